Context: an optimization exercise on an open-source flow, tuned for small area, a short achievable clock period and few clock cycles. The choices shown serve that exercise and are no tape-out recipe. Where RTL was checked, it was by simulation tests only, not by an equivalence proof against the original. The runs stand in the order in which they began. Some may have run side by side, so a run need not build on the results above it, and the first need not be the original design. Some runs may be left out. An edit can pass the tests and still lose a function that they never use. No functional check of the RTL was part of runs 3 and 4. Power and IR drop assume default switching activity.

===== design.v =====
package akr_pkg;
    localparam int TIME_BITS   = 48;
    localparam int NUM_AXES    = 6;
    localparam int NUM_ENTRIES = 10;
    localparam int ENTRY_BITS  = 4;
    localparam int AXIS_BITS   = 3;
    localparam int LEVEL_BITS  = 16;
    localparam int KEY_BITS    = 3;
    localparam int CFG_BITS    = 16;
    localparam int CFG_IDX_BITS = 3;
    localparam int OUTQ_DEPTH    = 4;
    localparam int OUTQ_PTR_BITS = 2;
    localparam int INQ_DEPTH     = 2;
    localparam logic [CFG_IDX_BITS-1:0] CFG_STICK_PRESS   = 3'd0;
    localparam logic [CFG_IDX_BITS-1:0] CFG_STICK_RELEASE = 3'd1;
    localparam logic [CFG_IDX_BITS-1:0] CFG_TRIG_PRESS    = 3'd2;
    localparam logic [CFG_IDX_BITS-1:0] CFG_TRIG_RELEASE  = 3'd3;
    localparam logic [CFG_IDX_BITS-1:0] CFG_REPEAT_DELAY  = 3'd4;
    localparam logic [CFG_IDX_BITS-1:0] CFG_REPEAT_PERIOD = 3'd5;
    localparam logic [CFG_BITS-1:0] RST_STICK_PRESS   = 16'd16000;
    localparam logic [CFG_BITS-1:0] RST_STICK_RELEASE = 16'd9000;
    localparam logic [CFG_BITS-1:0] RST_TRIG_PRESS    = 16'd20000;
    localparam logic [CFG_BITS-1:0] RST_TRIG_RELEASE  = 16'd8000;
    localparam logic [CFG_BITS-1:0] RST_REPEAT_DELAY  = 16'd400;
    localparam logic [CFG_BITS-1:0] RST_REPEAT_PERIOD = 16'd140;
    localparam logic [KEY_BITS-1:0] KEY_LEFT  = 3'd0;
    localparam logic [KEY_BITS-1:0] KEY_RIGHT = 3'd1;
    localparam logic [KEY_BITS-1:0] KEY_UP    = 3'd2;
    localparam logic [KEY_BITS-1:0] KEY_DOWN  = 3'd3;
    localparam logic [KEY_BITS-1:0] KEY_PRIOR = 3'd4;
    localparam logic [KEY_BITS-1:0] KEY_NEXT  = 3'd5;
    typedef struct packed {
        logic [CFG_BITS-1:0] stick_press;
        logic [CFG_BITS-1:0] stick_release;
        logic [CFG_BITS-1:0] trig_press;
        logic [CFG_BITS-1:0] trig_release;
        logic [CFG_BITS-1:0] repeat_delay;
        logic [CFG_BITS-1:0] repeat_period;
    } cfg_t;
    typedef struct packed {
        logic                         is_tick;
        logic [AXIS_BITS-1:0]         axis;
        logic signed [LEVEL_BITS-1:0] level;
        logic [TIME_BITS-1:0]         time_ms;
    } op_t;
    typedef struct packed {
        logic [ENTRY_BITS-1:0] entry_index;
        logic [KEY_BITS-1:0]   key_code;
        logic                  is_release;
        logic                  last_of_run;
    } result_t;
    typedef struct packed {
        logic [AXIS_BITS-1:0] axis;
        logic                 negative;
        logic [KEY_BITS-1:0]  key;
        logic                 trigger;
    } entry_def_t;
    function automatic entry_def_t entry_def(input logic [ENTRY_BITS-1:0] idx);
        entry_def_t d;
        unique case (idx)
            4'd0:    d = {3'd0, 1'b1, KEY_LEFT, 1'b0};
            4'd1:    d = {3'd0, 1'b0, KEY_RIGHT, 1'b0};
            4'd2:    d = {3'd1, 1'b1, KEY_UP, 1'b0};
            4'd3:    d = {3'd1, 1'b0, KEY_DOWN, 1'b0};
            4'd4:    d = {3'd2, 1'b1, KEY_LEFT, 1'b0};
            4'd5:    d = {3'd2, 1'b0, KEY_RIGHT, 1'b0};
            4'd6:    d = {3'd3, 1'b1, KEY_UP, 1'b0};
            4'd7:    d = {3'd3, 1'b0, KEY_DOWN, 1'b0};
            4'd8:    d = {3'd4, 1'b0, KEY_PRIOR, 1'b1};
            4'd9:    d = {3'd5, 1'b0, KEY_NEXT, 1'b1};
            default: d = {3'd0, 1'b0, KEY_LEFT, 1'b0};
        endcase
        entry_def = d;
    endfunction
endpackage
module akr_front (
    input  logic                                  clk,
    input  logic                                  rst_n,
    input  logic                                  push,
    output logic                                  full,
    input  logic                                  cmd,
    input  logic [akr_pkg::AXIS_BITS-1:0]         axis_number,
    input  logic signed [akr_pkg::LEVEL_BITS-1:0] axis_level,
    input  logic [akr_pkg::TIME_BITS-1:0]         time_ms,
    output logic                                  op_valid,
    output akr_pkg::op_t                          op,
    input  logic                                  op_take
);
    logic [67:0] q_reg [0:1];
    logic       wr_ptr_reg, wr_ptr_next;
    logic       rd_ptr_reg, rd_ptr_next;
    logic [1:0] count_reg, count_next;
    logic       accept;
    logic       keep;
    logic       enq;
    logic       deq;
    assign full     = (count_reg == 2'(akr_pkg::INQ_DEPTH));
    assign accept   = push && !full;
    assign keep     = cmd || (axis_number < 3'd6);
    assign enq      = accept && keep;
    assign op_valid = (count_reg != 2'd0);
    assign deq      = op_valid && op_take;
    assign op       = q_reg[rd_ptr_reg];
    always_comb
    begin
        wr_ptr_next = enq ? !wr_ptr_reg : wr_ptr_reg;
        rd_ptr_next = deq ? !rd_ptr_reg : rd_ptr_reg;
        count_next  = count_reg;
        if (enq && !deq)
        begin
            count_next = count_reg + 2'd1;
        end
        else if (deq && !enq)
        begin
            count_next = count_reg - 2'd1;
        end
    end
    always_ff @(posedge clk or negedge rst_n)
    begin
        if (!rst_n)
        begin
            wr_ptr_reg <= 1'b0;
            rd_ptr_reg <= 1'b0;
            count_reg  <= 2'd0;
        end
        else
        begin
            wr_ptr_reg <= wr_ptr_next;
            rd_ptr_reg <= rd_ptr_next;
            count_reg  <= count_next;
        end
    end
    always_ff @(posedge clk)
    begin
        if (enq)
        begin
            q_reg[wr_ptr_reg] <= {cmd, axis_number, axis_level, time_ms};
        end
    end
endmodule
module akr_outq (
    input  logic             clk,
    input  logic             rst_n,
    input  logic             wr_en,
    input  akr_pkg::result_t wr_data,
    output logic             full,
    output logic             empty,
    input  logic             pop,
    output akr_pkg::result_t rd_data
);
    logic [8:0]                        mem_reg [0:3];
    logic [akr_pkg::OUTQ_PTR_BITS-1:0] wr_ptr_reg, wr_ptr_next;
    logic [akr_pkg::OUTQ_PTR_BITS-1:0] rd_ptr_reg, rd_ptr_next;
    logic [akr_pkg::OUTQ_PTR_BITS:0]   count_reg, count_next;
    logic                     enq;
    logic                     deq;
    assign full    = (count_reg == 3'd4);
    assign empty   = (count_reg == '0);
    assign enq     = wr_en && !full;
    assign deq     = pop && !empty;
    assign rd_data = mem_reg[rd_ptr_reg];
    always_comb
    begin
        wr_ptr_next = enq ? wr_ptr_reg + 1'b1 : wr_ptr_reg;
        rd_ptr_next = deq ? rd_ptr_reg + 1'b1 : rd_ptr_reg;
        count_next  = count_reg;
        if (enq && !deq)
        begin
            count_next = count_reg + 1'b1;
        end
        else if (deq && !enq)
        begin
            count_next = count_reg - 1'b1;
        end
    end
    always_ff @(posedge clk or negedge rst_n)
    begin
        if (!rst_n)
        begin
            wr_ptr_reg <= '0;
            rd_ptr_reg <= '0;
            count_reg  <= '0;
        end
        else
        begin
            wr_ptr_reg <= wr_ptr_next;
            rd_ptr_reg <= rd_ptr_next;
            count_reg  <= count_next;
        end
    end
    always_ff @(posedge clk)
    begin
        if (enq)
        begin
            mem_reg[wr_ptr_reg] <= wr_data;
        end
    end
endmodule
module akr_scan (
    input  logic             clk,
    input  logic             rst_n,
    input  akr_pkg::cfg_t    cfg,
    input  logic             op_valid,
    input  akr_pkg::op_t     op,
    output logic             op_take,
    input  logic             outq_full,
    output logic             res_push,
    output akr_pkg::result_t res
);
    localparam logic [1:0] ST_IDLE  = 2'd0;
    localparam logic [1:0] ST_SCAN  = 2'd1;
    localparam logic [1:0] ST_FLUSH = 2'd2;
    logic [1:0]                   state_reg, state_next;
    logic [akr_pkg::ENTRY_BITS-1:0]        idx_reg, idx_next;
    logic [akr_pkg::TIME_BITS-1:0]         now_reg, now_next;
    logic [5:0][akr_pkg::LEVEL_BITS-1:0]   axis_reg;
    logic [5:0][akr_pkg::LEVEL_BITS-1:0]   axis_next;
    logic [akr_pkg::NUM_ENTRIES-1:0]       held_reg, held_next;
    logic [9:0][akr_pkg::TIME_BITS-1:0]    fire_reg;
    logic [9:0][akr_pkg::TIME_BITS-1:0]    fire_next;
    logic                         pend_valid_reg, pend_valid_next;
    akr_pkg::result_t                      pend_reg, pend_next;
    akr_pkg::entry_def_t                   def;
    logic signed [akr_pkg::LEVEL_BITS-1:0] lvl;
    logic signed [akr_pkg::LEVEL_BITS+1:0] defl;
    logic signed [akr_pkg::LEVEL_BITS+1:0] press_w;
    logic signed [akr_pkg::LEVEL_BITS+1:0] release_w;
    logic [akr_pkg::CFG_BITS-1:0]          step_ms;
    logic [akr_pkg::TIME_BITS-1:0]         sum_ms;
    logic                         due;
    logic                         advance;
    logic                         fired;
    logic                         rel;
    logic                         last_idx;
    assign def      = akr_pkg::entry_def(idx_reg);
    assign lvl      = axis_reg[def.axis];
    assign defl     = def.negative ? -{{2{lvl[15]}}, lvl} : {{2{lvl[15]}}, lvl};
    assign press_w  = signed'({2'b00, def.trigger ? cfg.trig_press : cfg.stick_press});
    assign release_w = signed'({2'b00, def.trigger ? cfg.trig_release : cfg.stick_release});
    assign step_ms  = held_reg[idx_reg] ? cfg.repeat_period : cfg.repeat_delay;
    assign sum_ms   = now_reg + {32'd0, step_ms};
    assign due      = (now_reg >= fire_reg[idx_reg]);
    assign advance  = (state_reg == ST_SCAN) && !outq_full;
    assign last_idx = (idx_reg == 4'd9);
    assign op_take  = (state_reg == ST_IDLE) && op_valid;
    always_comb
    begin
        fired = 1'b0;
        rel   = 1'b0;
        if (!held_reg[idx_reg])
        begin
            fired = (defl >= press_w);
        end
        else if (defl <= release_w)
        begin
            fired = 1'b1;
            rel   = 1'b1;
        end
        else if (!def.trigger && due)
        begin
            fired = 1'b1;
        end
    end
    assign res_push = (advance && fired && pend_valid_reg)
                   || ((state_reg == ST_FLUSH) && pend_valid_reg && !outq_full);
    always_comb
    begin
        res             = pend_reg;
        res.last_of_run = (state_reg == ST_FLUSH);
    end
    always_comb
    begin
        state_next      = state_reg;
        idx_next        = idx_reg;
        now_next        = now_reg;
        axis_next       = axis_reg;
        held_next       = held_reg;
        fire_next       = fire_reg;
        pend_valid_next = pend_valid_reg;
        pend_next       = pend_reg;
        unique case (state_reg)
            ST_IDLE:
            begin
                if (op_valid)
                begin
                    if (op.is_tick)
                    begin
                        now_next   = op.time_ms;
                        idx_next   = '0;
                        state_next = ST_SCAN;
                    end
                    else
                    begin
                        axis_next[op.axis] = op.level;
                    end
                end
            end
            ST_SCAN:
            begin
                if (advance)
                begin
                    if (fired)
                    begin
                        held_next[idx_reg] = !rel;
                        if (!rel)
                        begin
                            fire_next[idx_reg] = sum_ms;
                        end
                        pend_valid_next = 1'b1;
                        pend_next = {idx_reg, def.key, rel, 1'b0};
                    end
                    if (last_idx)
                    begin
                        state_next = ST_FLUSH;
                    end
                    else
                    begin
                        idx_next = idx_reg + 1'b1;
                    end
                end
            end
            ST_FLUSH:
            begin
                if (!pend_valid_reg)
                begin
                    state_next = ST_IDLE;
                end
                else if (!outq_full)
                begin
                    pend_valid_next = 1'b0;
                    state_next      = ST_IDLE;
                end
            end
            default:
            begin
                state_next = ST_IDLE;
            end
        endcase
    end
    always_ff @(posedge clk or negedge rst_n)
    begin
        if (!rst_n)
        begin
            state_reg      <= ST_IDLE;
            idx_reg        <= '0;
            held_reg       <= '0;
            pend_valid_reg <= 1'b0;
            axis_reg       <= '0;
            fire_reg       <= '0;
        end
        else
        begin
            state_reg      <= state_next;
            idx_reg        <= idx_next;
            held_reg       <= held_next;
            pend_valid_reg <= pend_valid_next;
            axis_reg       <= axis_next;
            fire_reg       <= fire_next;
        end
    end
    always_ff @(posedge clk)
    begin
        now_reg  <= now_next;
        pend_reg <= pend_next;
    end
endmodule
module analog_axis_key_repeater_top (
    input  logic                                  clk,
    input  logic                                  rst_n,
    input  logic                                  push,
    output logic                                  full,
    input  logic                                  cmd,
    input  logic [akr_pkg::AXIS_BITS-1:0]         axis_number,
    input  logic signed [akr_pkg::LEVEL_BITS-1:0] axis_level,
    input  logic [akr_pkg::TIME_BITS-1:0]         time_ms,
    input  logic                                  cfg_we,
    input  logic [akr_pkg::CFG_IDX_BITS-1:0]      cfg_addr,
    input  logic [akr_pkg::CFG_BITS-1:0]          cfg_wdata,
    output logic                                  empty,
    input  logic                                  pop,
    output logic [akr_pkg::ENTRY_BITS-1:0]        entry_index,
    output logic [akr_pkg::KEY_BITS-1:0]          key_code,
    output logic                                  is_release,
    output logic                                  last_of_run
);
    akr_pkg::cfg_t    cfg_reg, cfg_next;
    logic    op_valid;
    akr_pkg::op_t     op;
    logic    op_take;
    logic    outq_full;
    logic    res_push;
    akr_pkg::result_t res;
    akr_pkg::result_t head;
    always_comb
    begin
        cfg_next = cfg_reg;
        if (cfg_we)
        begin
            unique case (cfg_addr)
                akr_pkg::CFG_STICK_PRESS:   cfg_next.stick_press   = cfg_wdata;
                akr_pkg::CFG_STICK_RELEASE: cfg_next.stick_release = cfg_wdata;
                akr_pkg::CFG_TRIG_PRESS:    cfg_next.trig_press    = cfg_wdata;
                akr_pkg::CFG_TRIG_RELEASE:  cfg_next.trig_release  = cfg_wdata;
                akr_pkg::CFG_REPEAT_DELAY:  cfg_next.repeat_delay  = cfg_wdata;
                akr_pkg::CFG_REPEAT_PERIOD: cfg_next.repeat_period = cfg_wdata;
                default:           cfg_next = cfg_reg;
            endcase
        end
    end
    always_ff @(posedge clk or negedge rst_n)
    begin
        if (!rst_n)
        begin
            cfg_reg <= {akr_pkg::RST_STICK_PRESS,
                        akr_pkg::RST_STICK_RELEASE,
                        akr_pkg::RST_TRIG_PRESS,
                        akr_pkg::RST_TRIG_RELEASE,
                        akr_pkg::RST_REPEAT_DELAY,
                        akr_pkg::RST_REPEAT_PERIOD};
        end
        else
        begin
            cfg_reg <= cfg_next;
        end
    end
    akr_front u_front (
        .clk         (clk),
        .rst_n       (rst_n),
        .push        (push),
        .full        (full),
        .cmd         (cmd),
        .axis_number (axis_number),
        .axis_level  (axis_level),
        .time_ms     (time_ms),
        .op_valid    (op_valid),
        .op          (op),
        .op_take     (op_take)
    );
    akr_scan u_scan (
        .clk       (clk),
        .rst_n     (rst_n),
        .cfg       (cfg_reg),
        .op_valid  (op_valid),
        .op        (op),
        .op_take   (op_take),
        .outq_full (outq_full),
        .res_push  (res_push),
        .res       (res)
    );
    akr_outq u_outq (
        .clk     (clk),
        .rst_n   (rst_n),
        .wr_en   (res_push),
        .wr_data (res),
        .full    (outq_full),
        .empty   (empty),
        .pop     (pop),
        .rd_data (head)
    );
    assign entry_index = head.entry_index;
    assign key_code    = head.key_code;
    assign is_release  = head.is_release;
    assign last_of_run = head.last_of_run;
endmodule

===== config.mk =====
export PLATFORM = sky130hd
export DESIGN_NAME = analog_axis_key_repeater_top
export DESIGN_NICKNAME = analog_axis_key_repeater_top
export VERILOG_FILES = /design/flow/design.v
export SDC_FILE = /design/flow/constraint.sdc
export NUM_CORES = 4
export LEC_CHECK = 0
export CAP_MARGIN = 20
export CORE_MARGIN = 2
export CORE_UTILIZATION = 40
export SLEW_MARGIN = 20

===== run.sh =====
#!/bin/bash
# synth_recipe.tcl (not shown) runs the flow's synth.tcl, then flattens the netlist and writes it again
# the make line also repeats each setting of config.mk as NAME=value (left out here)
make -C /OpenROAD-flow-scripts/flow DESIGN_CONFIG=/design/flow/config.mk WORK_HOME=/design/flow/orfs CLKGATE_MAP_FILE= SYNTH_SCRIPT=/design/flow/synth_recipe.tcl finish

===== constraint.sdc =====
create_clock -name core_clock -period 8.0 [get_ports {clk}]
set_input_delay 1.6000 -clock core_clock [delete_from_list [all_inputs] [get_ports {clk}]]
set_output_delay 1.6000 -clock core_clock [all_outputs]
set_load 0.01 [all_outputs]

==> results of run 1 <==
## cell type report
cell class	count	area share, %
well taps	1512	3.54
repair buffers	327	5.30
clock buffers	133	5.25
diodes	3	0.0140
flip-flops and latches	928	45.6
inverters	49	0.346
clock inverters	60	1.60
multi-input cells	2358	38.3
## worst max-delay path: cells and delay by family, from the launching register on
family	cells	cell delay [ns]
compound gates	10	2.82
fa+ha+maj	4	1.26
simple gates	4	0.90
mux	2	0.69
flops	1	0.65
xor+xnor	1	0.31
buf+inv	3	0.30
## layer usage
metal	GRT usage, %	up-vias	routed length, um
li1	-	14400	-
met1	44.8	18400	79300
met2	47.4	2096	82000
met3	10.7	544	21800
met4	15.7	14	10700
met5	0	-	90
## cells by family (layout without fill, tap and decap cells)
kind of cell | count (synthesis) | in the layout
xor gates and xnor gates | 81 | 81
and+or+nand+nor | 612 | 612
DFF | 928 | 928
AOI/OAI and AO/OA | 1072 | 1072
buffers and inverters | 280 | 569
adders and majority gates | 123 | 123
muxes | 470 | 470
other | 0 | 3
## cells in the mapped netlist, types with 9 or more instances
master	instances	area [um^2]
nand2_1	142	533
xor2_1	37	324
edfxtp_1	228	6850
o211ai_1	41	308
and2_1	21	131
ha_1	120	1500
nand2b_1	12	75.1
a22oi_1	28	210
o22a_1	51	447
or3_1	9	56.3
mux2_2	176	1980
a2bb2oi_1	17	149
nor2b_1	14	87.6
or4_1	10	75.1
o2bb2ai_1	207	1810
a21oi_1	61	305
a32o_1	19	190
a211oi_1	18	135
nor3_1	32	160
o22ai_1	41	257
dfstp_2	28	736
buf_2	61	305
buf_1	26	97.6
nor2_1	169	634
nand4_1	52	325
nand3_1	77	385
a22o_1	313	2740
mux2i_1	172	1720
a21o_1	41	308
nor4_1	12	75.1
and3_1	16	100
inv_1	44	165
xnor2_1	44	385
clkbuf_1	131	492
o221ai_1	16	140
dfrtp_1	672	16800
mux4_2	122	2750
o21a_1	10	75.1
o21ai_0	121	606
## how the worst max path moves through the flow
| stage | to | slack (ns) | cells after the start |
|---|---|---|---|
| 2_1_floorplan | u_outq.count_reg[1] | 2.10 | 27 |
| 3_3_place_gp | u_scan.fire_reg[107] | 1.25 | 23 |
| 3_5_place_dp | u_outq.count_reg[1] | 1.09 | 24 |
| 4_1_cts | u_outq.count_reg[1] | 1.06 | 24 |
| 5_1_grt | u_outq.count_reg[1] | 0.19 | 24 |
| 6_report | u_outq.count_reg[1] | 0.94 | 24 |
## stage by stage
step	hold slack [ns]	area, um^2	setup slack, ns	util, %
after floorplan	0.440	45900	2.10	-
after global routing	0.497	53500	0.191	46.9
after global placement	0.463	49800	1.25	43.7
after CTS	0.477	53500	1.06	46.9
final	0.474	53500	0.942	46.9
after detailed placement	0.468	49800	1.09	43.7
==> impl_results.html, run 1 <==
<table>
<tr><th>Metric</th><th>Value</th></tr>
<tr><th colspan="2">Floorplan</th></tr>
<tr><td>Starting density of the core</td><td>roughly two fifths</td></tr>
<tr><td>Die footprint</td><td>~0.12 mm^2</td></tr>
<tr><td>Site row count</td><td>~120</td></tr>
<tr><td>Num ports</td><td>between 100 and 150</td></tr>
<tr><td>Horiz. Die Dim</td><td>roughly 340 um</td></tr>
<tr><td>Y dimension of the die</td><td>about 340 um</td></tr>
<tr><td>Area of the core</td><td>roughly 0.11 mm^2</td></tr>
<tr><th colspan="2">Worst hold path</th></tr>
<tr><td>Worst Hold Path Cells</td><td>1</td></tr>
<tr><td>Worst hold endpoint</td><td>u_scan.state_reg[0]</td></tr>
<tr><td>Path category of the worst min-delay check</td><td>flip-flop to flip-flop</td></tr>
<tr><td>Startpoint of the tightest hold check path</td><td>u_scan.state_reg[1]</td></tr>
<tr><th colspan="2">Worst setup path</th></tr>
<tr><td>List of cells traversed by the critical path</td><td>ha_1 &gt; nand3b_1 &gt; o21ai_4 &gt; mux4_2 &gt; a2bb2oi_1 &gt; and2_2 &gt; nand2_1 &gt; o21ai_0 &gt; xor2_1 &gt; ha_1 &gt; a21oi_1 &gt; o21bai_1 &gt; a2111oi_0 &gt; o21ai_0 &gt; a211oi_1 &gt; o22ai_1 &gt; and3_1 &gt; o31ai_2 &gt; buf_4 &gt; inv_1 &gt; ha_1 &gt; inv_1 &gt; fa_1 &gt; mux2_2</td></tr>
<tr><td>Critical register-to-register path endpoint</td><td>u_outq.count_reg[1]</td></tr>
<tr><td>R2r setup slk</td><td>0.94 ns</td></tr>
<tr><td>Crit path kind</td><td>flip-flop to flip-flop</td></tr>
<tr><td>Critical path endpoint category</td><td>flip-flop</td></tr>
<tr><td>Worst path most repeated cell</td><td>ha_1</td></tr>
<tr><td>Critical Path Start Type</td><td>flip-flop</td></tr>
<tr><td>R2r worst-path depth</td><td>24</td></tr>
<tr><td>Critical-path cell with the highest stage delay</td><td>dfrtp_4</td></tr>
<tr><td>Largest stage delay on the critical path</td><td>~0.65 ns</td></tr>
<tr><td>Launch point of the critical path</td><td>u_scan.idx_reg[0]</td></tr>
<tr><td>Worst-path fanout max</td><td>21</td></tr>
<tr><td>Launching point of the worst reg2reg path</td><td>u_scan.idx_reg[0]</td></tr>
<tr><td>WP data required</td><td>approximately 8.6 ns</td></tr>
<tr><td>Arrival time reported for the critical path endpoint</td><td>about 7.6 ns</td></tr>
<tr><th colspan="2">Synth</th></tr>
<tr><td>Count of unique library cells instantiated by Yosys</td><td>between 100 and 150</td></tr>
<tr><td>Post-synthesis compound-gate area fraction</td><td>between 10% and 20%</td></tr>
<tr><td>Flop and latch count out of synthesis</td><td>roughly 930</td></tr>
<tr><td>Seq/Total Area, Yosys</td><td>between 50% and 60%</td></tr>
<tr><td>Share of synthesized cell area in full adder, half adder and majority cells</td><td>3.40%</td></tr>
<tr><td>Xor and xnor area share after synthesis</td><td>between 1.5 and 2%</td></tr>
<tr><td>Fraction of registers with async set/reset</td><td>between 70% and 80%</td></tr>
<tr><td>Post-synth EDFFs</td><td>228</td></tr>
<tr><td>Synth Cell Area</td><td>about 0.046 mm^2</td></tr>
<tr><td>Post-Synthesis Mean Instance Area</td><td>12.9 um^2</td></tr>
<tr><td>Post-Synthesis Net Count</td><td>~3800</td></tr>
<tr><td>Post-synthesis simple-gate area fraction</td><td>around 6.7%</td></tr>
<tr><td>Share of synthesized area spent on multiplexers</td><td>between 10 and 15%</td></tr>
<tr><td>Synth Flop Type</td><td>dfrtp_1</td></tr>
<tr><td>Total number of yosys warnings</td><td>4</td></tr>
<tr><td>Main combinational cell family by area after synthesis</td><td>compound AO/OA/AOI/OAI gates</td></tr>
<tr><td>Mapped Cells</td><td>between 3000 and 4000</td></tr>
<tr><th colspan="2">GRT</th></tr>
<tr><td>GR Util All Layers</td><td>between 30% and 40%</td></tr>
<tr><td>Number of global-route vias before repair</td><td>around 36000</td></tr>
<tr><td>Total gr overflow</td><td>0</td></tr>
<tr><td>First-pass GRT wire length</td><td>between 200000 and 300000 um</td></tr>
<tr><td>Antenna violations before repair</td><td>12</td></tr>
<tr><td>Largest net degree at the start of global routing</td><td>about 170</td></tr>
<tr><th colspan="2">Clock tree</th></tr>
<tr><td>Clock latency of the later-clocked register in the worst-skew pair</td><td>approximately 0.73 ns</td></tr>
<tr><td>Number of buffers inserted during clock tree synthesis</td><td>~100</td></tr>
<tr><td>Root Buffer</td><td>clkbuf_16</td></tr>
<tr><td>Total of hold buffers inserted after clock tree synthesis</td><td>0</td></tr>
<tr><td>Clock-pin slew reported for the worst setup and hold paths after clock tree synthesis</td><td>~0.060 ns</td></tr>
<tr><td>Number of H-tree levels</td><td>3</td></tr>
<tr><td>Clock buffer depth</td><td>3</td></tr>
<tr><td>TritonCTS clock tree</td><td>built</td></tr>
<tr><td>Clock sink count</td><td>~930</td></tr>
<tr><td>Resized cells post-CTS</td><td>0</td></tr>
<tr><td>Buffers inserted by post-CTS timing repair</td><td>0</td></tr>
<tr><th colspan="2">Timing</th></tr>
<tr><td>Min Tclk post-route</td><td>a little over 7 ns</td></tr>
<tr><td>Max frequency</td><td>0.142 GHz</td></tr>
<tr><td>Max-slew violation total from the final report</td><td>0</td></tr>
<tr><td>Final period utilization</td><td>a little under 90%</td></tr>
<tr><td>Final hold viol count</td><td>0</td></tr>
<tr><td>Unrepaired setup endpoints after global routing</td><td>no</td></tr>
<tr><td>Setup Viol. Count Final</td><td>0</td></tr>
<tr><td>Post-Route Skew</td><td>approximately 0.057 ns</td></tr>
<tr><td>Slew of the pin with the lowest slew margin</td><td>about 1.3 ns</td></tr>
<tr><td>Setup total negative slack</td><td>0 ns</td></tr>
<tr><td>Worst max-slew margin expressed relative to the limit</td><td>around 17%</td></tr>
<tr><th colspan="2">Detailed routing</th></tr>
<tr><td>Overall via count from detail_route</td><td>roughly 35000</td></tr>
<tr><td>Router iterations before antenna repair</td><td>6</td></tr>
<tr><td>Antenna-violating nets left</td><td>0</td></tr>
<tr><td>Vias per cell</td><td>roughly 6.6</td></tr>
<tr><td>DRT Wirelength</td><td>194000 um</td></tr>
<tr><td>Number of DRC violations after detailed-routing iteration 0</td><td>between 4000 and 5000</td></tr>
<tr><td>Routed length per placed instance</td><td>36.1 um</td></tr>
<tr><td>DR DRC count</td><td>0</td></tr>
<tr><th colspan="2">Cells and area</th></tr>
<tr><td>Largest register FFs</td><td>480</td></tr>
<tr><td># fillers</td><td>~10000</td></tr>
<tr><td>Combined area of the multi-input logic cells</td><td>0.0205 mm^2</td></tr>
<tr><td>Post-layout instance count excluding filler cells</td><td>about 5400</td></tr>
<tr><td>Signed area change from the synthesized netlist to the final layout</td><td>16.5%</td></tr>
<tr><td>Top library cells by usage in the layout, fill and taps aside</td><td>dfrtp_1, a22o_1, edfxtp_1</td></tr>
<tr><td>FF/Latch Area</td><td>between 0.02 and 0.025 mm^2</td></tr>
<tr><td>Fin nets</td><td>between 3000 and 4000</td></tr>
<tr><td>Share of cells above drive strength 1</td><td>20.8%</td></tr>
<tr><td>Leading cell type in the layout, fill and taps excluded</td><td>dfrtp_1</td></tr>
<tr><th colspan="2">Place</th></tr>
<tr><td>Final estimated routing congestion in global placement</td><td>1.08</td></tr>
<tr><td>Port-buffer cells</td><td>~100</td></tr>
<tr><td>Placed wire-length estimate</td><td>around 130000 um</td></tr>
<tr><td>Cell count after placement</td><td>roughly 5200</td></tr>
<tr><th colspan="2">Job</th></tr>
<tr><td>Number of violations of the max-capacitance limit</td><td>0</td></tr>
<tr><th colspan="2">Status</th></tr>
<tr><td>Result of the run</td><td>timing/DRC/antenna clean</td></tr>
</table>
Testbench counts, summed over its fixed seeds: cycles 37,805.
Power of run 1 is not shown: default switching activity piles up to over one toggle a cycle in this logic, so the estimate is an artifact.
==> run 2: changes to the inputs <==
==> design.v (replaced) <==
package akr_pkg;
    localparam int TIME_BITS    = 48;
    localparam int AXIS_BITS    = 3;
    localparam int LEVEL_BITS   = 16;
    localparam int ENTRY_BITS   = 4;
    localparam int KEY_BITS     = 3;
    localparam int CFG_BITS     = 16;
    localparam int CFG_IDX_BITS = 3;
    localparam logic [CFG_BITS-1:0] RST_STICK_PRESS   = 16'd16000;
    localparam logic [CFG_BITS-1:0] RST_STICK_RELEASE = 16'd9000;
    localparam logic [CFG_BITS-1:0] RST_TRIG_PRESS    = 16'd20000;
    localparam logic [CFG_BITS-1:0] RST_TRIG_RELEASE  = 16'd8000;
    localparam logic [CFG_BITS-1:0] RST_REPEAT_DELAY  = 16'd400;
    localparam logic [CFG_BITS-1:0] RST_REPEAT_PERIOD = 16'd140;
endpackage
module analog_axis_key_repeater_top (
    input  logic                                  clk,
    input  logic                                  rst_n,
    input  logic                                  push,
    output logic                                  full,
    input  logic                                  cmd,
    input  logic [akr_pkg::AXIS_BITS-1:0]         axis_number,
    input  logic signed [akr_pkg::LEVEL_BITS-1:0] axis_level,
    input  logic [akr_pkg::TIME_BITS-1:0]         time_ms,
    input  logic                                  cfg_we,
    input  logic [akr_pkg::CFG_IDX_BITS-1:0]      cfg_addr,
    input  logic [akr_pkg::CFG_BITS-1:0]          cfg_wdata,
    output logic                                  empty,
    input  logic                                  pop,
    output logic [akr_pkg::ENTRY_BITS-1:0]        entry_index,
    output logic [akr_pkg::KEY_BITS-1:0]          key_code,
    output logic                                  is_release,
    output logic                                  last_of_run
);
    logic [15:0] sp_reg, sr_reg, tp_reg, tr_reg, dly_reg, per_reg;
    always_ff @(posedge clk or negedge rst_n)
    begin
        if (!rst_n)
        begin
            sp_reg  <= akr_pkg::RST_STICK_PRESS;
            sr_reg  <= akr_pkg::RST_STICK_RELEASE;
            tp_reg  <= akr_pkg::RST_TRIG_PRESS;
            tr_reg  <= akr_pkg::RST_TRIG_RELEASE;
            dly_reg <= akr_pkg::RST_REPEAT_DELAY;
            per_reg <= akr_pkg::RST_REPEAT_PERIOD;
        end
        else if (cfg_we)
        begin
            case (cfg_addr)
                3'd0: sp_reg  <= cfg_wdata;
                3'd1: sr_reg  <= cfg_wdata;
                3'd2: tp_reg  <= cfg_wdata;
                3'd3: tr_reg  <= cfg_wdata;
                3'd4: dly_reg <= cfg_wdata;
                3'd5: per_reg <= cfg_wdata;
                default: ;
            endcase
        end
    end
    logic        ir_v;
    logic        ir_c;
    logic [2:0]  ir_ax;
    logic [15:0] ir_lv;
    logic [47:0] ir_t;
    logic        pend_nz;
    assign full = ir_v && ir_c && pend_nz;
    always_ff @(posedge clk or negedge rst_n)
    begin
        if (!rst_n)
            ir_v <= 1'b0;
        else if (!full)
            ir_v <= push;
    end
    always_ff @(posedge clk)
    begin
        if (!full)
        begin
            ir_c  <= cmd;
            ir_ax <= axis_number;
            ir_lv <= axis_level;
            ir_t  <= time_ms;
        end
    end
    logic               upd;
    logic signed [17:0] lx, ln;
    logic signed [17:0] sp_s, sr_s, tp_s, tr_s;
    logic               ge_sp, le_sr, nge_sp, nle_sr, ge_tp, le_tr;
    logic [9:0]         pf;    
    logic [9:0]         rf;    
    assign upd    = ir_v && !ir_c;
    assign lx     = {{2{ir_lv[15]}}, ir_lv};
    assign ln     = -lx;
    assign sp_s   = {2'b00, sp_reg};
    assign sr_s   = {2'b00, sr_reg};
    assign tp_s   = {2'b00, tp_reg};
    assign tr_s   = {2'b00, tr_reg};
    assign ge_sp  = lx >= sp_s;
    assign le_sr  = lx <= sr_s;
    assign nge_sp = ln >= sp_s;
    assign nle_sr = ln <= sr_s;
    assign ge_tp  = lx >= tp_s;
    assign le_tr  = lx <= tr_s;
    always_ff @(posedge clk or negedge rst_n)
    begin
        if (!rst_n)
        begin
            pf <= '0;
            rf <= '1;
        end
        else
        begin
            if (cfg_we && cfg_addr == 3'd0)
                pf[7:0] <= {8{cfg_wdata == 16'd0}};
            if (cfg_we && cfg_addr == 3'd2)
                pf[9:8] <= {2{cfg_wdata == 16'd0}};
            if (upd)
            begin
                case (ir_ax)
                    3'd0: begin pf[1:0] <= {ge_sp, nge_sp}; rf[1:0] <= {le_sr, nle_sr}; end
                    3'd1: begin pf[3:2] <= {ge_sp, nge_sp}; rf[3:2] <= {le_sr, nle_sr}; end
                    3'd2: begin pf[5:4] <= {ge_sp, nge_sp}; rf[5:4] <= {le_sr, nle_sr}; end
                    3'd3: begin pf[7:6] <= {ge_sp, nge_sp}; rf[7:6] <= {le_sr, nle_sr}; end
                    3'd4: begin pf[8] <= ge_tp; rf[8] <= le_tr; end
                    3'd5: begin pf[9] <= ge_tp; rf[9] <= le_tr; end
                    default: ;
                endcase
            end
        end
    end
    logic        go;
    logic [47:0] sum_d, sum_p;
    logic [9:0]  held;
    logic [9:0]  pend;
    logic [9:0]  held_next;
    logic [9:0]  fired;
    logic [7:0]  due;
    logic [7:0]  en_d, en_p;
    logic [47:0] fire_reg [0:7];
    assign go    = ir_v && ir_c && !pend_nz;
    assign sum_d = ir_t + {32'd0, dly_reg};
    assign sum_p = ir_t + {32'd0, per_reg};
    genvar gi;
    generate
        for (gi = 0; gi < 8; gi++)
        begin : g_stick
            assign due[gi]       = (ir_t >= fire_reg[gi]);
            assign en_d[gi]      = !held[gi] && pf[gi];
            assign en_p[gi]      = held[gi] && !rf[gi] && due[gi];
            assign fired[gi]     = held[gi] ? (rf[gi] || due[gi]) : pf[gi];
            assign held_next[gi] = held[gi] ? !rf[gi] : pf[gi];
            always_ff @(posedge clk)
            begin
                if (go && en_d[gi])
                    fire_reg[gi] <= sum_d;
                else if (go && en_p[gi])
                    fire_reg[gi] <= sum_p;
            end
        end
        for (gi = 8; gi < 10; gi++)
        begin : g_trig
            assign fired[gi]     = held[gi] ? rf[gi] : pf[gi];
            assign held_next[gi] = held[gi] ? !rf[gi] : pf[gi];
        end
    endgenerate
    logic [9:0] low;
    logic [3:0] low_idx;
    logic       load;
    logic       ov;
    logic [3:0] o_idx;
    logic [2:0] o_key;
    logic       o_rel;
    logic       o_last;
    assign pend_nz = |pend;
    assign low     = pend & (~pend + 10'd1);
    assign load    = pend_nz && (!ov || pop);
    always_comb
    begin
        low_idx = 4'd0;
        for (int i = 9; i >= 0; i--)
            if (pend[i]) low_idx = 4'(i);
    end
    always_ff @(posedge clk or negedge rst_n)
    begin
        if (!rst_n)
        begin
            held <= '0;
            pend <= '0;
            ov   <= 1'b0;
        end
        else
        begin
            if (go)
            begin
                held <= held_next;
                pend <= fired;
            end
            else if (load)
            begin
                pend <= pend & ~low;
            end
            if (load)
                ov <= 1'b1;
            else if (pop)
                ov <= 1'b0;
        end
    end
    always_ff @(posedge clk)
    begin
        if (load)
        begin
            o_idx  <= low_idx;
            o_key  <= low_idx[3] ? {2'b10, low_idx[0]} : {1'b0, low_idx[1:0]};
            o_rel  <= |(low & ~held);
            o_last <= (pend & ~low) == 10'd0;
        end
    end
    assign empty       = !ov;
    assign entry_index = o_idx;
    assign key_code    = o_key;
    assign is_release  = o_rel;
    assign last_of_run = o_last;
endmodule
==> run 2 against run 1 <==
Compared with the run above:
- cell count shrank 2.2%
- wire length is 44% lower
- utilization down 1.4 points
- register-to-register slack gained 2.5 ns
- via count is 20% lower
- synthesized cell count rose by 6.7%
- critical path type unchanged
==> impl_results.html, run 2 <==
<table>
<tr><th>Metric</th><th>Value</th></tr>
<tr><th colspan="2">Status</th></tr>
<tr><td>Result of the run</td><td>timing/DRC/antenna clean</td></tr>
<tr><th colspan="2">Detailed routing</th></tr>
<tr><td>DRT Wirelength</td><td>108000 um (-44%)</td></tr>
<tr><td>Vias per cell</td><td>5.38 (-19%)</td></tr>
<tr><td>Overall via count from detail_route</td><td>28300 (-20%)</td></tr>
<tr><td>Antenna-violating nets left</td><td>0 (unchanged)</td></tr>
<tr><td>Router iterations before antenna repair</td><td>5 (-1)</td></tr>
<tr><td>DR DRC count</td><td>0 (unchanged)</td></tr>
<tr><td>Routed length per placed instance</td><td>20.6 um (-43%)</td></tr>
<tr><td>Number of DRC violations after detailed-routing iteration 0</td><td>1987 (-57%)</td></tr>
<tr><th colspan="2">Synth</th></tr>
<tr><td>Most common cell in the synthesized netlist</td><td>ha_1</td></tr>
<tr><td>Fraction of registers with async set/reset</td><td>23.1% (-52 points)</td></tr>
<tr><td>Post-synth EDFFs</td><td>459 (+100%)</td></tr>
<tr><td>Post-Synthesis Net Count</td><td>4414 (+17%)</td></tr>
<tr><td>Area share of the largest cell type after synthesis</td><td>35.5% (-1.1 points)</td></tr>
<tr><td>Mapped Cells</td><td>3805 (+6.7%)</td></tr>
<tr><td>Synth Flop Type</td><td>edfxtp_1</td></tr>
<tr><td>Total number of yosys warnings</td><td>2 (-2)</td></tr>
<tr><td>Synth Cell Area</td><td>0.0388 mm^2 (-15%)</td></tr>
<tr><td>Cell types occupying the most area after synthesis</td><td>edfxtp_1, ha_1, dfrtp_1</td></tr>
<tr><td>Post-Synthesis Mean Instance Area</td><td>10.2 um^2 (-21%)</td></tr>
<tr><td>Yosys top cell by area</td><td>edfxtp_1</td></tr>
<tr><td>Flop and latch count out of synthesis</td><td>597 (-36%)</td></tr>
<tr><td>Seq/Total Area, Yosys</td><td>44.5% (-8.6 points)</td></tr>
<tr><td>Count of unique library cells instantiated by Yosys</td><td>88 (-13%)</td></tr>
<tr><td>Leading cell types by count after synthesis</td><td>ha_1, inv_1, edfxtp_1, nand2_1, nor2_1</td></tr>
<tr><th colspan="2">GRT</th></tr>
<tr><td>Number of global-route vias before repair</td><td>27400 (-23%)</td></tr>
<tr><td>Largest net degree at the start of global routing</td><td>71 (-59%)</td></tr>
<tr><td>GR Util All Layers</td><td>21.8% (-11 points)</td></tr>
<tr><td>First-pass GRT wire length</td><td>166000 um (-40%)</td></tr>
<tr><td>Total gr overflow</td><td>0 (unchanged)</td></tr>
<tr><td>Antenna violations before repair</td><td>1 (-11)</td></tr>
<tr><th colspan="2">Timing</th></tr>
<tr><td>Max-slew violation total from the final report</td><td>0 (unchanged)</td></tr>
<tr><td>Setup Viol. Count Final</td><td>0 (unchanged)</td></tr>
<tr><td>Post-Route Skew</td><td>0.0288 ns (-0.0286 ns)</td></tr>
<tr><td>Final hold viol count</td><td>0 (unchanged)</td></tr>
<tr><td>Unrepaired setup endpoints after global routing</td><td>no</td></tr>
<tr><td>Slew of the pin with the lowest slew margin</td><td>1.14 ns (-0.110 ns)</td></tr>
<tr><td>Max frequency</td><td>0.220 GHz (+55%)</td></tr>
<tr><td>Setup total negative slack</td><td>0 ns (unchanged)</td></tr>
<tr><td>Min Tclk post-route</td><td>4.55 ns (-2.51 ns)</td></tr>
<tr><td>Final period utilization</td><td>56.8% (-31 points)</td></tr>
<tr><td>Worst max-slew margin expressed relative to the limit</td><td>23.4% (+6.9 points)</td></tr>
<tr><th colspan="2">Worst hold path</th></tr>
<tr><td>Worst Hold Path Cells</td><td>2 (+1)</td></tr>
<tr><td>Startpoint of the tightest hold check path</td><td>rf[7]</td></tr>
<tr><td>Path category of the worst min-delay check</td><td>flip-flop to flip-flop</td></tr>
<tr><td>Worst hold endpoint</td><td>rf[7]</td></tr>
<tr><th colspan="2">Clock tree</th></tr>
<tr><td>Clock latency of the later-clocked register in the worst-skew pair</td><td>0.63 ns (-0.10 ns)</td></tr>
<tr><td>Root Buffer</td><td>clkbuf_16</td></tr>
<tr><td>Buffers inserted by post-CTS timing repair</td><td>0 (unchanged)</td></tr>
<tr><td>Number of buffers inserted during clock tree synthesis</td><td>72 (-30%)</td></tr>
<tr><td>Clock buffer depth</td><td>3 (unchanged)</td></tr>
<tr><td>TritonCTS clock tree</td><td>built</td></tr>
<tr><td>Number of H-tree levels</td><td>3 (unchanged)</td></tr>
<tr><td>Resized cells post-CTS</td><td>0 (unchanged)</td></tr>
<tr><td>Clock-pin slew reported for the worst setup and hold paths after clock tree synthesis</td><td>0.06 ns (about the same)</td></tr>
<tr><td>Total of hold buffers inserted after clock tree synthesis</td><td>0 (unchanged)</td></tr>
<tr><td>Clock sink count</td><td>597 (-36%)</td></tr>
<tr><th colspan="2">Worst setup path</th></tr>
<tr><td>WP data required</td><td>8.24 ns (-0.32 ns)</td></tr>
<tr><td>R2r worst-path depth</td><td>10 (-58%)</td></tr>
<tr><td>Launching point of the worst reg2reg path</td><td>ir_t[47]</td></tr>
<tr><td>Arrival time reported for the critical path endpoint</td><td>4.78 ns (-2.84 ns)</td></tr>
<tr><td>Launch point of the critical path</td><td>ir_t[47]</td></tr>
<tr><td>R2r setup slk</td><td>3.45 ns (+2.51 ns)</td></tr>
<tr><td>Crit path kind</td><td>flip-flop to flip-flop</td></tr>
<tr><td>Critical Path Start Type</td><td>flip-flop</td></tr>
<tr><td>Worst-path fanout max</td><td>32 (+52%)</td></tr>
<tr><td>Critical path endpoint category</td><td>flip-flop</td></tr>
<tr><td>Critical register-to-register path endpoint</td><td>fire_reg[3][1]</td></tr>
<tr><th colspan="2">Place</th></tr>
<tr><td>Cell area reported after detailed placement</td><td>0.0415 mm^2 (-17%)</td></tr>
<tr><td>Placed wire-length estimate</td><td>75300 um (-44%)</td></tr>
<tr><td>Final estimated routing congestion in global placement</td><td>0.877 (-19%)</td></tr>
<tr><td>Port-buffer cells</td><td>102 (unchanged)</td></tr>
<tr><th colspan="2">Cells and area</th></tr>
<tr><td>Top library cells by usage in the layout, fill and taps aside</td><td>ha_1, inv_1, edfxtp_1</td></tr>
<tr><td>Leading cell type in the layout, fill and taps excluded</td><td>ha_1</td></tr>
<tr><td>Signed area change from the synthesized netlist to the final layout</td><td>13.0%</td></tr>
<tr><td>Share of cells above drive strength 1</td><td>7.89% (-13 points)</td></tr>
<tr><td>Fin nets</td><td>4534 (+14%)</td></tr>
<tr><td>Final Cell Area</td><td>0.0439 mm^2 (-18%)</td></tr>
<tr><td>Largest register FFs</td><td>384 (-20%)</td></tr>
<tr><td>Ant diodes</td><td>0 (-3)</td></tr>
<tr><th colspan="2">Floorplan</th></tr>
<tr><td>Y dimension of the die</td><td>316 um (-7.9%)</td></tr>
<tr><td>Site row count</td><td>114 (-8.1%)</td></tr>
<tr><td>Num ports</td><td>103 (unchanged)</td></tr>
<tr><td>Horiz. Die Dim</td><td>316 um (-7.9%)</td></tr>
<tr><td>Die footprint</td><td>0.0996 mm^2 (-15%)</td></tr>
<tr><td>Area of the core</td><td>0.0964 mm^2 (-15%)</td></tr>
<tr><td>Starting density of the core</td><td>40.3% (about the same)</td></tr>
<tr><th colspan="2">Power and ir drop</th></tr>
<tr><td>Leakage dissipation</td><td>approximately 20 nW</td></tr>
<tr><td>Pwr Density</td><td>roughly 340 mW/mm^2</td></tr>
<tr><td>Peak supply drop</td><td>between 0.2 and 0.25 mV</td></tr>
<tr><td>Total design power</td><td>between 15 and 20 mW</td></tr>
<tr><th colspan="2">Job</th></tr>
<tr><td>Number of violations of the max-capacitance limit</td><td>0 (unchanged)</td></tr>
</table>
-- run 2: cell types whose count changed in the layout (fill, tap and decap cells not counted), sizes merged, moves of 159 or more --
cell / previous run / this run
o21ai: 124 / 283
o2bb2ai: 207 / 0
nand2: 142 / 329
inv: 52 / 483
ha: 120 / 515
edfxtp: 228 / 459
dfrtp: 672 / 100
buf: 226 / 58
a22o: 313 / 4
-- run 2: per-stage QoR --
| step | instances | utilization, % | hold WS, ns | worst slack, ns |
|---|---|---|---|---|
| 2_1_floorplan | 3805 | - | 0.452 | 1.98 |
| 3_3_place_gp | 5123 | 43.0 | 0.466 | 3.28 |
| 3_5_place_dp | 5125 | 43.0 | 0.487 | 3.52 |
| 4_1_cts | 5252 | 45.4 | 0.498 | 3.51 |
| 5_1_grt | 5254 | 45.5 | 0.504 | 3.27 |
| 6_report | 5254 | 45.5 | 0.496 | 3.45 |
-- run 2: power by group --
group          switching, mW  total (mW)  internal [mW]
Sequential             0.568        4.99           4.43
Clock                   1.34        3.29           1.94
Combinational           4.38        6.75           2.37
Total                   6.29        15.0           8.74
-- run 2: cells by family (layout without fill, tap and decap cells) --
family                   count (synthesis)  in the layout  synth area share (%)
adder cells (fa/ha/maj)                519            519                  16.8
flip-flops                             597            597                  44.5
XOR/XNOR                               288            288                  6.50
AND/OR/NAND/NOR                        972            972                  11.7
multiplexers                            86             86                  2.41
buffers and inverters                  591            764                  5.96
AO/OA/AOI/OAI                          752            752                  12.2
-- run 2: per-layer routing --
metal  track usage, %  vias to the layer above  part of all wire [%]
met5                0                        -                     0
met3             2.54                      165                   5.4
met1             30.7                    13700                    46
met2             35.4                      759                    46
li1                 -                    13600                     -
met4             6.56                        0                   2.6
-- run 2: worst max-delay path, cell delays in order (launching register included) --
cell and delay (ns):
edfxtp_1 0.75, ha_1 0.48, nand2_1 0.07, nor3_1 0.21, nand4_1 0.21, nor3_1 0.45
nand2_1 0.19, a31oi_1 0.35, o21ai_0 0.23, o31ai_4 0.61, buf_4 0.58
-- run 2: how the worst max path moves through the flow --
| stage | to | depth (start not counted) |
|---|---|---|
| 2_1_floorplan | fire_reg[1][0] | 8 |
| 3_3_place_gp | fire_reg[3][1] | 10 |
| 3_5_place_dp | fire_reg[1][4] | 9 |
| 4_1_cts | full | 5 |
| 5_1_grt | fire_reg[1][0] | 9 |
| 6_report | fire_reg[3][1] | 10 |
-- run 2: cell type report --
| class | count | area (um^2) |
|---|---|---|
| clock buffer | 91 | 1980 |
| sequential | 597 | 17300 |
| inverter | 478 | 1790 |
| tap | 1276 | 1600 |
| fill | 9134 | 52600 |
| multi-input combinational | 2617 | 19400 |
| clock inverter | 36 | 348 |
| timing repair buffer | 159 | 1500 |
Testbench counts for the RTL of run 2, summed over its fixed seeds: cycles 11,476.
==> run 3: changes to the inputs <==
--- a/design.v
+++ b/design.v
@@ -13,4 +13,28 @@
     localparam logic [CFG_BITS-1:0] RST_REPEAT_DELAY  = 16'd400;
     localparam logic [CFG_BITS-1:0] RST_REPEAT_PERIOD = 16'd140;
+    function automatic logic ge48(input logic [47:0] a, input logic [47:0] b);
+        logic [63:0] g;
+        logic [63:0] l;
+        g = {16'd0, a & ~b};
+        l = {16'd0, ~a & b};
+        for (int k = 0; k < 6; k++)
+        begin
+            for (int i = 0; i < 64; i += (2 << k))
+            begin
+                g[i] = g[i + (1 << k)] | (~l[i + (1 << k)] & g[i]);
+                l[i] = l[i + (1 << k)] | (~g[i + (1 << k)] & l[i]);
+            end
+        end
+        ge48 = !l[0];
+    endfunction
+    function automatic logic [47:0] add48(input logic [47:0] a, input logic [15:0] b);
+        logic [16:0] lo;
+        logic [31:0] ones;
+        lo      = {1'b0, a[15:0]} + {1'b0, b};
+        ones[0] = 1'b1;
+        for (int i = 1; i < 32; i++)
+            ones[i] = ones[i - 1] & a[15 + i];
+        add48 = {a[47:16] ^ (ones & {32{lo[16]}}), lo[15:0]};
+    endfunction
 endpackage
 module analog_axis_key_repeater_top (
@@ -64,5 +88,7 @@
     logic [47:0] ir_t;
     logic        pend_nz;
-    assign full = ir_v && ir_c && pend_nz;
+    logic        two;
+    logic        ph;
+    assign full = ir_v && ir_c && !ph && (pend_nz || two);
     always_ff @(posedge clk or negedge rst_n)
     begin
@@ -128,37 +154,45 @@
         end
     end
-    logic        go;
-    logic [47:0] sum_d, sum_p;
+    logic        tick_go;
+    logic        any_press;
+    logic        any_cand;
+    logic [15:0] step;
+    logic [47:0] sum_s;
     logic [9:0]  held;
     logic [9:0]  pend;
+    logic [9:0]  ev;
+    logic [9:0]  fired;
     logic [9:0]  held_next;
-    logic [9:0]  fired;
+    logic [7:0]  cand;
     logic [7:0]  due;
-    logic [7:0]  en_d, en_p;
+    logic [7:0]  we;
     logic [47:0] fire_reg [0:7];
-    assign go    = ir_v && ir_c && !pend_nz;
-    assign sum_d = ir_t + {32'd0, dly_reg};
-    assign sum_p = ir_t + {32'd0, per_reg};
+    assign cand      = held[7:0] & ~rf[7:0];
+    assign any_press = |(~held[7:0] & pf[7:0]);
+    assign any_cand  = |cand;
+    assign two       = any_press && any_cand;
+    assign tick_go   = ir_v && ir_c && (ph || !pend_nz);
+    assign step      = (ph || !any_press) ? per_reg : dly_reg;
+    assign sum_s     = akr_pkg::add48(ir_t, step);
     genvar gi;
     generate
         for (gi = 0; gi < 8; gi++)
         begin : g_stick
-            assign due[gi]       = (ir_t >= fire_reg[gi]);
-            assign en_d[gi]      = !held[gi] && pf[gi];
-            assign en_p[gi]      = held[gi] && !rf[gi] && due[gi];
-            assign fired[gi]     = held[gi] ? (rf[gi] || due[gi]) : pf[gi];
-            assign held_next[gi] = held[gi] ? !rf[gi] : pf[gi];
+            assign ev[gi]        = ph ? (cand[gi] && !pend[gi]) : !(two && cand[gi]);
+            assign due[gi]       = akr_pkg::ge48(ir_t, fire_reg[gi]);
+            assign fired[gi]     = ev[gi] && (held[gi] ? (rf[gi] || due[gi]) : pf[gi]);
+            assign held_next[gi] = ev[gi] ? (held[gi] ? !rf[gi] : pf[gi]) : held[gi];
+            assign we[gi]        = tick_go && ev[gi] && (held[gi] ? (!rf[gi] && due[gi]) : pf[gi]);
             always_ff @(posedge clk)
             begin
-                if (go && en_d[gi])
-                    fire_reg[gi] <= sum_d;
-                else if (go && en_p[gi])
-                    fire_reg[gi] <= sum_p;
+                if (we[gi])
+                    fire_reg[gi] <= sum_s;
             end
         end
         for (gi = 8; gi < 10; gi++)
         begin : g_trig
-            assign fired[gi]     = held[gi] ? rf[gi] : pf[gi];
-            assign held_next[gi] = held[gi] ? !rf[gi] : pf[gi];
+            assign ev[gi]        = !ph;
+            assign fired[gi]     = ev[gi] && (held[gi] ? rf[gi] : pf[gi]);
+            assign held_next[gi] = ev[gi] ? (held[gi] ? !rf[gi] : pf[gi]) : held[gi];
         end
     endgenerate
@@ -173,5 +207,5 @@
     assign pend_nz = |pend;
     assign low     = pend & (~pend + 10'd1);
-    assign load    = pend_nz && (!ov || pop);
+    assign load    = pend_nz && !ph && (!ov || pop);
     always_comb
     begin
@@ -187,11 +221,13 @@
             pend <= '0;
             ov   <= 1'b0;
+            ph   <= 1'b0;
         end
         else
         begin
-            if (go)
+            if (tick_go)
             begin
                 held <= held_next;
-                pend <= fired;
+                pend <= (ph ? pend : 10'd0) | fired;
+                ph   <= !ph && two;
             end
             else if (load)
--- a/config.mk
+++ b/config.mk
@@ -6,6 +6,8 @@
 export NUM_CORES = 4
 export LEC_CHECK = 0
+export ABC_CLOCK_PERIOD_IN_PS = 3000
 export CAP_MARGIN = 20
 export CORE_MARGIN = 2
 export CORE_UTILIZATION = 40
+export SETUP_SLACK_MARGIN = 5
 export SLEW_MARGIN = 20
==> run 3 against run 2 <==
Compared with the run above:
- still clean
- total power rose by 8.2%
- hold slack got worse by 0.022 ns
- via count fell by 16%
- area after synthesis fell by 18%
- maximum frequency shrank 5.6%
- clock power is 5% lower
- non-clock buffer count up 284
- utilization grew 8.9 points
- setup slack worse by 0.27 ns
- synthesized cell count decreased by 30%
- flip-flop and latch count grew 1
- global-route usage rose by 2.4 points
- critical endpoint is now fire_reg[5][46]
- largest cell class is now flip-flops and latches
- largest power group unchanged
- highest routed layer unchanged
==> impl_results.html, run 3 <==
<table>
<tr><th>Metric</th><th>Value</th></tr>
<tr><th colspan="2">Detailed routing</th></tr>
<tr><td>Number of DRC violations after detailed-routing iteration 0</td><td>1771 (-11%)</td></tr>
<tr><td>DR DRC count</td><td>0 (unchanged)</td></tr>
<tr><td>DRT Wirelength</td><td>101000 um (-6.8%)</td></tr>
<tr><td>Routed length per placed instance</td><td>23.9 um (+16%)</td></tr>
<tr><td>Antenna-violating nets left</td><td>0 (unchanged)</td></tr>
<tr><td>Overall via count from detail_route</td><td>23700 (-16%)</td></tr>
<tr><td>Vias per cell</td><td>5.63 (+4.5%)</td></tr>
<tr><td>Router iterations before antenna repair</td><td>8 (+3)</td></tr>
<tr><th colspan="2">Worst setup path</th></tr>
<tr><td>Launching point of the worst reg2reg path</td><td>pf[3]</td></tr>
<tr><td>Worst-path fanout max</td><td>8 (-75%)</td></tr>
<tr><td>R2r worst-path depth</td><td>25 (+15)</td></tr>
<tr><td>R2r setup slk</td><td>3.18 ns (-0.27 ns)</td></tr>
<tr><td>Arrival time reported for the critical path endpoint</td><td>5.18 ns (+0.40 ns)</td></tr>
<tr><td>Critical register-to-register path endpoint</td><td>fire_reg[5][46]</td></tr>
<tr><td>Crit path kind</td><td>flip-flop to flip-flop</td></tr>
<tr><td>Worst Setup EP</td><td>fire_reg[5][46]</td></tr>
<tr><td>Critical Path Start Type</td><td>flip-flop</td></tr>
<tr><td>WP data required</td><td>8.36 ns (+0.12 ns)</td></tr>
<tr><td>Launch point of the critical path</td><td>pf[3]</td></tr>
<tr><td>Critical path endpoint category</td><td>flip-flop</td></tr>
<tr><th colspan="2">Synth</th></tr>
<tr><td>Cell types occupying the most area after synthesis</td><td>edfxtp_1, maj3_1, dfrtp_1</td></tr>
<tr><td>Fraction of registers with async set/reset</td><td>23.2% (+0.13 points)</td></tr>
<tr><td>Count of unique library cells instantiated by Yosys</td><td>76 (-14%)</td></tr>
<tr><td>Mapped Cells</td><td>2669 (-30%)</td></tr>
<tr><td>Yosys top cell by area</td><td>edfxtp_1</td></tr>
<tr><td>Post-Synthesis Net Count</td><td>2878 (-35%)</td></tr>
<tr><td>Synth Flop Type</td><td>edfxtp_1</td></tr>
<tr><td>Area share of the largest cell type after synthesis</td><td>43.5% (+8.0 points)</td></tr>
<tr><td>Leading cell types by count after synthesis</td><td>edfxtp_1, maj3_1, inv_1, o21ai_0, nand2b_1</td></tr>
<tr><td>Synth Cell Area</td><td>0.0317 mm^2 (-18%)</td></tr>
<tr><td>Seq/Total Area, Yosys</td><td>54.6% (+10 points)</td></tr>
<tr><td>Total number of yosys warnings</td><td>2 (unchanged)</td></tr>
<tr><td>Flop and latch count out of synthesis</td><td>598 (+0.17%)</td></tr>
<tr><td>Most common cell in the synthesized netlist</td><td>edfxtp_1</td></tr>
<tr><td>Post-synth EDFFs</td><td>459 (unchanged)</td></tr>
<tr><td>Post-Synthesis Mean Instance Area</td><td>11.9 um^2 (+16%)</td></tr>
<tr><th colspan="2">Clock tree</th></tr>
<tr><td>Clock-pin slew reported for the worst setup and hold paths after clock tree synthesis</td><td>0.06 ns (about the same)</td></tr>
<tr><td>Clock buffer depth</td><td>3 (unchanged)</td></tr>
<tr><td>Clock latency of the later-clocked register in the worst-skew pair</td><td>0.63 ns (about the same)</td></tr>
<tr><td>Total of hold buffers inserted after clock tree synthesis</td><td>0 (unchanged)</td></tr>
<tr><td>Number of H-tree levels</td><td>3 (unchanged)</td></tr>
<tr><td>Root Buffer</td><td>clkbuf_16</td></tr>
<tr><td>Clock sink count</td><td>598 (+0.17%)</td></tr>
<tr><td>TritonCTS clock tree</td><td>built</td></tr>
<tr><td>Number of buffers inserted during clock tree synthesis</td><td>71 (-1.4%)</td></tr>
<tr><th colspan="2">Cells and area</th></tr>
<tr><td>Largest register FFs</td><td>384 (unchanged)</td></tr>
<tr><td>Fin nets</td><td>3323 (-27%)</td></tr>
<tr><td>Ant diodes</td><td>0 (unchanged)</td></tr>
<tr><td>Top library cells by usage in the layout, fill and taps aside</td><td>edfxtp_1, maj3_1, buf_4</td></tr>
<tr><td>Final Cell Area</td><td>0.0428 mm^2 (-2.4%)</td></tr>
<tr><td>Share of cells above drive strength 1</td><td>29.3% (+21 points)</td></tr>
<tr><td>Signed area change from the synthesized netlist to the final layout</td><td>35.2%</td></tr>
<tr><td>Leading cell type in the layout, fill and taps excluded</td><td>edfxtp_1</td></tr>
<tr><th colspan="2">Floorplan</th></tr>
<tr><td>Area of the core</td><td>0.0787 mm^2 (-18%)</td></tr>
<tr><td>Starting density of the core</td><td>40.2% (about the same)</td></tr>
<tr><td>Horiz. Die Dim</td><td>285 um (-9.5%)</td></tr>
<tr><td>Y dimension of the die</td><td>285 um (-9.5%)</td></tr>
<tr><td>Num ports</td><td>103 (unchanged)</td></tr>
<tr><td>Die footprint</td><td>0.0815 mm^2 (-18%)</td></tr>
<tr><td>Site row count</td><td>103 (-9.6%)</td></tr>
<tr><th colspan="2">Timing</th></tr>
<tr><td>Max-slew violation total from the final report</td><td>0 (unchanged)</td></tr>
<tr><td>Slew of the pin with the lowest slew margin</td><td>1.24 ns (+0.0970 ns)</td></tr>
<tr><td>Post-Route Skew</td><td>0.0374 ns (+0.00856 ns)</td></tr>
<tr><td>Worst max-slew margin expressed relative to the limit</td><td>16.2% (-7.2 points)</td></tr>
<tr><td>Setup total negative slack</td><td>0 ns (unchanged)</td></tr>
<tr><td>Final hold viol count</td><td>0 (unchanged)</td></tr>
<tr><td>Worst hold slack across all endpoints</td><td>0.474 ns (-0.0224 ns)</td></tr>
<tr><td>Setup Viol. Count Final</td><td>0 (unchanged)</td></tr>
<tr><td>Max frequency</td><td>0.208 GHz (-5.6%)</td></tr>
<tr><td>Unrepaired setup endpoints after global routing</td><td>yes</td></tr>
<tr><td>Min Tclk post-route</td><td>4.82 ns (+0.270 ns)</td></tr>
<tr><td>Final period utilization</td><td>60.2% (+3.4 points)</td></tr>
<tr><th colspan="2">GRT</th></tr>
<tr><td>GR Util All Layers</td><td>24.3% (+2.4 points)</td></tr>
<tr><td>Met1 Track Usage GR</td><td>31.1% (+0.45 points)</td></tr>
<tr><td>Antenna violations before repair</td><td>0 (-1)</td></tr>
<tr><td>Largest net degree at the start of global routing</td><td>73 (+2.8%)</td></tr>
<tr><td>Total gr overflow</td><td>0 (unchanged)</td></tr>
<tr><td>Global routing met3 resource utilization</td><td>4.07% (+1.5 points)</td></tr>
<tr><td>GRT busiest layer</td><td>met2</td></tr>
<tr><td>Number of global-route vias before repair</td><td>24200 (-12%)</td></tr>
<tr><td>First-pass GRT wire length</td><td>150000 um (-9.4%)</td></tr>
<tr><td>Fraction of met2 tracks used by global routing</td><td>41.0% (+5.6 points)</td></tr>
<tr><th colspan="2">Place</th></tr>
<tr><td>Cell area reported after detailed placement</td><td>0.0345 mm^2 (-17%)</td></tr>
<tr><td>Final estimated routing congestion in global placement</td><td>0.865 (-1.3%)</td></tr>
<tr><td>Port-buffer cells</td><td>102 (unchanged)</td></tr>
<tr><td>Placed wire-length estimate</td><td>59100 um (-21%)</td></tr>
<tr><th colspan="2">Power and ir drop</th></tr>
<tr><td>Total design power</td><td>16.3 mW (+8.2%)</td></tr>
<tr><td>Peak supply drop</td><td>0.288 mV (+21%)</td></tr>
<tr><td>Leakage dissipation</td><td>15.6 nW (-20%)</td></tr>
<tr><td>Pwr Density</td><td>380 mW/mm^2 (+11%)</td></tr>
<tr><th colspan="2">Worst hold path</th></tr>
<tr><td>Path category of the worst min-delay check</td><td>flip-flop to flip-flop</td></tr>
<tr><th colspan="2">Status</th></tr>
<tr><td>Result of the run</td><td>timing/DRC/antenna clean</td></tr>
<tr><th colspan="2">Job</th></tr>
<tr><td>Number of violations of the max-capacitance limit</td><td>0 (unchanged)</td></tr>
</table>
-- run 3: power by group --
group / internal (mW) / total, mW / switching (mW)
combinational: 3.50 / 7.93 / 4.43
clock: 1.81 / 3.13 / 1.32
sequential: 4.69 / 5.20 / 0.509
-- run 3: how the worst min path moves through the flow --
stage / slack, ns / depth (start not counted) / startpoint / endpoint
floorplan: 0.45 / 2 / sp_reg[0] / sp_reg[0]
global placement: 0.47 / 2 / rf[7] / rf[7]
detailed placement: 0.49 / 2 / rf[7] / rf[7]
CTS: 0.50 / 2 / rf[7] / rf[7]
global route: 0.50 / 2 / rf[7] / rf[7]
finish: 0.47 / 2 / rf[7] / rf[7]
-- run 3: per-stage QoR --
step           setup WS, ns  instances  utilization [%]
3_3_place_gp           2.34       3757             43.8
5_1_grt                3.00       4216             54.4
3_5_place_dp           2.19       3758             43.8
2_1_floorplan          3.46       2669                -
4_1_cts                3.32       4144             52.8
6_report               3.18       4216             54.4
-- run 3: final cells by class --
| type | instances | area, um^2 |
|---|---|---|
| inverters | 179 | 729 |
| repair buffers | 443 | 5400 |
| clock inverters | 27 | 180 |
| multi-input cells | 1820 | 15900 |
| well taps | 1050 | 1310 |
| fillers | 6436 | 35900 |
| clock buffers | 98 | 2030 |
| flip-flops and latches | 598 | 17300 |
| repair inverters | 1 | 7.51 |
-- run 3: kinds of logic (layout without fill, tap and decap cells) --
group	count (synthesis)	after routing	share of synthesized area [%]
and+or+nand+nor	685	686	11.6
DFF	598	598	54.6
AOI/OAI and AO/OA	517	521	10.3
adders and majority gates	462	462	15.6
buffers and inverters	256	748	3.06
muxes	94	94	3.32
xor gates and xnor gates	57	57	1.58
-- run 3: timing repair --
| action | CTS | global route |
|---|---|---|
| cloned | 44 | 7 |
| setup endpoints to repair | 856 | 884 |
| setup buffers | 217 | 64 |
| pin swaps | 123 | 115 |
| resized for setup | 420 | 116 |
-- run 3: metal layers --
layer / share of wire, % / wire length, um
met1: 40 / 40600
met3: 6.8 / 6900
met4: 5.0 / 5080
met5: 0 / 0
met2: 48 / 48300
-- run 3: worst max-delay path: stages (launching register included) --
cell and delay, ns:
dfrtp_1 0.42, nor2b_4 0.15, nand2b_4 0.15, nor4b_4 0.31, buf_6 0.16, buf_12 0.11
nor2_4 0.06, mux2_4 0.23, ha_4 0.14, fa_2 0.22, a21o_1 0.17, a21oi_4 0.07
o21ai_2 0.20, nand3_2 0.12, o21ai_2 0.19, o211ai_1 0.13, buf_4 0.18, a2111oi_4 0.30
buf_6 0.17, nand4_1 0.11, buf_6 0.18, nor4_4 0.14, buf_6 0.16, nand4_1 0.14
xnor2_2 0.19, buf_6 0.15
==> run 4: changes to the inputs <==
==> design.v (replaced) <==
package akr_pkg;
    localparam int TIME_BITS    = 48;
    localparam int AXIS_BITS    = 3;
    localparam int LEVEL_BITS   = 16;
    localparam int ENTRY_BITS   = 4;
    localparam int KEY_BITS     = 3;
    localparam int CFG_BITS     = 16;
    localparam int CFG_IDX_BITS = 3;
    localparam logic [CFG_BITS-1:0] RST_STICK_PRESS   = 16'd16000;
    localparam logic [CFG_BITS-1:0] RST_STICK_RELEASE = 16'd9000;
    localparam logic [CFG_BITS-1:0] RST_TRIG_PRESS    = 16'd20000;
    localparam logic [CFG_BITS-1:0] RST_TRIG_RELEASE  = 16'd8000;
    localparam logic [CFG_BITS-1:0] RST_REPEAT_DELAY  = 16'd400;
    localparam logic [CFG_BITS-1:0] RST_REPEAT_PERIOD = 16'd140;
    function automatic logic ge48(input logic [47:0] a, input logic [47:0] b);
        logic [63:0] g;
        logic [63:0] l;
        g = {16'd0, a & ~b};
        l = {16'd0, ~a & b};
        for (int k = 0; k < 6; k++)
        begin
            for (int i = 0; i < 64; i += (2 << k))
            begin
                g[i] = g[i + (1 << k)] | (~l[i + (1 << k)] & g[i]);
                l[i] = l[i + (1 << k)] | (~g[i + (1 << k)] & l[i]);
            end
        end
        ge48 = !l[0];
    endfunction
    function automatic logic [47:0] add48(input logic [47:0] a, input logic [15:0] b);
        logic [15:0] p;
        logic [15:0] g;
        logic [15:0] pp;
        logic [15:0] gg;
        logic [31:0] on;
        logic [15:0] lo;
        logic [31:0] hi;
        p  = a[15:0] ^ b;
        g  = a[15:0] & b;
        pp = p;
        gg = g;
        for (int d = 1; d < 16; d = d * 2)
        begin
            for (int i = 15; i >= d; i--)
            begin
                gg[i] = gg[i] | (pp[i] & gg[i - d]);
                pp[i] = pp[i] & pp[i - d];
            end
        end
        lo = p ^ {gg[14:0], 1'b0};
        on = a[47:16];
        for (int d = 1; d < 32; d = d * 2)
        begin
            for (int i = 31; i >= d; i--)
                on[i] = on[i] & on[i - d];
        end
        hi = a[47:16] ^ ({on[30:0], 1'b1} & {32{gg[15]}});
        add48 = {hi, lo};
    endfunction
endpackage
module analog_axis_key_repeater_top (
    input  logic                                  clk,
    input  logic                                  rst_n,
    input  logic                                  push,
    output logic                                  full,
    input  logic                                  cmd,
    input  logic [akr_pkg::AXIS_BITS-1:0]         axis_number,
    input  logic signed [akr_pkg::LEVEL_BITS-1:0] axis_level,
    input  logic [akr_pkg::TIME_BITS-1:0]         time_ms,
    input  logic                                  cfg_we,
    input  logic [akr_pkg::CFG_IDX_BITS-1:0]      cfg_addr,
    input  logic [akr_pkg::CFG_BITS-1:0]          cfg_wdata,
    output logic                                  empty,
    input  logic                                  pop,
    output logic [akr_pkg::ENTRY_BITS-1:0]        entry_index,
    output logic [akr_pkg::KEY_BITS-1:0]          key_code,
    output logic                                  is_release,
    output logic                                  last_of_run
);
    logic [15:0] sp_reg, sr_reg, tp_reg, tr_reg, dly_reg, per_reg;
    always_ff @(posedge clk or negedge rst_n)
    begin
        if (!rst_n)
        begin
            sp_reg  <= akr_pkg::RST_STICK_PRESS;
            sr_reg  <= akr_pkg::RST_STICK_RELEASE;
            tp_reg  <= akr_pkg::RST_TRIG_PRESS;
            tr_reg  <= akr_pkg::RST_TRIG_RELEASE;
            dly_reg <= akr_pkg::RST_REPEAT_DELAY;
            per_reg <= akr_pkg::RST_REPEAT_PERIOD;
        end
        else if (cfg_we)
        begin
            case (cfg_addr)
                3'd0: sp_reg  <= cfg_wdata;
                3'd1: sr_reg  <= cfg_wdata;
                3'd2: tp_reg  <= cfg_wdata;
                3'd3: tr_reg  <= cfg_wdata;
                3'd4: dly_reg <= cfg_wdata;
                3'd5: per_reg <= cfg_wdata;
                default: ;
            endcase
        end
    end
    logic        ir_v;         
    logic [47:0] ir_t;
    logic        ph;           
    logic        full_r;
    logic        two_r;        
    logic        per_r;        
    logic [9:0]  pf;           
    logic [9:0]  rf;           
    logic [9:0]  held;
    logic [9:0]  pend;         
    logic [47:0] fire_reg [0:3];
    logic        ov;           
    logic [3:0]  o_idx;
    logic [2:0]  o_key;
    logic        o_rel;
    logic        o_last;
    logic               upd;
    logic signed [17:0] lx, ln;
    logic signed [17:0] sp_s, sr_s, tp_s, tr_s;
    logic               ge_sp, le_sr, nge_sp, nle_sr, ge_tp, le_tr;
    logic [9:0]         pf_u, rf_u;
    assign upd    = push && !full_r && !cmd;
    assign lx     = {{2{axis_level[15]}}, axis_level};
    assign ln     = -lx;
    assign sp_s   = {2'b00, sp_reg};
    assign sr_s   = {2'b00, sr_reg};
    assign tp_s   = {2'b00, tp_reg};
    assign tr_s   = {2'b00, tr_reg};
    assign ge_sp  = lx >= sp_s;
    assign le_sr  = lx <= sr_s;
    assign nge_sp = ln >= sp_s;
    assign nle_sr = ln <= sr_s;
    assign ge_tp  = lx >= tp_s;
    assign le_tr  = lx <= tr_s;
    always_comb
    begin
        pf_u = pf;
        rf_u = rf;
        if (cfg_we && cfg_addr == 3'd0)
            pf_u[7:0] = {8{cfg_wdata == 16'd0}};
        if (cfg_we && cfg_addr == 3'd2)
            pf_u[9:8] = {2{cfg_wdata == 16'd0}};
        if (upd)
        begin
            case (axis_number)
                3'd0: begin pf_u[1:0] = {ge_sp, nge_sp}; rf_u[1:0] = {le_sr, nle_sr}; end
                3'd1: begin pf_u[3:2] = {ge_sp, nge_sp}; rf_u[3:2] = {le_sr, nle_sr}; end
                3'd2: begin pf_u[5:4] = {ge_sp, nge_sp}; rf_u[5:4] = {le_sr, nle_sr}; end
                3'd3: begin pf_u[7:6] = {ge_sp, nge_sp}; rf_u[7:6] = {le_sr, nle_sr}; end
                3'd4: begin pf_u[8] = ge_tp; rf_u[8] = le_tr; end
                3'd5: begin pf_u[9] = ge_tp; rf_u[9] = le_tr; end
                default: ;
            endcase
        end
    end
    logic        pend_nz;
    logic        two;
    logic        full_c;
    logic        tick_go;
    logic [15:0] step;
    logic [47:0] sum_s;
    logic [9:0]  ev;
    logic [9:0]  fired;
    logic [9:0]  held_t;
    logic [7:0]  cand;
    logic [7:0]  wr;
    logic [3:0]  due;
    logic [3:0]  we;
    assign pend_nz = |pend;
    assign cand    = held[7:0] & ~rf[7:0];
    assign two     = two_r;
    assign full_c  = ir_v && !ph && (pend_nz || two);
    assign tick_go = ir_v && (ph || !pend_nz);
    assign step    = per_r ? per_reg : dly_reg;
    assign sum_s   = akr_pkg::add48(ir_t, step);
    genvar gi;
    generate
        for (gi = 0; gi < 4; gi++)
        begin : g_axis
            assign due[gi] = akr_pkg::ge48(ir_t, fire_reg[gi]);
            assign we[gi]  = tick_go && (wr[2*gi] || wr[2*gi+1]);
            always_ff @(posedge clk)
            begin
                if (we[gi])
                    fire_reg[gi] <= sum_s;
            end
        end
        for (gi = 0; gi < 8; gi++)
        begin : g_stick
            assign ev[gi]     = ph ? (cand[gi] && !pend[gi]) : !(two && cand[gi]);
            assign fired[gi]  = ev[gi] && (held[gi] ? (rf[gi] || due[gi/2]) : pf[gi]);
            assign held_t[gi] = ev[gi] ? (held[gi] ? !rf[gi] : pf[gi]) : held[gi];
            assign wr[gi]     = ev[gi] && (held[gi] ? (!rf[gi] && due[gi/2]) : pf[gi]);
        end
        for (gi = 8; gi < 10; gi++)
        begin : g_trig
            assign ev[gi]     = !ph;
            assign fired[gi]  = ev[gi] && (held[gi] ? rf[gi] : pf[gi]);
            assign held_t[gi] = ev[gi] ? (held[gi] ? !rf[gi] : pf[gi]) : held[gi];
        end
    endgenerate
    logic [9:0] low;
    logic [3:0] low_idx;
    logic       load;
    logic       ov_n;
    logic       ir_v_n;
    logic       ph_n;
    logic [9:0] held_n;
    logic [9:0] pend_n;
    assign low  = pend & (~pend + 10'd1);
    assign load = pend_nz && !ph && (!ov || pop);
    always_comb
    begin
        low_idx = 4'd0;
        for (int i = 9; i >= 0; i--)
            if (pend[i]) low_idx = 4'(i);
    end
    always_comb
    begin
        ir_v_n = full_r ? ir_v : (push && cmd);
        ph_n   = tick_go ? (!ph && two) : ph;
        held_n = tick_go ? held_t : held;
        if (tick_go)
            pend_n = (ph ? pend : 10'd0) | fired;
        else if (load)
            pend_n = pend & ~low;
        else
            pend_n = pend;
        ov_n   = load || (ov && !pop);
    end
    logic press_n;
    logic two_n;
    logic full_n;
    assign press_n = |(~held_n[7:0] & pf_u[7:0]);
    assign two_n   = press_n && (|(held_n[7:0] & ~rf_u[7:0]));
    assign full_n  = ir_v_n && !ph_n && ((|pend_n) || two_n);
    always_ff @(posedge clk or negedge rst_n)
    begin
        if (!rst_n)
        begin
            ir_v   <= 1'b0;
            ph     <= 1'b0;
            full_r <= 1'b0;
            two_r  <= 1'b0;
            per_r  <= 1'b1;
            pf     <= '0;
            rf     <= '1;
            held   <= '0;
            pend   <= '0;
            ov     <= 1'b0;
        end
        else
        begin
            ir_v   <= ir_v_n;
            ph     <= ph_n;
            full_r <= full_n;
            two_r  <= two_n;
            per_r  <= ph_n || !press_n;
            pf     <= pf_u;
            rf     <= rf_u;
            held   <= held_n;
            pend   <= pend_n;
            ov     <= ov_n;
        end
    end
    always_ff @(posedge clk)
    begin
        if (!full_r)
            ir_t <= time_ms;
        if (load)
        begin
            o_idx  <= low_idx;
            o_key  <= low_idx[3] ? {2'b10, low_idx[0]} : {1'b0, low_idx[1:0]};
            o_rel  <= |(low & ~held);
            o_last <= (pend & ~low) == 10'd0;
        end
    end
    assign full        = full_r;
    assign empty       = !ov;
    assign entry_index = o_idx;
    assign key_code    = o_key;
    assign is_release  = o_rel;
    assign last_of_run = o_last;
endmodule
==> run 4 against run 3 <==
Compared with the run above:
- non-clock buffer count shrank 90
- largest power group unchanged
- setup slack improved by 0.082 ns
- cell area fell by 28%
- clock power fell by 35%
- sequential power is 35% lower
- utilization up 1.2 points
- flip-flop and latch count down 209
- wire length shrank 32%
- global-route usage fell by 0.91 points
- maximum frequency grew 1.7%
- synthesized cell count is 22% lower
- count of clock-buffer cells in the layout decreased by 38
==> impl_results.html, run 4 <==
<table>
<tr><th>Metric</th><th>Value</th></tr>
<tr><th colspan="2">Detailed routing</th></tr>
<tr><td>DR DRC count</td><td>0 (unchanged)</td></tr>
<tr><td>Vias per cell</td><td>5.57 (-1.0%)</td></tr>
<tr><td>DRT Wirelength</td><td>68800 um (-32%)</td></tr>
<tr><td>Number of DRC violations after detailed-routing iteration 0</td><td>1211 (-32%)</td></tr>
<tr><td>Antenna-violating nets left</td><td>0 (unchanged)</td></tr>
<tr><td>Router iterations before antenna repair</td><td>5 (-3)</td></tr>
<tr><td>Overall via count from detail_route</td><td>17900 (-24%)</td></tr>
<tr><td>Routed length per placed instance</td><td>21.4 um (-11%)</td></tr>
<tr><th colspan="2">Floorplan</th></tr>
<tr><td>Site row count</td><td>86 (-17%)</td></tr>
<tr><td>Die footprint</td><td>0.0580 mm^2 (-29%)</td></tr>
<tr><td>Y dimension of the die</td><td>241 um (-16%)</td></tr>
<tr><td>Horiz. Die Dim</td><td>241 um (-16%)</td></tr>
<tr><td>Starting density of the core</td><td>40.6% (+0.33 points)</td></tr>
<tr><td>Num ports</td><td>103 (unchanged)</td></tr>
<tr><td>Area of the core</td><td>0.0553 mm^2 (-30%)</td></tr>
<tr><th colspan="2">Synth</th></tr>
<tr><td>Mapped Cells</td><td>2088 (-22%)</td></tr>
<tr><td>Yosys top cell by area</td><td>edfxtp_1</td></tr>
<tr><td>Flop and latch count out of synthesis</td><td>389 (-35%)</td></tr>
<tr><td>Cell types occupying the most area after synthesis</td><td>edfxtp_1, dfrtp_1, ha_1</td></tr>
<tr><td>Area share of the largest cell type after synthesis</td><td>33.0% (-10 points)</td></tr>
<tr><td>Post-Synthesis Mean Instance Area</td><td>10.7 um^2 (-9.5%)</td></tr>
<tr><td>Seq/Total Area, Yosys</td><td>49.1% (-5.5 points)</td></tr>
<tr><td>Most common cell in the synthesized netlist</td><td>edfxtp_1</td></tr>
<tr><td>Total number of yosys warnings</td><td>2 (unchanged)</td></tr>
<tr><td>Synth Cell Area</td><td>0.0224 mm^2 (-29%)</td></tr>
<tr><td>Fraction of registers with async set/reset</td><td>36.5% (+13 points)</td></tr>
<tr><td>Synth Flop Type</td><td>edfxtp_1</td></tr>
<tr><td>Count of unique library cells instantiated by Yosys</td><td>99 (+30%)</td></tr>
<tr><td>Post-Synthesis Net Count</td><td>2297 (-20%)</td></tr>
<tr><td>Post-synth EDFFs</td><td>247 (-46%)</td></tr>
<tr><td>Leading cell types by count after synthesis</td><td>edfxtp_1, inv_1, a21oi_1, nand2_1, o21ai_0</td></tr>
<tr><th colspan="2">Place</th></tr>
<tr><td>Port-buffer cells</td><td>102 (unchanged)</td></tr>
<tr><td>Final estimated routing congestion in global placement</td><td>0.920 (+6.3%)</td></tr>
<tr><td>Placed wire-length estimate</td><td>43800 um (-26%)</td></tr>
<tr><th colspan="2">Worst setup path</th></tr>
<tr><td>Worst-path fanout max</td><td>3 (-5)</td></tr>
<tr><td>List of cells traversed by the critical path</td><td>buf_12 &gt; or4_4 &gt; nor4_4 &gt; xnor2_1 &gt; ha_1 &gt; a21o_1 &gt; a21o_1 &gt; a221o_1 &gt; o21a_1 &gt; o31ai_2 &gt; a21oi_2 &gt; nor2b_1 &gt; o41a_1 &gt; or3_1 &gt; nor4_2 &gt; a31oi_1</td></tr>
<tr><td>Largest stage delay on the critical path</td><td>0.57 ns (+0.15 ns)</td></tr>
<tr><td>Worst path most repeated cell</td><td>a21o_1</td></tr>
<tr><td>Arrival time reported for the critical path endpoint</td><td>5.20 ns (+0.02 ns)</td></tr>
<tr><td>Critical Path Start Type</td><td>input port</td></tr>
<tr><td>Critical path endpoint category</td><td>flip-flop</td></tr>
<tr><td>Critical-path cell with the highest stage delay</td><td>or4_4</td></tr>
<tr><td>Critical path's top delay family</td><td>compound AO/OA/AOI/OAI gates</td></tr>
<tr><td>Crit path kind</td><td>input port to flip-flop</td></tr>
<tr><td>Count of buffer and inverter cells on the critical path</td><td>1 (-6)</td></tr>
<tr><td>WP data required</td><td>8.46 ns (+0.10 ns)</td></tr>
<tr><th colspan="2">Timing</th></tr>
<tr><td>Setup total negative slack</td><td>0 ns (unchanged)</td></tr>
<tr><td>Min Tclk post-route</td><td>4.74 ns (-0.0815 ns)</td></tr>
<tr><td>Unrepaired setup endpoints after global routing</td><td>yes</td></tr>
<tr><td>Max frequency</td><td>0.211 GHz (+1.7%)</td></tr>
<tr><td>Post-Route Skew</td><td>0.0245 ns (-0.0129 ns)</td></tr>
<tr><td>Slew of the pin with the lowest slew margin</td><td>0.934 ns (-0.303 ns)</td></tr>
<tr><td>Final period utilization</td><td>59.2% (-1.0 points)</td></tr>
<tr><td>Worst max-slew margin expressed relative to the limit</td><td>37.6% (+21 points)</td></tr>
<tr><td>Final hold viol count</td><td>0 (unchanged)</td></tr>
<tr><td>Setup Viol. Count Final</td><td>0 (unchanged)</td></tr>
<tr><td>Max-slew violation total from the final report</td><td>0 (unchanged)</td></tr>
<tr><th colspan="2">Power and ir drop</th></tr>
<tr><td>Leakage dissipation</td><td>12.0 nW (-24%)</td></tr>
<tr><td>Pwr Density</td><td>334 mW/mm^2 (-12%)</td></tr>
<tr><td>Peak supply drop</td><td>0.239 mV (-17%)</td></tr>
<tr><td>Total design power</td><td>10.3 mW (-37%)</td></tr>
<tr><th colspan="2">Cells and area</th></tr>
<tr><td>Share of cells above drive strength 1</td><td>32.3% (+3.0 points)</td></tr>
<tr><td>Top library cells by usage in the layout, fill and taps aside</td><td>edfxtp_1, inv_1, buf_4</td></tr>
<tr><td>Leading cell type in the layout, fill and taps excluded</td><td>edfxtp_1</td></tr>
<tr><td>Fin nets</td><td>2642 (-20%)</td></tr>
<tr><td>Ant diodes</td><td>0 (unchanged)</td></tr>
<tr><td>Signed area change from the synthesized netlist to the final layout</td><td>37.0%</td></tr>
<tr><td>Largest register FFs</td><td>192 (-50%)</td></tr>
<tr><th colspan="2">Clock tree</th></tr>
<tr><td>TritonCTS clock tree</td><td>built</td></tr>
<tr><td>Number of H-tree levels</td><td>2 (-1)</td></tr>
<tr><td>Clock-pin slew reported for the worst setup and hold paths after clock tree synthesis</td><td>0.06 ns (about the same)</td></tr>
<tr><td>Clock latency of the later-clocked register in the worst-skew pair</td><td>0.58 ns (-0.05 ns)</td></tr>
<tr><td>Clock sink count</td><td>389 (-35%)</td></tr>
<tr><td>Number of buffers inserted during clock tree synthesis</td><td>45 (-37%)</td></tr>
<tr><td>Clock buffer depth</td><td>3 (unchanged)</td></tr>
<tr><td>Root Buffer</td><td>clkbuf_16</td></tr>
<tr><th colspan="2">GRT</th></tr>
<tr><td>GR Util All Layers</td><td>23.4% (-0.91 points)</td></tr>
<tr><td>Largest net degree at the start of global routing</td><td>84 (+15%)</td></tr>
<tr><td>Antenna violations before repair</td><td>0 (unchanged)</td></tr>
<tr><td>Number of global-route vias before repair</td><td>17900 (-26%)</td></tr>
<tr><td>First-pass GRT wire length</td><td>104000 um (-31%)</td></tr>
<tr><td>Total gr overflow</td><td>0 (unchanged)</td></tr>
<tr><th colspan="2">Status</th></tr>
<tr><td>Result of the run</td><td>timing/DRC/antenna clean</td></tr>
<tr><th colspan="2">Job</th></tr>
<tr><td>Number of violations of the max-capacitance limit</td><td>0 (unchanged)</td></tr>
<tr><th colspan="2">Worst hold path</th></tr>
<tr><td>Path category of the worst min-delay check</td><td>flip-flop to flip-flop</td></tr>
</table>
==> run 4: cell count changes after synthesis, sizes merged, moves of 12 or more <==
cell,previous run,this run
maj3,345,132
clkbuf,66,36
edfxtp,459,247
a211oi,16,29
o21a,41,25
nand3,38,26
nand2,122,134
nand2b,144,86
nor2b,130,76
o21ai,168,132
==> run 4: per-layer routing <==
layer / up-vias / share of wire [%] / GRT usage, %
li1: 8403 / - / -
met1: 8864 / 44 / 31.8
met2: 533 / 48 / 39.4
met3: 126 / 5.3 / 2.62
met4: 0 / 2.8 / 6.96
met5: - / 0 / 0
==> run 4: what timing repair did <==
action                     CTS  global route
gates resized for setup    395           142
pin swaps                  100            58
setup buffers              170            42
hold buffers                 0             0
setup endpoints to repair  412           388
cloned                      26             2
hold endpoints to repair     0             0
==> run 4: power by group <==
| part | switching, mW | internal, mW | leakage (nW) |
|---|---|---|---|
| combinational | 2.62 | 2.25 | 7.28 |
| clock | 0.855 | 1.17 | 0.707 |
| sequential | 0.434 | 2.92 | 3.98 |
==> run 4: per-stage QoR <==
stage | hold WS [ns] | setup slack (ns) | instance area [um^2] | std cells | utilization [%]
finish | 0.476 | 3.26 | 30700 | 3218 | 55.6
global route | 0.519 | 3.06 | 30700 | 3218 | 55.6
CTS | 0.481 | 3.31 | 29700 | 3174 | 53.8
detailed placement | 0.472 | 1.69 | 24900 | 2894 | 45.1
global placement | 0.461 | 1.69 | 24900 | 2893 | 45.0
floorplan | 0.450 | 2.92 | 23200 | 2088 | -
==> run 4: final cells by class <==
type                    instances  area, um^2
clock inverters                24         179
flip-flops and latches        389       11000
multi-input cells            1468       12700
well taps                     748         936
repair buffers                353        4000
fillers                      4587       24600
clock buffers                  60        1250
inverters                     176         686
==> run 4: worst min-delay path, cell delays in order, from the launching register on <==
cell and delay (ns):
dfstp_2 0.37, nand2_1 0.05, o21ai_1 0.05
==> run 4: final timing paths <==
kind | start | endpoint | slack [ns] | depth (start not counted)
max | axis_level[2] | full_r | 3.26 | 16
min | rf[8] | rf[8] | 0.48 | 2
max reg2reg | per_r | fire_reg[0][17] | 3.95 | 14
min reg2reg | rf[8] | rf[8] | 0.48 | 2
max in group asynchronous | rst_n | per_reg[11] | 5.80 | 2
min in group asynchronous | rst_n | tp_reg[6] | 1.01 | 1
==> run 4: kinds of logic (layout without fill, tap and decap cells) <==
family,after synthesis,in the layout,synth area share (%)
AOI/OAI and AO/OA,506,506,14.5
adders and majority gates,249,249,12.5
and+or+nand+nor,568,568,13.2
DFF,389,389,49.1
muxes,88,88,4.38
buffers and inverters,231,613,4.08
xor gates and xnor gates,57,57,2.22
==> run 5: changes to the inputs <==
--- a/design.v
+++ b/design.v
@@ -8,4 +8,5 @@
     localparam int CFG_IDX_BITS = 3;
     localparam logic [CFG_BITS-1:0] RST_STICK_PRESS   = 16'd16000;
+    localparam logic [CFG_BITS:0]   RST_STICK_PRESS_M1 = 17'd15999;
     localparam logic [CFG_BITS-1:0] RST_STICK_RELEASE = 16'd9000;
     localparam logic [CFG_BITS-1:0] RST_TRIG_PRESS    = 16'd20000;
@@ -28,4 +29,29 @@
         ge48 = !l[0];
     endfunction
+    function automatic logic [1:0] cmp32(input logic [31:0] a, input logic [31:0] b);
+        logic [31:0] g;
+        logic [31:0] l;
+        g = a & ~b;
+        l = ~a & b;
+        for (int k = 0; k < 5; k++)
+        begin
+            for (int i = 0; i < 32; i += (2 << k))
+            begin
+                g[i] = g[i + (1 << k)] | (~l[i + (1 << k)] & g[i]);
+                l[i] = l[i + (1 << k)] | (~g[i + (1 << k)] & l[i]);
+            end
+        end
+        cmp32 = {g[0], l[0]};
+    endfunction
+    function automatic logic [16:0] dec16(input logic [15:0] x);
+        logic [15:0] z;
+        z = ~x;
+        for (int d = 1; d < 16; d = d * 2)
+        begin
+            for (int i = 15; i >= d; i--)
+                z[i] = z[i] & z[i - d];
+        end
+        dec16 = {z[15], x ^ {z[14:0], 1'b1}};
+    endfunction
     function automatic logic [47:0] add48(input logic [47:0] a, input logic [15:0] b);
         logic [15:0] p;
@@ -78,10 +104,11 @@
     output logic                                  last_of_run
 );
-    logic [15:0] sp_reg, sr_reg, tp_reg, tr_reg, dly_reg, per_reg;
+    logic [16:0] spm_reg;
+    logic [15:0] sr_reg, tp_reg, tr_reg, dly_reg, per_reg;
     always_ff @(posedge clk or negedge rst_n)
     begin
         if (!rst_n)
         begin
-            sp_reg  <= akr_pkg::RST_STICK_PRESS;
+            spm_reg <= akr_pkg::RST_STICK_PRESS_M1;
             sr_reg  <= akr_pkg::RST_STICK_RELEASE;
             tp_reg  <= akr_pkg::RST_TRIG_PRESS;
@@ -93,5 +120,5 @@
         begin
             case (cfg_addr)
-                3'd0: sp_reg  <= cfg_wdata;
+                3'd0: spm_reg <= akr_pkg::dec16(cfg_wdata);
                 3'd1: sr_reg  <= cfg_wdata;
                 3'd2: tp_reg  <= cfg_wdata;
@@ -108,5 +135,6 @@
     logic        full_r;
     logic        two_r;        
-    logic        per_r;        
+    logic        dly_r;        
+    logic [15:0] step_r;       
     logic [9:0]  pf;           
     logic [9:0]  rf;           
@@ -119,33 +147,39 @@
     logic        o_rel;
     logic        o_last;
-    logic               upd;
-    logic signed [17:0] lx, ln;
-    logic signed [17:0] sp_s, sr_s, tp_s, tr_s;
-    logic               ge_sp, le_sr, nge_sp, nle_sr, ge_tp, le_tr;
-    logic [9:0]         pf_u, rf_u;
-    assign upd    = push && !full_r && !cmd;
-    assign lx     = {{2{axis_level[15]}}, axis_level};
-    assign ln     = -lx;
-    assign sp_s   = {2'b00, sp_reg};
-    assign sr_s   = {2'b00, sr_reg};
-    assign tp_s   = {2'b00, tp_reg};
-    assign tr_s   = {2'b00, tr_reg};
-    assign ge_sp  = lx >= sp_s;
-    assign le_sr  = lx <= sr_s;
-    assign nge_sp = ln >= sp_s;
-    assign nle_sr = ln <= sr_s;
-    assign ge_tp  = lx >= tp_s;
-    assign le_tr  = lx <= tr_s;
+    logic        up_v;         
+    logic [5:0]  up_c;         
+    logic [2:0]  up_ax;
+    logic [31:0] lv_u, k_u, spm_u, sr_u, tp_u, tr_u;
+    logic [1:0]  c_l_spm, c_k_spm, c_l_sr, c_k_sr, c_l_tp, c_l_tr;
+    logic [5:0]  cmp_in;
+    logic        ge_sp, le_sr, nge_sp, nle_sr, ge_tp, le_tr;
+    logic [9:0]  pf_u, rf_u;
+    logic        wr_sp;        
+    logic        wr_tp;        
+    assign lv_u    = {14'd0, !axis_level[15], {2{axis_level[15]}}, axis_level[14:0]};
+    assign k_u     = {14'd0, axis_level[15], {2{!axis_level[15]}}, ~axis_level[14:0]};
+    assign spm_u   = {14'd0, !spm_reg[16], spm_reg[16], spm_reg[15:0]};
+    assign sr_u    = {14'd0, 2'b10, sr_reg};
+    assign tp_u    = {14'd0, 2'b10, tp_reg};
+    assign tr_u    = {14'd0, 2'b10, tr_reg};
+    assign c_l_spm = akr_pkg::cmp32(lv_u, spm_u);
+    assign c_k_spm = akr_pkg::cmp32(k_u, spm_u);
+    assign c_l_sr  = akr_pkg::cmp32(lv_u, sr_u);
+    assign c_k_sr  = akr_pkg::cmp32(k_u, sr_u);
+    assign c_l_tp  = akr_pkg::cmp32(lv_u, tp_u);
+    assign c_l_tr  = akr_pkg::cmp32(lv_u, tr_u);
+    assign cmp_in  = {c_l_spm[1], !c_k_spm[0], !c_l_sr[1], c_k_sr[0], !c_l_tp[0], !c_l_tr[1]};
+    assign {ge_sp, nge_sp, le_sr, nle_sr, ge_tp, le_tr} = up_c;
     always_comb
     begin
         pf_u = pf;
         rf_u = rf;
-        if (cfg_we && cfg_addr == 3'd0)
-            pf_u[7:0] = {8{cfg_wdata == 16'd0}};
-        if (cfg_we && cfg_addr == 3'd2)
-            pf_u[9:8] = {2{cfg_wdata == 16'd0}};
-        if (upd)
+        if (wr_sp)
+            pf_u[7:0] = {8{spm_reg[16]}};
+        if (wr_tp)
+            pf_u[9:8] = {2{tp_reg == 16'd0}};
+        if (up_v)
         begin
-            case (axis_number)
+            case (up_ax)
                 3'd0: begin pf_u[1:0] = {ge_sp, nge_sp}; rf_u[1:0] = {le_sr, nle_sr}; end
                 3'd1: begin pf_u[3:2] = {ge_sp, nge_sp}; rf_u[3:2] = {le_sr, nle_sr}; end
@@ -176,5 +210,5 @@
     assign full_c  = ir_v && !ph && (pend_nz || two);
     assign tick_go = ir_v && (ph || !pend_nz);
-    assign step    = per_r ? per_reg : dly_reg;
+    assign step    = step_r;
     assign sum_s   = akr_pkg::add48(ir_t, step);
     genvar gi;
@@ -222,5 +256,5 @@
     always_comb
     begin
-        ir_v_n = full_r ? ir_v : (push && cmd);
+        ir_v_n = full_r ? (ir_v && !(tick_go && (ph || !two))) : (push && cmd);
         ph_n   = tick_go ? (!ph && two) : ph;
         held_n = tick_go ? held_t : held;
@@ -238,5 +272,5 @@
     assign press_n = |(~held_n[7:0] & pf_u[7:0]);
     assign two_n   = press_n && (|(held_n[7:0] & ~rf_u[7:0]));
-    assign full_n  = ir_v_n && !ph_n && ((|pend_n) || two_n);
+    assign full_n  = ir_v_n && !ph_n && (tick_go || (|pend_n) || two_n);
     always_ff @(posedge clk or negedge rst_n)
     begin
@@ -247,5 +281,8 @@
             full_r <= 1'b0;
             two_r  <= 1'b0;
-            per_r  <= 1'b1;
+            dly_r  <= 1'b0;
+            up_v   <= 1'b0;
+            wr_sp  <= 1'b0;
+            wr_tp  <= 1'b0;
             pf     <= '0;
             rf     <= '1;
@@ -260,5 +297,8 @@
             full_r <= full_n;
             two_r  <= two_n;
-            per_r  <= ph_n || !press_n;
+            dly_r  <= !ph_n && press_n;
+            up_v   <= push && !full_r && !cmd;
+            wr_sp  <= cfg_we && cfg_addr == 3'd0;
+            wr_tp  <= cfg_we && cfg_addr == 3'd2;
             pf     <= pf_u;
             rf     <= rf_u;
@@ -270,4 +310,7 @@
     always_ff @(posedge clk)
     begin
+        up_c   <= cmp_in;
+        up_ax  <= axis_number;
+        step_r <= (!ph_n && press_n) ? dly_reg : per_reg;
         if (!full_r)
             ir_t <= time_ms;
--- a/config.mk
+++ b/config.mk
@@ -6,5 +6,4 @@
 export NUM_CORES = 4
 export LEC_CHECK = 0
-export ABC_CLOCK_PERIOD_IN_PS = 3000
 export CAP_MARGIN = 20
 export CORE_MARGIN = 2
==> run 5 against run 4 <==
Compared with the run above:
- count of clock-buffer cells in the layout is 8 higher
- largest cell class is now flip-flops and latches
- clock skew is 0.0049 ns lower
- total power is 11% lower
- highest routed layer is now met5
- cell area is 3.9% lower
- global-route usage is 1.2 points lower
- clock power is 7% higher
==> impl_results.html, run 5 <==
<table>
<tr><th>Metric</th><th>Value</th></tr>
<tr><th colspan="2">Status</th></tr>
<tr><td>Result of the run</td><td>timing/DRC/antenna clean</td></tr>
<tr><th colspan="2">Worst setup path</th></tr>
<tr><td>Critical Path Start Type</td><td>input port</td></tr>
<tr><td>Launch point of the critical path</td><td>axis_level[1]</td></tr>
<tr><td>Launching point of the worst reg2reg path</td><td>fire_reg[2][32]</td></tr>
<tr><td>Arrival time reported for the critical path endpoint</td><td>4.63 ns (-0.57 ns)</td></tr>
<tr><td>WP data required</td><td>8.46 ns (about the same)</td></tr>
<tr><td>Critical path endpoint category</td><td>flip-flop</td></tr>
<tr><td>R2r setup slk</td><td>4.20 ns (+0.25 ns)</td></tr>
<tr><td>R2r worst-path depth</td><td>15 (+1)</td></tr>
<tr><td>Crit path kind</td><td>input port to flip-flop</td></tr>
<tr><td>Worst-path fanout max</td><td>4 (+1)</td></tr>
<tr><td>Critical register-to-register path endpoint</td><td>fire_reg[2][40]</td></tr>
<tr><th colspan="2">Synth</th></tr>
<tr><td>Post-Synthesis Net Count</td><td>1977 (-14%)</td></tr>
<tr><td>Count of unique library cells instantiated by Yosys</td><td>82 (-17%)</td></tr>
<tr><td>Leading cell types by count after synthesis</td><td>edfxtp_1, maj3_1, nand2_1, o21ai_0, a21oi_1</td></tr>
<tr><td>Post-synth EDFFs</td><td>247 (unchanged)</td></tr>
<tr><td>Mapped Cells</td><td>1866 (-11%)</td></tr>
<tr><td>Flop and latch count out of synthesis</td><td>417 (+7.2%)</td></tr>
<tr><td>Synth Flop Type</td><td>edfxtp_1</td></tr>
<tr><td>Post-Synthesis Mean Instance Area</td><td>11.4 um^2 (+6.4%)</td></tr>
<tr><td>Most common cell in the synthesized netlist</td><td>edfxtp_1</td></tr>
<tr><td>Seq/Total Area, Yosys</td><td>54.3% (+5.2 points)</td></tr>
<tr><td>Fraction of registers with async set/reset</td><td>34.8% (-1.7 points)</td></tr>
<tr><td>Yosys top cell by area</td><td>edfxtp_1</td></tr>
<tr><td>Synth Cell Area</td><td>0.0213 mm^2 (-4.9%)</td></tr>
<tr><td>Area share of the largest cell type after synthesis</td><td>34.7% (+1.7 points)</td></tr>
<tr><td>Total number of yosys warnings</td><td>2 (unchanged)</td></tr>
<tr><td>Cell types occupying the most area after synthesis</td><td>edfxtp_1, dfrtp_1, maj3_1</td></tr>
<tr><th colspan="2">GRT</th></tr>
<tr><td>Antenna violations before repair</td><td>3 (+3)</td></tr>
<tr><td>Met1 Track Usage GR</td><td>27.8% (-3.9 points)</td></tr>
<tr><td>GRT busiest layer</td><td>met2</td></tr>
<tr><td>First-pass GRT wire length</td><td>95600 um (-7.7%)</td></tr>
<tr><td>Fraction of met2 tracks used by global routing</td><td>37.5% (-1.9 points)</td></tr>
<tr><td>Global routing met3 resource utilization</td><td>4.83% (+2.2 points)</td></tr>
<tr><td>GR Util All Layers</td><td>22.2% (-1.2 points)</td></tr>
<tr><td>Number of global-route vias before repair</td><td>16500 (-7.6%)</td></tr>
<tr><td>Total gr overflow</td><td>0 (unchanged)</td></tr>
<tr><td>Largest net degree at the start of global routing</td><td>89 (+6.0%)</td></tr>
<tr><th colspan="2">Timing</th></tr>
<tr><td>Max frequency</td><td>0.240 GHz (+14%)</td></tr>
<tr><td>Post-Route Skew</td><td>0.0196 ns (-0.00490 ns)</td></tr>
<tr><td>Max-slew violation total from the final report</td><td>0 (unchanged)</td></tr>
<tr><td>Final hold viol count</td><td>0 (unchanged)</td></tr>
<tr><td>Setup Viol. Count Final</td><td>0 (unchanged)</td></tr>
<tr><td>Slew of the pin with the lowest slew margin</td><td>0.952 ns (+0.0181 ns)</td></tr>
<tr><td>Unrepaired setup endpoints after global routing</td><td>yes</td></tr>
<tr><td>Final period utilization</td><td>52.1% (-7.1 points)</td></tr>
<tr><td>Min Tclk post-route</td><td>4.17 ns (-0.567 ns)</td></tr>
<tr><td>Worst max-slew margin expressed relative to the limit</td><td>36.5% (-1.1 points)</td></tr>
<tr><td>Setup total negative slack</td><td>0 ns (unchanged)</td></tr>
<tr><th colspan="2">Floorplan</th></tr>
<tr><td>Site row count</td><td>84 (-2.3%)</td></tr>
<tr><td>Starting density of the core</td><td>40.5% (about the same)</td></tr>
<tr><td>Area of the core</td><td>0.0527 mm^2 (-4.8%)</td></tr>
<tr><td>Die footprint</td><td>0.0552 mm^2 (-4.8%)</td></tr>
<tr><td>Num ports</td><td>103 (unchanged)</td></tr>
<tr><td>Horiz. Die Dim</td><td>235 um (-2.4%)</td></tr>
<tr><td>Y dimension of the die</td><td>235 um (-2.4%)</td></tr>
<tr><th colspan="2">Worst hold path</th></tr>
<tr><td>Worst hold endpoint</td><td>pf[8]</td></tr>
<tr><td>Startpoint of the tightest hold check path</td><td>up_c[1]</td></tr>
<tr><td>Path category of the worst min-delay check</td><td>flip-flop to flip-flop</td></tr>
<tr><td>Worst Hold Path Cells</td><td>2 (unchanged)</td></tr>
<tr><th colspan="2">Detailed routing</th></tr>
<tr><td>Number of DRC violations after detailed-routing iteration 0</td><td>1116 (-7.8%)</td></tr>
<tr><td>Antenna-violating nets left</td><td>0 (unchanged)</td></tr>
<tr><td>DR DRC count</td><td>0 (unchanged)</td></tr>
<tr><td>Router iterations before antenna repair</td><td>5 (unchanged)</td></tr>
<tr><td>Routed length per placed instance</td><td>21.6 um (+0.83%)</td></tr>
<tr><td>Overall via count from detail_route</td><td>16400 (-8.8%)</td></tr>
<tr><td>DRT Wirelength</td><td>63300 um (-8.0%)</td></tr>
<tr><td>Vias per cell</td><td>5.57 (about the same)</td></tr>
<tr><th colspan="2">Cells and area</th></tr>
<tr><td>Share of cells above drive strength 1</td><td>35.4% (+3.1 points)</td></tr>
<tr><td>Top library cells by usage in the layout, fill and taps aside</td><td>edfxtp_1, maj3_1, buf_4</td></tr>
<tr><td>Largest register FFs</td><td>192 (unchanged)</td></tr>
<tr><td>Fin nets</td><td>2320 (-12%)</td></tr>
<tr><td>Leading cell type in the layout, fill and taps excluded</td><td>edfxtp_1</td></tr>
<tr><td>Signed area change from the synthesized netlist to the final layout</td><td>38.4%</td></tr>
<tr><td>Post-layout instance count excluding filler cells</td><td>2936 (-8.8%)</td></tr>
<tr><th colspan="2">Power and ir drop</th></tr>
<tr><td>Leakage dissipation</td><td>11.0 nW (-8.0%)</td></tr>
<tr><td>Pwr Density</td><td>311 mW/mm^2 (-6.9%)</td></tr>
<tr><td>Peak supply drop</td><td>0.176 mV (-27%)</td></tr>
<tr><th colspan="2">Place</th></tr>
<tr><td>Port-buffer cells</td><td>102 (unchanged)</td></tr>
<tr><td>Placed wire-length estimate</td><td>37000 um (-16%)</td></tr>
<tr><td>Cell count after placement</td><td>2608 (-9.9%)</td></tr>
<tr><td>Final estimated routing congestion in global placement</td><td>0.872 (-5.2%)</td></tr>
<tr><th colspan="2">Clock tree</th></tr>
<tr><td>Number of buffers inserted during clock tree synthesis</td><td>47 (+4.4%)</td></tr>
<tr><td>Clock latency of the later-clocked register in the worst-skew pair</td><td>0.59 ns (about the same)</td></tr>
<tr><td>TritonCTS clock tree</td><td>built</td></tr>
<tr><td>Total of hold buffers inserted after clock tree synthesis</td><td>0 (unchanged)</td></tr>
<tr><td>Clock-pin slew reported for the worst setup and hold paths after clock tree synthesis</td><td>0.06 ns (about the same)</td></tr>
<tr><td>Number of H-tree levels</td><td>2 (unchanged)</td></tr>
<tr><td>Clock sink count</td><td>417 (+7.2%)</td></tr>
<tr><td>Root Buffer</td><td>clkbuf_16</td></tr>
<tr><td>Clock buffer depth</td><td>3 (unchanged)</td></tr>
<tr><th colspan="2">Job</th></tr>
<tr><td>Number of violations of the max-capacitance limit</td><td>0 (unchanged)</td></tr>
</table>
==> run 5: cell types whose count changed after synthesis, moves of 14 or more <==
| cell | delta |
|---|---|
| ha_1 | -98 |
| inv_1 | -59 |
| nor2_1 | -24 |
| o21ai_0 | -17 |
| o21a_1 | -15 |
| maj3_1 | +78 |
| dfxtp_1 | +25 |
| nand4_1 | -14 |
| nand2_1 | -15 |
| a21oi_1 | -33 |
==> run 5: final cells by class <==
class	instances	area, um^2
Fill cell	4289	23100
Sequential cell	417	11600
Multi-Input combinational cell	1281	11200
Timing Repair Buffer	345	3890
Clock buffer	68	1350
Tap cell	688	861
Inverter	117	458
Clock inverter	19	186
Antenna cell	1	2.50
==> run 5: timing repair <==
| item | CTS | global route |
|---|---|---|
| cloned | 29 | 1 |
| pin swaps | 111 | 101 |
| gates resized for setup | 337 | 136 |
| setup buffers | 155 | 55 |
| endpoints found under the setup margin | 392 | 376 |
==> run 5: power breakdown <==
group	total [mW]	switching (mW)	internal, mW	leakage (nW)
clock network	2.17	0.905	1.27	0.749
registers	3.39	0.423	2.96	4.23
logic	3.61	1.85	1.77	6.03
total	9.17	3.17	6.00	11.0
==> run 5: per-layer routing <==
metal / vias to the layer above / routed length [um]
met5: - / 22
met4: 4 / 2350
met3: 150 / 3770
met2: 490 / 31000
met1: 8109 / 26100
li1: 7601 / -
==> run 5: stage by stage <==
step           total power, mW  cell area [um^2]  setup slack, ns  utilization, %  hold WS, ns
2_1_floorplan             5.06             21900             3.36               -        0.424
3_3_place_gp              5.72             23500             2.51            44.6        0.474
3_5_place_dp              5.79             23500             2.49            44.6        0.482
4_1_cts                   8.74             28400             3.84            53.9        0.498
5_1_grt                   9.61             29500             3.78            56.1        0.516
6_report                  9.17             29500             3.83            56.1        0.491
==> run 5: critical path: stages <==
cell and delay, ns:
buf_6 0.08, inv_6 0.03, maj3_2 0.29, maj3_2 0.30
maj3_2 0.31, maj3_2 0.31, maj3_2 0.30, maj3_2 0.31
maj3_2 0.31, maj3_2 0.31, maj3_2 0.31, o21ai_2 0.06
a31oi_1 0.10
==> run 5: worst max-delay path by stage <==
stage | endpoint | slack (ns) | depth (start not counted)
finish | up_c[0] | 3.83 | 13
detailed placement | up_c[0] | 2.49 | 13
global route | up_c[0] | 3.78 | 13
CTS | up_c[0] | 3.84 | 13
floorplan | up_c[0] | 3.36 | 12
global placement | up_c[0] | 2.51 | 13
==> run 5: cell families (layout without fill, tap and decap cells) <==
| group | Yosys count | after routing | share of synthesized area, % |
|---|---|---|---|
| buf+inv | 175 | 549 | 3.17 |
| fa+ha+maj | 236 | 236 | 11.4 |
| xor+xnor | 55 | 55 | 2.26 |
| flops | 417 | 417 | 54.3 |
| compound gates | 403 | 410 | 11.9 |
| simple gates | 482 | 482 | 11.8 |
| other cells | 0 | 1 | 0 |
| mux | 98 | 98 | 5.13 |
Testbench counts for the RTL of run 5, summed over its fixed seeds: cycles 11,651.
==> run 6: changes to the inputs <==
--- a/config.mk
+++ b/config.mk
@@ -9,4 +9,3 @@
 export CORE_MARGIN = 2
 export CORE_UTILIZATION = 40
-export SETUP_SLACK_MARGIN = 5
 export SLEW_MARGIN = 20
==> run 6 against run 5 <==
Compared with the run above:
- global-route usage is 3.9 points lower
- critical endpoint is now up_c[3]
- via count is 9.9% lower
- hold slack worse by 0.011 ns
- highest routed layer is now met4
- cell area is 16% lower
- area after synthesis stayed put
- largest power group is now registers
- largest cell class unchanged
- die area stayed put
==> impl_results.html, run 6 <==
<table>
<tr><th>Metric</th><th>Value</th></tr>
<tr><th colspan="2">Status</th></tr>
<tr><td>Result of the run</td><td>timing/DRC/antenna clean</td></tr>
<tr><th colspan="2">Synth</th></tr>
<tr><td>Total number of yosys warnings</td><td>2 (unchanged)</td></tr>
<tr><td>Synth Cell Area</td><td>0.0213 mm^2 (unchanged)</td></tr>
<tr><td>Synth Flop Type</td><td>edfxtp_1</td></tr>
<tr><td>Cell types occupying the most area after synthesis</td><td>edfxtp_1, dfrtp_1, maj3_1</td></tr>
<tr><td>Post-synth EDFFs</td><td>247 (unchanged)</td></tr>
<tr><td>Most common cell in the synthesized netlist</td><td>edfxtp_1</td></tr>
<tr><td>Fraction of registers with async set/reset</td><td>34.8% (unchanged)</td></tr>
<tr><td>Post-Synthesis Mean Instance Area</td><td>11.4 um^2 (unchanged)</td></tr>
<tr><td>Leading cell types by count after synthesis</td><td>edfxtp_1, maj3_1, nand2_1, o21ai_0, a21oi_1</td></tr>
<tr><td>Yosys top cell by area</td><td>edfxtp_1</td></tr>
<tr><td>Count of unique library cells instantiated by Yosys</td><td>82 (unchanged)</td></tr>
<tr><td>Area share of the largest cell type after synthesis</td><td>34.7% (unchanged)</td></tr>
<tr><td>Seq/Total Area, Yosys</td><td>54.3% (unchanged)</td></tr>
<tr><td>Post-Synthesis Net Count</td><td>1977 (unchanged)</td></tr>
<tr><td>Mapped Cells</td><td>1866 (unchanged)</td></tr>
<tr><td>Flop and latch count out of synthesis</td><td>417 (unchanged)</td></tr>
<tr><th colspan="2">Cells and area</th></tr>
<tr><td>Largest register FFs</td><td>192 (unchanged)</td></tr>
<tr><td>Ant diodes</td><td>0 (-1)</td></tr>
<tr><td>Top library cells by usage in the layout, fill and taps aside</td><td>edfxtp_1, maj3_1, nand2_1</td></tr>
<tr><td>Share of cells above drive strength 1</td><td>12.6% (-23 points)</td></tr>
<tr><td>Fin nets</td><td>2087 (-10%)</td></tr>
<tr><td>Signed area change from the synthesized netlist to the final layout</td><td>15.8%</td></tr>
<tr><td>Leading cell type in the layout, fill and taps excluded</td><td>edfxtp_1</td></tr>
<tr><td>Post-layout instance count excluding filler cells</td><td>2704 (-7.9%)</td></tr>
<tr><td>Final Cell Area</td><td>0.0247 mm^2 (-16%)</td></tr>
<tr><td>Layout Utilization</td><td>47.0% (-9.1 points)</td></tr>
<tr><td># fillers</td><td>4809 (+12%)</td></tr>
<tr><th colspan="2">GRT</th></tr>
<tr><td>GR Util All Layers</td><td>18.3% (-3.9 points)</td></tr>
<tr><td>Largest net degree at the start of global routing</td><td>94 (+5.6%)</td></tr>
<tr><td>Fraction of met2 tracks used by global routing</td><td>30.2% (-7.3 points)</td></tr>
<tr><td>Global routing met3 resource utilization</td><td>2.97% (-1.9 points)</td></tr>
<tr><td>Number of global-route vias before repair</td><td>14900 (-10%)</td></tr>
<tr><td>Antenna violations before repair</td><td>0 (-3)</td></tr>
<tr><td>GRT busiest layer</td><td>met2</td></tr>
<tr><td>Total gr overflow</td><td>0 (unchanged)</td></tr>
<tr><td>Met1 Track Usage GR</td><td>24.6% (-3.2 points)</td></tr>
<tr><td>First-pass GRT wire length</td><td>81400 um (-15%)</td></tr>
<tr><th colspan="2">Clock tree</th></tr>
<tr><td>Clock latency of the later-clocked register in the worst-skew pair</td><td>0.58 ns (about the same)</td></tr>
<tr><td>Number of buffers inserted during clock tree synthesis</td><td>49 (+4.3%)</td></tr>
<tr><td>Root Buffer</td><td>clkbuf_16</td></tr>
<tr><td>Clock buffer depth</td><td>3 (unchanged)</td></tr>
<tr><td>Resized cells post-CTS</td><td>0 (-100%)</td></tr>
<tr><td>Clock sink count</td><td>417 (unchanged)</td></tr>
<tr><td>Buffers inserted by post-CTS timing repair</td><td>0 (-100%)</td></tr>
<tr><td>TritonCTS clock tree</td><td>built</td></tr>
<tr><td>Total of hold buffers inserted after clock tree synthesis</td><td>0 (unchanged)</td></tr>
<tr><td>Clock-pin slew reported for the worst setup and hold paths after clock tree synthesis</td><td>0.05 ns (about the same)</td></tr>
<tr><td>Number of H-tree levels</td><td>2 (unchanged)</td></tr>
<tr><th colspan="2">Power and ir drop</th></tr>
<tr><td>Total design power</td><td>7.77 mW (-15%)</td></tr>
<tr><td>Peak supply drop</td><td>0.179 mV (+2.0%)</td></tr>
<tr><td>Leakage dissipation</td><td>8.81 nW (-20%)</td></tr>
<tr><td>Pwr Density</td><td>314 mW/mm^2 (+1.2%)</td></tr>
<tr><th colspan="2">Timing</th></tr>
<tr><td>Worst max-slew margin expressed relative to the limit</td><td>33.0% (-3.6 points)</td></tr>
<tr><td>Final hold viol count</td><td>0 (unchanged)</td></tr>
<tr><td>Worst hold slack across all endpoints</td><td>0.480 ns (-0.0109 ns)</td></tr>
<tr><td>Setup Viol. Count Final</td><td>0 (unchanged)</td></tr>
<tr><td>Post-Route Skew</td><td>0.0160 ns (-0.00362 ns)</td></tr>
<tr><td>Unrepaired setup endpoints after global routing</td><td>no</td></tr>
<tr><td>Min Tclk post-route</td><td>4.88 ns (+0.714 ns)</td></tr>
<tr><td>Max-slew violation total from the final report</td><td>0 (unchanged)</td></tr>
<tr><td>Final WS setup</td><td>3.12 ns (-0.714 ns)</td></tr>
<tr><td>Slew of the pin with the lowest slew margin</td><td>0.999 ns (+0.0475 ns)</td></tr>
<tr><td>Setup total negative slack</td><td>0 ns (unchanged)</td></tr>
<tr><td>Final period utilization</td><td>61.0% (+8.9 points)</td></tr>
<tr><td>Max frequency</td><td>0.205 GHz (-15%)</td></tr>
<tr><th colspan="2">Place</th></tr>
<tr><td>Port-buffer cells</td><td>102 (unchanged)</td></tr>
<tr><td>Final estimated routing congestion in global placement</td><td>0.850 (-2.5%)</td></tr>
<tr><td>Place WS</td><td>2.55 ns (+0.0666 ns)</td></tr>
<tr><td>Placed wire-length estimate</td><td>35700 um (-3.4%)</td></tr>
<tr><td>Cell area reported after detailed placement</td><td>0.0231 mm^2 (-1.5%)</td></tr>
<tr><td>Cell count after placement</td><td>2611 (+0.12%)</td></tr>
<tr><th colspan="2">Worst setup path</th></tr>
<tr><td>Worst-path fanout max</td><td>8 (+4)</td></tr>
<tr><td>WP data required</td><td>8.45 ns (about the same)</td></tr>
<tr><td>Critical Path Start Type</td><td>input port</td></tr>
<tr><td>Critical path endpoint category</td><td>flip-flop</td></tr>
<tr><td>Arrival time reported for the critical path endpoint</td><td>5.33 ns (+0.70 ns)</td></tr>
<tr><td>Crit path kind</td><td>input port to flip-flop</td></tr>
<tr><th colspan="2">Detailed routing</th></tr>
<tr><td>Routed length per placed instance</td><td>18.7 um (-13%)</td></tr>
<tr><td>DR DRC count</td><td>0 (unchanged)</td></tr>
<tr><td>Antenna-violating nets left</td><td>0 (unchanged)</td></tr>
<tr><td>Vias per cell</td><td>5.45 (-2.2%)</td></tr>
<tr><td>Number of DRC violations after detailed-routing iteration 0</td><td>891 (-20%)</td></tr>
<tr><td>Overall via count from detail_route</td><td>14700 (-9.9%)</td></tr>
<tr><td>DRT Wirelength</td><td>50500 um (-20%)</td></tr>
<tr><td>Router iterations before antenna repair</td><td>5 (unchanged)</td></tr>
<tr><th colspan="2">Floorplan</th></tr>
<tr><td>Area of the core</td><td>0.0527 mm^2 (unchanged)</td></tr>
<tr><td>Site row count</td><td>84 (unchanged)</td></tr>
<tr><td>Num ports</td><td>103 (unchanged)</td></tr>
<tr><td>Horiz. Die Dim</td><td>235 um (unchanged)</td></tr>
<tr><td>Starting density of the core</td><td>40.5% (unchanged)</td></tr>
<tr><td>Die footprint</td><td>0.0552 mm^2 (unchanged)</td></tr>
<tr><td>Y dimension of the die</td><td>235 um (unchanged)</td></tr>
<tr><th colspan="2">Job</th></tr>
<tr><td>Number of violations of the max-capacitance limit</td><td>0 (unchanged)</td></tr>
<tr><th colspan="2">Worst hold path</th></tr>
<tr><td>Path category of the worst min-delay check</td><td>flip-flop to flip-flop</td></tr>
</table>
-- run 6: cell types whose count changed in the layout (fill, tap and decap cells not counted), sizes merged, moves of 4 or more --
cell	previous run	this run
clkinvlp	4	0
a211o	10	3
clkdlybuf4s50	83	101
clkbuf	70	79
dlygate4sd2	15	0
buf	244	16
-- run 6: path summary, 6_finish.rpt --
check,from,end,slack [ns],cells after the start
min in group asynchronous,rst_n,ov,1.10,1
setup reg to reg,ir_t[0],fire_reg[1][32],3.25,16
setup / recovery,axis_level[0],up_c[3],3.12,13
hold reg to reg,per_reg[0],per_reg[0],0.48,2
hold / removal,per_reg[0],per_reg[0],0.48,2
max in group asynchronous,rst_n,tp_reg[2],5.66,2
-- run 6: worst max-delay path, cell delays in order --
cell and delay, ns:
clkdlybuf4s50_1 0.61, nand2b_1 0.10, maj3_2 0.31, maj3_1 0.36
maj3_1 0.36, maj3_2 0.31, maj3_1 0.36, maj3_1 0.35
a221o_1 0.28, a31oi_1 0.24, maj3_1 0.23, o221ai_1 0.10
o41a_1 0.13
-- run 6: cell type report --
type	count	area [um^2]	area share, %
sequential	417	11600	46.9
multi-input combinational	1274	9130	36.9
clock buffer	79	1460	5.92
timing repair buffer	117	1140	4.62
tap	688	861	3.48
inverter	117	439	1.78
clock inverter	12	87.6	0.354
-- run 6: kinds of logic (layout without fill, tap and decap cells) --
group / count (synthesis) / in the layout / synth area share [%]
compound gates: 403 / 403 / 11.9
xor+xnor: 55 / 55 / 2.26
fa+ha+maj: 236 / 236 / 11.4
buf+inv: 175 / 325 / 3.17
flops: 417 / 417 / 54.3
mux: 98 / 98 / 5.13
simple gates: 482 / 482 / 11.8
-- run 6: power breakdown --
group          leakage, nW  internal, mW  switching, mW
Sequential            4.23          2.96          0.409
Clock                0.761          1.28          0.882
Combinational         3.81         0.957           1.28
-- run 6: routing by layer --
layer	vias up	routed length [um]
li1	7097	-
met1	7225	22900
met2	317	23900
met3	96	2370
met4	0	1390
met5	-	0
==> run 7: changes to the inputs <==
--- a/design.v
+++ b/design.v
@@ -8,5 +8,4 @@
     localparam int CFG_IDX_BITS = 3;
     localparam logic [CFG_BITS-1:0] RST_STICK_PRESS   = 16'd16000;
-    localparam logic [CFG_BITS:0]   RST_STICK_PRESS_M1 = 17'd15999;
     localparam logic [CFG_BITS-1:0] RST_STICK_RELEASE = 16'd9000;
     localparam logic [CFG_BITS-1:0] RST_TRIG_PRESS    = 16'd20000;
@@ -85,4 +84,44 @@
     endfunction
 endpackage
+module akr_upd_cmp (
+    input  logic [15:0] level,
+    input  logic [15:0] sp,
+    input  logic [15:0] sr,
+    input  logic [15:0] tp,
+    input  logic [15:0] tr,
+    output logic [5:0]  flags     
+);
+    logic [31:0] lv_u, k_u, spm_u, sr_u, tp_u, tr_u;
+    logic [1:0]  c_l_spm, c_k_spm, c_l_sr, c_k_sr, c_l_tp, c_l_tr;
+    logic [16:0] spm;             
+    assign spm     = akr_pkg::dec16(sp);
+    assign lv_u    = {14'd0, !level[15], {2{level[15]}}, level[14:0]};
+    assign k_u     = {14'd0, level[15], {2{!level[15]}}, ~level[14:0]};
+    assign spm_u   = {14'd0, !spm[16], spm[16], spm[15:0]};
+    assign sr_u    = {14'd0, 2'b10, sr};
+    assign tp_u    = {14'd0, 2'b10, tp};
+    assign tr_u    = {14'd0, 2'b10, tr};
+    assign c_l_spm = akr_pkg::cmp32(lv_u, spm_u);
+    assign c_k_spm = akr_pkg::cmp32(k_u, spm_u);
+    assign c_l_sr  = akr_pkg::cmp32(lv_u, sr_u);
+    assign c_k_sr  = akr_pkg::cmp32(k_u, sr_u);
+    assign c_l_tp  = akr_pkg::cmp32(lv_u, tp_u);
+    assign c_l_tr  = akr_pkg::cmp32(lv_u, tr_u);
+    assign flags   = {c_l_spm[1], !c_k_spm[0], !c_l_sr[1], c_k_sr[0], !c_l_tp[0], !c_l_tr[1]};
+endmodule
+module akr_add48 (
+    input  logic [47:0] a,
+    input  logic [15:0] b,
+    output logic [47:0] s
+);
+    assign s = akr_pkg::add48(a, b);
+endmodule
+module akr_ge48 (
+    input  logic [47:0] a,
+    input  logic [47:0] b,
+    output logic        ge
+);
+    assign ge = akr_pkg::ge48(a, b);
+endmodule
 module analog_axis_key_repeater_top (
     input  logic                                  clk,
@@ -104,5 +143,5 @@
     output logic                                  last_of_run
 );
-    logic [16:0] spm_reg;
+    logic [15:0] sp_reg;
     logic [15:0] sr_reg, tp_reg, tr_reg, dly_reg, per_reg;
     always_ff @(posedge clk or negedge rst_n)
@@ -110,5 +149,5 @@
         if (!rst_n)
         begin
-            spm_reg <= akr_pkg::RST_STICK_PRESS_M1;
+            sp_reg  <= akr_pkg::RST_STICK_PRESS;
             sr_reg  <= akr_pkg::RST_STICK_RELEASE;
             tp_reg  <= akr_pkg::RST_TRIG_PRESS;
@@ -120,5 +159,5 @@
         begin
             case (cfg_addr)
-                3'd0: spm_reg <= akr_pkg::dec16(cfg_wdata);
+                3'd0: sp_reg  <= cfg_wdata;
                 3'd1: sr_reg  <= cfg_wdata;
                 3'd2: tp_reg  <= cfg_wdata;
@@ -135,5 +174,4 @@
     logic        full_r;
     logic        two_r;        
-    logic        dly_r;        
     logic [15:0] step_r;       
     logic [9:0]  pf;           
@@ -150,6 +188,4 @@
     logic [5:0]  up_c;         
     logic [2:0]  up_ax;
-    logic [31:0] lv_u, k_u, spm_u, sr_u, tp_u, tr_u;
-    logic [1:0]  c_l_spm, c_k_spm, c_l_sr, c_k_sr, c_l_tp, c_l_tr;
     logic [5:0]  cmp_in;
     logic        ge_sp, le_sr, nge_sp, nle_sr, ge_tp, le_tr;
@@ -157,17 +193,12 @@
     logic        wr_sp;        
     logic        wr_tp;        
-    assign lv_u    = {14'd0, !axis_level[15], {2{axis_level[15]}}, axis_level[14:0]};
-    assign k_u     = {14'd0, axis_level[15], {2{!axis_level[15]}}, ~axis_level[14:0]};
-    assign spm_u   = {14'd0, !spm_reg[16], spm_reg[16], spm_reg[15:0]};
-    assign sr_u    = {14'd0, 2'b10, sr_reg};
-    assign tp_u    = {14'd0, 2'b10, tp_reg};
-    assign tr_u    = {14'd0, 2'b10, tr_reg};
-    assign c_l_spm = akr_pkg::cmp32(lv_u, spm_u);
-    assign c_k_spm = akr_pkg::cmp32(k_u, spm_u);
-    assign c_l_sr  = akr_pkg::cmp32(lv_u, sr_u);
-    assign c_k_sr  = akr_pkg::cmp32(k_u, sr_u);
-    assign c_l_tp  = akr_pkg::cmp32(lv_u, tp_u);
-    assign c_l_tr  = akr_pkg::cmp32(lv_u, tr_u);
-    assign cmp_in  = {c_l_spm[1], !c_k_spm[0], !c_l_sr[1], c_k_sr[0], !c_l_tp[0], !c_l_tr[1]};
+    akr_upd_cmp u_upd_cmp (
+        .level (axis_level),
+        .sp    (sp_reg),
+        .sr    (sr_reg),
+        .tp    (tp_reg),
+        .tr    (tr_reg),
+        .flags (cmp_in)
+    );
     assign {ge_sp, nge_sp, le_sr, nle_sr, ge_tp, le_tr} = up_c;
     always_comb
@@ -176,5 +207,5 @@
         rf_u = rf;
         if (wr_sp)
-            pf_u[7:0] = {8{spm_reg[16]}};
+            pf_u[7:0] = {8{sp_reg == 16'd0}};
         if (wr_tp)
             pf_u[9:8] = {2{tp_reg == 16'd0}};
@@ -196,6 +227,6 @@
     logic        full_c;
     logic        tick_go;
-    logic [15:0] step;
     logic [47:0] sum_s;
+    logic [15:0] step_n;
     logic [9:0]  ev;
     logic [9:0]  fired;
@@ -210,11 +241,18 @@
     assign full_c  = ir_v && !ph && (pend_nz || two);
     assign tick_go = ir_v && (ph || !pend_nz);
-    assign step    = step_r;
-    assign sum_s   = akr_pkg::add48(ir_t, step);
+    akr_add48 u_add (
+        .a (ir_t),
+        .b (step_r),
+        .s (sum_s)
+    );
     genvar gi;
     generate
         for (gi = 0; gi < 4; gi++)
         begin : g_axis
-            assign due[gi] = akr_pkg::ge48(ir_t, fire_reg[gi]);
+            akr_ge48 u_due (
+                .a  (ir_t),
+                .b  (fire_reg[gi]),
+                .ge (due[gi])
+            );
             assign we[gi]  = tick_go && (wr[2*gi] || wr[2*gi+1]);
             always_ff @(posedge clk)
@@ -272,5 +310,8 @@
     assign press_n = |(~held_n[7:0] & pf_u[7:0]);
     assign two_n   = press_n && (|(held_n[7:0] & ~rf_u[7:0]));
-    assign full_n  = ir_v_n && !ph_n && (tick_go || (|pend_n) || two_n);
+    logic [9:0] pend_l;
+    assign pend_l  = load ? (pend & ~low) : pend;
+    assign full_n  = ir_v_n && !ph_n && (tick_go || (|pend_l) || two_n);
+    assign step_n  = (!ph_n && press_n) ? dly_reg : per_reg;
     always_ff @(posedge clk or negedge rst_n)
     begin
@@ -281,5 +322,4 @@
             full_r <= 1'b0;
             two_r  <= 1'b0;
-            dly_r  <= 1'b0;
             up_v   <= 1'b0;
             wr_sp  <= 1'b0;
@@ -297,5 +337,4 @@
             full_r <= full_n;
             two_r  <= two_n;
-            dly_r  <= !ph_n && press_n;
             up_v   <= push && !full_r && !cmd;
             wr_sp  <= cfg_we && cfg_addr == 3'd0;
@@ -312,5 +351,5 @@
         up_c   <= cmp_in;
         up_ax  <= axis_number;
-        step_r <= (!ph_n && press_n) ? dly_reg : per_reg;
+        step_r <= step_n;
         if (!full_r)
             ir_t <= time_ms;
--- a/config.mk
+++ b/config.mk
@@ -9,3 +9,6 @@
 export CORE_MARGIN = 2
 export CORE_UTILIZATION = 40
+export SETUP_SLACK_MARGIN = 5
 export SLEW_MARGIN = 20
+export SYNTH_HIERARCHICAL = 1
+export TNS_END_PERCENT = 0
==> run 7 against run 6 <==
Compared with the run above:
- flip-flop and latch count decreased by 1
- maximum frequency increased by 41%
- first-iteration DRC count decreased by 3.6%
- still clean on timing, DRC and antenna
- wire length increased by 12%
- count of clock-buffer cells in the layout decreased by 22
- via count increased by 9.4%
- combinational power increased by 44%
==> impl_results.html, run 7 <==
<table>
<tr><th>Metric</th><th>Value</th></tr>
<tr><th colspan="2">Status</th></tr>
<tr><td>Result of the run</td><td>timing/DRC/antenna clean</td></tr>
<tr><th colspan="2">Floorplan</th></tr>
<tr><td>Area of the core</td><td>0.0564 mm^2 (+7.1%)</td></tr>
<tr><td>Starting density of the core</td><td>40.4% (-0.11 points)</td></tr>
<tr><td>Site row count</td><td>87 (+3.6%)</td></tr>
<tr><td>Y dimension of the die</td><td>243 um (+3.3%)</td></tr>
<tr><td>Num ports</td><td>103 (unchanged)</td></tr>
<tr><td>Die footprint</td><td>0.0589 mm^2 (+6.7%)</td></tr>
<tr><td>Horiz. Die Dim</td><td>243 um (+3.3%)</td></tr>
<tr><th colspan="2">Detailed routing</th></tr>
<tr><td>Vias per cell</td><td>5.39 (-1.1%)</td></tr>
<tr><td>Routed length per placed instance</td><td>19.0 um (+1.6%)</td></tr>
<tr><td>DRT Wirelength</td><td>56700 um (+12%)</td></tr>
<tr><td>Antenna-violating nets left</td><td>0 (unchanged)</td></tr>
<tr><td>Router iterations before antenna repair</td><td>5 (unchanged)</td></tr>
<tr><td>DR DRC count</td><td>0 (unchanged)</td></tr>
<tr><td>Overall via count from detail_route</td><td>16100 (+9.4%)</td></tr>
<tr><td>Number of DRC violations after detailed-routing iteration 0</td><td>859 (-3.6%)</td></tr>
<tr><th colspan="2">GRT</th></tr>
<tr><td>GRT busiest layer</td><td>met2</td></tr>
<tr><td>Met1 Track Usage GR</td><td>23.4% (-1.2 points)</td></tr>
<tr><td>Total gr overflow</td><td>0 (unchanged)</td></tr>
<tr><td>First-pass GRT wire length</td><td>87800 um (+7.8%)</td></tr>
<tr><td>Largest net degree at the start of global routing</td><td>80 (-15%)</td></tr>
<tr><td>GR Util All Layers</td><td>18.6% (+0.32 points)</td></tr>
<tr><td>Number of global-route vias before repair</td><td>16400 (+10%)</td></tr>
<tr><td>Global routing met3 resource utilization</td><td>2.64% (-0.33 points)</td></tr>
<tr><td>Antenna violations before repair</td><td>2 (+2)</td></tr>
<tr><td>Fraction of met2 tracks used by global routing</td><td>33.1% (+2.9 points)</td></tr>
<tr><th colspan="2">Worst setup path</th></tr>
<tr><td>WP data required</td><td>8.51 ns (+0.06 ns)</td></tr>
<tr><td>Arrival time reported for the critical path endpoint</td><td>3.98 ns (-1.35 ns)</td></tr>
<tr><td>Worst-path fanout max</td><td>4 (-4)</td></tr>
<tr><td>R2r setup slk</td><td>4.59 ns (+1.34 ns)</td></tr>
<tr><td>Launching point of the worst reg2reg path</td><td>ir_t[4]</td></tr>
<tr><td>Worst Setup EP</td><td>up_c[1]</td></tr>
<tr><td>Crit path kind</td><td>input port to flip-flop</td></tr>
<tr><td>Critical register-to-register path endpoint</td><td>fire_reg[1][33]</td></tr>
<tr><td>Critical Path Start Type</td><td>input port</td></tr>
<tr><td>R2r worst-path depth</td><td>16 (unchanged)</td></tr>
<tr><td>Launch point of the critical path</td><td>axis_level[1]</td></tr>
<tr><td>Critical path endpoint category</td><td>flip-flop</td></tr>
<tr><th colspan="2">Power and ir drop</th></tr>
<tr><td>Total design power</td><td>9.18 mW (+18%)</td></tr>
<tr><td>Leakage dissipation</td><td>10.5 nW (+19%)</td></tr>
<tr><td>Peak supply drop</td><td>0.213 mV (+19%)</td></tr>
<tr><td>Pwr Density</td><td>330 mW/mm^2 (+4.9%)</td></tr>
<tr><th colspan="2">Cells and area</th></tr>
<tr><td>Combined area of the multi-input logic cells</td><td>0.0107 mm^2 (+17%)</td></tr>
<tr><td>Signed area change from the synthesized netlist to the final layout</td><td>22.2%</td></tr>
<tr><td>Largest register FFs</td><td>192 (unchanged)</td></tr>
<tr><td>Final Cell Area</td><td>0.0279 mm^2 (+13%)</td></tr>
<tr><td>Top library cells by usage in the layout, fill and taps aside</td><td>edfxtp_1, inv_1, maj3_1</td></tr>
<tr><td>Leading cell type in the layout, fill and taps excluded</td><td>edfxtp_1</td></tr>
<tr><td># fillers</td><td>5002 (+4.0%)</td></tr>
<tr><td>Fin nets</td><td>2306 (+10%)</td></tr>
<tr><td>Share of cells above drive strength 1</td><td>24.0% (+11 points)</td></tr>
<tr><td>FF/Latch Area</td><td>0.0116 mm^2 (-0.28%)</td></tr>
<tr><td>Layout Utilization</td><td>49.4% (+2.5 points)</td></tr>
<tr><td>Ant diodes</td><td>0 (unchanged)</td></tr>
<tr><td>Post-layout instance count excluding filler cells</td><td>2991 (+11%)</td></tr>
<tr><th colspan="2">Synth</th></tr>
<tr><td>Area share of the largest cell type after synthesis</td><td>32.5% (-2.2 points)</td></tr>
<tr><td>Most common cell in the synthesized netlist</td><td>edfxtp_1</td></tr>
<tr><td>Mapped Cells</td><td>1993 (+6.8%)</td></tr>
<tr><td>Leading cell types by count after synthesis</td><td>edfxtp_1, inv_1, maj3_1, a21oi_1, mux2_2</td></tr>
<tr><td>Cell types occupying the most area after synthesis</td><td>edfxtp_1, dfrtp_1, maj3_1</td></tr>
<tr><td>Post-synth EDFFs</td><td>247 (unchanged)</td></tr>
<tr><td>Post-Synthesis Net Count</td><td>2104 (+6.4%)</td></tr>
<tr><td>Seq/Total Area, Yosys</td><td>50.7% (-3.6 points)</td></tr>
<tr><td>Count of unique library cells instantiated by Yosys</td><td>105 (+28%)</td></tr>
<tr><td>Synth Cell Area</td><td>0.0228 mm^2 (+6.8%)</td></tr>
<tr><td>Yosys top cell by area</td><td>edfxtp_1</td></tr>
<tr><td>Synth Flop Type</td><td>edfxtp_1</td></tr>
<tr><td>Post-Synthesis Mean Instance Area</td><td>11.4 um^2 (about the same)</td></tr>
<tr><td>Fraction of registers with async set/reset</td><td>34.6% (-0.16 points)</td></tr>
<tr><td>Total number of yosys warnings</td><td>12 (+10)</td></tr>
<tr><td>Flop and latch count out of synthesis</td><td>416 (-0.24%)</td></tr>
<tr><th colspan="2">Timing</th></tr>
<tr><td>Unrepaired setup endpoints after global routing</td><td>yes</td></tr>
<tr><td>Setup Viol. Count Final</td><td>0 (unchanged)</td></tr>
<tr><td>Setup total negative slack</td><td>0 ns (unchanged)</td></tr>
<tr><td>Worst max-slew margin expressed relative to the limit</td><td>38.5% (+5.5 points)</td></tr>
<tr><td>Max-slew violation total from the final report</td><td>0 (unchanged)</td></tr>
<tr><td>Final hold viol count</td><td>0 (unchanged)</td></tr>
<tr><td>Worst hold slack across all endpoints</td><td>0.491 ns (+0.0111 ns)</td></tr>
<tr><td>Slew of the pin with the lowest slew margin</td><td>0.917 ns (-0.0820 ns)</td></tr>
<tr><td>Final WS setup</td><td>4.53 ns (+1.41 ns)</td></tr>
<tr><td>Post-Route Skew</td><td>0.0158 ns (-0.000201 ns)</td></tr>
<tr><td>Final period utilization</td><td>43.4% (-18 points)</td></tr>
<tr><td>Max frequency</td><td>0.288 GHz (+41%)</td></tr>
<tr><td>Min Tclk post-route</td><td>3.47 ns (-1.41 ns)</td></tr>
<tr><th colspan="2">Place</th></tr>
<tr><td>Placed wire-length estimate</td><td>38400 um (+7.4%)</td></tr>
<tr><td>Place WS</td><td>3.39 ns (+0.840 ns)</td></tr>
<tr><td>Cell area reported after detailed placement</td><td>0.0247 mm^2 (+6.7%)</td></tr>
<tr><td>Final estimated routing congestion in global placement</td><td>0.873 (+2.7%)</td></tr>
<tr><td>Cell count after placement</td><td>2817 (+7.9%)</td></tr>
<tr><td>Port-buffer cells</td><td>102 (unchanged)</td></tr>
<tr><th colspan="2">Clock tree</th></tr>
<tr><td>Clock buffer depth</td><td>3 (unchanged)</td></tr>
<tr><td>Clock latency of the later-clocked register in the worst-skew pair</td><td>0.59 ns (about the same)</td></tr>
<tr><td>Total of hold buffers inserted after clock tree synthesis</td><td>0 (unchanged)</td></tr>
<tr><td>Clock sink count</td><td>416 (-0.24%)</td></tr>
<tr><td>Number of H-tree levels</td><td>2 (unchanged)</td></tr>
<tr><td>Number of buffers inserted during clock tree synthesis</td><td>49 (unchanged)</td></tr>
<tr><td>Root Buffer</td><td>clkbuf_16</td></tr>
<tr><td>Clock-pin slew reported for the worst setup and hold paths after clock tree synthesis</td><td>0.06 ns (about the same)</td></tr>
<tr><td>TritonCTS clock tree</td><td>built</td></tr>
<tr><th colspan="2">Worst hold path</th></tr>
<tr><td>Path category of the worst min-delay check</td><td>flip-flop to flip-flop</td></tr>
<tr><th colspan="2">Job</th></tr>
<tr><td>Number of violations of the max-capacitance limit</td><td>0 (unchanged)</td></tr>
</table>
-- run 7: cell type report --
| type | count | share of cell area, % |
|---|---|---|
| clock buffer | 57 | 4.77 |
| clock inverter | 34 | 1.81 |
| inverter | 179 | 2.41 |
| multi-input combinational | 1352 | 38.3 |
| sequential | 416 | 41.5 |
| tap | 756 | 3.39 |
| timing repair buffer | 197 | 7.81 |
-- run 7: how the worst min path moves through the flow --
stage                 from    endpoint  slack, ns  cells past startpoint
2_1_floorplan   tr_reg[15]     up_c[0]       0.43                      2
3_3_place_gp    per_reg[9]   step_r[9]       0.48                      1
3_5_place_dp    tr_reg[15]     up_c[0]       0.48                      2
4_1_cts        per_reg[11]  step_r[11]       0.50                      1
5_1_grt         per_reg[8]   step_r[8]       0.51                      1
6_report        per_reg[8]   step_r[8]       0.49                      1
-- run 7: cell families after synthesis --
| kind of cell | count (synthesis) | share of synthesized area [%] |
|---|---|---|
| DFF | 416 | 50.7 |
| AOI/OAI and AO/OA | 399 | 11.7 |
| adders and majority gates | 248 | 11.7 |
| and+or+nand+nor | 513 | 12.9 |
| xor gates and xnor gates | 61 | 2.38 |
| buffers and inverters | 225 | 4.02 |
| muxes | 131 | 6.56 |
-- run 7: critical path, cell delays in order --
cell,delay [ns]
buf_2,0.12
inv_2,0.06
maj3_2,0.29
maj3_2,0.29
maj3_2,0.30
maj3_2,0.30
maj3_2,0.30
maj3_2,0.30
maj3_2,0.30
a21oi_2,0.11
-- run 7: power by group --
part	total [mW]	switching (mW)	internal [mW]
registers	3.44	0.444	3.00
clock network	2.52	0.911	1.60
logic	3.23	1.78	1.45
total	9.18	3.14	6.05
-- run 7: metal layers --
metal  vias up  part of all wire (%)
met5         -                 0.039
met2       341                    50
met4         4                   2.5
met3        86                   4.0
met1      7966                    43
li1       7718                     -
-- run 7: repair_timing --
item                                    in CTS  in global routing
endpoints found under the setup margin     407                419
cloned                                       6                  9
pin swaps                                   12                 28
setup buffers                               49                 19
resized for setup                           64                 41
-- run 7: Yosys stat by module, one instance, submodules excluded --
module	flops+latches	cells inside
akr_ge48	0	157
akr_add48	0	186
akr_upd_cmp	0	278
analog_axis_key_repeater_top	416	901
Testbench counts for the RTL of run 7, summed over its fixed seeds: cycles 11,651.
==> run 8: changes to the inputs <==
--- a/design.v
+++ b/design.v
@@ -92,21 +92,28 @@
     output logic [5:0]  flags     
 );
-    logic [31:0] lv_u, k_u, spm_u, sr_u, tp_u, tr_u;
-    logic [1:0]  c_l_spm, c_k_spm, c_l_sr, c_k_sr, c_l_tp, c_l_tr;
-    logic [16:0] spm;             
+    logic        neg;
+    logic [14:0] mag;
+    logic [14:0] k;
+    logic [16:0] spm;
+    logic        sp0;
+    logic [1:0]  c_l_sp, c_k_spm, c_l_sr, c_k_sr, c_l_tp, c_l_tr;
+    assign neg     = level[15];
+    assign mag     = level[14:0];
+    assign k       = ~level[14:0];
     assign spm     = akr_pkg::dec16(sp);
-    assign lv_u    = {14'd0, !level[15], {2{level[15]}}, level[14:0]};
-    assign k_u     = {14'd0, level[15], {2{!level[15]}}, ~level[14:0]};
-    assign spm_u   = {14'd0, !spm[16], spm[16], spm[15:0]};
-    assign sr_u    = {14'd0, 2'b10, sr};
-    assign tp_u    = {14'd0, 2'b10, tp};
-    assign tr_u    = {14'd0, 2'b10, tr};
-    assign c_l_spm = akr_pkg::cmp32(lv_u, spm_u);
-    assign c_k_spm = akr_pkg::cmp32(k_u, spm_u);
-    assign c_l_sr  = akr_pkg::cmp32(lv_u, sr_u);
-    assign c_k_sr  = akr_pkg::cmp32(k_u, sr_u);
-    assign c_l_tp  = akr_pkg::cmp32(lv_u, tp_u);
-    assign c_l_tr  = akr_pkg::cmp32(lv_u, tr_u);
-    assign flags   = {c_l_spm[1], !c_k_spm[0], !c_l_sr[1], c_k_sr[0], !c_l_tp[0], !c_l_tr[1]};
+    assign sp0     = spm[16];
+    assign c_l_sp  = akr_pkg::cmp32({17'd0, mag}, {17'd0, sp[14:0]});
+    assign c_k_spm = akr_pkg::cmp32({17'd0, k}, {17'd0, spm[14:0]});
+    assign c_l_sr  = akr_pkg::cmp32({17'd0, mag}, {17'd0, sr[14:0]});
+    assign c_k_sr  = akr_pkg::cmp32({17'd0, k}, {17'd0, sr[14:0]});
+    assign c_l_tp  = akr_pkg::cmp32({17'd0, mag}, {17'd0, tp[14:0]});
+    assign c_l_tr  = akr_pkg::cmp32({17'd0, mag}, {17'd0, tr[14:0]});
+    assign flags[5] = !neg && !sp[15] && !c_l_sp[0];
+    assign flags[4] = neg ? (sp0 || (!spm[15] && !c_k_spm[0]))
+                          : (sp0 && (mag == 15'd0));
+    assign flags[3] = neg || sr[15] || !c_l_sr[1];
+    assign flags[2] = !neg || sr[15] || c_k_sr[0];
+    assign flags[1] = !neg && !tp[15] && !c_l_tp[0];
+    assign flags[0] = neg || tr[15] || !c_l_tr[1];
 endmodule
 module akr_add48 (
--- a/config.mk
+++ b/config.mk
@@ -8,5 +8,5 @@
 export CAP_MARGIN = 20
 export CORE_MARGIN = 2
-export CORE_UTILIZATION = 40
+export CORE_UTILIZATION = 60
 export SETUP_SLACK_MARGIN = 5
 export SLEW_MARGIN = 20
==> run 8 against run 7 <==
Compared with the run above:
- die area shrank 32%
- wire length shrank 1.1%
- combinational power is essentially flat
- via count grew 2.8%
==> impl_results.html, run 8 <==
<table>
<tr><th>Metric</th><th>Value</th></tr>
<tr><th colspan="2">Timing</th></tr>
<tr><td>Setup Viol. Count Final</td><td>0 (unchanged)</td></tr>
<tr><td>Unrepaired setup endpoints after global routing</td><td>yes</td></tr>
<tr><td>Min Tclk post-route</td><td>3.44 ns (-0.0264 ns)</td></tr>
<tr><td>Final WS setup</td><td>4.56 ns (+0.0264 ns)</td></tr>
<tr><td>Max frequency</td><td>0.291 GHz (+0.77%)</td></tr>
<tr><td>Max-slew violation total from the final report</td><td>0 (unchanged)</td></tr>
<tr><td>Final period utilization</td><td>43.0% (-0.33 points)</td></tr>
<tr><td>Final hold viol count</td><td>0 (unchanged)</td></tr>
<tr><td>Post-Route Skew</td><td>0.0203 ns (+0.00455 ns)</td></tr>
<tr><td>Worst max-slew margin expressed relative to the limit</td><td>36.2% (-2.3 points)</td></tr>
<tr><td>Setup total negative slack</td><td>0 ns (unchanged)</td></tr>
<tr><td>Slew of the pin with the lowest slew margin</td><td>0.957 ns (+0.0401 ns)</td></tr>
<tr><td>Worst hold slack across all endpoints</td><td>0.483 ns (-0.00848 ns)</td></tr>
<tr><th colspan="2">Cells and area</th></tr>
<tr><td>Leading cell type in the layout, fill and taps excluded</td><td>edfxtp_1</td></tr>
<tr><td>Combined area of the multi-input logic cells</td><td>0.0109 mm^2 (+1.7%)</td></tr>
<tr><td># fillers</td><td>2712 (-46%)</td></tr>
<tr><td>Layout Utilization</td><td>72.0% (+23 points)</td></tr>
<tr><td>Fin nets</td><td>2318 (+0.52%)</td></tr>
<tr><td>Ant diodes</td><td>0 (unchanged)</td></tr>
<tr><td>FF/Latch Area</td><td>0.0116 mm^2 (unchanged)</td></tr>
<tr><td>Final Cell Area</td><td>0.0271 mm^2 (-2.6%)</td></tr>
<tr><td>Top library cells by usage in the layout, fill and taps aside</td><td>edfxtp_1, inv_1, maj3_1</td></tr>
<tr><td>Share of cells above drive strength 1</td><td>23.0% (-0.99 points)</td></tr>
<tr><td>Post-layout instance count excluding filler cells</td><td>2751 (-8.0%)</td></tr>
<tr><td>Largest register FFs</td><td>192 (unchanged)</td></tr>
<tr><td>Signed area change from the synthesized netlist to the final layout</td><td>18.1%</td></tr>
<tr><th colspan="2">Worst setup path</th></tr>
<tr><td>List of cells traversed by the critical path</td><td>buf_4 &gt; nand2b_1 &gt; maj3_2 &gt; maj3_2 &gt; o21ai_0 &gt; o21ai_1 &gt; a221o_1 &gt; nor2_4 &gt; nand2_2 &gt; nor3b_2 &gt; o21ai_2 &gt; o22ai_4 &gt; buf_12 &gt; buf_12 &gt; buf_16</td></tr>
<tr><td>Critical path endpoint category</td><td>flip-flop</td></tr>
<tr><td>R2r worst-path depth</td><td>15 (-1)</td></tr>
<tr><td>Count of buffer and inverter cells on the critical path</td><td>4 (+2)</td></tr>
<tr><td>Worst-path fanout max</td><td>12 (+8)</td></tr>
<tr><td>R2r setup slk</td><td>4.56 ns (-0.03 ns)</td></tr>
<tr><td>WP data required</td><td>8.29 ns (-0.22 ns)</td></tr>
<tr><td>Critical register-to-register path endpoint</td><td>fire_reg[1][44]</td></tr>
<tr><td>Largest stage delay on the critical path</td><td>0.39 ns (+0.09 ns)</td></tr>
<tr><td>Crit path kind</td><td>flip-flop to flip-flop</td></tr>
<tr><td>Worst Setup EP</td><td>fire_reg[1][44]</td></tr>
<tr><td>Critical Path Start Type</td><td>flip-flop</td></tr>
<tr><td>Launch point of the critical path</td><td>ir_t[36]</td></tr>
<tr><td>Cell depth of the worst setup path</td><td>15 (+5)</td></tr>
<tr><td>Launching point of the worst reg2reg path</td><td>ir_t[36]</td></tr>
<tr><td>Critical-path cell with the highest stage delay</td><td>edfxtp_1</td></tr>
<tr><td>Critical path's top delay family</td><td>compound AO/OA/AOI/OAI gates</td></tr>
<tr><td>Arrival time reported for the critical path endpoint</td><td>3.73 ns (-0.25 ns)</td></tr>
<tr><th colspan="2">Clock tree</th></tr>
<tr><td>TritonCTS clock tree</td><td>built</td></tr>
<tr><td>Clock sink count</td><td>416 (unchanged)</td></tr>
<tr><td>Number of H-tree levels</td><td>2 (unchanged)</td></tr>
<tr><td>Clock-pin slew reported for the worst setup and hold paths after clock tree synthesis</td><td>0.06 ns (about the same)</td></tr>
<tr><td>Clock buffer depth</td><td>3 (unchanged)</td></tr>
<tr><td>Number of buffers inserted during clock tree synthesis</td><td>45 (-8.2%)</td></tr>
<tr><td>Clock latency of the later-clocked register in the worst-skew pair</td><td>0.58 ns (about the same)</td></tr>
<tr><td>Root Buffer</td><td>clkbuf_16</td></tr>
<tr><th colspan="2">Detailed routing</th></tr>
<tr><td>DRT Wirelength</td><td>56100 um (-1.1%)</td></tr>
<tr><td>Overall via count from detail_route</td><td>16600 (+2.8%)</td></tr>
<tr><td>Vias per cell</td><td>6.02 (+12%)</td></tr>
<tr><td>Antenna-violating nets left</td><td>0 (unchanged)</td></tr>
<tr><td>Routed length per placed instance</td><td>20.4 um (+7.5%)</td></tr>
<tr><td>DR DRC count</td><td>0 (unchanged)</td></tr>
<tr><td>Router iterations before antenna repair</td><td>6 (+1)</td></tr>
<tr><td>Number of DRC violations after detailed-routing iteration 0</td><td>1126 (+31%)</td></tr>
<tr><th colspan="2">Power and ir drop</th></tr>
<tr><td>Total design power</td><td>8.68 mW (-5.5%)</td></tr>
<tr><td>Pwr Density</td><td>320 mW/mm^2 (-2.9%)</td></tr>
<tr><td>Peak supply drop</td><td>0.247 mV (+16%)</td></tr>
<tr><td>Sw Ratio</td><td>35.8% (+1.6 points)</td></tr>
<tr><td>Leakage dissipation</td><td>10.3 nW (-2.2%)</td></tr>
<tr><td>Clock network fraction of design power</td><td>23.3% (-4.1 points)</td></tr>
<tr><td>Part of the total power dissipated in sequential elements</td><td>39.9% (+2.4 points)</td></tr>
<tr><td>Net switching power figure</td><td>3.10 mW (-0.98%)</td></tr>
<tr><td>Comb pwr share</td><td>36.8% (+1.6 points)</td></tr>
<tr><td>Internal power</td><td>5.58 mW (-7.8%)</td></tr>
<tr><th colspan="2">Synth</th></tr>
<tr><td>Synth Cell Area</td><td>0.0230 mm^2 (+0.76%)</td></tr>
<tr><td>Total number of yosys warnings</td><td>12 (unchanged)</td></tr>
<tr><td>Leading cell types by count after synthesis</td><td>edfxtp_1, inv_1, maj3_1, a21oi_1, mux2_2</td></tr>
<tr><td>Most common cell in the synthesized netlist</td><td>edfxtp_1</td></tr>
<tr><td>Mapped Cells</td><td>2020 (+1.4%)</td></tr>
<tr><td>Post-Synthesis Mean Instance Area</td><td>11.4 um^2 (-0.58%)</td></tr>
<tr><td>Seq/Total Area, Yosys</td><td>50.4% (-0.38 points)</td></tr>
<tr><td>Fraction of registers with async set/reset</td><td>34.6% (unchanged)</td></tr>
<tr><td>Area share of the largest cell type after synthesis</td><td>32.3% (-0.25 points)</td></tr>
<tr><td>Post-Synthesis Net Count</td><td>2131 (+1.3%)</td></tr>
<tr><td>Count of unique library cells instantiated by Yosys</td><td>107 (+1.9%)</td></tr>
<tr><td>Cell types occupying the most area after synthesis</td><td>edfxtp_1, dfrtp_1, maj3_1</td></tr>
<tr><td>Flop and latch count out of synthesis</td><td>416 (unchanged)</td></tr>
<tr><td>Synth Flop Type</td><td>edfxtp_1</td></tr>
<tr><td>Yosys top cell by area</td><td>edfxtp_1</td></tr>
<tr><td>Post-synth EDFFs</td><td>247 (unchanged)</td></tr>
<tr><th colspan="2">Place</th></tr>
<tr><td>Cell area reported after detailed placement</td><td>0.0245 mm^2 (-0.60%)</td></tr>
<tr><td>Port-buffer cells</td><td>102 (unchanged)</td></tr>
<tr><td>Placed wire-length estimate</td><td>37600 um (-2.1%)</td></tr>
<tr><td>Final estimated routing congestion in global placement</td><td>0.899 (+2.9%)</td></tr>
<tr><td>Place WS</td><td>3.73 ns (+0.343 ns)</td></tr>
<tr><td>Cell count after placement</td><td>2596 (-7.8%)</td></tr>
<tr><th colspan="2">GRT</th></tr>
<tr><td>Number of global-route vias before repair</td><td>16400 (+0.092%)</td></tr>
<tr><td>Largest net degree at the start of global routing</td><td>79 (-1.3%)</td></tr>
<tr><td>Antenna violations before repair</td><td>1 (-1)</td></tr>
<tr><td>GR Util All Layers</td><td>28.6% (+10 points)</td></tr>
<tr><td>Total gr overflow</td><td>0 (unchanged)</td></tr>
<tr><td>First-pass GRT wire length</td><td>87400 um (-0.44%)</td></tr>
<tr><th colspan="2">Status</th></tr>
<tr><td>Result of the run</td><td>timing/DRC/antenna clean</td></tr>
<tr><th colspan="2">Floorplan</th></tr>
<tr><td>Horiz. Die Dim</td><td>200 um (-18%)</td></tr>
<tr><td>Starting density of the core</td><td>61.0% (+21 points)</td></tr>
<tr><td>Y dimension of the die</td><td>200 um (-18%)</td></tr>
<tr><td>Num ports</td><td>103 (unchanged)</td></tr>
<tr><td>Area of the core</td><td>0.0377 mm^2 (-33%)</td></tr>
<tr><td>Die footprint</td><td>0.0399 mm^2 (-32%)</td></tr>
<tr><td>Site row count</td><td>71 (-18%)</td></tr>
<tr><th colspan="2">Job</th></tr>
<tr><td>Number of violations of the max-capacitance limit</td><td>0 (unchanged)</td></tr>
<tr><th colspan="2">Worst hold path</th></tr>
<tr><td>Path category of the worst min-delay check</td><td>flip-flop to flip-flop</td></tr>
</table>
-- run 8: changes by cell type after synthesis, sizes merged, moves of 4 or more --
| cell | change |
|---|---|
| o221ai | -5 |
| nand4 | +4 |
| a221oi | -4 |
| xor2 | -4 |
| nand2 | -9 |
| nor2b | +7 |
| inv | -4 |
| nand2b | +7 |
| nand3 | +9 |
-- run 8: power by group through the flow --
stage	Combinational (mW)	Sequential [mW]	Clock, mW
6_report	3.20	3.46	2.02
5_1_grt	3.48	3.52	2.14
4_1_cts	3.13	3.45	2.06
3_5_place_dp	2.79	3.51	0
3_3_place_gp	2.72	3.50	0
2_1_floorplan	2.16	3.32	0
-- run 8: area by class of cell --
class,instances,area share [%]
Tap cell,511,2.36
Timing Repair Buffer,191,7.32
Inverter,177,2.46
Clock inverter,22,0.719
Sequential cell,416,42.6
Multi-Input combinational cell,1376,40.0
Clock buffer,58,4.49
-- run 8: worst min-delay path by stage --
stage                start          to  slack [ns]  cells after the start
4_1_cts        per_reg[11]  step_r[11]        0.48                      1
3_3_place_gp    tr_reg[15]     up_c[0]        0.47                      2
3_5_place_dp   per_reg[12]  step_r[12]        0.48                      1
5_1_grt        per_reg[13]  step_r[13]        0.50                      1
2_1_floorplan      up_c[1]       pf[8]        0.43                      1
6_report       per_reg[11]  step_r[11]        0.48                      1
-- run 8: metal layers --
layer | track usage [%] | routed length, um | vias up
li1 | - | - | 7786
met1 | 36.9 | 23700 | 8126
met2 | 49.3 | 27500 | 512
met3 | 3.78 | 2930 | 135
met4 | 10.8 | 1950 | 2
met5 | 0 | 13 | -
-- run 8: cell families (layout without fill, tap and decap cells) --
kind of cell | after synthesis | in the layout | synth area share [%]
xor+xnor | 56 | 56 | 2.17
simple gates | 532 | 532 | 13.3
flops | 416 | 416 | 50.4
mux | 133 | 133 | 6.61
buf+inv | 228 | 448 | 4.04
fa+ha+maj | 250 | 250 | 11.7
compound gates | 405 | 405 | 11.8
-- run 8: worst register-to-register path: cells and delay by family, from the launching register on --
family	cells	cell delay, ns
flops	1	0.39
compound gates	5	0.99
simple gates	4	0.54
fa+ha+maj	2	0.65
buf+inv	4	0.57
-- run 8: modules after synthesis (local to each module, per instance) --
module | cells | times used | area [um^2] | flip-flops and latches
akr_add48 | 186 | 1 | 1390 | 0
akr_upd_cmp | 305 | 1 | 1990 | 0
analog_axis_key_repeater_top | 901 | 1 | 15100 | 416
akr_ge48 | 157 | 4 | 1110 | 0
-- run 8: what timing repair did --
| item | in CTS | in global routing |
|---|---|---|
| gates resized for setup | 87 | 21 |
| pin swaps | 25 | 11 |
| hold buffers | 0 | 0 |
| setup buffers | 60 | 6 |
| setup endpoints to repair | 412 | 415 |
| cloned | 9 | 0 |
Testbench counts for the RTL of run 8, summed over its fixed seeds: cycles 11,651.
==> run 9: changes to the inputs <==
--- a/config.mk
+++ b/config.mk
@@ -9,4 +9,6 @@
 export CORE_MARGIN = 2
 export CORE_UTILIZATION = 60
+export CTS_CLUSTER_DIAMETER = 100
+export CTS_CLUSTER_SIZE = 30
 export SETUP_SLACK_MARGIN = 5
 export SLEW_MARGIN = 20
==> run 9 against run 8 <==
Compared with the run above:
- via count decreased by 2.2%
- critical path depth decreased by 6
- non-clock buffer count decreased by 8
- clock power decreased by 44%
- cell count decreased by 2.0%
- hold slack improved by 0.024 ns
- die area unchanged
- critical path type is now input port to flip-flop
- critical endpoint is now up_c[0]
==> impl_results.html, run 9 <==
<table>
<tr><th>Metric</th><th>Value</th></tr>
<tr><th colspan="2">Detailed routing</th></tr>
<tr><td>Routed length per placed instance</td><td>20.3 um (-0.62%)</td></tr>
<tr><td>Vias per cell</td><td>6.01 (-0.13%)</td></tr>
<tr><td>DR DRC count</td><td>0 (unchanged)</td></tr>
<tr><td>DRT Wirelength</td><td>54600 um (-2.6%)</td></tr>
<tr><td>Number of DRC violations after detailed-routing iteration 0</td><td>1170 (+3.9%)</td></tr>
<tr><td>Overall via count from detail_route</td><td>16200 (-2.2%)</td></tr>
<tr><td>Antenna-violating nets left</td><td>0 (unchanged)</td></tr>
<tr><td>Router iterations before antenna repair</td><td>8 (+2)</td></tr>
<tr><th colspan="2">Power and ir drop</th></tr>
<tr><td>Part of the total power dissipated in sequential elements</td><td>44.7% (+4.8 points)</td></tr>
<tr><td>Leakage dissipation</td><td>9.81 nW (-4.5%)</td></tr>
<tr><td>Internal power</td><td>4.82 mW (-13%)</td></tr>
<tr><td>Pwr Density</td><td>295 mW/mm^2 (-7.8%)</td></tr>
<tr><td>Net switching power figure</td><td>2.89 mW (-6.8%)</td></tr>
<tr><td>Clock network fraction of design power</td><td>14.7% (-8.6 points)</td></tr>
<tr><td>Peak supply drop</td><td>0.246 mV (-0.63%)</td></tr>
<tr><td>Sw Ratio</td><td>37.5% (+1.7 points)</td></tr>
<tr><td>Comb pwr share</td><td>40.6% (+3.8 points)</td></tr>
<tr><th colspan="2">Timing</th></tr>
<tr><td>Final hold viol count</td><td>0 (unchanged)</td></tr>
<tr><td>Post-Route Skew</td><td>0.0281 ns (+0.00778 ns)</td></tr>
<tr><td>Worst hold slack across all endpoints</td><td>0.507 ns (+0.0244 ns)</td></tr>
<tr><td>Unrepaired setup endpoints after global routing</td><td>yes</td></tr>
<tr><td>Max-slew violation total from the final report</td><td>0 (unchanged)</td></tr>
<tr><td>Setup Viol. Count Final</td><td>0 (unchanged)</td></tr>
<tr><td>Setup total negative slack</td><td>0 ns (unchanged)</td></tr>
<tr><td>Slew of the pin with the lowest slew margin</td><td>0.959 ns (+0.00109 ns)</td></tr>
<tr><td>Max frequency</td><td>0.291 GHz (+0.19%)</td></tr>
<tr><td>Worst max-slew margin expressed relative to the limit</td><td>36.1% (-0.073 points)</td></tr>
<tr><td>Min Tclk post-route</td><td>3.44 ns (-0.00658 ns)</td></tr>
<tr><td>Final period utilization</td><td>42.9% (-0.082 points)</td></tr>
<tr><th colspan="2">GRT</th></tr>
<tr><td>First-pass GRT wire length</td><td>83300 um (-4.7%)</td></tr>
<tr><td>GR Util All Layers</td><td>26.9% (-1.7 points)</td></tr>
<tr><td>Antenna violations before repair</td><td>1 (unchanged)</td></tr>
<tr><td>Number of global-route vias before repair</td><td>15800 (-3.6%)</td></tr>
<tr><td>Largest net degree at the start of global routing</td><td>79 (unchanged)</td></tr>
<tr><td>Total gr overflow</td><td>0 (unchanged)</td></tr>
<tr><th colspan="2">Floorplan</th></tr>
<tr><td>Horiz. Die Dim</td><td>200 um (unchanged)</td></tr>
<tr><td>Die footprint</td><td>0.0399 mm^2 (unchanged)</td></tr>
<tr><td>Site row count</td><td>71 (unchanged)</td></tr>
<tr><td>Area of the core</td><td>0.0377 mm^2 (unchanged)</td></tr>
<tr><td>Num ports</td><td>103 (unchanged)</td></tr>
<tr><td>Y dimension of the die</td><td>200 um (unchanged)</td></tr>
<tr><td>Starting density of the core</td><td>61.0% (unchanged)</td></tr>
<tr><th colspan="2">Cells and area</th></tr>
<tr><td>Ant diodes</td><td>0 (unchanged)</td></tr>
<tr><td>Post-layout instance count excluding filler cells</td><td>2695 (-2.0%)</td></tr>
<tr><td>Leading cell type in the layout, fill and taps excluded</td><td>edfxtp_1</td></tr>
<tr><td># fillers</td><td>2806 (+3.5%)</td></tr>
<tr><td>Fin nets</td><td>2283 (-1.5%)</td></tr>
<tr><td>Share of cells above drive strength 1</td><td>21.2% (-1.8 points)</td></tr>
<tr><td>Signed area change from the synthesized netlist to the final layout</td><td>13.8%</td></tr>
<tr><td>Top library cells by usage in the layout, fill and taps aside</td><td>edfxtp_1, inv_1, maj3_1</td></tr>
<tr><td>Largest register FFs</td><td>192 (unchanged)</td></tr>
<tr><th colspan="2">Clock tree</th></tr>
<tr><td>Clock-pin slew reported for the worst setup and hold paths after clock tree synthesis</td><td>0.11 ns (+0.05 ns)</td></tr>
<tr><td>TritonCTS clock tree</td><td>built</td></tr>
<tr><td>Total of hold buffers inserted after clock tree synthesis</td><td>0 (unchanged)</td></tr>
<tr><td>Clock buffer depth</td><td>3 (unchanged)</td></tr>
<tr><td>Clock latency of the later-clocked register in the worst-skew pair</td><td>0.56 ns (-0.02 ns)</td></tr>
<tr><td>Root Buffer</td><td>clkbuf_16</td></tr>
<tr><td>Number of H-tree levels</td><td>1 (-1)</td></tr>
<tr><td>Clock sink count</td><td>416 (unchanged)</td></tr>
<tr><td>Number of buffers inserted during clock tree synthesis</td><td>18 (-60%)</td></tr>
<tr><th colspan="2">Synth</th></tr>
<tr><td>Leading cell types by count after synthesis</td><td>edfxtp_1, inv_1, maj3_1, a21oi_1, mux2_2</td></tr>
<tr><td>Fraction of registers with async set/reset</td><td>34.6% (unchanged)</td></tr>
<tr><td>Post-synth EDFFs</td><td>247 (unchanged)</td></tr>
<tr><td>Main combinational cell family by area after synthesis</td><td>simple AND/OR/NAND/NOR gates</td></tr>
<tr><td>Most common cell in the synthesized netlist</td><td>edfxtp_1</td></tr>
<tr><td>Area share of the largest cell type after synthesis</td><td>32.3% (unchanged)</td></tr>
<tr><td>Post-synthesis simple-gate area fraction</td><td>13.3% (unchanged)</td></tr>
<tr><td>Flop and latch count out of synthesis</td><td>416 (unchanged)</td></tr>
<tr><td>Share of synthesized cell area in full adder, half adder and majority cells</td><td>11.7% (unchanged)</td></tr>
<tr><td>Share of synthesized area spent on multiplexers</td><td>6.61% (unchanged)</td></tr>
<tr><td>Mapped Cells</td><td>2020 (unchanged)</td></tr>
<tr><td>Total number of yosys warnings</td><td>12 (unchanged)</td></tr>
<tr><td>Post-Synthesis Mean Instance Area</td><td>11.4 um^2 (unchanged)</td></tr>
<tr><td>Seq/Total Area, Yosys</td><td>50.4% (unchanged)</td></tr>
<tr><td>Post-synthesis compound-gate area fraction</td><td>11.8% (unchanged)</td></tr>
<tr><td>Yosys top cell by area</td><td>edfxtp_1</td></tr>
<tr><td>Cell types occupying the most area after synthesis</td><td>edfxtp_1, dfrtp_1, maj3_1</td></tr>
<tr><td>Synth Flop Type</td><td>edfxtp_1</td></tr>
<tr><td>Post-Synthesis Net Count</td><td>2131 (unchanged)</td></tr>
<tr><td>Xor and xnor area share after synthesis</td><td>2.17% (unchanged)</td></tr>
<tr><td>Synth Cell Area</td><td>0.0230 mm^2 (unchanged)</td></tr>
<tr><td>Count of unique library cells instantiated by Yosys</td><td>107 (unchanged)</td></tr>
<tr><th colspan="2">Place</th></tr>
<tr><td>Cell count after placement</td><td>2596 (unchanged)</td></tr>
<tr><td>Final estimated routing congestion in global placement</td><td>0.899 (unchanged)</td></tr>
<tr><td>Placed wire-length estimate</td><td>37600 um (unchanged)</td></tr>
<tr><td>Port-buffer cells</td><td>102 (unchanged)</td></tr>
<tr><th colspan="2">Job</th></tr>
<tr><td>Number of violations of the max-capacitance limit</td><td>0 (unchanged)</td></tr>
<tr><th colspan="2">Worst setup path</th></tr>
<tr><td>Crit path kind</td><td>input port to flip-flop</td></tr>
<tr><td>Worst-path fanout max</td><td>7 (-5)</td></tr>
<tr><td>WP data required</td><td>8.43 ns (+0.14 ns)</td></tr>
<tr><td>Worst path most repeated cell</td><td>maj3_2</td></tr>
<tr><td>Arrival time reported for the critical path endpoint</td><td>3.86 ns (+0.13 ns)</td></tr>
<tr><td>Critical Path Start Type</td><td>input port</td></tr>
<tr><td>List of cells traversed by the critical path</td><td>dlygate4sd2_1 &gt; nand2b_1 &gt; maj3_2 &gt; maj3_2 &gt; maj3_2 &gt; maj3_2 &gt; maj3_2 &gt; a21oi_2 &gt; o31ai_1</td></tr>
<tr><td>Largest stage delay on the critical path</td><td>0.33 ns (-0.06 ns)</td></tr>
<tr><td>Critical-path cell with the highest stage delay</td><td>maj3_2</td></tr>
<tr><td>Critical path endpoint category</td><td>flip-flop</td></tr>
<tr><th colspan="2">Worst hold path</th></tr>
<tr><td>Path category of the worst min-delay check</td><td>flip-flop to flip-flop</td></tr>
<tr><th colspan="2">Status</th></tr>
<tr><td>Result of the run</td><td>timing/DRC/antenna clean</td></tr>
</table>
## run 9: cell counts after synthesis
Identical to the previous run, type by type.
## run 9: critical path: cells and delay by family
kind	cells	cell delay (ns)
AO/OA/AOI/OAI	2	0.27
adder cells (fa/ha/maj)	5	1.57
buffers and inverters	1	0.32
AND/OR/NAND/NOR	1	0.09
## run 9: power by group through the flow
stage / Clock, mW / Combinational [mW] / Sequential [mW]
after CTS: 1.16 / 2.96 / 3.44
after global routing: 1.23 / 3.41 / 3.51
final: 1.13 / 3.13 / 3.45
after floorplan: 0 / 2.16 / 3.32
after detailed placement: 0 / 2.79 / 3.51
after global placement: 0 / 2.72 / 3.50
## run 9: routing by layer
layer  global-route usage (%)  routed length [um]  vias to the layer above
li1                         -                   -                     7689
met1                     35.7               23600                     7992
met2                     46.8               27100                      431
met3                     2.82                2460                       89
met4                     7.90                1410                        2
met5                        0                  11                        -
## run 9: per-module statistics from Yosys (local to each module, per instance)
module | flops+latches | cells
akr_add48 | 0 | 186
akr_ge48 | 0 | 157
analog_axis_key_repeater_top | 416 | 901
akr_upd_cmp | 0 | 305
## run 9: worst paths after layout
kind                          startpoint              end  slack (ns)  cells after the start
min in group asynchronous          rst_n            two_r        1.03                      1
hold / removal                per_reg[8]        step_r[8]        0.51                      1
setup / recovery           axis_level[0]          up_c[0]        4.56                      9
setup reg to reg                ir_t[36]  fire_reg[3][26]        4.60                     13
max in group asynchronous          rst_n       per_reg[4]        5.57                      2
hold reg to reg               per_reg[8]        step_r[8]        0.51                      1
## run 9: cells by family after synthesis
kind of cell | Yosys count
AO/OA/AOI/OAI | 405
XOR/XNOR | 56
adder cells (fa/ha/maj) | 250
buffers and inverters | 228
flip-flops | 416
multiplexers | 133
AND/OR/NAND/NOR | 532
## run 9: repair_timing
action,in CTS,in global routing
hold endpoints to repair,0,0
endpoints found under the setup margin,415,417
cloned,2,11
gates resized for setup,38,53
setup buffers,38,16
pin swaps,8,22
## run 9: layout make-up
cell class | count | area, um^2 | area share, %
well taps | 511 | 639 | 2.44
flip-flops and latches | 416 | 11600 | 44.2
inverters | 177 | 668 | 2.55
clock inverters | 4 | 47.5 | 0.182
multi-input cells | 1376 | 10800 | 41.3
clock buffers | 28 | 509 | 1.95
repair buffers | 183 | 1920 | 7.35
## run 9: through the flow
stage | instance area [um^2] | utilization [%] | power [mW] | setup WS [ns]
after floorplan | 23000 | - | 5.49 | 4.38
after global placement | 24500 | 65.2 | 6.22 | 3.75
after detailed placement | 24500 | 65.2 | 6.30 | 3.73
after CTS | 25600 | 67.9 | 7.56 | 4.55
after global routing | 26200 | 69.4 | 8.16 | 4.48
final | 26200 | 69.4 | 7.72 | 4.56
==> run 10: changes to the inputs <==
--- a/config.mk
+++ b/config.mk
@@ -9,6 +9,6 @@
 export CORE_MARGIN = 2
 export CORE_UTILIZATION = 60
-export CTS_CLUSTER_DIAMETER = 100
-export CTS_CLUSTER_SIZE = 30
+export CTS_CLUSTER_DIAMETER = 80
+export CTS_CLUSTER_SIZE = 24
 export SETUP_SLACK_MARGIN = 5
 export SLEW_MARGIN = 20
==> run 10 against run 9 <==
Compared with the run above:
- still clean
- clock skew down 0.0084 ns
- flip-flop and latch count unchanged
- clock power grew 26%
- count of clock-buffer cells in the layout grew 7
- register-to-register slack got worse by 0.03 ns
- wire length up 3.1%
- sequential power barely moved
- global-route usage grew 1.2 points
- utilization up 1.8 points
- cell area is 2.6% higher
- maximum frequency is 0.22% higher
- die area stayed put
- critical path type is now flip-flop to flip-flop
- largest power group unchanged
==> impl_results.html, run 10 <==
<table>
<tr><th>Metric</th><th>Value</th></tr>
<tr><th colspan="2">Timing</th></tr>
<tr><td>Setup total negative slack</td><td>0 ns (unchanged)</td></tr>
<tr><td>Slew of the pin with the lowest slew margin</td><td>0.959 ns (+0.000423 ns)</td></tr>
<tr><td>Final hold viol count</td><td>0 (unchanged)</td></tr>
<tr><td>Max frequency</td><td>0.292 GHz (+0.22%)</td></tr>
<tr><td>Post-Route Skew</td><td>0.0197 ns (-0.00841 ns)</td></tr>
<tr><td>Worst max-slew margin expressed relative to the limit</td><td>36.1% (about the same)</td></tr>
<tr><td>Min Tclk post-route</td><td>3.43 ns (-0.00750 ns)</td></tr>
<tr><td>Setup Viol. Count Final</td><td>0 (unchanged)</td></tr>
<tr><td>Max-slew violation total from the final report</td><td>0 (unchanged)</td></tr>
<tr><td>Unrepaired setup endpoints after global routing</td><td>yes</td></tr>
<tr><td>Worst hold slack across all endpoints</td><td>0.501 ns (-0.00586 ns)</td></tr>
<tr><td>Final period utilization</td><td>42.9% (-0.094 points)</td></tr>
<tr><th colspan="2">Synth</th></tr>
<tr><td>Fraction of registers with async set/reset</td><td>34.6% (unchanged)</td></tr>
<tr><td>Post-Synthesis Net Count</td><td>2131 (unchanged)</td></tr>
<tr><td>Post-synth EDFFs</td><td>247 (unchanged)</td></tr>
<tr><td>Area share of the largest cell type after synthesis</td><td>32.3% (unchanged)</td></tr>
<tr><td>Total number of yosys warnings</td><td>12 (unchanged)</td></tr>
<tr><td>Count of unique library cells instantiated by Yosys</td><td>107 (unchanged)</td></tr>
<tr><td>Main combinational cell family by area after synthesis</td><td>simple AND/OR/NAND/NOR gates</td></tr>
<tr><td>Cell types occupying the most area after synthesis</td><td>edfxtp_1, dfrtp_1, maj3_1</td></tr>
<tr><td>Synth Flop Type</td><td>edfxtp_1</td></tr>
<tr><td>Yosys top cell by area</td><td>edfxtp_1</td></tr>
<tr><td>Most common cell in the synthesized netlist</td><td>edfxtp_1</td></tr>
<tr><td>Share of synthesized area spent on multiplexers</td><td>6.61% (unchanged)</td></tr>
<tr><td>Post-synthesis simple-gate area fraction</td><td>13.3% (unchanged)</td></tr>
<tr><td>Post-Synthesis Mean Instance Area</td><td>11.4 um^2 (unchanged)</td></tr>
<tr><td>Xor and xnor area share after synthesis</td><td>2.17% (unchanged)</td></tr>
<tr><td>Synth Cell Area</td><td>0.0230 mm^2 (unchanged)</td></tr>
<tr><td>Post-synthesis compound-gate area fraction</td><td>11.8% (unchanged)</td></tr>
<tr><td>Flop and latch count out of synthesis</td><td>416 (unchanged)</td></tr>
<tr><td>Mapped Cells</td><td>2020 (unchanged)</td></tr>
<tr><td>Leading cell types by count after synthesis</td><td>edfxtp_1, inv_1, maj3_1, a21oi_1, mux2_2</td></tr>
<tr><td>Seq/Total Area, Yosys</td><td>50.4% (unchanged)</td></tr>
<tr><td>Share of synthesized cell area in full adder, half adder and majority cells</td><td>11.7% (unchanged)</td></tr>
<tr><th colspan="2">Clock tree</th></tr>
<tr><td>Total of hold buffers inserted after clock tree synthesis</td><td>0 (unchanged)</td></tr>
<tr><td>Clock sink count</td><td>416 (unchanged)</td></tr>
<tr><td>Number of buffers inserted during clock tree synthesis</td><td>25 (+7)</td></tr>
<tr><td>Clock buffer depth</td><td>3 (unchanged)</td></tr>
<tr><td>Number of H-tree levels</td><td>1 (unchanged)</td></tr>
<tr><td>Root Buffer</td><td>clkbuf_16</td></tr>
<tr><td>Clock latency of the later-clocked register in the worst-skew pair</td><td>0.59 ns (+0.03 ns)</td></tr>
<tr><td>Clock-pin slew reported for the worst setup and hold paths after clock tree synthesis</td><td>0.09 ns (-0.02 ns)</td></tr>
<tr><td>TritonCTS clock tree</td><td>built</td></tr>
<tr><th colspan="2">Worst hold path</th></tr>
<tr><td>Path category of the worst min-delay check</td><td>flip-flop to flip-flop</td></tr>
<tr><th colspan="2">Status</th></tr>
<tr><td>Result of the run</td><td>timing/DRC/antenna clean</td></tr>
<tr><th colspan="2">GRT</th></tr>
<tr><td>Antenna violations before repair</td><td>1 (unchanged)</td></tr>
<tr><td>Largest net degree at the start of global routing</td><td>79 (unchanged)</td></tr>
<tr><td>GR Util All Layers</td><td>28.1% (+1.2 points)</td></tr>
<tr><td>Number of global-route vias before repair</td><td>16000 (+1.5%)</td></tr>
<tr><td>Total gr overflow</td><td>0 (unchanged)</td></tr>
<tr><td>First-pass GRT wire length</td><td>85900 um (+3.2%)</td></tr>
<tr><td>Met1 Track Usage GR</td><td>37.0% (+1.3 points)</td></tr>
<tr><td>Global routing met3 resource utilization</td><td>3.41% (+0.59 points)</td></tr>
<tr><td>GRT busiest layer</td><td>met2</td></tr>
<tr><td>Fraction of met2 tracks used by global routing</td><td>48.0% (+1.1 points)</td></tr>
<tr><th colspan="2">Power and ir drop</th></tr>
<tr><td>Total design power</td><td>8.14 mW (+5.5%)</td></tr>
<tr><td>Leakage dissipation</td><td>10.1 nW (+3.4%)</td></tr>
<tr><td>Peak supply drop</td><td>0.277 mV (+13%)</td></tr>
<tr><td>Pwr Density</td><td>303 mW/mm^2 (+2.8%)</td></tr>
<tr><th colspan="2">Floorplan</th></tr>
<tr><td>Die footprint</td><td>0.0399 mm^2 (unchanged)</td></tr>
<tr><td>Num ports</td><td>103 (unchanged)</td></tr>
<tr><td>Y dimension of the die</td><td>200 um (unchanged)</td></tr>
<tr><td>Starting density of the core</td><td>61.0% (unchanged)</td></tr>
<tr><td>Area of the core</td><td>0.0377 mm^2 (unchanged)</td></tr>
<tr><td>Horiz. Die Dim</td><td>200 um (unchanged)</td></tr>
<tr><td>Site row count</td><td>71 (unchanged)</td></tr>
<tr><th colspan="2">Cells and area</th></tr>
<tr><td>Signed area change from the synthesized netlist to the final layout</td><td>16.8%</td></tr>
<tr><td>Leading cell type in the layout, fill and taps excluded</td><td>edfxtp_1</td></tr>
<tr><td>Largest register FFs</td><td>192 (unchanged)</td></tr>
<tr><td>Fin nets</td><td>2316 (+1.4%)</td></tr>
<tr><td>Layout Utilization</td><td>71.2% (+1.8 points)</td></tr>
<tr><td>Top library cells by usage in the layout, fill and taps aside</td><td>edfxtp_1, inv_1, maj3_1</td></tr>
<tr><td>Share of cells above drive strength 1</td><td>22.9% (+1.7 points)</td></tr>
<tr><td>Ant diodes</td><td>0 (unchanged)</td></tr>
<tr><th colspan="2">Detailed routing</th></tr>
<tr><td>DRT Wirelength</td><td>56300 um (+3.1%)</td></tr>
<tr><td>Routed length per placed instance</td><td>20.6 um (+1.6%)</td></tr>
<tr><td>DR DRC count</td><td>0 (unchanged)</td></tr>
<tr><td>Antenna-violating nets left</td><td>0 (unchanged)</td></tr>
<tr><td>Router iterations before antenna repair</td><td>5 (-3)</td></tr>
<tr><td>Vias per cell</td><td>6.03 (+0.22%)</td></tr>
<tr><td>Overall via count from detail_route</td><td>16500 (+1.7%)</td></tr>
<tr><td>Number of DRC violations after detailed-routing iteration 0</td><td>1232 (+5.3%)</td></tr>
<tr><th colspan="2">Job</th></tr>
<tr><td>Number of violations of the max-capacitance limit</td><td>0 (unchanged)</td></tr>
<tr><th colspan="2">Worst setup path</th></tr>
<tr><td>WP data required</td><td>8.51 ns (+0.08 ns)</td></tr>
<tr><td>Crit path kind</td><td>flip-flop to flip-flop</td></tr>
<tr><td>Worst-path fanout max</td><td>4 (-3)</td></tr>
<tr><td>Critical Path Start Type</td><td>flip-flop</td></tr>
<tr><td>Critical path endpoint category</td><td>flip-flop</td></tr>
<tr><td>Arrival time reported for the critical path endpoint</td><td>3.93 ns (+0.07 ns)</td></tr>
<tr><th colspan="2">Place</th></tr>
<tr><td>Placed wire-length estimate</td><td>37600 um (unchanged)</td></tr>
<tr><td>Port-buffer cells</td><td>102 (unchanged)</td></tr>
<tr><td>Final estimated routing congestion in global placement</td><td>0.899 (unchanged)</td></tr>
</table>
## run 10: cell counts after synthesis
Identical to the previous run, type by type.
## run 10: routing by layer
layer	up-vias	routed length, um
li1	7774	-
met1	8053	23400
met2	542	27700
met3	108	3340
met4	2	1780
met5	-	10
## run 10: cell type report
class | count | area [um^2]
multi-input combinational | 1376 | 10900
clock buffer | 35 | 694
fill | 2742 | 10800
inverter | 177 | 668
sequential | 416 | 11600
timing repair buffer | 209 | 2260
tap | 511 | 639
clock inverter | 11 | 144
## run 10: report_power, final
group,switching [mW],leakage (nW),internal [mW]
combinational,1.80,5.51,1.46
sequential,0.467,4.22,2.99
clock,0.776,0.407,0.645
## run 10: Yosys stat by module (local to each module, per instance)
module,area (um^2),times used
akr_add48,1390,1
akr_ge48,1110,4
akr_upd_cmp,1990,1
analog_axis_key_repeater_top,15100,1
## run 10: path summary, 6_finish.rpt
kind                             from    endpoint  slack (ns)  cells past startpoint
max in group asynchronous       rst_n  per_reg[8]        5.58                      2
min reg2reg                per_reg[8]   step_r[8]        0.50                      1
min in group asynchronous       rst_n     pend[0]        1.00                      1
max                           ir_t[4]     pend[2]        4.57                     20
min                        per_reg[8]   step_r[8]        0.50                      1
max reg2reg                   ir_t[4]     pend[2]        4.57                     20
## run 10: critical path, cell delays in order (launching register included)
cell and delay, ns:
edfxtp_1 0.46, buf_6 0.14, nor2b_4 0.03, maj3_2 0.30
maj3_2 0.30, maj3_2 0.30, o21ai_2 0.15, a211o_2 0.19
a221oi_4 0.08, nor2_4 0.19, nand2_2 0.09, buf_6 0.14
buf_6 0.10, buf_6 0.10, buf_6 0.10, buf_6 0.10
buf_6 0.10, buf_6 0.10, mux2i_1 0.11, a21oi_1 0.09
o22ai_1 0.18
## run 10: kinds of logic after synthesis
logic type                 count (synthesis)
and+or+nand+nor                          532
DFF                                      416
AOI/OAI and AO/OA                        405
adders and majority gates                250
buffers and inverters                    228
muxes                                    133
xor gates and xnor gates                  56
## run 10: repair_timing
| action | CTS | global route |
|---|---|---|
| pin swaps | 29 | 35 |
| cloned | 9 | 4 |
| gates resized for setup | 81 | 39 |
| setup buffers | 55 | 25 |
| endpoints found under the setup margin | 407 | 415 |
## run 10: per-stage QoR
| step | worst slack (ns) | area, um^2 | instances |
|---|---|---|---|
| floorplan | 4.38 | 23000 | 2020 |
| global placement | 3.75 | 24500 | 2596 |
| detailed placement | 3.73 | 24500 | 2596 |
| CTS | 4.61 | 26400 | 2706 |
| global route | 4.48 | 26800 | 2735 |
| finish | 4.57 | 26800 | 2735 |
==> run 11: changes to the inputs <==
--- a/config.mk
+++ b/config.mk
@@ -6,9 +6,10 @@
 export NUM_CORES = 4
 export LEC_CHECK = 0
+export ABC_AREA = 1
 export CAP_MARGIN = 20
 export CORE_MARGIN = 2
 export CORE_UTILIZATION = 60
-export CTS_CLUSTER_DIAMETER = 80
-export CTS_CLUSTER_SIZE = 24
+export CTS_CLUSTER_DIAMETER = 70
+export CTS_CLUSTER_SIZE = 30
 export SETUP_SLACK_MARGIN = 5
 export SLEW_MARGIN = 20
==> run 11 against run 10 <==
Compared with the run above:
- synthesized cell count is 57% higher
- critical endpoint is now fire_reg[1][44]
- critical path type unchanged
- hold slack lost 0.031 ns
- still clean
- sequential share of layout area decreased by 0.29 points
- total power up 2.4%
- register-to-register slack better by 0.23 ns
- clock skew up 0.026 ns
- die area up 3.5%
==> impl_results.html, run 11 <==
<table>
<tr><th>Metric</th><th>Value</th></tr>
<tr><th colspan="2">Status</th></tr>
<tr><td>Result of the run</td><td>timing/DRC/antenna clean</td></tr>
<tr><th colspan="2">Power and ir drop</th></tr>
<tr><td>Sw Ratio</td><td>42.5% (+5.1 points)</td></tr>
<tr><td>Comb pwr share</td><td>38.6% (-1.5 points)</td></tr>
<tr><td>Leakage dissipation</td><td>12.9 nW (+27%)</td></tr>
<tr><td>Net switching power figure</td><td>3.54 mW (+16%)</td></tr>
<tr><td>Pwr Density</td><td>309 mW/mm^2 (+1.7%)</td></tr>
<tr><td>Internal power</td><td>4.79 mW (-5.9%)</td></tr>
<tr><td>Peak supply drop</td><td>0.242 mV (-13%)</td></tr>
<tr><td>Part of the total power dissipated in sequential elements</td><td>40.3% (-2.1 points)</td></tr>
<tr><td>Clock network fraction of design power</td><td>21.1% (+3.6 points)</td></tr>
<tr><th colspan="2">Synth</th></tr>
<tr><td>Post-synth EDFFs</td><td>247 (unchanged)</td></tr>
<tr><td>Fraction of registers with async set/reset</td><td>34.6% (unchanged)</td></tr>
<tr><td>Post-Synthesis Mean Instance Area</td><td>7.48 um^2 (-34%)</td></tr>
<tr><td>Count of unique library cells instantiated by Yosys</td><td>52 (-51%)</td></tr>
<tr><td>Most common cell in the synthesized netlist</td><td>nand2_1</td></tr>
<tr><td>Post-Synthesis Net Count</td><td>3291 (+54%)</td></tr>
<tr><td>Area share of the largest cell type after synthesis</td><td>31.2% (-1.1 points)</td></tr>
<tr><td>Yosys top cell by area</td><td>edfxtp_1</td></tr>
<tr><td>Seq/Total Area, Yosys</td><td>48.6% (-1.7 points)</td></tr>
<tr><td>Total number of yosys warnings</td><td>12 (unchanged)</td></tr>
<tr><td>Synth Cell Area</td><td>0.0238 mm^2 (+3.6%)</td></tr>
<tr><td>Flop and latch count out of synthesis</td><td>416 (unchanged)</td></tr>
<tr><td>Synth Flop Type</td><td>edfxtp_1</td></tr>
<tr><td>Mapped Cells</td><td>3180 (+57%)</td></tr>
<tr><td>Cell types occupying the most area after synthesis</td><td>edfxtp_1, nand2_1, dfrtp_1</td></tr>
<tr><td>Leading cell types by count after synthesis</td><td>nand2_1, inv_1, nor2_1, edfxtp_1, o21ai_0</td></tr>
<tr><th colspan="2">Timing</th></tr>
<tr><td>Final hold viol count</td><td>0 (unchanged)</td></tr>
<tr><td>Final WS setup</td><td>4.80 ns (+0.232 ns)</td></tr>
<tr><td>Worst max-slew margin expressed relative to the limit</td><td>35.4% (-0.71 points)</td></tr>
<tr><td>Final period utilization</td><td>40.0% (-2.9 points)</td></tr>
<tr><td>Min Tclk post-route</td><td>3.20 ns (-0.232 ns)</td></tr>
<tr><td>Slew of the pin with the lowest slew margin</td><td>0.967 ns (+0.00827 ns)</td></tr>
<tr><td>Unrepaired setup endpoints after global routing</td><td>yes</td></tr>
<tr><td>Setup Viol. Count Final</td><td>0 (unchanged)</td></tr>
<tr><td>Post-Route Skew</td><td>0.0461 ns (+0.0264 ns)</td></tr>
<tr><td>Max frequency</td><td>0.313 GHz (+7.3%)</td></tr>
<tr><td>Setup total negative slack</td><td>0 ns (unchanged)</td></tr>
<tr><td>Max-slew violation total from the final report</td><td>0 (unchanged)</td></tr>
<tr><th colspan="2">Detailed routing</th></tr>
<tr><td>DR DRC count</td><td>0 (unchanged)</td></tr>
<tr><td>Routed length per placed instance</td><td>16.7 um (-19%)</td></tr>
<tr><td>Antenna-violating nets left</td><td>0 (unchanged)</td></tr>
<tr><td>Vias per cell</td><td>5.55 (-8.0%)</td></tr>
<tr><td>Number of DRC violations after detailed-routing iteration 0</td><td>1763 (+43%)</td></tr>
<tr><td>Overall via count from detail_route</td><td>21500 (+30%)</td></tr>
<tr><td>DRT Wirelength</td><td>64700 um (+15%)</td></tr>
<tr><td>Router iterations before antenna repair</td><td>6 (+1)</td></tr>
<tr><th colspan="2">Cells and area</th></tr>
<tr><td>Largest register FFs</td><td>192 (unchanged)</td></tr>
<tr><td>Top library cells by usage in the layout, fill and taps aside</td><td>nand2_1, inv_1, nor2_1</td></tr>
<tr><td>Leading cell type in the layout, fill and taps excluded</td><td>nand2_1</td></tr>
<tr><td>Share of cells above drive strength 1</td><td>7.11% (-16 points)</td></tr>
<tr><td>Combined area of the multi-input logic cells</td><td>0.0101 mm^2 (-6.8%)</td></tr>
<tr><td>Fin nets</td><td>3436 (+48%)</td></tr>
<tr><td>FF/Latch Area</td><td>0.0116 mm^2 (unchanged)</td></tr>
<tr><td># fillers</td><td>3116 (+14%)</td></tr>
<tr><td>Signed area change from the synthesized netlist to the final layout</td><td>13.5%</td></tr>
<tr><th colspan="2">Floorplan</th></tr>
<tr><td>Starting density of the core</td><td>61.1% (+0.14 points)</td></tr>
<tr><td>Horiz. Die Dim</td><td>203 um (+1.7%)</td></tr>
<tr><td>Area of the core</td><td>0.0389 mm^2 (+3.3%)</td></tr>
<tr><td>Site row count</td><td>72 (+1.4%)</td></tr>
<tr><td>Y dimension of the die</td><td>203 um (+1.7%)</td></tr>
<tr><td>Die footprint</td><td>0.0413 mm^2 (+3.5%)</td></tr>
<tr><td>Num ports</td><td>103 (unchanged)</td></tr>
<tr><th colspan="2">Worst hold path</th></tr>
<tr><td>Startpoint of the tightest hold check path</td><td>per_reg[8]</td></tr>
<tr><td>Path category of the worst min-delay check</td><td>flip-flop to flip-flop</td></tr>
<tr><th colspan="2">Clock tree</th></tr>
<tr><td>Number of H-tree levels</td><td>1 (unchanged)</td></tr>
<tr><td>Total of hold buffers inserted after clock tree synthesis</td><td>0 (unchanged)</td></tr>
<tr><td>Number of buffers inserted during clock tree synthesis</td><td>30 (+20%)</td></tr>
<tr><td>Clock sink count</td><td>416 (unchanged)</td></tr>
<tr><td>Clock-pin slew reported for the worst setup and hold paths after clock tree synthesis</td><td>0.11 ns (+0.02 ns)</td></tr>
<tr><td>TritonCTS clock tree</td><td>built</td></tr>
<tr><td>Clock buffer depth</td><td>3 (unchanged)</td></tr>
<tr><td>Clock latency of the later-clocked register in the worst-skew pair</td><td>0.63 ns (+0.04 ns)</td></tr>
<tr><td>Root Buffer</td><td>clkbuf_16</td></tr>
<tr><th colspan="2">Worst setup path</th></tr>
<tr><td>Largest stage delay on the critical path</td><td>0.53 ns (+0.07 ns)</td></tr>
<tr><td>Critical-path cell with the highest stage delay</td><td>edfxtp_1</td></tr>
<tr><td>Critical path's top delay family</td><td>compound AO/OA/AOI/OAI gates</td></tr>
<tr><td>WP data required</td><td>8.29 ns (-0.22 ns)</td></tr>
<tr><td>Worst-path fanout max</td><td>24 (+20)</td></tr>
<tr><td>Crit path kind</td><td>flip-flop to flip-flop</td></tr>
<tr><td>Count of buffer and inverter cells on the critical path</td><td>5 (-3)</td></tr>
<tr><td>Critical Path Start Type</td><td>flip-flop</td></tr>
<tr><td>Arrival time reported for the critical path endpoint</td><td>3.49 ns (-0.44 ns)</td></tr>
<tr><td>Launch point of the critical path</td><td>ir_t[31]</td></tr>
<tr><td>Worst path most repeated cell</td><td>inv_1</td></tr>
<tr><td>List of cells traversed by the critical path</td><td>inv_1 &gt; nor2_1 &gt; inv_1 &gt; nand2_1 &gt; a21oi_1 &gt; a21oi_2 &gt; inv_1 &gt; a21oi_2 &gt; nand2_1 &gt; a21oi_4 &gt; a21boi_0 &gt; o32ai_4 &gt; buf_12 &gt; buf_12</td></tr>
<tr><td>Launching point of the worst reg2reg path</td><td>ir_t[31]</td></tr>
<tr><td>Critical path endpoint category</td><td>flip-flop</td></tr>
<tr><th colspan="2">GRT</th></tr>
<tr><td>First-pass GRT wire length</td><td>101000 um (+17%)</td></tr>
<tr><td>Total gr overflow</td><td>0 (unchanged)</td></tr>
<tr><td>Largest net degree at the start of global routing</td><td>85 (+7.6%)</td></tr>
<tr><td>GR Util All Layers</td><td>30.6% (+2.5 points)</td></tr>
<tr><td>Number of global-route vias before repair</td><td>20300 (+27%)</td></tr>
<tr><td>Antenna violations before repair</td><td>2 (+1)</td></tr>
<tr><th colspan="2">Place</th></tr>
<tr><td>Port-buffer cells</td><td>102 (unchanged)</td></tr>
<tr><td>Placed wire-length estimate</td><td>47000 um (+25%)</td></tr>
<tr><td>Place WS</td><td>4.31 ns (+0.579 ns)</td></tr>
<tr><td>Final estimated routing congestion in global placement</td><td>0.961 (+7.0%)</td></tr>
<tr><th colspan="2">Job</th></tr>
<tr><td>Number of violations of the max-capacitance limit</td><td>0 (unchanged)</td></tr>
</table>
run 11: routing by layer:
metal | global-route usage (%) | vias to the layer above | routed length (um)
met4 | 10.9 | 0 | 2420
met2 | 52.3 | 828 | 30900
li1 | - | 10500 | -
met3 | 3.60 | 135 | 4450
met1 | 40.3 | 9960 | 27000
met5 | 0 | - | 0
run 11: area by class of cell:
| class | count | share of cell area (%) |
|---|---|---|
| Timing Repair Buffer | 156 | 5.76 |
| Clock inverter | 24 | 1.46 |
| Clock buffer | 32 | 2.89 |
| Inverter | 516 | 7.19 |
| Multi-Input combinational cell | 2205 | 37.5 |
| Tap cell | 518 | 2.40 |
| Antenna cell | 2 | 0.0185 |
| Sequential cell | 416 | 42.8 |
run 11: power groups by stage:
stage | combinational [mW] | sequential [mW] | clock, mW
global route | 3.60 | 3.40 | 1.86
detailed placement | 3.00 | 3.41 | 0
floorplan | 2.24 | 3.23 | 0
finish | 3.22 | 3.36 | 1.76
global placement | 2.90 | 3.40 | 0
CTS | 3.02 | 3.37 | 1.79
run 11: repair_timing:
item                       4_1_cts  5_1_grt
setup buffers                    0       42
pin swaps                        0        4
resized for setup               12       10
cloned                           0        5
setup endpoints to repair      208      260
run 11: per-module statistics from Yosys (local to each module, per instance):
module	flip-flops and latches	area, um^2	cells
akr_upd_cmp	0	2110	473
akr_add48	0	2130	452
akr_ge48	0	1170	275
analog_axis_key_repeater_top	416	14900	1155
run 11: final timing paths:
kind / end / slack (ns) / cells past startpoint
hold reg to reg: step_r[8] / 0.47 / 2
hold / removal: step_r[8] / 0.47 / 2
max in group asynchronous: sr_reg[10] / 5.87 / 2
setup / recovery: fire_reg[1][44] / 4.80 / 14
setup reg to reg: fire_reg[1][44] / 4.80 / 14
min in group asynchronous: ov / 0.97 / 1
run 11: cell families after synthesis:
group	count (synthesis)	synth area share, %
adder cells (fa/ha/maj)	19	1.03
XOR/XNOR	9	0.331
AND/OR/NAND/NOR	1670	28.9
flip-flops	416	48.6
buffers and inverters	559	9.19
AO/OA/AOI/OAI	507	11.9
run 11: worst min-delay path: cells and delay by family (launching register included):
family	cells	cell delay [ns]
flip-flops	1	0.36
AND/OR/NAND/NOR	2	0.10
run 11: per-stage QoR:
step           util (%)  cells  hold slack (ns)  cell area, um^2  total power [mW]
6_report           69.4   3869            0.470            27000              8.33
2_1_floorplan         -   3180            0.385            23800              5.47
4_1_cts            68.2   3819            0.476            26500              8.18
3_5_place_dp       65.0   3763            0.449            25300              6.41
5_1_grt            69.4   3868            0.506            27000              8.86
3_3_place_gp       65.0   3763            0.445            25300              6.30
==> run 12: changes to the inputs <==
--- a/config.mk
+++ b/config.mk
@@ -10,5 +10,5 @@
 export CORE_MARGIN = 2
 export CORE_UTILIZATION = 60
-export CTS_CLUSTER_DIAMETER = 70
+export CTS_CLUSTER_DIAMETER = 85
 export CTS_CLUSTER_SIZE = 30
 export SETUP_SLACK_MARGIN = 5
==> run 12 against run 11 <==
Compared with the run above:
- still clean
- clock power decreased by 25%
- area after synthesis did not move
- total power fell by 6.3%
- die area unchanged
- via count shrank 1.2%
- register-to-register slack better by 0.08 ns
- critical path depth shrank 12
- sequential power about the same
- critical path type is now flip-flop to output pin
- largest cell class unchanged
==> impl_results.html, run 12 <==
<table>
<tr><th>Metric</th><th>Value</th></tr>
<tr><th colspan="2">Status</th></tr>
<tr><td>Result of the run</td><td>timing/DRC/antenna clean</td></tr>
<tr><th colspan="2">Synth</th></tr>
<tr><td>Cell types occupying the most area after synthesis</td><td>edfxtp_1, nand2_1, dfrtp_1</td></tr>
<tr><td>Main combinational cell family by area after synthesis</td><td>simple AND/OR/NAND/NOR gates</td></tr>
<tr><td>Fraction of registers with async set/reset</td><td>34.6% (unchanged)</td></tr>
<tr><td>Count of unique library cells instantiated by Yosys</td><td>52 (unchanged)</td></tr>
<tr><td>Synth Cell Area</td><td>0.0238 mm^2 (unchanged)</td></tr>
<tr><td>Mapped Cells</td><td>3180 (unchanged)</td></tr>
<tr><td>Seq/Total Area, Yosys</td><td>48.6% (unchanged)</td></tr>
<tr><td>Post-Synthesis Net Count</td><td>3291 (unchanged)</td></tr>
<tr><td>Area share of the largest cell type after synthesis</td><td>31.2% (unchanged)</td></tr>
<tr><td>Post-synthesis compound-gate area fraction</td><td>11.9% (unchanged)</td></tr>
<tr><td>Xor and xnor area share after synthesis</td><td>0.331% (unchanged)</td></tr>
<tr><td>Most common cell in the synthesized netlist</td><td>nand2_1</td></tr>
<tr><td>Total number of yosys warnings</td><td>12 (unchanged)</td></tr>
<tr><td>Leading cell types by count after synthesis</td><td>nand2_1, inv_1, nor2_1, edfxtp_1, o21ai_0</td></tr>
<tr><td>Post-synthesis simple-gate area fraction</td><td>28.9% (unchanged)</td></tr>
<tr><td>Share of synthesized cell area in full adder, half adder and majority cells</td><td>1.03% (unchanged)</td></tr>
<tr><td>Synth Flop Type</td><td>edfxtp_1</td></tr>
<tr><td>Flop and latch count out of synthesis</td><td>416 (unchanged)</td></tr>
<tr><td>Post-synth EDFFs</td><td>247 (unchanged)</td></tr>
<tr><td>Share of synthesized area spent on multiplexers</td><td>0% (unchanged)</td></tr>
<tr><td>Yosys top cell by area</td><td>edfxtp_1</td></tr>
<tr><td>Post-Synthesis Mean Instance Area</td><td>7.48 um^2 (unchanged)</td></tr>
<tr><th colspan="2">Detailed routing</th></tr>
<tr><td>Routed length per placed instance</td><td>16.5 um (-1.1%)</td></tr>
<tr><td>Vias per cell</td><td>5.55 (about the same)</td></tr>
<tr><td>Antenna-violating nets left</td><td>0 (unchanged)</td></tr>
<tr><td>Router iterations before antenna repair</td><td>5 (-1)</td></tr>
<tr><td>DRT Wirelength</td><td>63200 um (-2.4%)</td></tr>
<tr><td>Number of DRC violations after detailed-routing iteration 0</td><td>1792 (+1.6%)</td></tr>
<tr><td>Overall via count from detail_route</td><td>21200 (-1.2%)</td></tr>
<tr><td>DR DRC count</td><td>0 (unchanged)</td></tr>
<tr><th colspan="2">Worst setup path</th></tr>
<tr><td>Critical path endpoint category</td><td>output pin</td></tr>
<tr><td>Critical path's top delay family</td><td>buffers and inverters</td></tr>
<tr><td>Critical Path Start Type</td><td>flip-flop</td></tr>
<tr><td>Critical-path cell with the highest stage delay</td><td>clkdlybuf4s50_1</td></tr>
<tr><td>List of cells traversed by the critical path</td><td>inv_1 &gt; clkdlybuf4s50_1</td></tr>
<tr><td>Arrival time reported for the critical path endpoint</td><td>1.55 ns (-1.94 ns)</td></tr>
<tr><td>Worst-path fanout max</td><td>2 (-92%)</td></tr>
<tr><td>Crit path kind</td><td>flip-flop to output pin</td></tr>
<tr><td>Count of buffer and inverter cells on the critical path</td><td>2 (-3)</td></tr>
<tr><td>Largest stage delay on the critical path</td><td>0.53 ns (about the same)</td></tr>
<tr><td>WP data required</td><td>6.40 ns (-1.89 ns)</td></tr>
<tr><th colspan="2">Clock tree</th></tr>
<tr><td>TritonCTS clock tree</td><td>built</td></tr>
<tr><td>Number of buffers inserted during clock tree synthesis</td><td>20 (-33%)</td></tr>
<tr><td>Clock sink count</td><td>416 (unchanged)</td></tr>
<tr><td>Root Buffer</td><td>clkbuf_16</td></tr>
<tr><td>Clock buffer depth</td><td>3 (unchanged)</td></tr>
<tr><td>Clock latency of the later-clocked register in the worst-skew pair</td><td>0.57 ns (-0.06 ns)</td></tr>
<tr><td>Clock-pin slew reported for the worst setup and hold paths after clock tree synthesis</td><td>0.11 ns (about the same)</td></tr>
<tr><td>Number of H-tree levels</td><td>1 (unchanged)</td></tr>
<tr><th colspan="2">Place</th></tr>
<tr><td>Placed wire-length estimate</td><td>47000 um (unchanged)</td></tr>
<tr><td>Port-buffer cells</td><td>102 (unchanged)</td></tr>
<tr><td>Place WS</td><td>4.31 ns (unchanged)</td></tr>
<tr><td>Final estimated routing congestion in global placement</td><td>0.961 (unchanged)</td></tr>
<tr><th colspan="2">Cells and area</th></tr>
<tr><td>Share of cells above drive strength 1</td><td>5.61% (-1.5 points)</td></tr>
<tr><td># fillers</td><td>3215 (+3.2%)</td></tr>
<tr><td>Largest register FFs</td><td>192 (unchanged)</td></tr>
<tr><td>Fin nets</td><td>3397 (-1.1%)</td></tr>
<tr><td>Leading cell type in the layout, fill and taps excluded</td><td>nand2_1</td></tr>
<tr><td>Top library cells by usage in the layout, fill and taps aside</td><td>nand2_1, inv_1, nor2_1</td></tr>
<tr><td>Signed area change from the synthesized netlist to the final layout</td><td>10.6%</td></tr>
<tr><th colspan="2">Timing</th></tr>
<tr><td>Post-Route Skew</td><td>0.0205 ns (-0.0256 ns)</td></tr>
<tr><td>Slew of the pin with the lowest slew margin</td><td>0.988 ns (+0.0209 ns)</td></tr>
<tr><td>Max frequency</td><td>0.318 GHz (+1.6%)</td></tr>
<tr><td>Final period utilization</td><td>39.3% (-0.63 points)</td></tr>
<tr><td>Min Tclk post-route</td><td>3.15 ns (-0.0503 ns)</td></tr>
<tr><td>Setup total negative slack</td><td>0 ns (unchanged)</td></tr>
<tr><td>Unrepaired setup endpoints after global routing</td><td>yes</td></tr>
<tr><td>Worst max-slew margin expressed relative to the limit</td><td>34.0% (-1.4 points)</td></tr>
<tr><td>Final hold viol count</td><td>0 (unchanged)</td></tr>
<tr><td>Final WS setup</td><td>4.85 ns (+0.0503 ns)</td></tr>
<tr><td>Max-slew violation total from the final report</td><td>0 (unchanged)</td></tr>
<tr><td>Setup Viol. Count Final</td><td>0 (unchanged)</td></tr>
<tr><th colspan="2">Floorplan</th></tr>
<tr><td>Site row count</td><td>72 (unchanged)</td></tr>
<tr><td>Starting density of the core</td><td>61.1% (unchanged)</td></tr>
<tr><td>Horiz. Die Dim</td><td>203 um (unchanged)</td></tr>
<tr><td>Area of the core</td><td>0.0389 mm^2 (unchanged)</td></tr>
<tr><td>Y dimension of the die</td><td>203 um (unchanged)</td></tr>
<tr><td>Num ports</td><td>103 (unchanged)</td></tr>
<tr><td>Die footprint</td><td>0.0413 mm^2 (unchanged)</td></tr>
<tr><th colspan="2">Power and ir drop</th></tr>
<tr><td>Leakage dissipation</td><td>12.5 nW (-2.8%)</td></tr>
<tr><td>Pwr Density</td><td>297 mW/mm^2 (-3.8%)</td></tr>
<tr><td>Peak supply drop</td><td>0.240 mV (-0.55%)</td></tr>
<tr><th colspan="2">GRT</th></tr>
<tr><td>Total gr overflow</td><td>0 (unchanged)</td></tr>
<tr><td>Largest net degree at the start of global routing</td><td>85 (unchanged)</td></tr>
<tr><td>Antenna violations before repair</td><td>2 (unchanged)</td></tr>
<tr><td>First-pass GRT wire length</td><td>99800 um (-1.0%)</td></tr>
<tr><td>Number of global-route vias before repair</td><td>20000 (-1.5%)</td></tr>
<tr><td>GR Util All Layers</td><td>30.2% (-0.38 points)</td></tr>
<tr><th colspan="2">Job</th></tr>
<tr><td>Number of violations of the max-capacitance limit</td><td>0 (unchanged)</td></tr>
<tr><th colspan="2">Worst hold path</th></tr>
<tr><td>Path category of the worst min-delay check</td><td>flip-flop to flip-flop</td></tr>
</table>
## run 12: changes by cell type in the layout (fill, tap and decap cells not counted), sizes merged
cell / previous run / this run
buf: 50 / 25
clkbuf: 37 / 29
clkinv: 19 / 11
inv: 519 / 511
## run 12: worst register-to-register path, stage by stage, from the launching register on
cell and delay (ns):
edfxtp_1 0.54, nand2_1 0.11, or2_1 0.25, nand3_1 0.07
nand2_1 0.08, nand2_1 0.09, nand2_1 0.10, nand2_1 0.09
nand2_1 0.08, nand2_1 0.07, nand2_1 0.17, a21oi_4 0.28
inv_1 0.10, a21oi_1 0.14, nand2_1 0.11, a21oi_4 0.19
buf_12 0.29
## run 12: through the flow
step / cells / area, um^2 / hold slack [ns] / utilization [%] / total power, mW
after floorplan: 3180 / 23800 / 0.385 / - / 5.47
after global placement: 3763 / 25300 / 0.445 / 65.0 / 6.30
after detailed placement: 3763 / 25300 / 0.449 / 65.0 / 6.41
after CTS: 3799 / 26100 / 0.480 / 67.0 / 7.72
after global routing: 3819 / 26300 / 0.507 / 67.6 / 8.34
final: 3820 / 26300 / 0.476 / 67.6 / 7.81
## run 12: kinds of logic after synthesis
| family | count (synthesis) |
|---|---|
| and+or+nand+nor | 1670 |
| DFF | 416 |
| adders and majority gates | 19 |
| xor gates and xnor gates | 9 |
| buffers and inverters | 559 |
| AOI/OAI and AO/OA | 507 |
## run 12: layout make-up
cell class              instances  area [um^2]  share of cell area [%]
flip-flops and latches        416        11600                    44.0
repair buffers                127         1300                    4.94
clock inverters                 8          131                   0.500
inverters                     516         1940                    7.36
clock buffers                  28          594                    2.26
well taps                     518          648                    2.46
multi-input cells            2205        10100                    38.5
diodes                          2         5.00                  0.0190
## run 12: final timing paths
kind                       startpoint        endpoint  slack, ns  cells after the start
max reg2reg                   ir_t[2]  fire_reg[3][1]       4.88                     16
max                                ov           empty       4.85                      2
min reg2reg                per_reg[4]       step_r[4]       0.48                      2
max in group asynchronous       rst_n      sr_reg[10]       5.85                      2
min                        per_reg[4]       step_r[4]       0.48                      2
min in group asynchronous       rst_n              ov       1.00                      1
## run 12: what timing repair did
item / CTS / global route
pin swaps: 0 / 0
cloned: 0 / 1
setup endpoints to repair: 215 / 267
setup buffers: 0 / 17
resized for setup: 12 / 5
hold buffers: 0 / 0
## run 12: Yosys stat by module, one instance, submodules excluded
module	times used	flops+latches	cell area (um^2)	cells inside
akr_ge48	4	0	1170	275
akr_upd_cmp	1	0	2110	473
analog_axis_key_repeater_top	1	416	14900	1155
akr_add48	1	0	2130	452
## run 12: metal layers
layer | up-vias | wire [um] | track usage [%]
li1 | 10400 | - | -
met1 | 9892 | 27100 | 40.3
met2 | 758 | 30100 | 51.6
met3 | 112 | 4020 | 3.58
met4 | 0 | 2030 | 9.91
met5 | - | 0 | 0
## run 12: report_power, final
part           internal (mW)  switching [mW]  total, mW
combinational           1.00            2.13       3.13
sequential              2.92           0.451       3.37
clock                  0.585           0.730       1.32
total                   4.50            3.31       7.81
==> run 13: changes to the inputs <==
--- a/config.mk
+++ b/config.mk
@@ -10,8 +10,7 @@
 export CORE_MARGIN = 2
 export CORE_UTILIZATION = 60
-export CTS_CLUSTER_DIAMETER = 85
+export CTS_CLUSTER_DIAMETER = 70
 export CTS_CLUSTER_SIZE = 30
 export SETUP_SLACK_MARGIN = 5
 export SLEW_MARGIN = 20
-export SYNTH_HIERARCHICAL = 1
 export TNS_END_PERCENT = 0
==> run 13 against run 12 <==
Compared with the run above:
- synthesized cell count shrank 9.5%
- hold slack gained 0.0019 ns
- die area shrank 4.6%
- combinational power shrank 23%
- sequential power shrank 5%
- count of clock-buffer cells in the layout grew 3
- area after synthesis shrank 4.7%
- sequential share of layout area grew 0.92 points
- utilization grew 1.3 points
- clock skew grew 0.019 ns
- wire length shrank 4.7%
- cell count shrank 8.1%
- critical path type unchanged
- highest routed layer unchanged
==> impl_results.html, run 13 <==
<table>
<tr><th>Metric</th><th>Value</th></tr>
<tr><th colspan="2">Timing</th></tr>
<tr><td>Max-slew violation total from the final report</td><td>0 (unchanged)</td></tr>
<tr><td>Final period utilization</td><td>39.4% (+0.040 points)</td></tr>
<tr><td>Worst max-slew margin expressed relative to the limit</td><td>31.6% (-2.4 points)</td></tr>
<tr><td>Unrepaired setup endpoints after global routing</td><td>yes</td></tr>
<tr><td>Worst hold slack across all endpoints</td><td>0.478 ns (+0.00195 ns)</td></tr>
<tr><td>Setup total negative slack</td><td>0 ns (unchanged)</td></tr>
<tr><td>Min Tclk post-route</td><td>3.15 ns (+0.00316 ns)</td></tr>
<tr><td>Post-Route Skew</td><td>0.0394 ns (+0.0189 ns)</td></tr>
<tr><td>Setup Viol. Count Final</td><td>0 (unchanged)</td></tr>
<tr><td>Final hold viol count</td><td>0 (unchanged)</td></tr>
<tr><td>Max frequency</td><td>0.318 GHz (-0.10%)</td></tr>
<tr><td>Slew of the pin with the lowest slew margin</td><td>1.02 ns (+0.0356 ns)</td></tr>
<tr><th colspan="2">Worst setup path</th></tr>
<tr><td>R2r worst-path depth</td><td>13 (-3)</td></tr>
<tr><td>Critical path endpoint category</td><td>output pin</td></tr>
<tr><td>Crit path kind</td><td>flip-flop to output pin</td></tr>
<tr><td>WP data required</td><td>6.40 ns (about the same)</td></tr>
<tr><td>Arrival time reported for the critical path endpoint</td><td>1.55 ns (about the same)</td></tr>
<tr><td>Largest stage delay on the critical path</td><td>0.55 ns (+0.02 ns)</td></tr>
<tr><td>Worst-path fanout max</td><td>2 (unchanged)</td></tr>
<tr><td>Cell depth of the worst setup path</td><td>1 (-1)</td></tr>
<tr><td>Count of buffer and inverter cells on the critical path</td><td>1 (-1)</td></tr>
<tr><td>Critical Path Start Type</td><td>flip-flop</td></tr>
<tr><td>List of cells traversed by the critical path</td><td>clkdlybuf4s50_1</td></tr>
<tr><td>Critical-path cell with the highest stage delay</td><td>clkdlybuf4s50_1</td></tr>
<tr><td>Critical path's top delay family</td><td>buffers and inverters</td></tr>
<tr><th colspan="2">Place</th></tr>
<tr><td>Placed wire-length estimate</td><td>42000 um (-11%)</td></tr>
<tr><td>Final estimated routing congestion in global placement</td><td>0.917 (-4.6%)</td></tr>
<tr><td>Port-buffer cells</td><td>102 (unchanged)</td></tr>
<tr><th colspan="2">Job</th></tr>
<tr><td>Number of violations of the max-capacitance limit</td><td>0 (unchanged)</td></tr>
<tr><th colspan="2">Synth</th></tr>
<tr><td>Synth Flop Type</td><td>edfxtp_1</td></tr>
<tr><td>Mapped Cells</td><td>2879 (-9.5%)</td></tr>
<tr><td>Post-Synthesis Mean Instance Area</td><td>7.87 um^2 (+5.2%)</td></tr>
<tr><td>Count of unique library cells instantiated by Yosys</td><td>53 (+1.9%)</td></tr>
<tr><td>Fraction of registers with async set/reset</td><td>34.6% (unchanged)</td></tr>
<tr><td>Seq/Total Area, Yosys</td><td>51.0% (+2.4 points)</td></tr>
<tr><td>Area share of the largest cell type after synthesis</td><td>32.7% (+1.5 points)</td></tr>
<tr><td>Post-Synthesis Net Count</td><td>2990 (-9.1%)</td></tr>
<tr><td>Synth Cell Area</td><td>0.0227 mm^2 (-4.7%)</td></tr>
<tr><td>Post-synth EDFFs</td><td>247 (unchanged)</td></tr>
<tr><td>Cell types occupying the most area after synthesis</td><td>edfxtp_1, nand2_1, dfrtp_1</td></tr>
<tr><td>Total number of yosys warnings</td><td>6 (-6)</td></tr>
<tr><td>Flop and latch count out of synthesis</td><td>416 (unchanged)</td></tr>
<tr><td>Yosys top cell by area</td><td>edfxtp_1</td></tr>
<tr><td>Most common cell in the synthesized netlist</td><td>nand2_1</td></tr>
<tr><td>Leading cell types by count after synthesis</td><td>nand2_1, inv_1, nor2_1, edfxtp_1, o21ai_0</td></tr>
<tr><th colspan="2">Status</th></tr>
<tr><td>Result of the run</td><td>timing/DRC/antenna clean</td></tr>
<tr><th colspan="2">Worst hold path</th></tr>
<tr><td>Path category of the worst min-delay check</td><td>flip-flop to flip-flop</td></tr>
<tr><td>Worst Hold Path Cells</td><td>2 (unchanged)</td></tr>
<tr><th colspan="2">GRT</th></tr>
<tr><td>Antenna violations before repair</td><td>0 (-2)</td></tr>
<tr><td>GR Util All Layers</td><td>29.6% (-0.61 points)</td></tr>
<tr><td>Largest net degree at the start of global routing</td><td>76 (-11%)</td></tr>
<tr><td>Number of global-route vias before repair</td><td>17800 (-11%)</td></tr>
<tr><td>Total gr overflow</td><td>0 (unchanged)</td></tr>
<tr><td>First-pass GRT wire length</td><td>91100 um (-8.7%)</td></tr>
<tr><th colspan="2">Cells and area</th></tr>
<tr><td>Top library cells by usage in the layout, fill and taps aside</td><td>nand2_1, inv_1, nor2_1</td></tr>
<tr><td>Signed area change from the synthesized netlist to the final layout</td><td>13.7%</td></tr>
<tr><td>Largest register FFs</td><td>192 (unchanged)</td></tr>
<tr><td>Fin nets</td><td>3085 (-9.2%)</td></tr>
<tr><td>Leading cell type in the layout, fill and taps excluded</td><td>nand2_1</td></tr>
<tr><td>Ant diodes</td><td>0 (-2)</td></tr>
<tr><td>Share of cells above drive strength 1</td><td>6.00% (+0.40 points)</td></tr>
<tr><th colspan="2">Clock tree</th></tr>
<tr><td>Number of buffers inserted during clock tree synthesis</td><td>30 (+50%)</td></tr>
<tr><td>Clock buffer depth</td><td>3 (unchanged)</td></tr>
<tr><td>Clock latency of the later-clocked register in the worst-skew pair</td><td>0.63 ns (+0.06 ns)</td></tr>
<tr><td>Clock-pin slew reported for the worst setup and hold paths after clock tree synthesis</td><td>0.11 ns (about the same)</td></tr>
<tr><td>Total of hold buffers inserted after clock tree synthesis</td><td>0 (unchanged)</td></tr>
<tr><td>TritonCTS clock tree</td><td>built</td></tr>
<tr><td>Number of H-tree levels</td><td>1 (unchanged)</td></tr>
<tr><td>Root Buffer</td><td>clkbuf_16</td></tr>
<tr><td>Clock sink count</td><td>416 (unchanged)</td></tr>
<tr><th colspan="2">Power and ir drop</th></tr>
<tr><td>Pwr Density</td><td>288 mW/mm^2 (-3.0%)</td></tr>
<tr><td>Leakage dissipation</td><td>11.7 nW (-6.7%)</td></tr>
<tr><td>Peak supply drop</td><td>0.221 mV (-8.0%)</td></tr>
<tr><th colspan="2">Detailed routing</th></tr>
<tr><td>Number of DRC violations after detailed-routing iteration 0</td><td>1753 (-2.2%)</td></tr>
<tr><td>Overall via count from detail_route</td><td>19700 (-7.2%)</td></tr>
<tr><td>DR DRC count</td><td>0 (unchanged)</td></tr>
<tr><td>Antenna-violating nets left</td><td>0 (unchanged)</td></tr>
<tr><td>Vias per cell</td><td>5.60 (+1.0%)</td></tr>
<tr><td>DRT Wirelength</td><td>60200 um (-4.7%)</td></tr>
<tr><td>Router iterations before antenna repair</td><td>5 (unchanged)</td></tr>
<tr><td>Routed length per placed instance</td><td>17.2 um (+3.7%)</td></tr>
<tr><th colspan="2">Floorplan</th></tr>
<tr><td>Die footprint</td><td>0.0394 mm^2 (-4.6%)</td></tr>
<tr><td>Area of the core</td><td>0.0374 mm^2 (-3.9%)</td></tr>
<tr><td>Starting density of the core</td><td>60.6% (-0.52 points)</td></tr>
<tr><td>Horiz. Die Dim</td><td>198 um (-2.3%)</td></tr>
<tr><td>Y dimension of the die</td><td>198 um (-2.3%)</td></tr>
<tr><td>Site row count</td><td>71 (-1.4%)</td></tr>
<tr><td>Num ports</td><td>103 (unchanged)</td></tr>
</table>
## run 13: what timing repair did
action / in CTS / in global routing
pin swaps: 2 / 5
setup buffers: 1 / 11
setup endpoints to repair: 349 / 408
gates cloned: 3 / 7
resized for setup: 20 / 20
## run 13: worst paths after layout
path / from / endpoint / slack, ns
min in group asynchronous: rst_n / sr_reg[1] / 0.96
hold reg to reg: per_reg[12] / step_r[12] / 0.48
setup reg to reg: ir_t[21] / fire_reg[3][1] / 4.86
setup / recovery: full_r / full / 4.85
hold / removal: per_reg[12] / step_r[12] / 0.48
max in group asynchronous: rst_n / ph / 5.61
## run 13: per-layer routing
metal,GRT usage (%),share of wire [%]
met5,0,0
met1,41.9,44
met3,3.14,6.8
met4,7.35,2.5
met2,49.2,47
## run 13: cell families after synthesis
kind of cell               synth area share (%)
and+or+nand+nor                            25.3
AOI/OAI and AO/OA                          13.0
buffers and inverters                      7.84
DFF                                        51.0
xor gates and xnor gates                   1.70
adders and majority gates                  1.13
muxes                                    0.0442
## run 13: area by class of cell
cell class | instances | area [um^2]
clock inverters | 25 | 455
fillers | 3016 | 11600
inverters | 394 | 1490
repair buffers | 119 | 1220
flip-flops and latches | 416 | 11600
clock buffers | 31 | 776
multi-input cells | 2013 | 9610
well taps | 511 | 639
## run 13: metrics by stage
stage	cell area, um^2	setup WS (ns)	instances	power (mW)	util (%)
after floorplan	22700	4.51	2879	4.79	-
after global placement	24100	4.36	3431	5.40	64.4
after detailed placement	24100	4.26	3431	5.49	64.4
after CTS	25500	4.79	3491	7.33	68.1
after global routing	25800	4.71	3509	7.86	68.9
final	25800	4.85	3509	7.42	68.9
## run 13: report_power, final
| group | total [mW] | internal (mW) | switching (mW) | leakage, nW |
|---|---|---|---|---|
| Clock | 1.83 | 0.831 | 0.998 | 0.584 |
| Sequential | 3.20 | 2.84 | 0.363 | 4.23 |
| Combinational | 2.40 | 0.798 | 1.60 | 6.85 |
==> run 14: changes to the inputs <==
==> flow/run.sh (new file) <==
#!/bin/bash
set -euo pipefail
export BUFFER_PORTS_ARGS="-buffer_cell sky130_fd_sc_hd__buf_4"
bash standard.sh finish > flow.log 2>&1
==> standard.sh (new file) <==
#!/bin/bash
# synth_recipe.tcl (not shown) runs the flow's synth.tcl, then flattens the netlist and writes it again
# the make line also repeats each setting of config.mk as NAME=value (left out here)
make -C /OpenROAD-flow-scripts/flow DESIGN_CONFIG=/design/flow/config.mk WORK_HOME=/design/flow/orfs CLKGATE_MAP_FILE= SYNTH_SCRIPT=/design/flow/synth_recipe.tcl "${@:-finish}"
removed: run.sh
==> run 14 against run 13 <==
Compared with the run above:
- still clean on timing, DRC and antenna
- critical path depth up 16
- via count is 0.23% higher
- area after synthesis unchanged
- sequential share of layout area is 0.35 points higher
- critical endpoint is now fire_reg[2][39]
- largest cell class unchanged
==> impl_results.html, run 14 <==
<table>
<tr><th>Metric</th><th>Value</th></tr>
<tr><th colspan="2">Clock tree</th></tr>
<tr><td>TritonCTS clock tree</td><td>built</td></tr>
<tr><td>Clock sink count</td><td>416 (unchanged)</td></tr>
<tr><td>Number of buffers inserted during clock tree synthesis</td><td>30 (unchanged)</td></tr>
<tr><td>Clock-pin slew reported for the worst setup and hold paths after clock tree synthesis</td><td>0.09 ns (-0.02 ns)</td></tr>
<tr><td>Number of H-tree levels</td><td>1 (unchanged)</td></tr>
<tr><td>Clock latency of the later-clocked register in the worst-skew pair</td><td>0.61 ns (-0.02 ns)</td></tr>
<tr><td>Root Buffer</td><td>clkbuf_16</td></tr>
<tr><td>Total of hold buffers inserted after clock tree synthesis</td><td>0 (unchanged)</td></tr>
<tr><td>Clock buffer depth</td><td>3 (unchanged)</td></tr>
<tr><th colspan="2">Worst setup path</th></tr>
<tr><td>Worst-path fanout max</td><td>24 (+22)</td></tr>
<tr><td>R2r worst-path depth</td><td>17 (+4)</td></tr>
<tr><td>Launching point of the worst reg2reg path</td><td>ir_t[30]</td></tr>
<tr><td>WP data required</td><td>8.29 ns (+1.89 ns)</td></tr>
<tr><td>Crit path kind</td><td>flip-flop to flip-flop</td></tr>
<tr><td>Critical register-to-register path endpoint</td><td>fire_reg[2][39]</td></tr>
<tr><td>R2r setup slk</td><td>4.99 ns (+0.13 ns)</td></tr>
<tr><td>Arrival time reported for the critical path endpoint</td><td>3.30 ns (+1.75 ns)</td></tr>
<tr><td>Critical Path Start Type</td><td>flip-flop</td></tr>
<tr><td>Critical path endpoint category</td><td>flip-flop</td></tr>
<tr><th colspan="2">GRT</th></tr>
<tr><td>GR Util All Layers</td><td>29.8% (+0.18 points)</td></tr>
<tr><td>First-pass GRT wire length</td><td>92500 um (+1.6%)</td></tr>
<tr><td>Largest net degree at the start of global routing</td><td>88 (+16%)</td></tr>
<tr><td>Number of global-route vias before repair</td><td>18200 (+2.4%)</td></tr>
<tr><td>Total gr overflow</td><td>0 (unchanged)</td></tr>
<tr><td>Antenna violations before repair</td><td>2 (+2)</td></tr>
<tr><th colspan="2">Floorplan</th></tr>
<tr><td>Area of the core</td><td>0.0374 mm^2 (unchanged)</td></tr>
<tr><td>Die footprint</td><td>0.0394 mm^2 (unchanged)</td></tr>
<tr><td>Starting density of the core</td><td>60.6% (unchanged)</td></tr>
<tr><td>Y dimension of the die</td><td>198 um (unchanged)</td></tr>
<tr><td>Horiz. Die Dim</td><td>198 um (unchanged)</td></tr>
<tr><td>Site row count</td><td>71 (unchanged)</td></tr>
<tr><td>Num ports</td><td>103 (unchanged)</td></tr>
<tr><th colspan="2">Status</th></tr>
<tr><td>Result of the run</td><td>timing/DRC/antenna clean</td></tr>
<tr><th colspan="2">Timing</th></tr>
<tr><td>Max-slew violation total from the final report</td><td>0 (unchanged)</td></tr>
<tr><td>Unrepaired setup endpoints after global routing</td><td>yes</td></tr>
<tr><td>Setup total negative slack</td><td>0 ns (unchanged)</td></tr>
<tr><td>Final period utilization</td><td>37.6% (-1.8 points)</td></tr>
<tr><td>Post-Route Skew</td><td>0.0344 ns (-0.00502 ns)</td></tr>
<tr><td>Final WS setup</td><td>4.99 ns (+0.141 ns)</td></tr>
<tr><td>Min Tclk post-route</td><td>3.01 ns (-0.141 ns)</td></tr>
<tr><td>Slew of the pin with the lowest slew margin</td><td>1.12 ns (+0.0958 ns)</td></tr>
<tr><td>Worst max-slew margin expressed relative to the limit</td><td>24.7% (-6.9 points)</td></tr>
<tr><td>Setup Viol. Count Final</td><td>0 (unchanged)</td></tr>
<tr><td>Max frequency</td><td>0.332 GHz (+4.7%)</td></tr>
<tr><td>Final hold viol count</td><td>0 (unchanged)</td></tr>
<tr><th colspan="2">Synth</th></tr>
<tr><td>Total number of yosys warnings</td><td>6 (unchanged)</td></tr>
<tr><td>Yosys top cell by area</td><td>edfxtp_1</td></tr>
<tr><td>Cell types occupying the most area after synthesis</td><td>edfxtp_1, nand2_1, dfrtp_1</td></tr>
<tr><td>Post-Synthesis Mean Instance Area</td><td>7.87 um^2 (unchanged)</td></tr>
<tr><td>Count of unique library cells instantiated by Yosys</td><td>53 (unchanged)</td></tr>
<tr><td>Seq/Total Area, Yosys</td><td>51.0% (unchanged)</td></tr>
<tr><td>Post-synth EDFFs</td><td>247 (unchanged)</td></tr>
<tr><td>Synth Flop Type</td><td>edfxtp_1</td></tr>
<tr><td>Leading cell types by count after synthesis</td><td>nand2_1, inv_1, nor2_1, edfxtp_1, o21ai_0</td></tr>
<tr><td>Mapped Cells</td><td>2879 (unchanged)</td></tr>
<tr><td>Post-Synthesis Net Count</td><td>2990 (unchanged)</td></tr>
<tr><td>Most common cell in the synthesized netlist</td><td>nand2_1</td></tr>
<tr><td>Synth Cell Area</td><td>0.0227 mm^2 (unchanged)</td></tr>
<tr><td>Area share of the largest cell type after synthesis</td><td>32.7% (unchanged)</td></tr>
<tr><td>Fraction of registers with async set/reset</td><td>34.6% (unchanged)</td></tr>
<tr><td>Flop and latch count out of synthesis</td><td>416 (unchanged)</td></tr>
<tr><th colspan="2">Cells and area</th></tr>
<tr><td>Layout Utilization</td><td>68.4% (-0.54 points)</td></tr>
<tr><td>Signed area change from the synthesized netlist to the final layout</td><td>12.8%</td></tr>
<tr><td>Fin nets</td><td>3107 (+0.71%)</td></tr>
<tr><td>Share of cells above drive strength 1</td><td>10.3% (+4.3 points)</td></tr>
<tr><td>Largest register FFs</td><td>192 (unchanged)</td></tr>
<tr><td># fillers</td><td>3057 (+1.4%)</td></tr>
<tr><td>FF/Latch Area</td><td>0.0116 mm^2 (unchanged)</td></tr>
<tr><td>Leading cell type in the layout, fill and taps excluded</td><td>nand2_1</td></tr>
<tr><td>Combined area of the multi-input logic cells</td><td>0.00947 mm^2 (-1.5%)</td></tr>
<tr><td>Top library cells by usage in the layout, fill and taps aside</td><td>nand2_1, inv_1, nor2_1</td></tr>
<tr><th colspan="2">Worst hold path</th></tr>
<tr><td>Worst Hold Path Cells</td><td>2 (unchanged)</td></tr>
<tr><td>Path category of the worst min-delay check</td><td>flip-flop to flip-flop</td></tr>
<tr><td>Startpoint of the tightest hold check path</td><td>per_reg[9]</td></tr>
<tr><td>Worst hold endpoint</td><td>step_r[9]</td></tr>
<tr><th colspan="2">Power and ir drop</th></tr>
<tr><td>Leakage dissipation</td><td>11.8 nW (+1.1%)</td></tr>
<tr><td>Pwr Density</td><td>288 mW/mm^2 (-0.21%)</td></tr>
<tr><td>Peak supply drop</td><td>0.289 mV (+31%)</td></tr>
<tr><th colspan="2">Detailed routing</th></tr>
<tr><td>Routed length per placed instance</td><td>16.8 um (-2.4%)</td></tr>
<tr><td>DRT Wirelength</td><td>59200 um (-1.7%)</td></tr>
<tr><td>Router iterations before antenna repair</td><td>6 (+1)</td></tr>
<tr><td>Antenna-violating nets left</td><td>0 (unchanged)</td></tr>
<tr><td>Overall via count from detail_route</td><td>19700 (+0.23%)</td></tr>
<tr><td>Vias per cell</td><td>5.58 (-0.42%)</td></tr>
<tr><td>Number of DRC violations after detailed-routing iteration 0</td><td>1605 (-8.4%)</td></tr>
<tr><td>DR DRC count</td><td>0 (unchanged)</td></tr>
<tr><th colspan="2">Place</th></tr>
<tr><td>Placed wire-length estimate</td><td>42100 um (+0.27%)</td></tr>
<tr><td>Port-buffer cells</td><td>102 (unchanged)</td></tr>
<tr><td>Place WS</td><td>4.22 ns (-0.0349 ns)</td></tr>
<tr><td>Final estimated routing congestion in global placement</td><td>0.943 (+2.8%)</td></tr>
<tr><th colspan="2">Job</th></tr>
<tr><td>Number of violations of the max-capacitance limit</td><td>0 (unchanged)</td></tr>
</table>
-- run 14: power breakdown --
group	internal (mW)	switching, mW
clock	0.820	0.915
sequential	2.84	0.355
combinational	0.817	1.61
-- run 14: cells by family (layout without fill, tap and decap cells) --
kind of cell,after synthesis,after routing,synth area share (%)
mux,1,1,0.0442
buf+inv,459,599,7.84
other cells,0,1,0
compound gates,524,524,13.0
xor+xnor,44,44,1.70
simple gates,1415,1416,25.3
fa+ha+maj,20,20,1.13
flops,416,416,51.0
-- run 14: area by class of cell --
type	instances	share of cell area, %
antenna	1	0.00979
clock buffer	31	2.99
clock inverter	25	1.51
inverter	394	5.90
multi-input combinational	2005	37.0
sequential	416	45.3
tap	511	2.50
timing repair buffer	149	4.81
-- run 14: repair_timing --
item | in CTS | in global routing
endpoints found under the setup margin | 338 | 338
setup buffers | 1 | 36
gates resized for setup | 25 | 24
cloned | 1 | 4
pin swaps | 1 | 3
-- run 14: how the worst max path moves through the flow --
stage / startpoint / end / cells after the start
3_3_place_gp: ir_t[0] / fire_reg[0][33] / 14
2_1_floorplan: ir_t[27] / fire_reg[2][0] / 13
3_5_place_dp: ir_t[0] / fire_reg[3][33] / 14
5_1_grt: ir_t[30] / fire_reg[2][39] / 17
6_report: ir_t[30] / fire_reg[2][39] / 17
4_1_cts: ir_t[43] / fire_reg[0][6] / 15
-- run 14: routing by layer --
layer	vias up	routed length, um	global-route usage (%)
li1	9671	-	-
met1	9267	26400	42.3
met2	689	27600	49.5
met3	84	3940	3.02
met4	2	1240	7.02
met5	-	16	0
-- run 14: critical path, cell delays in order (launching register included) --
cell        delay (ns)
edfxtp_1          0.47
clkinvlp_4        0.14
buf_4             0.17
nor2_1            0.08
nand2_1           0.05
nand2_1           0.07
inv_1             0.05
nand2_1           0.06
nand2_1           0.09
a21oi_1           0.18
a21boi_0          0.21
nand2_1           0.16
nand2_1           0.09
nand2_1           0.11
nand2_1           0.09
nand2_1           0.08
a21oi_4           0.27
clkbuf_16         0.30
-- run 14: through the flow --
stage	std cells	hold WS, ns	power (mW)	cell area, um^2
after global routing	3532	0.489	7.80	25600
after global placement	3433	0.445	5.40	23900
final	3532	0.465	7.35	25600
after CTS	3491	0.467	7.25	25100
after floorplan	2879	0.385	4.79	22700
after detailed placement	3433	0.449	5.48	23900
==> run 15: changes to the inputs <==
--- a/config.mk
+++ b/config.mk
@@ -10,5 +10,5 @@
 export CORE_MARGIN = 2
 export CORE_UTILIZATION = 60
-export CTS_CLUSTER_DIAMETER = 70
+export CTS_CLUSTER_DIAMETER = 80
 export CTS_CLUSTER_SIZE = 30
 export SETUP_SLACK_MARGIN = 5
==> run 15 against run 14 <==
Compared with the run above:
- highest routed layer unchanged
- clock skew is 0.0095 ns higher
- synthesized cell count did not move
- utilization is 0.53 points lower
- flip-flop and latch count stayed put
- count of clock-buffer cells in the layout fell by 2
- hold slack improved by 0.0022 ns
- clock power is 11% lower
- area after synthesis stayed put
==> impl_results.html, run 15 <==
<table>
<tr><th>Metric</th><th>Value</th></tr>
<tr><th colspan="2">Synth</th></tr>
<tr><td>Post-Synthesis Net Count</td><td>2990 (unchanged)</td></tr>
<tr><td>Yosys top cell by area</td><td>edfxtp_1</td></tr>
<tr><td>Synth Cell Area</td><td>0.0227 mm^2 (unchanged)</td></tr>
<tr><td>Flop and latch count out of synthesis</td><td>416 (unchanged)</td></tr>
<tr><td>Count of unique library cells instantiated by Yosys</td><td>53 (unchanged)</td></tr>
<tr><td>Seq/Total Area, Yosys</td><td>51.0% (unchanged)</td></tr>
<tr><td>Post-synth EDFFs</td><td>247 (unchanged)</td></tr>
<tr><td>Total number of yosys warnings</td><td>6 (unchanged)</td></tr>
<tr><td>Most common cell in the synthesized netlist</td><td>nand2_1</td></tr>
<tr><td>Post-Synthesis Mean Instance Area</td><td>7.87 um^2 (unchanged)</td></tr>
<tr><td>Fraction of registers with async set/reset</td><td>34.6% (unchanged)</td></tr>
<tr><td>Area share of the largest cell type after synthesis</td><td>32.7% (unchanged)</td></tr>
<tr><td>Synth Flop Type</td><td>edfxtp_1</td></tr>
<tr><td>Leading cell types by count after synthesis</td><td>nand2_1, inv_1, nor2_1, edfxtp_1, o21ai_0</td></tr>
<tr><td>Cell types occupying the most area after synthesis</td><td>edfxtp_1, nand2_1, dfrtp_1</td></tr>
<tr><td>Mapped Cells</td><td>2879 (unchanged)</td></tr>
<tr><th colspan="2">Power and ir drop</th></tr>
<tr><td>Leakage dissipation</td><td>11.7 nW (-0.83%)</td></tr>
<tr><td>Comb pwr share</td><td>33.9% (+0.9 points)</td></tr>
<tr><td>Internal power</td><td>4.36 mW (-2.5%)</td></tr>
<tr><td>Clock network fraction of design power</td><td>21.5% (-2.1 points)</td></tr>
<tr><td>Peak supply drop</td><td>0.300 mV (+3.7%)</td></tr>
<tr><td>Sw Ratio</td><td>39.0% (-0.10 points)</td></tr>
<tr><td>Net switching power figure</td><td>2.79 mW (-2.9%)</td></tr>
<tr><td>Pwr Density</td><td>282 mW/mm^2 (-1.9%)</td></tr>
<tr><td>Part of the total power dissipated in sequential elements</td><td>44.6% (+1.2 points)</td></tr>
<tr><th colspan="2">Worst setup path</th></tr>
<tr><td>Critical path endpoint category</td><td>flip-flop</td></tr>
<tr><td>Critical register-to-register path endpoint</td><td>fire_reg[0][5]</td></tr>
<tr><td>Launching point of the worst reg2reg path</td><td>ir_t[30]</td></tr>
<tr><td>Crit path kind</td><td>flip-flop to flip-flop</td></tr>
<tr><td>WP data required</td><td>8.28 ns (about the same)</td></tr>
<tr><td>R2r worst-path depth</td><td>17 (unchanged)</td></tr>
<tr><td>Worst-path fanout max</td><td>24 (unchanged)</td></tr>
<tr><td>Arrival time reported for the critical path endpoint</td><td>3.33 ns (+0.03 ns)</td></tr>
<tr><td>R2r setup slk</td><td>4.95 ns (-0.04 ns)</td></tr>
<tr><td>Critical Path Start Type</td><td>flip-flop</td></tr>
<tr><th colspan="2">Floorplan</th></tr>
<tr><td>Area of the core</td><td>0.0374 mm^2 (unchanged)</td></tr>
<tr><td>Horiz. Die Dim</td><td>198 um (unchanged)</td></tr>
<tr><td>Num ports</td><td>103 (unchanged)</td></tr>
<tr><td>Site row count</td><td>71 (unchanged)</td></tr>
<tr><td>Y dimension of the die</td><td>198 um (unchanged)</td></tr>
<tr><td>Die footprint</td><td>0.0394 mm^2 (unchanged)</td></tr>
<tr><td>Starting density of the core</td><td>60.6% (unchanged)</td></tr>
<tr><th colspan="2">Timing</th></tr>
<tr><td>Setup Viol. Count Final</td><td>0 (unchanged)</td></tr>
<tr><td>Unrepaired setup endpoints after global routing</td><td>yes</td></tr>
<tr><td>Final period utilization</td><td>38.1% (+0.49 points)</td></tr>
<tr><td>Max-slew violation total from the final report</td><td>0 (unchanged)</td></tr>
<tr><td>Min Tclk post-route</td><td>3.05 ns (+0.0391 ns)</td></tr>
<tr><td>Final hold viol count</td><td>0 (unchanged)</td></tr>
<tr><td>Post-Route Skew</td><td>0.0439 ns (+0.00948 ns)</td></tr>
<tr><td>Setup total negative slack</td><td>0 ns (unchanged)</td></tr>
<tr><td>Slew of the pin with the lowest slew margin</td><td>1.07 ns (-0.0451 ns)</td></tr>
<tr><td>Max frequency</td><td>0.328 GHz (-1.3%)</td></tr>
<tr><td>Worst max-slew margin expressed relative to the limit</td><td>27.7% (+3.0 points)</td></tr>
<tr><th colspan="2">Clock tree</th></tr>
<tr><td>Clock sink count</td><td>416 (unchanged)</td></tr>
<tr><td>Clock buffer depth</td><td>3 (unchanged)</td></tr>
<tr><td>TritonCTS clock tree</td><td>built</td></tr>
<tr><td>Clock-pin slew reported for the worst setup and hold paths after clock tree synthesis</td><td>0.11 ns (+0.02 ns)</td></tr>
<tr><td>Clock latency of the later-clocked register in the worst-skew pair</td><td>0.59 ns (-0.02 ns)</td></tr>
<tr><td>Root Buffer</td><td>clkbuf_16</td></tr>
<tr><td>Number of H-tree levels</td><td>1 (unchanged)</td></tr>
<tr><td>Number of buffers inserted during clock tree synthesis</td><td>24 (-20%)</td></tr>
<tr><th colspan="2">Detailed routing</th></tr>
<tr><td>DRT Wirelength</td><td>59600 um (+0.75%)</td></tr>
<tr><td>Routed length per placed instance</td><td>17.0 um (+1.2%)</td></tr>
<tr><td>Overall via count from detail_route</td><td>19700 (-0.030%)</td></tr>
<tr><td>Number of DRC violations after detailed-routing iteration 0</td><td>1768 (+10%)</td></tr>
<tr><td>Antenna-violating nets left</td><td>0 (unchanged)</td></tr>
<tr><td>Vias per cell</td><td>5.60 (+0.42%)</td></tr>
<tr><td>Router iterations before antenna repair</td><td>7 (+1)</td></tr>
<tr><td>DR DRC count</td><td>0 (unchanged)</td></tr>
<tr><th colspan="2">Cells and area</th></tr>
<tr><td>Fin nets</td><td>3097 (-0.32%)</td></tr>
<tr><td>Share of cells above drive strength 1</td><td>9.72% (-0.58 points)</td></tr>
<tr><td>Signed area change from the synthesized netlist to the final layout</td><td>11.9%</td></tr>
<tr><td>Post-layout instance count excluding filler cells</td><td>3516 (-0.45%)</td></tr>
<tr><td>Leading cell type in the layout, fill and taps excluded</td><td>nand2_1</td></tr>
<tr><td># fillers</td><td>3068 (+0.36%)</td></tr>
<tr><td>Largest register FFs</td><td>192 (unchanged)</td></tr>
<tr><td>FF/Latch Area</td><td>0.0116 mm^2 (unchanged)</td></tr>
<tr><td>Layout Utilization</td><td>67.8% (-0.53 points)</td></tr>
<tr><td>Combined area of the multi-input logic cells</td><td>0.00946 mm^2 (about the same)</td></tr>
<tr><td>Top library cells by usage in the layout, fill and taps aside</td><td>nand2_1, inv_1, nor2_1</td></tr>
<tr><th colspan="2">Worst hold path</th></tr>
<tr><td>Path category of the worst min-delay check</td><td>flip-flop to flip-flop</td></tr>
<tr><td>Worst hold endpoint</td><td>step_r[9]</td></tr>
<tr><td>Worst Hold Path Cells</td><td>2 (unchanged)</td></tr>
<tr><td>Startpoint of the tightest hold check path</td><td>per_reg[9]</td></tr>
<tr><th colspan="2">GRT</th></tr>
<tr><td>Largest net degree at the start of global routing</td><td>88 (unchanged)</td></tr>
<tr><td>GR Util All Layers</td><td>29.9% (+0.11 points)</td></tr>
<tr><td>Number of global-route vias before repair</td><td>18200 (+0.060%)</td></tr>
<tr><td>First-pass GRT wire length</td><td>92700 um (+0.27%)</td></tr>
<tr><td>Antenna violations before repair</td><td>2 (unchanged)</td></tr>
<tr><td>Total gr overflow</td><td>0 (unchanged)</td></tr>
<tr><th colspan="2">Place</th></tr>
<tr><td>Final estimated routing congestion in global placement</td><td>0.943 (unchanged)</td></tr>
<tr><td>Cell count after placement</td><td>3433 (unchanged)</td></tr>
<tr><td>Port-buffer cells</td><td>102 (unchanged)</td></tr>
<tr><td>Placed wire-length estimate</td><td>42100 um (unchanged)</td></tr>
<tr><th colspan="2">Status</th></tr>
<tr><td>Result of the run</td><td>timing/DRC/antenna clean</td></tr>
<tr><th colspan="2">Job</th></tr>
<tr><td>Number of violations of the max-capacitance limit</td><td>0 (unchanged)</td></tr>
</table>
## run 15: cell counts after synthesis
No cell type changed its count.
## run 15: critical path, cell delays in order, from the launching register on
cell and delay [ns]:
edfxtp_1 0.49, clkinvlp_4 0.21, nor2_1 0.11, nand2_1 0.05
nand2_1 0.09, inv_1 0.04, nand2_1 0.06, nand2_1 0.11
a21oi_1 0.19, a21boi_0 0.24, nand2_1 0.18, nand2_1 0.13
nand2_2 0.12, nand2_1 0.09, nand2_1 0.08, a21oi_4 0.16
buf_4 0.18, buf_16 0.22
## run 15: metal layers
metal	vias to the layer above	routed length [um]	track usage, %
met5	-	16	0
met4	2	1580	8.10
met3	108	4400	3.05
met2	756	27800	49.5
met1	9198	25800	42.3
li1	9643	-	-
## run 15: worst max path at each step
stage	slack [ns]	startpoint	cells after the start	to
5_1_grt	4.83	ir_t[30]	18	fire_reg[2][1]
3_3_place_gp	4.25	ir_t[0]	14	fire_reg[0][33]
2_1_floorplan	4.51	ir_t[27]	13	fire_reg[2][0]
4_1_cts	4.98	ir_t[0]	14	fire_reg[0][33]
3_5_place_dp	4.22	ir_t[0]	14	fire_reg[3][33]
6_report	4.95	ir_t[30]	17	fire_reg[0][5]
## run 15: cell families after synthesis
| logic type | after synthesis | synth area share, % |
|---|---|---|
| mux | 1 | 0.0442 |
| simple gates | 1415 | 25.3 |
| xor+xnor | 44 | 1.70 |
| compound gates | 524 | 13.0 |
| buf+inv | 459 | 7.84 |
| fa+ha+maj | 20 | 1.13 |
| flops | 416 | 51.0 |
## run 15: layout make-up
cell class,count,share of cell area [%]
Antenna cell,1,0.00987
Clock buffer,29,2.69
Clock inverter,15,1.02
Inverter,394,5.92
Multi-Input combinational cell,2005,37.3
Sequential cell,416,45.6
Tap cell,511,2.52
Timing Repair Buffer,145,4.94
## run 15: power groups by stage
stage | Combinational, mW | Sequential (mW) | Clock (mW)
after floorplan | 1.73 | 3.06 | 0
after global placement | 2.18 | 3.22 | 0
after detailed placement | 2.26 | 3.23 | 0
after CTS | 2.31 | 3.18 | 1.56
after global routing | 2.72 | 3.23 | 1.63
final | 2.42 | 3.19 | 1.54
## run 15: repair_timing
item	CTS	global route
setup buffers	2	29
endpoints found under the setup margin	338	336
pin swaps	1	5
resized for setup	28	19
endpoints found under the hold margin	0	0
hold buffers	0	0
gates cloned	2	5
## run 15: per-stage QoR
step	instance area (um^2)	hold WS, ns	power (mW)	worst slack [ns]
final	25400	0.467	7.15	4.95
after floorplan	22700	0.385	4.79	4.51
after global routing	25400	0.494	7.59	4.83
after global placement	23900	0.445	5.40	4.25
after detailed placement	23900	0.449	5.48	4.22
after CTS	25000	0.471	7.06	4.98

port drivers added, routing unchanged:
Ports are ideal in the flow. The routed layouts listed here were re-timed in OpenROAD.
Step 1 (the two cells are an assumption about what drives the block):
set clk [get_ports {clk}]
set_driving_cell -lib_cell sky130_fd_sc_hd__clkbuf_16 $clk
set_driving_cell -lib_cell sky130_fd_sc_hd__buf_2 [delete_from_list [all_inputs] $clk]
Step 2 times the ports against the registers' clock, not the clock port: input delays grow and output delays shrink by t, the midpoint of the rising clock arrivals with the driver on.
Slacks: no drivers / after step 1 / after step 2; pairs: no drivers / after step 1.
| run | t (ns) | setup slack, ns | clock arrival spread, ns | worst slew at a driven data input, ns |
|---|---|---|---|---|
| run 1 | 0.778 | 0.942 / 0.942 / 0.942 | 0.057 / 0.057 | 0.08 |
| run 2 | 0.678 | 3.453 / 3.453 / 3.453 | 0.029 / 0.029 | 0.07 |
| run 3 | 0.681 | 3.183 / 3.183 / 3.183 | 0.042 / 0.041 | 0.05 |
| run 4 | 0.631 | 3.265 / 3.277 / 2.647 | 0.024 / 0.025 | 0.06 |
| run 5 | 0.644 | 3.831 / 3.826 / 3.182 | 0.020 / 0.020 | 0.10 |
| run 6 | 0.635 | 3.118 / 3.150 / 2.515 | 0.017 / 0.017 | 0.07 |
| run 7 | 0.635 | 4.531 / 4.565 / 3.930 | 0.018 / 0.018 | 0.10 |
| run 8 | 0.631 | 4.558 / 4.558 / 4.043 | 0.021 / 0.021 | 0.08 |
| run 9 | 0.600 | 4.564 / 4.589 / 3.989 | 0.028 / 0.028 | 0.09 |
| run 10 | 0.629 | 4.572 / 4.572 / 3.985 | 0.026 / 0.026 | 0.08 |
| run 11 | 0.664 | 4.804 / 4.768 / 4.140 | 0.046 / 0.046 | 0.11 |
| run 12 | 0.618 | 4.854 / 4.800 / 4.253 | 0.021 / 0.020 | 0.10 |
| run 13 | 0.671 | 4.851 / 4.788 / 4.326 | 0.040 / 0.041 | 0.06 |
| run 14 | 0.648 | 4.992 / 4.992 / 4.698 | 0.035 / 0.034 | 0.08 |
| run 15 | 0.630 | 4.953 / 4.953 / 4.716 | 0.044 / 0.044 | 0.08 |
After both steps setup and hold are still met in every run listed. For run 11, which loses most, drivers alone change the setup slack by -0.036 ns; drivers and shift together by -0.664 ns.
